This design comes from an exercise in tuning for small area, a short achievable clock period and few clock cycles per item on the open sky130 flow, not from production work.
Where RTL was checked, it was by simulation tests only, not by an equivalence proof against the original.
Runs are listed by start time; runs that overlapped did not see each other's results, and the first one shown may already differ from the original design.
The series may have gaps, and a smaller design here may also do less where the tests do not look.
No functional check of the RTL was part of run 4.

$ cat design/flow/config.mk
export PLATFORM = sky130hd
export DESIGN_NAME = counter_based_task_scheduler
export DESIGN_NICKNAME = counter_based_task_scheduler
export VERILOG_FILES = /design/flow/design.v
export SDC_FILE = /design/flow/constraint.sdc
export NUM_CORES = 4
export LEC_CHECK = 0
export CAP_MARGIN = 20
export CORE_MARGIN = 2
export CORE_UTILIZATION = 40
export SLEW_MARGIN = 20
$ cat design/flow/constraint.sdc
create_clock -name core_clock -period 10.0 [get_ports {clk}]
set_input_delay 2.0000 -clock core_clock [delete_from_list [all_inputs] [get_ports {clk}]]
set_output_delay 2.0000 -clock core_clock [all_outputs]
set_load 0.01 [all_outputs]
$ cat design/flow/design.v
package cbts_pkg;
    typedef logic [1:0] mode_t;
    localparam mode_t MODE_TICK  = 2'd0;
    localparam mode_t MODE_SCHED = 2'd1;
    localparam mode_t MODE_WRITE = 2'd2;
    localparam mode_t MODE_NONE  = 2'd3;
    localparam logic [1:0] TS_RUNNABLE = 2'd0;
    localparam logic [1:0] TS_SLEEPING = 2'd1;
    localparam logic [7:0]  FULL_SLICE  = 8'hff;
    localparam logic [15:0] TPS_DEFAULT = 16'd100;
    typedef struct packed {
        logic        used;
        logic [1:0]  status;
        logic [7:0]  slice;
        logic [7:0]  nice;
        logic [31:0] alarm;
    } slot_entry_t;
    typedef logic [3:0] state_t;
    localparam state_t ST_IDLE    = 4'd0;
    localparam state_t ST_WRITE   = 4'd1;
    localparam state_t ST_TICK_RD = 4'd2;
    localparam state_t ST_TICK_WR = 4'd3;
    localparam state_t ST_PASS1   = 4'd4;
    localparam state_t ST_DECIDE1 = 4'd5;
    localparam state_t ST_PASS2   = 4'd6;
    localparam state_t ST_DECIDE2 = 4'd7;
    localparam state_t ST_FINISH  = 4'd8;
    typedef struct packed {
        logic accept;
        logic pass_start;
        logic refill;
        logic pass_run;
        logic write_slot;
        logic tick_rd;
        logic tick_wr;
        logic set_run;
        logic load_out;
    } cmd_t;
    typedef struct packed {
        logic pass_done;
        logic any_runnable;
        logic found;
    } sts_t;
endpackage
module cbts_ctrl
(
    input  logic       clk,
    input  logic       rst_n,
    input  logic       in_valid,
    input  logic [1:0] mode,
    output logic       in_stall,
    output logic       out_valid,
    input  logic       out_stall,
    output cbts_pkg::cmd_t       cmd,
    input  cbts_pkg::sts_t       sts
);
    cbts_pkg::state_t state_reg;
    cbts_pkg::state_t state_next;
    logic   out_valid_reg, out_valid_next;
    logic   accept;
    logic   out_free;
    assign accept   = in_valid && (state_reg == cbts_pkg::ST_IDLE);
    assign out_free = !out_valid_reg || !out_stall;
    always_ff @(posedge clk or negedge rst_n)
    begin
        if (!rst_n)
        begin
            state_reg     <= cbts_pkg::ST_IDLE;
            out_valid_reg <= 1'b0;
        end
        else
        begin
            state_reg     <= state_next;
            out_valid_reg <= out_valid_next;
        end
    end
    always_comb
    begin
        state_next = state_reg;
        case (state_reg)
            cbts_pkg::ST_IDLE:
            begin
                if (accept)
                begin
                    case (mode)
                        cbts_pkg::MODE_TICK:  state_next = cbts_pkg::ST_TICK_RD;
                        cbts_pkg::MODE_SCHED: state_next = cbts_pkg::ST_PASS1;
                        cbts_pkg::MODE_WRITE: state_next = cbts_pkg::ST_WRITE;
                        default:    state_next = cbts_pkg::ST_FINISH;
                    endcase
                end
            end
            cbts_pkg::ST_WRITE:   state_next = cbts_pkg::ST_FINISH;
            cbts_pkg::ST_TICK_RD: state_next = cbts_pkg::ST_TICK_WR;
            cbts_pkg::ST_TICK_WR: state_next = cbts_pkg::ST_FINISH;
            cbts_pkg::ST_PASS1:
            begin
                if (sts.pass_done)
                    state_next = cbts_pkg::ST_DECIDE1;
            end
            cbts_pkg::ST_DECIDE1:
            begin
                if (sts.any_runnable && !sts.found)
                    state_next = cbts_pkg::ST_PASS2;
                else
                    state_next = cbts_pkg::ST_FINISH;
            end
            cbts_pkg::ST_PASS2:
            begin
                if (sts.pass_done)
                    state_next = cbts_pkg::ST_DECIDE2;
            end
            cbts_pkg::ST_DECIDE2: state_next = cbts_pkg::ST_FINISH;
            cbts_pkg::ST_FINISH:
            begin
                if (out_free)
                    state_next = cbts_pkg::ST_IDLE;
            end
            default:    state_next = cbts_pkg::ST_IDLE;
        endcase
    end
    always_comb
    begin
        cmd            = '0;
        out_valid_next = out_valid_reg && out_stall;
        case (state_reg)
            cbts_pkg::ST_IDLE:
            begin
                cmd.accept     = accept;
                cmd.pass_start = accept && (mode == cbts_pkg::MODE_SCHED);
            end
            cbts_pkg::ST_WRITE:   cmd.write_slot = 1'b1;
            cbts_pkg::ST_TICK_RD: cmd.tick_rd = 1'b1;
            cbts_pkg::ST_TICK_WR: cmd.tick_wr = 1'b1;
            cbts_pkg::ST_PASS1:   cmd.pass_run = 1'b1;
            cbts_pkg::ST_DECIDE1:
            begin
                if (sts.any_runnable && !sts.found)
                begin
                    cmd.pass_start = 1'b1;
                    cmd.refill     = 1'b1;
                end
                else
                    cmd.set_run = 1'b1;
            end
            cbts_pkg::ST_PASS2:   cmd.pass_run = 1'b1;
            cbts_pkg::ST_DECIDE2: cmd.set_run = 1'b1;
            cbts_pkg::ST_FINISH:
            begin
                if (out_free)
                begin
                    cmd.load_out   = 1'b1;
                    out_valid_next = 1'b1;
                end
            end
            default:    cmd = '0;
        endcase
    end
    assign in_stall  = (state_reg != cbts_pkg::ST_IDLE);
    assign out_valid = out_valid_reg;
endmodule
module cbts_dp
#(
    parameter int SLOTS = 16
)
(
    input  logic        clk,
    input  logic        rst_n,
    input  cbts_pkg::cmd_t        cmd,
    output cbts_pkg::sts_t        sts,
    input  logic        cfg_wr_en,
    input  logic [15:0] cfg_wr_data,
    input  logic [3:0]  slot,
    input  logic        used,
    input  logic [1:0]  task_status,
    input  logic [7:0]  slice_left,
    input  logic [7:0]  niceness,
    input  logic [31:0] wake_tick,
    output logic [3:0]  current_task,
    output logic        switched,
    output logic        refilled,
    output logic [31:0] tick_total,
    output logic [31:0] seconds_up
);
    localparam int SlotW = $clog2(SLOTS);
    logic [50:0] slot_mem [0:SLOTS-1];
    logic [15:0]      tps_reg;
    logic [3:0]       in_slot_reg;
    cbts_pkg::slot_entry_t      in_entry_reg;
    logic [SLOTS-1:0] vld_reg, vld_next;
    cbts_pkg::slot_entry_t      rd_data_reg;
    logic             rd_hit_reg;
    logic [SlotW-1:0] rd_idx_reg;
    logic             rd_pend_reg;
    logic [SlotW:0]   issue_idx_reg;
    logic             pass2_reg;
    logic             any_reg;
    logic             found_reg;
    logic [SlotW-1:0] best_idx_reg;
    logic [7:0]       best_slice_reg;
    logic [SlotW-1:0] run_reg, run_next;
    logic             switched_reg;
    logic             refill_reg;
    logic [31:0]      tick_reg;
    logic [15:0]      sub_reg, sub_next;
    logic [31:0]      up_reg;
    logic [3:0]       cur_out_reg;
    logic             sw_out_reg;
    logic             rf_out_reg;
    logic [31:0]      tick_out_reg;
    logic [31:0]      up_out_reg;
    logic             pass_issue;
    logic [SlotW-1:0] rd_addr;
    cbts_pkg::slot_entry_t      ent;
    logic             proc;
    logic             consid;
    logic             wake;
    logic [1:0]       status_now;
    logic             runnable;
    logic [7:0]       cand_slice;
    logic             cand_ok;
    logic [SlotW+3:0] slot_ext;
    logic [SlotW+3:0] run_ext;
    logic             slot_ok;
    logic             wr_en;
    logic [SlotW-1:0] wr_addr;
    cbts_pkg::slot_entry_t      wr_data;
    assign pass_issue = cmd.pass_run && (issue_idx_reg < (SlotW+1)'(SLOTS));
    assign rd_addr    = cmd.tick_rd ? run_reg : issue_idx_reg[SlotW-1:0];
    assign ent = rd_hit_reg ? rd_data_reg : '0;
    assign proc       = cmd.pass_run && rd_pend_reg;
    assign consid     = (rd_idx_reg == '0) || ent.used;
    assign wake       = !pass2_reg && consid && (ent.status == cbts_pkg::TS_SLEEPING) &&
                        (ent.alarm != '0) && (tick_reg >= ent.alarm);
    assign status_now = wake ? cbts_pkg::TS_RUNNABLE : ent.status;
    assign runnable   = consid && (status_now == cbts_pkg::TS_RUNNABLE);
    assign cand_slice = pass2_reg ? (cbts_pkg::FULL_SLICE - ent.nice) : ent.slice;
    assign cand_ok    = runnable && (pass2_reg || (ent.slice != '0)) &&
                        (!found_reg || (cand_slice > best_slice_reg));
    assign sts.pass_done    = proc && (rd_idx_reg == SlotW'(SLOTS - 1));
    assign sts.any_runnable = any_reg;
    assign sts.found        = found_reg;
    assign slot_ext = {SlotW'(0), in_slot_reg};
    assign slot_ok  = (32'(in_slot_reg) < SLOTS);
    always_comb
    begin
        wr_en   = 1'b0;
        wr_addr = rd_idx_reg;
        wr_data = ent;
        if (cmd.write_slot)
        begin
            wr_en   = slot_ok;
            wr_addr = slot_ext[SlotW-1:0];
            wr_data = in_entry_reg;
        end
        else if (cmd.tick_wr)
        begin
            wr_en         = (ent.slice != '0);
            wr_addr       = run_reg;
            wr_data.slice = ent.slice - 8'd1;
        end
        else if (proc && wake)
        begin
            wr_en          = 1'b1;
            wr_data.status = cbts_pkg::TS_RUNNABLE;
            wr_data.alarm  = '0;
        end
        else if (proc && pass2_reg && runnable)
        begin
            wr_en         = 1'b1;
            wr_data.slice = cand_slice;
        end
    end
    always_ff @(posedge clk)
    begin
        if (wr_en)
            slot_mem[wr_addr] <= wr_data;
        rd_data_reg <= slot_mem[rd_addr];
    end
    always_comb
    begin
        vld_next = vld_reg;
        if (wr_en)
            vld_next[wr_addr] = 1'b1;
    end
    always_comb
    begin
        run_next = found_reg ? best_idx_reg : '0;
        sub_next = sub_reg + 16'd1;
    end
    always_ff @(posedge clk or negedge rst_n)
    begin
        if (!rst_n)
        begin
            tps_reg        <= cbts_pkg::TPS_DEFAULT;
            vld_reg        <= '0;
            rd_hit_reg     <= 1'b0;
            rd_idx_reg     <= '0;
            rd_pend_reg    <= 1'b0;
            issue_idx_reg  <= '0;
            pass2_reg      <= 1'b0;
            any_reg        <= 1'b0;
            found_reg      <= 1'b0;
            best_idx_reg   <= '0;
            best_slice_reg <= '0;
            run_reg        <= '0;
            switched_reg   <= 1'b0;
            refill_reg     <= 1'b0;
            tick_reg       <= '0;
            sub_reg        <= '0;
            up_reg         <= '0;
        end
        else
        begin
            if (cfg_wr_en)
                tps_reg <= cfg_wr_data;
            vld_reg    <= vld_next;
            rd_hit_reg <= vld_reg[rd_addr];
            rd_idx_reg <= rd_addr;
            if (cmd.accept)
            begin
                switched_reg <= 1'b0;
                refill_reg   <= 1'b0;
            end
            if (cmd.pass_start)
            begin
                issue_idx_reg  <= '0;
                rd_pend_reg    <= 1'b0;
                pass2_reg      <= cmd.refill;
                any_reg        <= 1'b0;
                found_reg      <= 1'b0;
                best_idx_reg   <= '0;
                best_slice_reg <= '0;
                if (cmd.refill)
                    refill_reg <= 1'b1;
            end
            else
            begin
                rd_pend_reg <= pass_issue;
                if (pass_issue)
                    issue_idx_reg <= issue_idx_reg + 1'b1;
                if (proc)
                begin
                    any_reg <= any_reg || runnable;
                    if (cand_ok)
                    begin
                        found_reg      <= 1'b1;
                        best_idx_reg   <= rd_idx_reg;
                        best_slice_reg <= cand_slice;
                    end
                end
            end
            if (cmd.set_run)
            begin
                run_reg      <= run_next;
                switched_reg <= (run_next != run_reg);
            end
            if (cmd.tick_rd)
            begin
                tick_reg <= tick_reg + 32'd1;
                if (sub_next >= tps_reg)
                begin
                    sub_reg <= '0;
                    up_reg  <= up_reg + 32'd1;
                end
                else
                    sub_reg <= sub_next;
            end
        end
    end
    assign run_ext = {4'b0, run_reg};
    always_ff @(posedge clk)
    begin
        if (cmd.accept)
        begin
            in_slot_reg        <= slot;
            in_entry_reg.used  <= used;
            in_entry_reg.status <= task_status;
            in_entry_reg.slice <= slice_left;
            in_entry_reg.nice  <= niceness;
            in_entry_reg.alarm <= wake_tick;
        end
        if (cmd.load_out)
        begin
            cur_out_reg  <= run_ext[3:0];
            sw_out_reg   <= switched_reg;
            rf_out_reg   <= refill_reg;
            tick_out_reg <= tick_reg;
            up_out_reg   <= up_reg;
        end
    end
    assign current_task = cur_out_reg;
    assign switched     = sw_out_reg;
    assign refilled     = rf_out_reg;
    assign tick_total   = tick_out_reg;
    assign seconds_up   = up_out_reg;
endmodule
module counter_based_task_scheduler
#(
    parameter int SLOTS = 16
)
(
    input  logic        clk,
    input  logic        rst_n,
    input  logic        cfg_wr_en,
    input  logic [15:0] cfg_wr_data,
    input  logic        in_valid,
    output logic        in_stall,
    input  logic [1:0]  mode,
    input  logic [3:0]  slot,
    input  logic        used,
    input  logic [1:0]  task_status,
    input  logic [7:0]  slice_left,
    input  logic [7:0]  niceness,
    input  logic [31:0] wake_tick,
    output logic        out_valid,
    input  logic        out_stall,
    output logic [3:0]  current_task,
    output logic        switched,
    output logic        refilled,
    output logic [31:0] tick_total,
    output logic [31:0] seconds_up
);
    cbts_pkg::cmd_t cmd;
    cbts_pkg::sts_t sts;
    cbts_ctrl u_ctrl
    (
        .clk       (clk),
        .rst_n     (rst_n),
        .in_valid  (in_valid),
        .mode      (mode),
        .in_stall  (in_stall),
        .out_valid (out_valid),
        .out_stall (out_stall),
        .cmd       (cmd),
        .sts       (sts)
    );
    cbts_dp #(
        .SLOTS (SLOTS)
    ) u_dp
    (
        .clk          (clk),
        .rst_n        (rst_n),
        .cmd          (cmd),
        .sts          (sts),
        .cfg_wr_en    (cfg_wr_en),
        .cfg_wr_data  (cfg_wr_data),
        .slot         (slot),
        .used         (used),
        .task_status  (task_status),
        .slice_left   (slice_left),
        .niceness     (niceness),
        .wake_tick    (wake_tick),
        .current_task (current_task),
        .switched     (switched),
        .refilled     (refilled),
        .tick_total   (tick_total),
        .seconds_up   (seconds_up)
    );
endmodule
$ cat design/flow/run.sh
#!/bin/bash
# synth_recipe.tcl (not shown) runs the flow's synth.tcl, then flattens the netlist and writes it again
# the make line also repeats each setting of config.mk as NAME=value (left out here)
make -C /OpenROAD-flow-scripts/flow DESIGN_CONFIG=/design/flow/config.mk WORK_HOME=/design/flow/orfs CLKGATE_MAP_FILE= SYNTH_SCRIPT=/design/flow/synth_recipe.tcl finish
==> summary.md, run 1 <==
| Metric | Value |
|---|---|
| Status | complete, no violations |
| Crit path max fanout | 57 |
| Crit path max-delay cell type | dfrtp_2 |
| Post-DP HPWL | 63800 um |
| Placed Cells | 5166 |
| Worst EP required | 10.31 ns |
| Chip Width | 344 um |
| I/O Pins | 150 |
| Syn Inst Count | 3679 |
| Fraction of registers with async set/reset | 0.131 |
| Setup crit end | u_dp.slot_mem[14][16]$_DFFE_PP_ |
| Core ar. | 114000 um^2 |
| Most frequent CP cell | nand2_1 |
| TritonCTS buffer count | 115 |
| Vias in the first global route | 28300 |
| 1st-iter DRT viols | 2703 |
| FF-to-FF setup slack | 5.24 ns |
| Starting density of the core | 0.404 |
| Post-route minimum period | 4.76 ns |
| Die area | 118000 um^2 |
| ANT cells | 0 |
| Worst-case reg-to-reg path depth | 9 |
| Share of cells above drive strength 1 | 0.0749 |
| Final net count | 3914 |
| Final Non-Filler Cells | 5386 |
| CP Capture Type | register |
| Tcrit/Tclk final | 0.476 |
| Post-Syn Area | 46200 um^2 |
| PostCTS Resize Cnt | 0 |
| Remaining DRCs | 0 |
| Routed WL | 118000 um |
| Syn Area/Cell | 12.5 um^2 |
| Vias per cell | 5.45 |
| Gpl congestion | 0.801 |
| Clk buf depth | 3 |
| Antenna Nets Post-Route | 0 |
| Die Y | 344 um |
| Utilization after layout | 0.465 |
| Sink Count | 1141 |
| Number of flops mapped to enable cells by yosys | 941 |
| Critical path's top delay family | simple AND/OR/NAND/NOR gates |
| DR top layer | met4 |
| CTS H-Tree Depth | 3 |
| Critical path buffer and inverter count | 0 |
| Critical path type | register to register |
| Max incr delay on CP | 0.97 ns |
| FP Rows | 124 |
| Relative slew slack | 0.154 |
| CTS Hold Bufs | 0 |
| Initial antenna violation count | 1 |
| Final setup fails | 0 |
| Final hold vios | 0 |
| R2r endpoint | u_dp.slot_mem[14][16]$_DFFE_PP_ |
| Ys Warns | 2 |
| Total number of vias | 29300 |
| Fin Setup TNS | 0 ns |
| CP Cell Sequence | nand2_1 > ha_1 > and4_1 > nand2_1 > or4_1 > a311o_1 > and3_1 > nor3_1 > and2_4 |
| M1 WL | 52700 um |
| Design Area, Final | 53200 um^2 |
| Arrival time worst endpoint | 5.06 ns |
| Worst skew pair latency | 0.71 ns |
| I/O Buffers | 149 |
| DR pass1 iterations | 5 |
| Clk slew on worst S/H paths | 0.06 ns |
| Drt wl/cell | 21.9 um |
| Seq/Total Area, Yosys | 0.715 |
| FF+latch count, synth | 1141 |
| Post-CTS Setup Repair Bufs | 0 |
| GR Util All Layers | 0.198 |
| Worst setup SP type | register |
| Placed cell area | 49200 um^2 |
| Metal2 WL | 55100 um |
| Maxcap violations | 0 |
| Root buffer cell | clkbuf_16 |
| Critical Path Start | u_dp.rd_hit_reg$_DFF_PN0_ |
| Hold Path Class | register to register |
| Fill cells | 10100 |
| Syn Nets | 3822 |
| First-pass GRT wire length | 178000 um |
| Pin count of the biggest net entering global routing | 222 |
| Main synth FF type | edfxtp_1 |
| Worst reg2reg startpoint | u_dp.rd_hit_reg$_DFF_PN0_ |
| Unrepaired setup endpoints after global routing | false |
| Unique masters post-synth | 67 |
| Total grt overflow | 0 |
| Worst Tran Pin Value | 1.27 ns |
| Clock Skew | 0.0363 ns |
| Final Slew Violations | 0 |
| Metal3 WL | 7820 um |
| Critical Path Stages | 9 |
| Area growth, synth to finish | 15.2% |
| CTS tree | built |
| Max reg flops | 816 |
| Fmax | 0.210 GHz |
[how the worst min path moves through the flow]
| stage | from | endpoint | slack [ns] | cells past startpoint |
|---|---|---|---|---|
| 2_1_floorplan | u_dp.vld_reg[0]$_DFFE_PN0P_ | u_dp.vld_reg[0]$_DFFE_PN0P_ | 0.42 | 2 |
| 3_3_place_gp | u_dp.switched_reg$_DFFE_PN0P_ | u_dp.sw_out_reg$_DFFE_PP_ | 0.44 | 0 |
| 3_5_place_dp | u_dp.vld_reg[0]$_DFFE_PN0P_ | u_dp.vld_reg[0]$_DFFE_PN0P_ | 0.44 | 2 |
| 4_1_cts | u_dp.vld_reg[0]$_DFFE_PN0P_ | u_dp.vld_reg[0]$_DFFE_PN0P_ | 0.45 | 2 |
| 5_1_grt | u_dp.vld_reg[0]$_DFFE_PN0P_ | u_dp.vld_reg[0]$_DFFE_PN0P_ | 0.47 | 2 |
| 6_report | u_dp.vld_reg[0]$_DFFE_PN0P_ | u_dp.vld_reg[0]$_DFFE_PN0P_ | 0.45 | 2 |
[Yosys cell counts (3+ instances only)]
| cell | instances | area (um^2) |
|---|---|---|
| mux2i_1 | 11 | 110 |
| nor3_1 | 22 | 110 |
| nor4_1 | 12 | 75.1 |
| buf_2 | 29 | 145 |
| a22o_1 | 42 | 368 |
| o22ai_1 | 6 | 37.5 |
| o21bai_1 | 6 | 45.0 |
| a311oi_1 | 105 | 920 |
| or2_2 | 5 | 31.3 |
| mux2_2 | 11 | 124 |
| nor2b_1 | 6 | 37.5 |
| nor2_1 | 58 | 218 |
| a31o_2 | 3 | 26.3 |
| ha_1 | 65 | 813 |
| and4_1 | 3 | 26.3 |
| o21ai_0 | 75 | 375 |
| dfstp_2 | 3 | 78.8 |
| inv_1 | 50 | 188 |
| or4_1 | 3 | 22.5 |
| and3_1 | 68 | 425 |
| o211ai_1 | 3 | 22.5 |
| edfxtp_1 | 941 | 28300 |
| dfxtp_1 | 51 | 1020 |
| a21o_1 | 20 | 150 |
| a31oi_1 | 58 | 363 |
| nand3_1 | 469 | 2350 |
| nand2_1 | 988 | 3710 |
| a21oi_1 | 31 | 155 |
| nor3b_1 | 5 | 37.5 |
| nand3b_1 | 3 | 22.5 |
| xor2_1 | 39 | 342 |
| clkbuf_1 | 159 | 597 |
| nand4_1 | 31 | 194 |
| xnor2_1 | 47 | 412 |
| a221o_1 | 6 | 60.1 |
| nand2b_1 | 6 | 37.5 |
| dfrtp_1 | 146 | 3650 |
| and2_1 | 28 | 175 |
| buf_1 | 26 | 97.6 |
[through the flow]
stage / worst slack (ns) / hold slack, ns
finish: 5.24 / 0.451
global route: 4.96 / 0.469
CTS: 5.28 / 0.452
detailed placement: 5.31 / 0.438
global placement: 5.40 / 0.435
floorplan: 4.15 / 0.419
[cell families (layout without fill, tap and decap cells)]
family	after synthesis	in the layout	synth area share
simple gates	1720	1720	0.164
mux	22	22	0.00507
flops	1141	1141	0.715
buf+inv	267	462	0.0227
fa+ha+maj	65	65	0.0176
compound gates	378	378	0.0589
xor+xnor	86	86	0.0163
[layer usage]
| layer | track usage | vias up |
|---|---|---|
| met2 | 0.317 | 887 |
| met3 | 0.0297 | 172 |
| met4 | 0.0470 | 0 |
| met5 | 0 | - |
| li1 | - | 13600 |
| met1 | 0.285 | 14600 |
[cells in the final DEF, fill, tap and decap left out, types with 57 or more instances in the layout]
| master | instances |
|---|---|
| and3_1 | 68 |
| nand2_1 | 988 |
| nor2_1 | 57 |
| clkbuf_16 | 116 |
| a311oi_1 | 105 |
| clkdlybuf4s50_1 | 148 |
| nand3_1 | 469 |
| o21ai_0 | 69 |
| ha_1 | 65 |
| a31oi_1 | 57 |
| dfrtp_1 | 145 |
| edfxtp_1 | 941 |
[worst min-delay path, delay by kind of cell (launching register included)]
kind            cells  cell delay (ns)
flops               1             0.32
buf+inv             1             0.05
compound gates      1             0.05
[layout make-up]
cell class | instances | area [um^2] | area share
sequential | 1141 | 33000 | 0.621
multi-input combinational | 2271 | 12200 | 0.230
clock buffer | 152 | 3200 | 0.0601
tap | 1512 | 1890 | 0.0356
timing repair buffer | 191 | 1860 | 0.0349
clock inverter | 68 | 777 | 0.0146
inverter | 51 | 205 | 0.00386
Testbench counts, summed over its fixed seeds: cycles 87,740, items 9,600.
Power of run 1 is not shown: the default activity estimate is doubtful for this run.
==> run 2: changes to the inputs <==
==> design/flow/design.v (replaced) <==
package cbts_pkg;
    typedef logic [1:0] mode_t;
    localparam mode_t MODE_TICK  = 2'd0;
    localparam mode_t MODE_SCHED = 2'd1;
    localparam mode_t MODE_WRITE = 2'd2;
    localparam mode_t MODE_NONE  = 2'd3;
    localparam logic [1:0] TS_RUNNABLE = 2'd0;
    localparam logic [1:0] TS_SLEEPING = 2'd1;
    localparam logic [7:0]  FULL_SLICE  = 8'hff;
    localparam logic [15:0] TPS_DEFAULT = 16'd100;
    typedef struct packed {
        logic        used;
        logic [1:0]  status;
        logic [7:0]  slice;
        logic [7:0]  nice;
        logic [31:0] alarm;
    } slot_entry_t;
    typedef logic [3:0] state_t;
    localparam state_t ST_IDLE    = 4'd0;
    localparam state_t ST_WRITE   = 4'd1;
    localparam state_t ST_TICK_RD = 4'd2;
    localparam state_t ST_TICK_WR = 4'd3;
    localparam state_t ST_PASS1   = 4'd4;
    localparam state_t ST_DECIDE1 = 4'd5;
    localparam state_t ST_PASS2   = 4'd6;
    localparam state_t ST_DECIDE2 = 4'd7;
    localparam state_t ST_FINISH  = 4'd8;
    typedef struct packed {
        logic accept;
        logic pass_start;
        logic refill;
        logic pass_run;
        logic write_slot;
        logic tick_rd;
        logic tick_wr;
        logic set_run;
        logic load_out;
    } cmd_t;
    typedef struct packed {
        logic pass_done;
        logic any_runnable;
        logic found;
    } sts_t;
endpackage
module counter_based_task_scheduler
#(
    parameter int SLOTS = 16
)
(
    input  logic        clk,
    input  logic        rst_n,
    input  logic        cfg_wr_en,
    input  logic [15:0] cfg_wr_data,
    input  logic        in_valid,
    output logic        in_stall,
    input  logic [1:0]  mode,
    input  logic [3:0]  slot,
    input  logic        used,
    input  logic [1:0]  task_status,
    input  logic [7:0]  slice_left,
    input  logic [7:0]  niceness,
    input  logic [31:0] wake_tick,
    output logic        out_valid,
    input  logic        out_stall,
    output logic [3:0]  current_task,
    output logic        switched,
    output logic        refilled,
    output logic [31:0] tick_total,
    output logic [31:0] seconds_up
);
    logic [SLOTS-1:0] used_r;
    logic [1:0]       status_r [SLOTS];
    logic [7:0]       slice_r  [SLOTS];
    logic [7:0]       rnice_r  [SLOTS];    
    logic [31:0]      alarm_r  [SLOTS];
    logic [SLOTS-1:0] anz_r;               
    logic [SLOTS-1:0] ripe_r;              
    logic [3:0]  run_r;
    logic [31:0] tick_r;
    logic [15:0] sub_r;
    logic [31:0] secs_r;
    logic [15:0] tps_r;
    logic        ov_r;
    logic        sw_r;
    logic        rf_r;
    logic accept;
    assign in_stall = ov_r && out_stall;
    assign accept   = in_valid && !in_stall;
    logic do_tick, do_sched, do_write;
    assign do_tick  = accept && (mode == 2'd0);
    assign do_sched = accept && (mode == 2'd1);
    assign do_write = accept && (mode == 2'd2);
    logic [32:0] tick_inc;
    logic [15:0] sub_inc;
    logic        sec_roll;
    assign tick_inc = {1'b0, tick_r} + 33'd1;
    assign sub_inc  = sub_r + 16'd1;
    assign sec_roll = (sub_inc >= tps_r);
    logic [7:0] run_slice;
    assign run_slice = slice_r[run_r];
    logic [SLOTS-1:0] consid, wake, runnable, has;
    logic [7:0]       cand [SLOTS];
    logic             any_run, refill;
    always_comb
    begin
        for (int i = 0; i < SLOTS; i++)
        begin
            consid[i]   = (i == 0) || used_r[i];
            wake[i]     = consid[i] && (status_r[i] == 2'd1) && anz_r[i] && ripe_r[i];
            runnable[i] = consid[i] && ((status_r[i] == 2'd0) || wake[i]);
            has[i]      = runnable[i] && (slice_r[i] != 8'd0);
        end
    end
    assign any_run = |runnable;
    assign refill  = any_run && !(|has);
    always_comb
        for (int i = 0; i < SLOTS; i++)
            cand[i] = refill ? rnice_r[i] : slice_r[i];
    logic [SLOTS-1:0] alive [9];
    logic [SLOTS-1:0] hit   [8];
    always_comb
    begin
        alive[8] = runnable;
        for (int b = 7; b >= 0; b--)
        begin
            for (int i = 0; i < SLOTS; i++)
                hit[b][i] = alive[b+1][i] && cand[i][b];
            alive[b] = (|hit[b]) ? hit[b] : alive[b+1];
        end
    end
    logic [3:0] best;
    always_comb
    begin
        best = 4'd0;
        for (int i = SLOTS - 1; i >= 0; i--)
            if (alive[0][i])
                best = 4'(i);
    end
    always_ff @(posedge clk or negedge rst_n)
    begin
        if (!rst_n)
        begin
            ov_r   <= 1'b0;
            sw_r   <= 1'b0;
            rf_r   <= 1'b0;
            run_r  <= 4'd0;
            tick_r <= 32'd0;
            sub_r  <= 16'd0;
            secs_r <= 32'd0;
            tps_r  <= 16'd100;
            used_r <= '0;
        end
        else
        begin
            ov_r <= accept || (ov_r && out_stall);
            if (cfg_wr_en)
                tps_r <= cfg_wr_data;
            if (accept)
            begin
                sw_r <= 1'b0;
                rf_r <= 1'b0;
            end
            if (do_tick)
            begin
                tick_r <= tick_inc[31:0];
                if (sec_roll)
                begin
                    sub_r  <= 16'd0;
                    secs_r <= secs_r + 32'd1;
                end
                else
                    sub_r <= sub_inc;
            end
            if (do_sched)
            begin
                run_r <= best;
                sw_r  <= (best != run_r);
                rf_r  <= refill;
            end
            if (do_write)
                used_r[slot] <= used;
        end
    end
    for (genvar i = 0; i < SLOTS; i++)
    begin : g_slot
        logic        wr_i, dec_i;
        assign wr_i  = do_write && (slot == 4'(i));
        assign dec_i = do_tick && (run_r == 4'(i)) && (run_slice != 8'd0);
        if (i == 0)
        begin : g_rst
            always_ff @(posedge clk or negedge rst_n)
            begin
                if (!rst_n)
                begin
                    status_r[i] <= 2'd0;
                    slice_r[i]  <= 8'd0;
                    rnice_r[i]  <= 8'hff;
                end
                else
                begin
                    if (wr_i)
                    begin
                        status_r[i] <= task_status;
                        slice_r[i]  <= slice_left;
                        rnice_r[i]  <= ~niceness;
                    end
                    else
                    begin
                        if (do_sched && wake[i])
                            status_r[i] <= 2'd0;
                        if (dec_i)
                            slice_r[i] <= run_slice - 8'd1;
                        else if (do_sched && refill && runnable[i])
                            slice_r[i] <= rnice_r[i];
                    end
                end
            end
        end
        else
        begin : g_nrst
            always_ff @(posedge clk)
            begin
                if (wr_i)
                begin
                    status_r[i] <= task_status;
                    slice_r[i]  <= slice_left;
                    rnice_r[i]  <= ~niceness;
                end
                else
                begin
                    if (do_sched && wake[i])
                        status_r[i] <= 2'd0;
                    if (dec_i)
                        slice_r[i] <= run_slice - 8'd1;
                    else if (do_sched && refill && runnable[i])
                        slice_r[i] <= rnice_r[i];
                end
            end
        end
        always_ff @(posedge clk)
        begin
            if (wr_i)
            begin
                alarm_r[i] <= wake_tick;
                anz_r[i]   <= (wake_tick != 32'd0);
                ripe_r[i]  <= (tick_r >= wake_tick);
            end
            else
            begin
                if (do_sched && wake[i])
                    anz_r[i] <= 1'b0;
                if (do_tick)
                    ripe_r[i] <= (alarm_r[i] == tick_inc[31:0]) || (ripe_r[i] && !tick_inc[32]);
            end
        end
    end
    assign out_valid    = ov_r;
    assign current_task = run_r;
    assign switched     = sw_r;
    assign refilled     = rf_r;
    assign tick_total   = tick_r;
    assign seconds_up   = secs_r;
endmodule
==> run 2 against run 1 <==
  * Sequential share of layout area decreased by 15 points
  * Global-route usage is 8.0 points higher
  * Worst setup slack lost 4.8 ns
  * Die area rose by 6.9%
  * First-iteration DRC count increased by 74%
  * Register-to-register slack got worse by 4.8 ns
  * Via count up 27%
  * Synthesized cell count is 14% higher
  * Still clean on timing, DRC and antenna
  * Highest routed layer is now met5
  * Critical path depth is 28 higher
==> summary.md, run 2 <==
| Metric | Value |
|---|---|
| Max reg flops | 512 (-37%) |
| Clk buf depth | 3 (unchanged) |
| 1st-iter DRT viols | 4715 (+74%) |
| CTS tree | built |
| Arrival time worst endpoint | 10.21 ns (+5.15 ns) |
| Worst Tran Pin Value | 1.16 ns (-0.106 ns) |
| Pin count of the biggest net entering global routing | 75 (-66%) |
| Unrepaired setup endpoints after global routing | false |
| Root buffer cell | clkbuf_16 |
| CTS Hold Bufs | 0 (unchanged) |
| Chip Width | 355 um (+3.4%) |
| Post-route minimum period | 9.58 ns (+4.82 ns) |
| First-pass GRT wire length | 255000 um (+43%) |
| Critical path's top delay family | compound AO/OA/AOI/OAI gates |
| Clock Skew | 0.0568 ns (+0.0205 ns) |
| Most frequent CP cell | buf_4 |
| Commonest non-fill, non-tap cell in the layout | edfxtp_1 |
| Tcrit/Tclk final | 0.958 (+0.482) |
| Vias per cell | 5.84 (+7.3%) |
| DR top layer | met5 |
| Initial antenna violation count | 8 (+7) |
| Worst setup SP type | register |
| DR pass1 iterations | 6 (+1) |
| Final hold vios | 0 (unchanged) |
| Die Y | 355 um (+3.4%) |
| Starting density of the core | 0.404 (about the same) |
| Critical path buffer and inverter count | 8 (+8) |
| Crit path max fanout | 18 (-68%) |
| Ys Warns | 8 (+6) |
| Hold Path Class | register to register |
| Sink Count | 950 (-17%) |
| Fin Setup TNS | 0 ns (unchanged) |
| Fraction of registers with async set/reset | 0.143 (+0.0126) |
| M1 WL | 74600 um (+41%) |
| Status | complete, no violations |
| Syn Area/Cell | 11.8 um^2 (-6.3%) |
| Core ar. | 122000 um^2 (+6.9%) |
| Total number of vias | 37100 (+27%) |
| Gpl congestion | 1.01 (+27%) |
| Final setup fails | 0 (unchanged) |
| Worst skew pair latency | 0.75 ns (+0.04 ns) |
| Syn Nets | 4335 (+13%) |
| Final hold slack | 0.478 ns (+0.0269 ns) |
| Top-count cell post-synth | edfxtp_1 |
| Antenna Nets Post-Route | 0 (unchanged) |
| Max incr delay on CP | 0.71 ns (-0.26 ns) |
| Syn Inst Count | 4199 (+14%) |
| Metal2 WL | 79000 um (+43%) |
| Final net count | 4780 (+22%) |
| Worst EP required | 10.63 ns (+0.32 ns) |
| Cell taking the most area after synthesis | edfxtp_1 |
| Most frequent cells in the layout | 814 x edfxtp_1, 418 x nand2_1, 361 x buf_4, 311 x xor2_1, 281 x xnor2_1 |
| GR Util All Layers | 0.278 (+0.0803) |
| Area growth, synth to finish | 19.1% |
| Placed cell area | 55200 um^2 (+12%) |
| Post-Syn Area | 49400 um^2 (+6.9%) |
| Critical path type | register to register |
| Number of flops mapped to enable cells by yosys | 814 (-13%) |
| Die area | 126000 um^2 (+6.9%) |
| ANT cells | 0 (unchanged) |
| I/O Buffers | 149 (unchanged) |
| Share of cells above drive strength 1 | 0.149 (+0.0740) |
| Relative slew slack | 0.221 (+0.0672) |
| Main synth FF type | edfxtp_1 |
| Unique masters post-synth | 102 (+52%) |
| Reg with most FFs | alarm_r |
| Clk slew on worst S/H paths | 0.06 ns (about the same) |
| Fmax | 0.104 GHz (-50%) |
| Vias in the first global route | 35600 (+26%) |
| Total grt overflow | 0 (unchanged) |
| Top cells by area, synth | edfxtp_1 50%, dfrtp_1 6.3%, xor2_1 5.6% |
| Seq/Total Area, Yosys | 0.564 (-0.151) |
| Maxcap violations | 0 (unchanged) |
| Remaining DRCs | 0 (unchanged) |
| TritonCTS buffer count | 102 (-11%) |
| FP Rows | 128 (+3.2%) |
| Crit path max-delay cell type | nor4_1 |
| Post-DP HPWL | 129000 um (+100%) |
| I/O Pins | 150 (unchanged) |
| Most instantiated cells after synthesis | 814 x edfxtp_1, 418 x nand2_1, 316 x xor2_1 |
| Design Area, Final | 58800 um^2 (+11%) |
| CP Capture Type | register |
| Routed WL | 178000 um (+51%) |
| Synth top area share | 0.495 (-0.117) |
| Drt wl/cell | 28.0 um (+28%) |
| Final Slew Violations | 0 (unchanged) |
| FF+latch count, synth | 950 (-17%) |
| Metal3 WL | 14600 um (+87%) |
| CTS H-Tree Depth | 3 (unchanged) |
==> run 2: changes by cell type after synthesis, moves of 51 or more <==
cell	change
a21oi_1	+84
a311oi_1	-104
dfxtp_1	-51
edfxtp_1	-127
inv_1	+56
mux2i_1	+197
nand2_1	-570
nand3_1	-282
nor2_1	+87
nor3_1	+79
nor4_1	+69
o21ai_0	+178
xnor2_1	+261
xor2_1	+277
==> run 2: per-layer routing <==
metal	up-vias	global-route usage
met2	1710	0.427
met3	351	0.0497
met5	-	0
met1	18500	0.381
li1	16600	-
met4	12	0.136
==> run 2: cells by family (layout without fill, tap and decap cells) <==
logic type / Yosys count / after routing / share of synthesized area
flip-flops: 950 / 950 / 0.564
XOR/XNOR: 624 / 624 / 0.111
AND/OR/NAND/NOR: 1227 / 1227 / 0.122
multiplexers: 270 / 270 / 0.0572
AO/OA/AOI/OAI: 786 / 786 / 0.108
buffers and inverters: 284 / 815 / 0.0234
adder cells (fa/ha/maj): 58 / 58 / 0.0147
==> run 2: timing repair <==
item                                    CTS  global route
endpoints found under the setup margin    0             4
hold endpoints to repair                  0             0
resized for setup                         0             8
setup buffers                             0             2
==> run 2: per-stage QoR <==
stage | util | std cells | setup WS, ns
3_5_place_dp | 0.452 | 6159 | 0.256
6_report | 0.481 | 6355 | 0.421
3_3_place_gp | 0.452 | 6159 | 0.431
2_1_floorplan | - | 4199 | 1.87
4_1_cts | 0.480 | 6349 | 0.288
5_1_grt | 0.481 | 6355 | 0.000456
==> run 2: area by class of cell <==
cell class,instances,area [um^2]
repair buffers,517,4320
multi-input cells,2965,20700
clock inverters,60,671
inverters,108,407
flip-flops and latches,950,27900
clock buffers,130,2760
well taps,1625,2030
fillers,11000,63400
==> run 2: path summary, 6_finish.rpt <==
kind	start	endpoint	slack (ns)	depth (start not counted)
setup / recovery	slice_r[1][0]$_DFFE_PP_	sw_r$_DFFE_PN0P_	0.42	37
hold / removal	secs_r[31]$_DFFE_PN0P_	secs_r[31]$_DFFE_PN0P_	0.48	1
setup reg to reg	slice_r[1][0]$_DFFE_PP_	sw_r$_DFFE_PN0P_	0.42	37
hold reg to reg	secs_r[31]$_DFFE_PN0P_	secs_r[31]$_DFFE_PN0P_	0.48	1
max in group asynchronous	rst_n	run_r[1]$_DFFE_PN0P_	7.61	2
min in group asynchronous	rst_n	tick_r[17]$_DFFE_PN0P_	1.20	1
Testbench counts for the RTL of run 2, summed over its fixed seeds: cycles 9,608, items 9,600.
Power of run 2 is not shown: the default activity estimate is doubtful for this run.
==> run 3: changes to the inputs <==
--- a/design/flow/design.v
+++ b/design/flow/design.v
@@ -70,9 +70,10 @@
 );
-    logic [SLOTS-1:0] used_r;
-    logic [1:0]       status_r [SLOTS];
-    logic [7:0]       slice_r  [SLOTS];
-    logic [7:0]       rnice_r  [SLOTS];    
-    logic [31:0]      alarm_r  [SLOTS];
-    logic [SLOTS-1:0] anz_r;               
-    logic [SLOTS-1:0] ripe_r;              
+    localparam logic [1:0] C_RUN   = 2'b00;
+    localparam logic [1:0] C_RIPE  = 2'b01;
+    localparam logic [1:0] C_SLEEP = 2'b10;
+    localparam logic [1:0] C_NEVER = 2'b11;
+    logic [1:0]  cls_r   [SLOTS];
+    logic [7:0]  slice_r [SLOTS];
+    logic [7:0]  rnice_r [SLOTS];    
+    logic [31:0] alarm_r [SLOTS];
     logic [3:0]  run_r;
@@ -100,40 +101,71 @@
     assign run_slice = slice_r[run_r];
-    logic [SLOTS-1:0] consid, wake, runnable, has;
-    logic [7:0]       cand [SLOTS];
+    logic [1:0] wr_cls_used;    
+    always_comb
+    begin
+        if (task_status == 2'd0)
+            wr_cls_used = C_RUN;
+        else if (task_status == 2'd1 && wake_tick != 32'd0)
+            wr_cls_used = (tick_r >= wake_tick) ? C_RIPE : C_SLEEP;
+        else
+            wr_cls_used = C_NEVER;
+    end
+    logic [SLOTS-1:0] runnable, has;
     logic             any_run, refill;
     always_comb
-    begin
         for (int i = 0; i < SLOTS; i++)
         begin
-            consid[i]   = (i == 0) || used_r[i];
-            wake[i]     = consid[i] && (status_r[i] == 2'd1) && anz_r[i] && ripe_r[i];
-            runnable[i] = consid[i] && ((status_r[i] == 2'd0) || wake[i]);
+            runnable[i] = !cls_r[i][1];
             has[i]      = runnable[i] && (slice_r[i] != 8'd0);
         end
-    end
     assign any_run = |runnable;
     assign refill  = any_run && !(|has);
-    always_comb
-        for (int i = 0; i < SLOTS; i++)
-            cand[i] = refill ? rnice_r[i] : slice_r[i];
-    logic [SLOTS-1:0] alive [9];
-    logic [SLOTS-1:0] hit   [8];
+    function automatic logic [SLOTS-1:0] elim2(input logic [SLOTS-1:0] a,
+                                               input logic [SLOTS-1:0] hi,
+                                               input logic [SLOTS-1:0] lo);
+        logic [SLOTS-1:0] h3;
+        logic [SLOTS-1:0] h2;
+        logic [SLOTS-1:0] h1;
+        h3 = a & hi & lo;
+        h2 = a & hi;
+        h1 = a & lo;
+        if (|h3)
+            elim2 = h3;
+        else if (|h2)
+            elim2 = h2;
+        else if (|h1)
+            elim2 = h1;
+        else
+            elim2 = a;
+    endfunction
+    logic [SLOTS-1:0] kbit_s [8];
+    logic [SLOTS-1:0] kbit_n [8];
+    always_comb
+        for (int b = 0; b < 8; b++)
+            for (int i = 0; i < SLOTS; i++)
+            begin
+                kbit_s[b][i] = slice_r[i][b];
+                kbit_n[b][i] = rnice_r[i][b];
+            end
+    logic [SLOTS-1:0] alive_s [5];
+    logic [SLOTS-1:0] alive_n [5];
     always_comb
     begin
-        alive[8] = runnable;
-        for (int b = 7; b >= 0; b--)
-        begin
-            for (int i = 0; i < SLOTS; i++)
-                hit[b][i] = alive[b+1][i] && cand[i][b];
-            alive[b] = (|hit[b]) ? hit[b] : alive[b+1];
-        end
-    end
-    logic [3:0] best;
-    always_comb
-    begin
-        best = 4'd0;
+        alive_s[4] = runnable;
+        alive_n[4] = runnable;
+        for (int s = 3; s >= 0; s--)
+        begin
+            alive_s[s] = elim2(alive_s[s+1], kbit_s[2*s+1], kbit_s[2*s]);
+            alive_n[s] = elim2(alive_n[s+1], kbit_n[2*s+1], kbit_n[2*s]);
+        end
+    end
+    function automatic logic [3:0] lowest(input logic [SLOTS-1:0] a);
+        lowest = 4'd0;
         for (int i = SLOTS - 1; i >= 0; i--)
-            if (alive[0][i])
-                best = 4'(i);
-    end
+            if (a[i])
+                lowest = 4'(i);
+    endfunction
+    logic [3:0] best_s, best_n, best;
+    assign best_s = lowest(alive_s[0]);
+    assign best_n = lowest(alive_n[0]);
+    assign best   = refill ? best_n : best_s;
     always_ff @(posedge clk or negedge rst_n)
@@ -150,3 +182,2 @@
             tps_r  <= 16'd100;
-            used_r <= '0;
         end
@@ -179,4 +210,2 @@
             end
-            if (do_write)
-                used_r[slot] <= used;
         end
@@ -185,5 +214,24 @@
     begin : g_slot
-        logic        wr_i, dec_i;
+        logic       wr_i, dec_i, eq_i;
+        logic [1:0] cls_n;
         assign wr_i  = do_write && (slot == 4'(i));
         assign dec_i = do_tick && (run_r == 4'(i)) && (run_slice != 8'd0);
+        assign eq_i  = (alarm_r[i] == tick_inc[31:0]);
+        always_comb
+        begin
+            cls_n = cls_r[i];
+            if (wr_i)
+                cls_n = (i == 0 || used) ? wr_cls_used : C_NEVER;
+            else if (do_sched && cls_r[i] == C_RIPE)
+                cls_n = C_RUN;
+            else if (do_tick && cls_r[i] == C_SLEEP && eq_i)
+                cls_n = C_RIPE;
+            else if (do_tick && cls_r[i] == C_RIPE && tick_inc[32])
+                cls_n = C_SLEEP;
+        end
+        always_ff @(posedge clk or negedge rst_n)
+            if (!rst_n)
+                cls_r[i] <= (i == 0) ? C_RUN : C_NEVER;
+            else
+                cls_r[i] <= cls_n;
         if (i == 0)
@@ -194,24 +242,14 @@
                 begin
-                    status_r[i] <= 2'd0;
-                    slice_r[i]  <= 8'd0;
-                    rnice_r[i]  <= 8'hff;
-                end
-                else
-                begin
-                    if (wr_i)
-                    begin
-                        status_r[i] <= task_status;
-                        slice_r[i]  <= slice_left;
-                        rnice_r[i]  <= ~niceness;
-                    end
-                    else
-                    begin
-                        if (do_sched && wake[i])
-                            status_r[i] <= 2'd0;
-                        if (dec_i)
-                            slice_r[i] <= run_slice - 8'd1;
-                        else if (do_sched && refill && runnable[i])
-                            slice_r[i] <= rnice_r[i];
-                    end
-                end
+                    slice_r[i] <= 8'd0;
+                    rnice_r[i] <= 8'hff;
+                end
+                else if (wr_i)
+                begin
+                    slice_r[i] <= slice_left;
+                    rnice_r[i] <= ~niceness;
+                end
+                else if (dec_i)
+                    slice_r[i] <= run_slice - 8'd1;
+                else if (do_sched && refill && runnable[i])
+                    slice_r[i] <= rnice_r[i];
             end
@@ -224,15 +262,9 @@
                 begin
-                    status_r[i] <= task_status;
-                    slice_r[i]  <= slice_left;
-                    rnice_r[i]  <= ~niceness;
-                end
-                else
-                begin
-                    if (do_sched && wake[i])
-                        status_r[i] <= 2'd0;
-                    if (dec_i)
-                        slice_r[i] <= run_slice - 8'd1;
-                    else if (do_sched && refill && runnable[i])
-                        slice_r[i] <= rnice_r[i];
-                end
+                    slice_r[i] <= slice_left;
+                    rnice_r[i] <= ~niceness;
+                end
+                else if (dec_i)
+                    slice_r[i] <= run_slice - 8'd1;
+                else if (do_sched && refill && runnable[i])
+                    slice_r[i] <= rnice_r[i];
             end
@@ -240,17 +272,4 @@
         always_ff @(posedge clk)
-        begin
             if (wr_i)
-            begin
                 alarm_r[i] <= wake_tick;
-                anz_r[i]   <= (wake_tick != 32'd0);
-                ripe_r[i]  <= (tick_r >= wake_tick);
-            end
-            else
-            begin
-                if (do_sched && wake[i])
-                    anz_r[i] <= 1'b0;
-                if (do_tick)
-                    ripe_r[i] <= (alarm_r[i] == tick_inc[31:0]) || (ripe_r[i] && !tick_inc[32]);
-            end
-        end
     end
==> run 3 against run 2 <==
  * Count of clock-buffer cells in the layout fell by 4
  * Hold slack worse by 0.012 ns
  * Area after synthesis down 4.1%
  * Register-to-register slack gained 0.64 ns
  * First-iteration DRC count increased by 6.9%
  * Critical path type unchanged
  * Largest cell class unchanged
==> summary.md, run 3 <==
| Metric | Value |
|---|---|
| Worst EP required | 10.56 ns (-0.07 ns) |
| Final setup fails | 0 (unchanged) |
| Fmax | 0.112 GHz (+7.1%) |
| Syn Nets | 4242 (-2.1%) |
| Cell taking the most area after synthesis | edfxtp_1 |
| Worst skew pair latency | 0.70 ns (-0.05 ns) |
| Post-CTS Setup Repair Bufs | 0 (unchanged) |
| Post-DP HPWL | 127000 um (-1.4%) |
| Pin count of the biggest net entering global routing | 56 (-25%) |
| I/O Pins | 150 (unchanged) |
| Most instantiated cells after synthesis | 752 x edfxtp_1, 348 x xnor2_1, 311 x nor2_1 |
| Post-route minimum period | 8.94 ns (-0.639 ns) |
| Initial antenna violation count | 6 (-2) |
| Core ar. | 118000 um^2 (-3.6%) |
| Unique masters post-synth | 98 (-3.9%) |
| CP Capture Type | register |
| Tcrit/Tclk final | 0.894 (-0.0639) |
| Max incr delay on CP | 0.72 ns (about the same) |
| Fraction of registers with async set/reset | 0.167 (+0.0241) |
| 1st-iter DRT viols | 5038 (+6.9%) |
| Status | complete, no violations |
| Max reg flops | 512 (unchanged) |
| Maxcap violations | 0 (unchanged) |
| Top cells by area, synth | edfxtp_1 48%, xnor2_1 6.4%, dfrtp_1 5.8% |
| Number of flops mapped to enable cells by yosys | 752 (-7.6%) |
| CTS H-Tree Depth | 3 (unchanged) |
| Utilization after layout | 0.466 (-0.0151) |
| TritonCTS buffer count | 98 (-3.9%) |
| Commonest non-fill, non-tap cell in the layout | edfxtp_1 |
| PostCTS Resize Cnt | 0 (unchanged) |
| M1 WL | 76200 um (+2.2%) |
| Most frequent CP cell | buf_4 |
| Sink Count | 903 (-4.9%) |
| Area growth, synth to finish | 15.9% |
| Final net count | 4449 (-6.9%) |
| Final hold vios | 0 (unchanged) |
| Metal3 WL | 18200 um (+25%) |
| Relative slew slack | 0.105 (-0.116) |
| Worst setup SP type | register |
| Placed cell area | 51500 um^2 (-6.9%) |
| Routed WL | 181000 um (+1.8%) |
| Most frequent cells in the layout | 752 x edfxtp_1, 321 x xnor2_1, 306 x nor2_1, 272 x xor2_1, 266 x nand2_1 |
| Clock Skew | 0.0593 ns (+0.00248 ns) |
| DR pass1 iterations | 6 (unchanged) |
| Die Y | 348 um (-2.0%) |
| Top-count cell post-synth | edfxtp_1 |
| Synth top area share | 0.477 (-0.0182) |
| Unrepaired setup endpoints after global routing | false |
| Reg with most FFs | alarm_r |
| Seq/Total Area, Yosys | 0.558 (-0.00656) |
| Final Slew Violations | 0 (unchanged) |
| Clk slew on worst S/H paths | 0.06 ns (about the same) |
| Main synth FF type | edfxtp_1 |
| Share of cells above drive strength 1 | 0.104 (-0.0450) |
| CTS Hold Bufs | 0 (unchanged) |
| Fin Setup TNS | 0 ns (unchanged) |
| Drt wl/cell | 30.4 um (+8.9%) |
| Clk buf depth | 3 (unchanged) |
| Worst Tran Pin Value | 1.33 ns (+0.167 ns) |
| Antenna Nets Post-Route | 0 (unchanged) |
| Chip Width | 348 um (-2.0%) |
| Ys Warns | 9 (+1) |
| Syn Inst Count | 4111 (-2.1%) |
| Vias per cell | 6.23 (+6.7%) |
| Arrival time worst endpoint | 9.50 ns (-0.71 ns) |
| DR top layer | met5 |
| Starting density of the core | 0.402 (-0.00192) |
| Gpl congestion | 1.02 (+0.75%) |
| Post-Syn Area | 47400 um^2 (-4.1%) |
| Critical path type | register to register |
| Crit path max-delay cell type | nor4_1 |
| Remaining DRCs | 0 (unchanged) |
| GR Util All Layers | 0.292 (+0.0137) |
| Total number of vias | 37000 (-0.26%) |
| FP Rows | 126 (-1.6%) |
| CTS tree | built |
| Total grt overflow | 0 (unchanged) |
| Die area | 121000 um^2 (-4.0%) |
| FF+latch count, synth | 903 (-4.9%) |
| I/O Buffers | 149 (unchanged) |
| First-pass GRT wire length | 258000 um (+1.3%) |
| Metal2 WL | 78100 um (-1.1%) |
| Root buffer cell | clkbuf_16 |
| Syn Area/Cell | 11.5 um^2 (-2.0%) |
| Vias in the first global route | 35500 (-0.47%) |
| Hold Path Class | register to register |
| Design Area, Final | 54900 um^2 (-6.6%) |
| Crit path max fanout | 20 (+2) |
-- run 3: cell count changes after synthesis, sizes merged, moves of 59 or more --
cell and delta:
a21oi +88, a221o +94, edfxtp -62, inv +65, mux2i -195, nand2 -153, nand3 -123, nand4 +59
nor2 +166, nor3 -67, o21ai -99
-- run 3: final timing paths --
path,slack [ns],from,end,depth (start not counted)
worst max register to register,1.06,cls_r[7][1]$_DFFE_PN1P_,sw_r$_DFFE_PN0P_,28
worst min-delay path,0.47,secs_r[31]$_DFFE_PN0P_,secs_r[31]$_DFFE_PN0P_,1
min in group asynchronous,1.31,rst_n,tick_r[26]$_DFFE_PN0P_,1
worst max-delay path,1.06,cls_r[7][1]$_DFFE_PN1P_,sw_r$_DFFE_PN0P_,28
worst min register to register,0.47,secs_r[31]$_DFFE_PN0P_,secs_r[31]$_DFFE_PN0P_,1
max in group asynchronous,7.38,rst_n,secs_r[3]$_DFFE_PN0P_,2
-- run 3: cells by family after synthesis --
group / Yosys count / share of synthesized area
xor+xnor: 626 / 0.116
fa+ha+maj: 53 / 0.0140
simple gates: 1152 / 0.124
buf+inv: 357 / 0.0294
compound gates: 1000 / 0.155
flops: 903 / 0.558
mux: 20 / 0.00465
-- run 3: layer usage --
metal  GRT usage  vias to the layer above
met2       0.438                     2299
met1       0.413                    18200
met3      0.0586                      472
met4       0.120                        6
li1            -                    16000
met5           0                        -
-- run 3: cell type report --
type	instances	area [um^2]
clock buffers	126	2630
inverters	176	661
multi-input cells	2851	20000
diodes	3	7.51
fillers	10600	62900
clock inverters	58	753
well taps	1536	1920
repair buffers	288	2540
flip-flops and latches	903	26400
-- run 3: through the flow --
| stage | hold slack (ns) | cells | setup WS (ns) |
|---|---|---|---|
| after floorplan | 0.470 | 4111 | 2.98 |
| after CTS | 0.476 | 5936 | 1.30 |
| final | 0.466 | 5941 | 1.06 |
| after global routing | 0.506 | 5939 | 0.768 |
| after detailed placement | 0.467 | 5752 | 1.39 |
| after global placement | 0.461 | 5752 | 1.09 |
-- run 3: critical path: cells and delay by family, from the launching register on --
family / cells / cell delay [ns]
AO/OA/AOI/OAI: 12 / 3.50
XOR/XNOR: 1 / 0.17
buffers and inverters: 4 / 0.92
flip-flops: 1 / 0.71
AND/OR/NAND/NOR: 11 / 3.49
Testbench counts for the RTL of run 3, summed over its fixed seeds: cycles 9,608, items 9,600.
Power of run 3 is not shown: the default activity estimate is doubtful for this run.
==> run 4: changes to the inputs <==
--- a/design/flow/design.v
+++ b/design/flow/design.v
@@ -83,2 +83,8 @@
     logic [15:0] tps_r;
+    logic             vb_r;          
+    logic             pb_r;          
+    logic             rfb_r;         
+    logic             rollb_r;       
+    logic [SLOTS-1:0] mids_r;        
+    logic [SLOTS-1:0] midn_r;
     logic        ov_r;
@@ -86,5 +92,7 @@
     logic        rf_r;
-    logic accept;
+    logic [31:0] tick_o;
+    logic accept, fire_b;
     assign in_stall = ov_r && out_stall;
     assign accept   = in_valid && !in_stall;
+    assign fire_b   = vb_r && !in_stall;
     logic do_tick, do_sched, do_write;
@@ -93,30 +101,11 @@
     assign do_write = accept && (mode == 2'd2);
-    logic [32:0] tick_inc;
-    logic [15:0] sub_inc;
-    logic        sec_roll;
-    assign tick_inc = {1'b0, tick_r} + 33'd1;
-    assign sub_inc  = sub_r + 16'd1;
-    assign sec_roll = (sub_inc >= tps_r);
-    logic [7:0] run_slice;
-    assign run_slice = slice_r[run_r];
-    logic [1:0] wr_cls_used;    
-    always_comb
-    begin
-        if (task_status == 2'd0)
-            wr_cls_used = C_RUN;
-        else if (task_status == 2'd1 && wake_tick != 32'd0)
-            wr_cls_used = (tick_r >= wake_tick) ? C_RIPE : C_SLEEP;
-        else
-            wr_cls_used = C_NEVER;
-    end
-    logic [SLOTS-1:0] runnable, has;
-    logic             any_run, refill;
-    always_comb
-        for (int i = 0; i < SLOTS; i++)
-        begin
-            runnable[i] = !cls_r[i][1];
-            has[i]      = runnable[i] && (slice_r[i] != 8'd0);
-        end
-    assign any_run = |runnable;
-    assign refill  = any_run && !(|has);
+    logic [SLOTS-1:0] kbit_s [8];
+    logic [SLOTS-1:0] kbit_n [8];
+    always_comb
+        for (int b = 0; b < 8; b++)
+            for (int i = 0; i < SLOTS; i++)
+            begin
+                kbit_s[b][i] = slice_r[i][b];
+                kbit_n[b][i] = rnice_r[i][b];
+            end
     function automatic logic [SLOTS-1:0] elim2(input logic [SLOTS-1:0] a,
@@ -139,33 +128,55 @@
     endfunction
-    logic [SLOTS-1:0] kbit_s [8];
-    logic [SLOTS-1:0] kbit_n [8];
-    always_comb
-        for (int b = 0; b < 8; b++)
-            for (int i = 0; i < SLOTS; i++)
-            begin
-                kbit_s[b][i] = slice_r[i][b];
-                kbit_n[b][i] = rnice_r[i][b];
-            end
-    logic [SLOTS-1:0] alive_s [5];
-    logic [SLOTS-1:0] alive_n [5];
-    always_comb
-    begin
-        alive_s[4] = runnable;
-        alive_n[4] = runnable;
-        for (int s = 3; s >= 0; s--)
-        begin
-            alive_s[s] = elim2(alive_s[s+1], kbit_s[2*s+1], kbit_s[2*s]);
-            alive_n[s] = elim2(alive_n[s+1], kbit_n[2*s+1], kbit_n[2*s]);
-        end
-    end
-    function automatic logic [3:0] lowest(input logic [SLOTS-1:0] a);
-        lowest = 4'd0;
-        for (int i = SLOTS - 1; i >= 0; i--)
-            if (a[i])
-                lowest = 4'(i);
-    endfunction
-    logic [3:0] best_s, best_n, best;
-    assign best_s = lowest(alive_s[0]);
-    assign best_n = lowest(alive_n[0]);
-    assign best   = refill ? best_n : best_s;
+    logic [SLOTS-1:0] runnable, has;
+    logic             any_run, refill;
+    always_comb
+        for (int i = 0; i < SLOTS; i++)
+        begin
+            runnable[i] = !cls_r[i][1];
+            has[i]      = runnable[i] && (slice_r[i] != 8'd0);
+        end
+    assign any_run = |runnable;
+    assign refill  = any_run && !(|has);
+    logic [SLOTS-1:0] as3, an3, as2, an2;
+    assign as3 = elim2(runnable, kbit_s[7], kbit_s[6]);
+    assign an3 = elim2(runnable, kbit_n[7], kbit_n[6]);
+    assign as2 = elim2(as3, kbit_s[5], kbit_s[4]);
+    assign an2 = elim2(an3, kbit_n[5], kbit_n[4]);
+    logic [SLOTS-1:0] as0, an0, fin, first;
+    assign as0 = elim2(elim2(mids_r, kbit_s[3], kbit_s[2]), kbit_s[1], kbit_s[0]);
+    assign an0 = elim2(elim2(midn_r, kbit_n[3], kbit_n[2]), kbit_n[1], kbit_n[0]);
+    assign fin = rfb_r ? an0 : as0;
+    always_comb
+    begin
+        first = '0;
+        for (int i = 0; i < SLOTS; i++)
+            first[i] = fin[i] && !(|(fin & ((SLOTS)'(1) << i) - (SLOTS)'(1)));
+    end
+    logic [3:0] best;
+    always_comb
+    begin
+        best = 4'd0;
+        for (int i = 0; i < SLOTS; i++)
+            if (first[i])
+                best = best | 4'(i);
+    end
+    logic [SLOTS-1:0] run_oh;
+    always_comb
+        for (int i = 0; i < SLOTS; i++)
+            run_oh[i] = pb_r ? first[i] : (run_r == 4'(i));
+    logic [32:0] tick_inc;
+    logic [15:0] sub_inc;
+    logic        sec_roll;
+    assign tick_inc = {1'b0, tick_r} + 33'd1;
+    assign sub_inc  = sub_r + 16'd1;
+    assign sec_roll = (sub_inc >= tps_r);
+    logic [1:0] wr_cls_used;    
+    always_comb
+    begin
+        if (task_status == 2'd0)
+            wr_cls_used = C_RUN;
+        else if (task_status == 2'd1 && wake_tick != 32'd0)
+            wr_cls_used = (tick_r >= wake_tick) ? C_RIPE : C_SLEEP;
+        else
+            wr_cls_used = C_NEVER;
+    end
     always_ff @(posedge clk or negedge rst_n)
@@ -174,10 +185,10 @@
         begin
-            ov_r   <= 1'b0;
-            sw_r   <= 1'b0;
-            rf_r   <= 1'b0;
-            run_r  <= 4'd0;
-            tick_r <= 32'd0;
-            sub_r  <= 16'd0;
-            secs_r <= 32'd0;
-            tps_r  <= 16'd100;
+            ov_r    <= 1'b0;
+            vb_r    <= 1'b0;
+            pb_r    <= 1'b0;
+            run_r   <= 4'd0;
+            tick_r  <= 32'd0;
+            sub_r   <= 16'd0;
+            secs_r  <= 32'd0;
+            tps_r   <= 16'd100;
         end
@@ -185,9 +196,9 @@
         begin
-            ov_r <= accept || (ov_r && out_stall);
+            ov_r <= fire_b || (ov_r && out_stall);
             if (cfg_wr_en)
                 tps_r <= cfg_wr_data;
-            if (accept)
-            begin
-                sw_r <= 1'b0;
-                rf_r <= 1'b0;
+            if (!in_stall)
+            begin
+                vb_r <= accept;
+                pb_r <= do_sched;
             end
@@ -197,6 +208,3 @@
                 if (sec_roll)
-                begin
-                    sub_r  <= 16'd0;
-                    secs_r <= secs_r + 32'd1;
-                end
+                    sub_r <= 16'd0;
                 else
@@ -204,8 +212,25 @@
             end
-            if (do_sched)
-            begin
-                run_r <= best;
-                sw_r  <= (best != run_r);
-                rf_r  <= refill;
-            end
+            if (fire_b)
+            begin
+                if (pb_r)
+                    run_r <= best;
+                if (rollb_r)
+                    secs_r <= secs_r + 32'd1;
+            end
+        end
+    end
+    always_ff @(posedge clk)
+    begin
+        if (!in_stall)
+        begin
+            rfb_r   <= refill;
+            rollb_r <= do_tick && sec_roll;
+            mids_r  <= as2;
+            midn_r  <= an2;
+        end
+        if (fire_b)
+        begin
+            sw_r   <= pb_r && (best != run_r);
+            rf_r   <= pb_r && rfb_r;
+            tick_o <= tick_r;
         end
@@ -217,3 +242,3 @@
         assign wr_i  = do_write && (slot == 4'(i));
-        assign dec_i = do_tick && (run_r == 4'(i)) && (run_slice != 8'd0);
+        assign dec_i = do_tick && run_oh[i] && (slice_r[i] != 8'd0);
         assign eq_i  = (alarm_r[i] == tick_inc[31:0]);
@@ -251,3 +276,3 @@
                 else if (dec_i)
-                    slice_r[i] <= run_slice - 8'd1;
+                    slice_r[i] <= slice_r[i] - 8'd1;
                 else if (do_sched && refill && runnable[i])
@@ -266,3 +291,3 @@
                 else if (dec_i)
-                    slice_r[i] <= run_slice - 8'd1;
+                    slice_r[i] <= slice_r[i] - 8'd1;
                 else if (do_sched && refill && runnable[i])
@@ -279,3 +304,3 @@
     assign refilled     = rf_r;
-    assign tick_total   = tick_r;
+    assign tick_total   = tick_o;
     assign seconds_up   = secs_r;
--- a/design/flow/config.mk
+++ b/design/flow/config.mk
@@ -9,3 +9,4 @@
 export CORE_MARGIN = 2
-export CORE_UTILIZATION = 40
+export CORE_UTILIZATION = 65
+export SETUP_SLACK_MARGIN = 4
 export SLEW_MARGIN = 20
==> run 4 against run 3 <==
  * Critical path depth down 15
  * Count of clock-buffer cells in the layout is 14 lower
  * Hold slack better by 0.0092 ns
  * Die area is 35% lower
  * Critical path type is now primary input to register
  * Critical endpoint is now cls_r[13][1]$_DFFE_PN1P_
==> summary.md, run 4 <==
| Metric | Value |
|---|---|
| Cell taking the most area after synthesis | edfxtp_1 |
| Final hold vios | 0 (unchanged) |
| Syn Area/Cell | 11.8 um^2 (+2.2%) |
| Worst reg2reg startpoint | tick_r[0]$_DFFE_PN0P_ |
| Seq/Total Area, Yosys | 0.575 (+0.0173) |
| Syn Nets | 4365 (+2.9%) |
| Post-route minimum period | 6.48 ns (-2.46 ns) |
| FP Rows | 101 (-20%) |
| Maxcap violations | 0 (unchanged) |
| Critical path type | primary input to register |
| Most instantiated cells after synthesis | 820 x edfxtp_1, 373 x xor2_1, 352 x nand2_1 |
| Pin count of the biggest net entering global routing | 85 (+52%) |
| Top-count cell post-synth | edfxtp_1 |
| Hold Path Class | register to register |
| Final Slew Violations | 0 (unchanged) |
| Setup crit end | cls_r[13][1]$_DFFE_PN1P_ |
| CTS H-Tree Depth | 3 (unchanged) |
| 1st-iter DRT viols | 8264 (+64%) |
| Status | complete, no violations |
| Die Y | 280 um (-20%) |
| Clock Skew | 0.0700 ns (+0.0107 ns) |
| Crit path max fanout | 18 (-10%) |
| Synth top area share | 0.498 (+0.0208) |
| Drt wl/cell | 38.1 um (+25%) |
| Total grt overflow | 0 (unchanged) |
| Vias in the first global route | 39300 (+11%) |
| Worst Tran Pin Value | 1.28 ns (-0.0532 ns) |
| Tcrit/Tclk final | 0.648 (-0.246) |
| Max reg flops | 512 (unchanged) |
| Clk slew on worst S/H paths | 0.07 ns (about the same) |
| Number of flops mapped to enable cells by yosys | 820 (+9.0%) |
| Ys Warns | 7 (-2) |
| First-pass GRT wire length | 287000 um (+11%) |
| Final setup fails | 0 (unchanged) |
| Worst skew pair latency | 0.73 ns (+0.03 ns) |
| FF+latch count, synth | 971 (+7.5%) |
| Chip Width | 280 um (-20%) |
| Unrepaired setup endpoints after global routing | true |
| Worst setup SP type | primary input |
| Utilization after layout | 0.749 (+0.283) |
| Relative slew slack | 0.146 (+0.0410) |
| CP Capture Type | register |
| Root buffer cell | clkbuf_16 |
| CTS tree | built |
| Commonest non-fill, non-tap cell in the layout | edfxtp_1 |
| Remaining DRCs | 0 (unchanged) |
| Antenna Nets Post-Route | 0 (unchanged) |
| Fmax | 0.154 GHz (+38%) |
| Most frequent cells in the layout | 820 x edfxtp_1, 354 x xor2_1, 347 x nand2_1, 324 x xnor2_1, 264 x o21ai_0 |
| Reg with most FFs | alarm_r |
| Vias per cell | 7.52 (+21%) |
| Sink Count | 971 (+7.5%) |
| FF-to-FF setup slack | 3.67 ns (+2.61 ns) |
| Share of cells above drive strength 1 | 0.117 (+0.0128) |
| Area occupied by multi-input gates | 20400 um^2 (+2.2%) |
| Initial antenna violation count | 15 (+9) |
| Arrival time worst endpoint | 7.07 ns (-2.43 ns) |
| Final net count | 4574 (+2.8%) |
| I/O Pins | 150 (unchanged) |
| CTS Hold Bufs | 0 (unchanged) |
| Routed WL | 209000 um (+15%) |
| Worst EP required | 10.59 ns (+0.03 ns) |
| I/O Buffers | 149 (unchanged) |
| Post-DP HPWL | 132000 um (+4.3%) |
| Post-Syn Area | 49500 um^2 (+4.5%) |
| Starting density of the core | 0.654 (+0.252) |
| GR Util All Layers | 0.521 (+0.229) |
| Fill cells | 4407 (-58%) |
| Critical Path Start | wake_tick[29] |
| Area growth, synth to finish | 14.5% |
| Main synth FF type | edfxtp_1 |
| Syn Inst Count | 4204 (+2.3%) |
| Die area | 78400 um^2 (-35%) |
| Fin Setup TNS | 0 ns (unchanged) |
| Worst-case reg-to-reg path depth | 19 (-32%) |
| R2r endpoint | cls_r[10][0]$_DFFE_PN1P_ |
| Core ar. | 75700 um^2 (-36%) |
| DR pass1 iterations | 7 (+1) |
| Gpl congestion | 1.09 (+6.4%) |
| Fraction of registers with async set/reset | 0.156 (-0.0117) |
| TritonCTS buffer count | 96 (-2.0%) |
| Register area | 28500 um^2 (+7.7%) |
| Top cells by area, synth | edfxtp_1 50%, xor2_1 6.6%, xnor2_1 5.9% |
| Clk buf depth | 3 (unchanged) |
| Total number of vias | 41200 (+11%) |
| Unique masters post-synth | 93 (-5.1%) |
run 4: cell count changes after synthesis, sizes merged, moves of 46 or more:
cell,previous run,this run
a21oi,205,102
a221o,105,2
edfxtp,752,820
mux2i,13,110
nand2,266,352
nand2b,62,13
nand3,64,110
nand4,99,148
nor2,311,206
o2111ai,64,12
o21ai,167,272
xor2,278,373
run 4: metal layers:
layer  wire [um]  GRT usage  up-vias  part of all wire
li1            -          -    16000                 -
met1       63800      0.607    19300              0.31
met2       89200      0.779     4450              0.43
met3       30200      0.167     1422              0.14
met4       25300      0.459       16              0.12
met5         188          0        -           0.00090
run 4: how the worst min path moves through the flow:
stage | slack (ns) | start | end | cells after the start
floorplan | 0.45 | tick_r[7]$_DFFE_PN0P_ | tick_o[7]$_DFFE_PP_ | 0
detailed placement | 0.47 | secs_r[31]$_DFFE_PN0P_ | secs_r[31]$_DFFE_PN0P_ | 1
global route | 0.51 | secs_r[31]$_DFFE_PN0P_ | secs_r[31]$_DFFE_PN0P_ | 1
finish | 0.48 | secs_r[31]$_DFFE_PN0P_ | secs_r[31]$_DFFE_PN0P_ | 1
global placement | 0.46 | secs_r[31]$_DFFE_PN0P_ | secs_r[31]$_DFFE_PN0P_ | 1
CTS | 0.48 | secs_r[31]$_DFFE_PN0P_ | secs_r[31]$_DFFE_PN0P_ | 1
run 4: cells by family after synthesis:
group | share of synthesized area
and+or+nand+nor | 0.118
xor gates and xnor gates | 0.125
DFF | 0.575
AOI/OAI and AO/OA | 0.107
buffers and inverters | 0.0281
muxes | 0.0257
adders and majority gates | 0.0210
run 4: metrics by stage:
stage	std cells	hold slack (ns)	area, um^2	setup slack, ns
floorplan	4204	0.449	49500	4.21
detailed placement	5259	0.470	52700	2.89
CTS	5449	0.482	56200	3.96
global placement	5258	0.461	52700	2.93
global route	5474	0.513	56700	3.72
finish	5482	0.476	56700	3.52
run 4: worst max-delay path: stages:
cell             delay, ns
clkdlybuf4s50_1       1.32
inv_1                 0.15
ha_1                  0.39
nand4_1               0.12
nor2_1                0.74
o211ai_1              0.35
nor2_1                0.50
nor2_1                0.07
and3_1                0.30
o31ai_1               0.16
o2bb2ai_1             0.18
and2_1                0.57
o22ai_1               0.19
run 4: area by class of cell:
class                      instances  share of cell area
antenna                           10            0.000442
clock buffer                     112              0.0442
clock inverter                    67              0.0139
inverter                         175              0.0117
multi-input combinational       2877               0.360
sequential                       971               0.502
tap                              978              0.0216
timing repair buffer             292              0.0464
run 4: timing repair:
action                                  4_1_cts  5_1_grt
setup buffers                                11       18
resized for setup                            27       43
pin swaps                                     7        9
endpoints found under the setup margin      214      236
cloned                                        0        1
hold endpoints to repair                      0        0
Power of run 4 is not shown: the default activity estimate is doubtful for this run.
==> run 5: changes to the inputs <==
--- a/design/flow/design.v
+++ b/design/flow/design.v
@@ -70,6 +70,6 @@
 );
-    localparam logic [1:0] C_RUN   = 2'b00;
-    localparam logic [1:0] C_RIPE  = 2'b01;
-    localparam logic [1:0] C_SLEEP = 2'b10;
-    localparam logic [1:0] C_NEVER = 2'b11;
+    localparam logic [1:0] C_NEVER = 2'b00;
+    localparam logic [1:0] C_SLEEP = 2'b01;
+    localparam logic [1:0] C_RUN   = 2'b10;
+    localparam logic [1:0] C_RIPE  = 2'b11;
     logic [1:0]  cls_r   [SLOTS];
@@ -77,3 +77,3 @@
     logic [7:0]  rnice_r [SLOTS];    
-    logic [31:0] alarm_r [SLOTS];
+    logic [31:0] alarm_r [SLOTS];    
     logic [3:0]  run_r;
@@ -93,10 +93,37 @@
     logic [31:0] tick_o;
-    logic accept, fire_b;
+    logic accept, fire_a, fire_b;
     assign in_stall = ov_r && out_stall;
     assign accept   = in_valid && !in_stall;
+    assign fire_a   = va_r && !in_stall;
     assign fire_b   = vb_r && !in_stall;
+    logic        va_r;
+    logic [1:0]  a_mode;
+    logic [3:0]  a_slot;
+    logic        a_used;
+    logic [1:0]  a_status;
+    logic [7:0]  a_slice;
+    logic [7:0]  a_nice;
+    logic [31:0] a_alarm;
+    always_ff @(posedge clk or negedge rst_n)
+        if (!rst_n)
+            va_r <= 1'b0;
+        else if (!in_stall)
+            va_r <= accept;
+    always_ff @(posedge clk)
+        if (accept)
+        begin
+            a_mode   <= mode;
+            a_slot   <= slot;
+            a_used   <= used;
+            a_status <= task_status;
+            a_slice  <= slice_left;
+            a_nice   <= niceness;
+            a_alarm  <= wake_tick;
+        end
+    logic [31:0] a_alarm_m1;
+    assign a_alarm_m1 = a_alarm - 32'd1;
     logic do_tick, do_sched, do_write;
-    assign do_tick  = accept && (mode == 2'd0);
-    assign do_sched = accept && (mode == 2'd1);
-    assign do_write = accept && (mode == 2'd2);
+    assign do_tick  = fire_a && (a_mode == 2'd0);
+    assign do_sched = fire_a && (a_mode == 2'd1);
+    assign do_write = fire_a && (a_mode == 2'd2);
     logic [SLOTS-1:0] kbit_s [8];
@@ -128,2 +155,9 @@
     endfunction
+    function automatic logic [SLOTS-1:0] elim1(input logic [SLOTS-1:0] a,
+                                               input logic [SLOTS-1:0] b);
+        if (|(a & b))
+            elim1 = a & b;
+        else
+            elim1 = a;
+    endfunction
     logic [SLOTS-1:0] runnable, has;
@@ -133,3 +167,3 @@
         begin
-            runnable[i] = !cls_r[i][1];
+            runnable[i] = cls_r[i][1];
             has[i]      = runnable[i] && (slice_r[i] != 8'd0);
@@ -138,3 +172,3 @@
     assign refill  = any_run && !(|has);
-    logic [SLOTS-1:0] as3, an3, as2, an2;
+    logic [SLOTS-1:0] as3, an3, as2, an2, as1, an1;
     assign as3 = elim2(runnable, kbit_s[7], kbit_s[6]);
@@ -143,5 +177,7 @@
     assign an2 = elim2(an3, kbit_n[5], kbit_n[4]);
+    assign as1 = elim1(as2, kbit_s[3]);
+    assign an1 = elim1(an2, kbit_n[3]);
     logic [SLOTS-1:0] as0, an0, fin, first;
-    assign as0 = elim2(elim2(mids_r, kbit_s[3], kbit_s[2]), kbit_s[1], kbit_s[0]);
-    assign an0 = elim2(elim2(midn_r, kbit_n[3], kbit_n[2]), kbit_n[1], kbit_n[0]);
+    assign as0 = elim2(elim1(mids_r, kbit_s[2]), kbit_s[1], kbit_s[0]);
+    assign an0 = elim2(elim1(midn_r, kbit_n[2]), kbit_n[1], kbit_n[0]);
     assign fin = rfb_r ? an0 : as0;
@@ -161,6 +197,11 @@
     end
-    logic [SLOTS-1:0] run_oh;
+    logic [SLOTS-1:0] run_dec, run_oh;
+    logic             same;      
     always_comb
         for (int i = 0; i < SLOTS; i++)
-            run_oh[i] = pb_r ? first[i] : (run_r == 4'(i));
+        begin
+            run_dec[i] = (run_r == 4'(i));
+            run_oh[i]  = pb_r ? first[i] : run_dec[i];
+        end
+    assign same = (|(first & run_dec)) || (!(|fin) && run_dec[0]);
     logic [32:0] tick_inc;
@@ -174,6 +215,6 @@
     begin
-        if (task_status == 2'd0)
+        if (a_status == 2'd0)
             wr_cls_used = C_RUN;
-        else if (task_status == 2'd1 && wake_tick != 32'd0)
-            wr_cls_used = (tick_r >= wake_tick) ? C_RIPE : C_SLEEP;
+        else if (a_status == 2'd1 && a_alarm != 32'd0)
+            wr_cls_used = (tick_r >= a_alarm) ? C_RIPE : C_SLEEP;
         else
@@ -201,3 +242,3 @@
             begin
-                vb_r <= accept;
+                vb_r <= fire_a;
                 pb_r <= do_sched;
@@ -227,4 +268,4 @@
             rollb_r <= do_tick && sec_roll;
-            mids_r  <= as2;
-            midn_r  <= an2;
+            mids_r  <= as1;
+            midn_r  <= an1;
         end
@@ -232,3 +273,3 @@
         begin
-            sw_r   <= pb_r && (best != run_r);
+            sw_r   <= pb_r && !same;
             rf_r   <= pb_r && rfb_r;
@@ -241,5 +282,5 @@
         logic [1:0] cls_n;
-        assign wr_i  = do_write && (slot == 4'(i));
+        assign wr_i  = do_write && (a_slot == 4'(i));
         assign dec_i = do_tick && run_oh[i] && (slice_r[i] != 8'd0);
-        assign eq_i  = (alarm_r[i] == tick_inc[31:0]);
+        assign eq_i  = (alarm_r[i] == tick_r);
         always_comb
@@ -248,3 +289,3 @@
             if (wr_i)
-                cls_n = (i == 0 || used) ? wr_cls_used : C_NEVER;
+                cls_n = (i == 0 || a_used) ? wr_cls_used : C_NEVER;
             else if (do_sched && cls_r[i] == C_RIPE)
@@ -272,4 +313,4 @@
                 begin
-                    slice_r[i] <= slice_left;
-                    rnice_r[i] <= ~niceness;
+                    slice_r[i] <= a_slice;
+                    rnice_r[i] <= ~a_nice;
                 end
@@ -287,4 +328,4 @@
                 begin
-                    slice_r[i] <= slice_left;
-                    rnice_r[i] <= ~niceness;
+                    slice_r[i] <= a_slice;
+                    rnice_r[i] <= ~a_nice;
                 end
@@ -298,3 +339,3 @@
             if (wr_i)
-                alarm_r[i] <= wake_tick;
+                alarm_r[i] <= a_alarm_m1;
     end
==> design/flow/flow/run.sh (new file) <==
#!/bin/bash
set -euo pipefail
export SETUP_SLACK_MARGIN=5.6
bash standard.sh > standard.log 2>&1
==> design/flow/standard.sh (new file) <==
#!/bin/bash
# synth_recipe.tcl (not shown) runs the flow's synth.tcl, then flattens the netlist and writes it again
# the make line also repeats each setting of config.mk as NAME=value (left out here)
make -C /OpenROAD-flow-scripts/flow DESIGN_CONFIG=/design/flow/config.mk WORK_HOME=/design/flow/orfs CLKGATE_MAP_FILE= SYNTH_SCRIPT=/design/flow/synth_recipe.tcl "${@:-finish}"
--- a/design/flow/config.mk
+++ b/design/flow/config.mk
@@ -10,3 +10,4 @@
 export CORE_UTILIZATION = 65
-export SETUP_SLACK_MARGIN = 4
+export CTS_CLUSTER_DIAMETER = 80
+export CTS_CLUSTER_SIZE = 24
 export SLEW_MARGIN = 20
removed: design/flow/run.sh
==> run 5 against run 4 <==
  * Final area grew 8.3%
  * First-iteration DRC count shrank 12%
  * Worst setup slack gained 1.7 ns
  * Fmax grew 35%
==> summary.md, run 5 <==
| Metric | Value |
|---|---|
| Seq/Total Area, Yosys | 0.580 (+0.00457) |
| FP Rows | 103 (+2.0%) |
| Total grt overflow | 0 (unchanged) |
| Final net count | 4880 (+6.7%) |
| Unique masters post-synth | 90 (-3.2%) |
| Commonest non-fill, non-tap cell in the layout | edfxtp_1 |
| Routed WL | 207000 um (-0.87%) |
| CP Capture Type | register |
| Worst EP required | 10.38 ns (-0.21 ns) |
| Fraction of registers with async set/reset | 0.148 (-0.00779) |
| CTS Hold Bufs | 0 (unchanged) |
| Crit path max-delay cell type | edfxtp_1 |
| Syn Nets | 4551 (+4.3%) |
| Root buffer cell | clkbuf_16 |
| Critical path type | register to register |
| CTS tree | built |
| Top-count cell post-synth | edfxtp_1 |
| Chip Width | 287 um (+2.5%) |
| Clock Skew | 0.0264 ns (-0.0436 ns) |
| Syn Inst Count | 4389 (+4.4%) |
| Status | complete, no violations |
| Final hold vios | 0 (unchanged) |
| Endpoint, Worst Hold | rnice_r[0][5]$_DFFE_PN1P_ |
| Ys Warns | 7 (unchanged) |
| Post-route minimum period | 4.78 ns (-1.70 ns) |
| Vias in the first global route | 40400 (+2.9%) |
| CTS H-Tree Depth | 2 (-1) |
| DR pass1 iterations | 10 (+3) |
| Area growth, synth to finish | 18.0% |
| I/O Pins | 150 (unchanged) |
| Arrival time worst endpoint | 5.16 ns (-1.91 ns) |
| Die Y | 287 um (+2.5%) |
| Unrepaired setup endpoints after global routing | true |
| Final Slew Violations | 0 (unchanged) |
| CP Cell Sequence | a22o_1 > a221oi_2 > buf_4 > and4_2 > o211ai_1 > o2111ai_2 > or3_4 > o31a_4 > o21ai_2 > a22oi_2 > buf_4 > nand4_4 > buf_6 > buf_6 > nor3_4 > buf_4 > buf_6 > a21oi_4 > buf_12 > mux2i_1 > o21ai_0 |
| FF+latch count, synth | 1029 (+6.0%) |
| Total number of vias | 42800 (+3.9%) |
| Initial antenna violation count | 15 (unchanged) |
| Core ar. | 79100 um^2 (+4.5%) |
| Number of flops mapped to enable cells by yosys | 877 (+7.0%) |
| Syn Area/Cell | 11.9 um^2 (+0.71%) |
| Post-DP HPWL | 133000 um (+0.84%) |
| Worst skew pair latency | 0.68 ns (-0.05 ns) |
| Fmax | 0.209 GHz (+35%) |
| Worst reg2reg startpoint | slice_r[5][2]$_DFFE_PP_ |
| 1st-iter DRT viols | 7313 (-12%) |
| Drt wl/cell | 35.5 um (-6.6%) |
| Hold Path Class | register to register |
| Worst Tran Pin Value | 1.24 ns (-0.0382 ns) |
| GR Util All Layers | 0.493 (-0.0279) |
| Tcrit/Tclk final | 0.478 (-0.170) |
| Hold path cells | 1 (unchanged) |
| First-pass GRT wire length | 288000 um (+0.35%) |
| Vias per cell | 7.36 (-2.1%) |
| Crit path max fanout | 9 (-9) |
| Final setup fails | 0 (unchanged) |
| Synth top area share | 0.506 (+0.00857) |
| Worst setup SP type | register |
| Most instantiated cells after synthesis | 877 x edfxtp_1, 385 x xor2_1, 374 x nand2_1 |
| Fill cells | 4854 (+10%) |
| Starting density of the core | 0.658 (+0.00379) |
| Fin Setup TNS | 0 ns (unchanged) |
| Pin count of the biggest net entering global routing | 63 (-26%) |
| TritonCTS buffer count | 52 (-46%) |
| Sink Count | 1029 (+6.0%) |
| Final hold slack | 0.410 ns (-0.0662 ns) |
| Worst-case reg-to-reg path depth | 21 (+2) |
| Max incr delay on CP | 0.52 ns (-0.80 ns) |
| Maxcap violations | 0 (unchanged) |
| Clk buf depth | 3 (unchanged) |
| R2r endpoint | slice_r[15][7]$_DFFE_PP_ |
| FF-to-FF setup slack | 5.22 ns (+1.55 ns) |
| Share of cells above drive strength 1 | 0.174 (+0.0577) |
| Max reg flops | 512 (unchanged) |
| Cell taking the most area after synthesis | edfxtp_1 |
| I/O Buffers | 149 (unchanged) |
| Top cells by area, synth | edfxtp_1 51%, dfrtp_1 6.7%, xor2_1 6.5% |
| Die area | 82300 um^2 (+5.1%) |
| Post-Syn Area | 52000 um^2 (+5.1%) |
| Main synth FF type | edfxtp_1 |
| Remaining DRCs | 0 (unchanged) |
| Reg with most FFs | alarm_r |
| Min-delay src | a_nice[5]$_DFFE_PP_ |
| Relative slew slack | 0.173 (+0.0273) |
| Clk slew on worst S/H paths | 0.10 ns (+0.03 ns) |
| Antenna Nets Post-Route | 0 (unchanged) |
| Most frequent cells in the layout | 877 x edfxtp_1, 384 x xor2_1, 354 x nand2_1, 289 x xnor2_1, 248 x buf_4 |
| Gpl congestion | 1.16 (+6.7%) |
==> run 5: kinds of logic after synthesis <==
group / count (synthesis) / share of synthesized area
xor gates and xnor gates: 697 / 0.117
AOI/OAI and AO/OA: 807 / 0.111
and+or+nand+nor: 1255 / 0.121
DFF: 1029 / 0.580
buffers and inverters: 423 / 0.0323
muxes: 94 / 0.0185
adders and majority gates: 84 / 0.0202
==> run 5: worst max path at each step <==
stage	from	end	slack, ns
floorplan	out_stall	cls_r[1][1]$_DFFE_PN0P_	5.60
global placement	slice_r[3][2]$_DFFE_PP_	slice_r[14][3]$_DFFE_PP_	3.32
detailed placement	slice_r[3][2]$_DFFE_PP_	slice_r[14][3]$_DFFE_PP_	3.44
CTS	slice_r[5][2]$_DFFE_PP_	slice_r[8][6]$_DFFE_PP_	5.44
global route	cls_r[3][1]$_DFFE_PN0P_	midn_r[3]$_DFFE_PN_	5.15
finish	slice_r[5][2]$_DFFE_PP_	slice_r[15][7]$_DFFE_PP_	5.22
==> run 5: stage by stage <==
step                 util  setup WS (ns)  std cells  area [um^2]
detailed placement  0.697           3.44       5458        55200
global placement    0.697           3.32       5457        55100
CTS                 0.754           5.44       5732        59600
global route        0.776           5.15       5812        61400
floorplan               -           5.60       4389        52200
finish              0.776           5.22       5821        61400
==> run 5: timing repair <==
item | in CTS | in global routing
pin swaps | 114 | 99
cloned | 15 | 8
resized for setup | 348 | 225
endpoints found under the setup margin | 755 | 377
endpoints found under the hold margin | 0 | 0
setup buffers | 161 | 71
==> run 5: layout make-up <==
type                       count  area [um^2]  area share
antenna                        9         22.5    0.000367
multi-input combinational   2949        22900       0.373
timing repair buffer         479         4520      0.0736
sequential                  1029        30200       0.492
clock inverter                16          175     0.00285
clock buffer                  82         1450      0.0235
tap                         1050         1310      0.0214
timing repair inverter         1         7.51    0.000122
inverter                     206          831      0.0135
==> run 5: worst max-delay path, delay by kind of cell (launching register included) <==
kind	cells	cell delay, ns
AO/OA/AOI/OAI	9	1.78
buffers and inverters	7	0.99
flip-flops	1	0.52
multiplexers	1	0.21
AND/OR/NAND/NOR	4	0.93
==> run 5: per-layer routing <==
layer / GRT usage / part of all wire
met1: 0.605 / 0.32
met3: 0.161 / 0.15
met2: 0.729 / 0.43
met4: 0.373 / 0.10
met5: 0.00930 / 0.0010
Testbench counts for the RTL of run 5, summed over its fixed seeds: cycles 9,624, items 9,600.
Power of run 5 is not shown: the default activity estimate is doubtful for this run.
==> run 6: changes to the inputs <==
--- a/design/flow/design.v
+++ b/design/flow/design.v
@@ -155,9 +155,2 @@
     endfunction
-    function automatic logic [SLOTS-1:0] elim1(input logic [SLOTS-1:0] a,
-                                               input logic [SLOTS-1:0] b);
-        if (|(a & b))
-            elim1 = a & b;
-        else
-            elim1 = a;
-    endfunction
     logic [SLOTS-1:0] runnable, has;
@@ -177,7 +170,7 @@
     assign an2 = elim2(an3, kbit_n[5], kbit_n[4]);
-    assign as1 = elim1(as2, kbit_s[3]);
-    assign an1 = elim1(an2, kbit_n[3]);
+    assign as1 = elim2(as2, kbit_s[3], kbit_s[2]);
+    assign an1 = elim2(an2, kbit_n[3], kbit_n[2]);
     logic [SLOTS-1:0] as0, an0, fin, first;
-    assign as0 = elim2(elim1(mids_r, kbit_s[2]), kbit_s[1], kbit_s[0]);
-    assign an0 = elim2(elim1(midn_r, kbit_n[2]), kbit_n[1], kbit_n[0]);
+    assign as0 = elim2(mids_r, kbit_s[1], kbit_s[0]);
+    assign an0 = elim2(midn_r, kbit_n[1], kbit_n[0]);
     assign fin = rfb_r ? an0 : as0;
@@ -197,11 +190,6 @@
     end
-    logic [SLOTS-1:0] run_dec, run_oh;
-    logic             same;      
+    logic [SLOTS-1:0] run_oh;
     always_comb
         for (int i = 0; i < SLOTS; i++)
-        begin
-            run_dec[i] = (run_r == 4'(i));
-            run_oh[i]  = pb_r ? first[i] : run_dec[i];
-        end
-    assign same = (|(first & run_dec)) || (!(|fin) && run_dec[0]);
+            run_oh[i] = pb_r ? first[i] : (run_r == 4'(i));
     logic [32:0] tick_inc;
@@ -273,3 +261,3 @@
         begin
-            sw_r   <= pb_r && !same;
+            sw_r   <= pb_r && (best != run_r);
             rf_r   <= pb_r && rfb_r;
==> design/flow/run.sh (new file) <==
#!/bin/bash
# synth_recipe.tcl (not shown) runs the flow's synth.tcl, then flattens the netlist and writes it again
# the make line also repeats each setting of config.mk as NAME=value (left out here)
make -C /OpenROAD-flow-scripts/flow DESIGN_CONFIG=/design/flow/config.mk WORK_HOME=/design/flow/orfs CLKGATE_MAP_FILE= SYNTH_SCRIPT=/design/flow/synth_recipe.tcl finish
--- a/design/flow/config.mk
+++ b/design/flow/config.mk
@@ -12,2 +12,3 @@
 export CTS_CLUSTER_SIZE = 24
+export SETUP_SLACK_MARGIN = 5
 export SLEW_MARGIN = 20
removed: design/flow/flow/run.sh
removed: design/flow/standard.sh
==> run 6 against run 5 <==
  * Via count decreased by 4.7%
  * Critical path depth decreased by 17
  * Flip-flop and latch count unchanged
  * Final area decreased by 5.4%
  * Fmax decreased by 3.7%
  * Largest cell class unchanged
  * First-iteration DRC count decreased by 0.64%
==> summary.md, run 6 <==
| Metric | Value |
|---|---|
| Main synth FF type | edfxtp_1 |
| Commonest non-fill, non-tap cell in the layout | edfxtp_1 |
| Vias in the first global route | 38200 (-5.6%) |
| Syn Inst Count | 4461 (+1.6%) |
| CTS H-Tree Depth | 2 (unchanged) |
| Area growth, synth to finish | 12.0% |
| FP Rows | 103 (unchanged) |
| Remaining DRCs | 0 (unchanged) |
| Arrival time worst endpoint | 2.96 ns (-2.20 ns) |
| CP Cell Sequence | buf_6 > nand2_8 > inv_4 > clkdlybuf4s50_1 |
| Fin Setup TNS | 0 ns (unchanged) |
| Min-delay src | a_nice[5]$_DFFE_PP_ |
| Worst reg2reg startpoint | rnice_r[3][1]$_DFFE_PP_ |
| GR Util All Layers | 0.474 (-0.0194) |
| Most frequent cells in the layout | 877 x edfxtp_1, 427 x nand2_1, 403 x xnor2_1, 266 x xor2_1, 263 x o21ai_0 |
| Worst EP required | 8.00 ns (-2.38 ns) |
| CP Capture Type | output port |
| Vias per cell | 7.11 (-3.3%) |
| Sink Count | 1029 (unchanged) |
| Crit path max-delay cell type | clkdlybuf4s50_1 |
| Syn Nets | 4623 (+1.6%) |
| Synth top area share | 0.508 (+0.00176) |
| Pin count of the biggest net entering global routing | 84 (+33%) |
| Max incr delay on CP | 0.53 ns (about the same) |
| Seq/Total Area, Yosys | 0.582 (+0.00201) |
| Worst setup SP type | primary input |
| Post-Syn Area | 51800 um^2 (-0.35%) |
| Tcrit/Tclk final | 0.496 (+0.0182) |
| Chip Width | 286 um (-0.17%) |
| Fraction of registers with async set/reset | 0.148 (unchanged) |
| Die Y | 286 um (-0.17%) |
| Worst skew pair latency | 0.70 ns (+0.02 ns) |
| Most instantiated cells after synthesis | 877 x edfxtp_1, 434 x nand2_1, 424 x xnor2_1 |
| Clk buf depth | 3 (unchanged) |
| Hold Path Class | register to register |
| FF+latch count, synth | 1029 (unchanged) |
| Status | complete, no violations |
| Number of flops mapped to enable cells by yosys | 877 (unchanged) |
| Post-DP HPWL | 134000 um (+0.63%) |
| Final net count | 4798 (-1.7%) |
| Clk slew on worst S/H paths | 0.09 ns (about the same) |
| Critical path buffer and inverter count | 3 (-4) |
| 1st-iter DRT viols | 7266 (-0.64%) |
| Core ar. | 79000 um^2 (-0.16%) |
| Pre-CTS setup slack | 3.62 ns (+0.180 ns) |
| Clock Skew | 0.0644 ns (+0.0380 ns) |
| Starting density of the core | 0.656 (-0.00121) |
| Top-count cell post-synth | edfxtp_1 |
| First-pass GRT wire length | 276000 um (-4.4%) |
| Initial antenna violation count | 11 (-4) |
| Root buffer cell | clkbuf_16 |
| Gpl congestion | 1.11 (-3.9%) |
| Critical path's top delay family | buffers and inverters |
| Syn Area/Cell | 11.6 um^2 (-2.0%) |
| Final critical-path setup slack | 5.04 ns (-0.182 ns) |
| Critical path type | primary input to output port |
| I/O Buffers | 149 (unchanged) |
| Worst Tran Pin Value | 1.28 ns (+0.0415 ns) |
| Hold path cells | 1 (unchanged) |
| Top cells by area, synth | edfxtp_1 51%, xnor2_1 7.2%, dfrtp_1 6.8% |
| Fmax | 0.201 GHz (-3.7%) |
| Final Non-Filler Cells | 5739 (-1.4%) |
| Ys Warns | 7 (unchanged) |
| CTS tree | built |
| Reg with most FFs | alarm_r |
| FF-to-FF setup slack | 5.05 ns (-0.17 ns) |
| DR pass1 iterations | 10 (unchanged) |
| I/O Pins | 150 (unchanged) |
| Post-route minimum period | 4.96 ns (+0.182 ns) |
| Crit path max fanout | 10 (+1) |
| Total grt overflow | 0 (unchanged) |
| Maxcap violations | 0 (unchanged) |
| Total number of vias | 40800 (-4.7%) |
| Unique masters post-synth | 100 (+11%) |
| Placed Cells | 5540 (+1.5%) |
| Final hold vios | 0 (unchanged) |
| Worst-case reg-to-reg path depth | 15 (-29%) |
| Max reg flops | 512 (unchanged) |
| TritonCTS buffer count | 54 (+3.8%) |
| Relative slew slack | 0.139 (-0.0347) |
| CTS Hold Bufs | 0 (unchanged) |
| Cell taking the most area after synthesis | edfxtp_1 |
| Die area | 82000 um^2 (-0.34%) |
| Final Slew Violations | 0 (unchanged) |
| Final setup fails | 0 (unchanged) |
| R2r endpoint | slice_r[15][0]$_DFFE_PP_ |
| Routed WL | 196000 um (-5.3%) |
| Unrepaired setup endpoints after global routing | false |
| Antenna Nets Post-Route | 0 (unchanged) |
| Drt wl/cell | 34.1 um (-3.9%) |
| Share of cells above drive strength 1 | 0.104 (-0.0700) |
| Endpoint, Worst Hold | rnice_r[0][5]$_DFFE_PN1P_ |
==> run 6: cell count changes in the layout (fill, tap and decap cells not counted), sizes merged, moves of 60 or more <==
cell,change
o211ai,-71
xnor2,+112
buf,-148
xor2,-119
nand2,+60
o21ai,+69
==> run 6: metal layers <==
layer / track usage / vias to the layer above / wire [um] / share of wire
met1: 0.593 / 19500 / 64900 / 0.33
met2: 0.715 / 3527 / 85300 / 0.44
li1: - / 16800 / - / -
met5: 0 / - / 78 / 0.00040
met3: 0.133 / 1017 / 26700 / 0.14
met4: 0.336 / 8 / 19000 / 0.097
==> run 6: worst max-delay path by stage <==
stage	start	endpoint	slack, ns	depth (start not counted)
after floorplan	out_stall	cls_r[14][1]$_DFFE_PN0P_	5.05	13
after global placement	out_stall	slice_r[0][1]$_DFFE_PN0P_	3.67	12
after detailed placement	out_stall	slice_r[0][7]$_DFFE_PN0P_	3.62	12
after CTS	cls_r[0][1]$_DFFE_PN1P_	midn_r[12]$_DFFE_PN_	4.99	16
after global routing	cls_r[1][1]$_DFFE_PN0P_	mids_r[13]$_DFFE_PN_	4.98	15
final	out_stall	in_stall	5.04	4
==> run 6: timing repair <==
item | CTS | global route
gates cloned | 3 | 5
pin swaps | 11 | 26
gates resized for setup | 73 | 87
setup buffers | 16 | 64
setup endpoints to repair | 455 | 214
hold endpoints to repair | 0 | 0
==> run 6: area by class of cell <==
class,count,area (um^2)
flip-flops and latches,1029,30200
multi-input cells,3018,21100
clock buffers,83,1470
fillers,5368,20900
clock inverters,17,255
well taps,1050,1310
diodes,9,22.5
inverters,203,769
repair buffers,330,2990
==> run 6: cells by family (layout without fill, tap and decap cells) <==
family          count (synthesis)  in the layout  synth area share
simple gates                 1341           1348             0.129
other cells                     0              9                 0
xor+xnor                      690            690             0.117
fa+ha+maj                      84             84            0.0203
compound gates                845            846             0.111
flops                        1029           1029             0.582
buf+inv                       422            633            0.0318
mux                            50             50           0.00982
==> run 6: stage by stage <==
stage	util	hold slack (ns)	instance area [um^2]
after global routing	0.735	0.504	58100
after global placement	0.695	0.432	54900
after detailed placement	0.695	0.449	54900
after floorplan	-	0.387	51900
after CTS	0.721	0.463	57000
final	0.735	0.471	58100
Testbench counts for the RTL of run 6, summed over its fixed seeds: cycles 9,624, items 9,600.
Power of run 6 is not shown: the default activity estimate is doubtful for this run.
==> run 7: changes to the inputs <==
--- a/design/flow/design.v
+++ b/design/flow/design.v
@@ -155,2 +155,9 @@
     endfunction
+    function automatic logic [SLOTS-1:0] elim1(input logic [SLOTS-1:0] a,
+                                               input logic [SLOTS-1:0] b);
+        if (|(a & b))
+            elim1 = a & b;
+        else
+            elim1 = a;
+    endfunction
     logic [SLOTS-1:0] runnable, has;
@@ -170,7 +177,7 @@
     assign an2 = elim2(an3, kbit_n[5], kbit_n[4]);
-    assign as1 = elim2(as2, kbit_s[3], kbit_s[2]);
-    assign an1 = elim2(an2, kbit_n[3], kbit_n[2]);
+    assign as1 = elim1(as2, kbit_s[3]);
+    assign an1 = elim1(an2, kbit_n[3]);
     logic [SLOTS-1:0] as0, an0, fin, first;
-    assign as0 = elim2(mids_r, kbit_s[1], kbit_s[0]);
-    assign an0 = elim2(midn_r, kbit_n[1], kbit_n[0]);
+    assign as0 = elim2(elim1(mids_r, kbit_s[2]), kbit_s[1], kbit_s[0]);
+    assign an0 = elim2(elim1(midn_r, kbit_n[2]), kbit_n[1], kbit_n[0]);
     assign fin = rfb_r ? an0 : as0;
@@ -190,6 +197,11 @@
     end
-    logic [SLOTS-1:0] run_oh;
+    logic [SLOTS-1:0] run_dec, run_oh;
+    logic             same;      
     always_comb
         for (int i = 0; i < SLOTS; i++)
-            run_oh[i] = pb_r ? first[i] : (run_r == 4'(i));
+        begin
+            run_dec[i] = (run_r == 4'(i));
+            run_oh[i]  = pb_r ? first[i] : run_dec[i];
+        end
+    assign same = (|(first & run_dec)) || (!(|fin) && run_dec[0]);
     logic [32:0] tick_inc;
@@ -261,3 +273,3 @@
         begin
-            sw_r   <= pb_r && (best != run_r);
+            sw_r   <= pb_r && !same;
             rf_r   <= pb_r && rfb_r;
@@ -290,2 +302,7 @@
                 cls_r[i] <= cls_n;
+        logic       rf_i, ld_i;
+        logic [7:0] slice_d;
+        assign rf_i    = do_sched && refill && runnable[i];
+        assign ld_i    = wr_i || rf_i || dec_i;
+        assign slice_d = wr_i ? a_slice : rf_i ? rnice_r[i] : (slice_r[i] - 8'd1);
         if (i == 0)
@@ -299,11 +316,9 @@
                 end
-                else if (wr_i)
+                else
                 begin
-                    slice_r[i] <= a_slice;
-                    rnice_r[i] <= ~a_nice;
+                    if (wr_i)
+                        rnice_r[i] <= ~a_nice;
+                    if (ld_i)
+                        slice_r[i] <= slice_d;
                 end
-                else if (dec_i)
-                    slice_r[i] <= slice_r[i] - 8'd1;
-                else if (do_sched && refill && runnable[i])
-                    slice_r[i] <= rnice_r[i];
             end
@@ -315,10 +330,5 @@
                 if (wr_i)
-                begin
-                    slice_r[i] <= a_slice;
                     rnice_r[i] <= ~a_nice;
-                end
-                else if (dec_i)
-                    slice_r[i] <= slice_r[i] - 8'd1;
-                else if (do_sched && refill && runnable[i])
-                    slice_r[i] <= rnice_r[i];
+                if (ld_i)
+                    slice_r[i] <= slice_d;
             end
==> run 7 against run 6 <==
  * Clock skew hardly changed
  * Sequential share of layout area increased by 1.7 points
  * Non-clock buffer count is 10 lower
  * Flip-flop and latch count unchanged
  * Final area down 3.3%
  * Worst setup slack got worse by 0.15 ns
  * Count of clock-buffer cells in the layout up 3
  * Register-to-register slack lost 0.16 ns
  * Largest cell class unchanged
  * Die area is 3.0% lower
==> summary.md, run 7 <==
| Metric | Value |
|---|---|
| Crit path max-delay cell type | nand3_2 |
| Crit path max fanout | 16 (+6) |
| Critical path's top delay family | simple AND/OR/NAND/NOR gates |
| Worst Tran Pin Value | 1.25 ns (-0.0319 ns) |
| Tcrit/Tclk final | 0.511 (+0.0147) |
| Arrival time worst endpoint | 5.67 ns (+2.71 ns) |
| CTS tree | built |
| Pin count of the biggest net entering global routing | 62 (-26%) |
| Worst setup SP type | register |
| Routed WL | 183000 um (-6.5%) |
| Gpl congestion | 1.12 (+0.41%) |
| Unique masters post-synth | 87 (-13%) |
| I/O Buffers | 149 (unchanged) |
| Final Slew Violations | 0 (unchanged) |
| Cell taking the most area after synthesis | edfxtp_1 |
| Worst reg2reg startpoint | slice_r[3][1]$_DFFE_PP_ |
| Post-route minimum period | 5.11 ns (+0.147 ns) |
| Die Y | 282 um (-1.5%) |
| Top-count cell post-synth | edfxtp_1 |
| Share of cells above drive strength 1 | 0.0993 (-0.00493) |
| Final hold vios | 0 (unchanged) |
| Syn Inst Count | 4210 (-5.6%) |
| CTS H-Tree Depth | 2 (unchanged) |
| Status | complete, no violations |
| Syn Nets | 4357 (-5.8%) |
| Clk slew on worst S/H paths | 0.09 ns (about the same) |
| DR pass1 iterations | 10 (unchanged) |
| Most frequent cells in the layout | 877 x edfxtp_1, 438 x xnor2_1, 397 x nand2_1, 310 x o21ai_0, 242 x xor2_1 |
| Final setup fails | 0 (unchanged) |
| Most instantiated cells after synthesis | 877 x edfxtp_1, 457 x xnor2_1, 400 x nand2_1 |
| Remaining DRCs | 0 (unchanged) |
| Commonest non-fill, non-tap cell in the layout | edfxtp_1 |
| CP Capture Type | register |
| Max reg flops | 512 (unchanged) |
| Fin Setup TNS | 0 ns (unchanged) |
| Hold Path Class | register to register |
| Critical Path Start | slice_r[3][1]$_DFFE_PP_ |
| Reg with most FFs | alarm_r |
| Maxcap violations | 0 (unchanged) |
| 1st-iter DRT viols | 7151 (-1.6%) |
| I/O Pins | 150 (unchanged) |
| Setup crit end | slice_r[0][2]$_DFFE_PN0P_ |
| Vias per cell | 7.11 (about the same) |
| Total number of vias | 38900 (-4.6%) |
| Syn Area/Cell | 11.9 um^2 (+2.7%) |
| Clock Skew | 0.0648 ns (+0.000437 ns) |
| Post-DP HPWL | 124000 um (-7.7%) |
| Initial antenna violation count | 15 (+4) |
| Worst EP required | 10.56 ns (+2.56 ns) |
| Worst-case reg-to-reg path depth | 13 (-2) |
| Ys Warns | 7 (unchanged) |
| Core ar. | 76200 um^2 (-3.5%) |
| Antenna Nets Post-Route | 0 (unchanged) |
| Main synth FF type | edfxtp_1 |
| CP Cell Sequence | inv_1 > ha_1 > nand2_1 > or3_1 > o31ai_1 > nand4_1 > or2_2 > nor4b_2 > buf_4 > nand2_1 > nand3_2 > o21ai_0 > a22o_1 |
| GR Util All Layers | 0.458 (-0.0162) |
| CTS Hold Bufs | 0 (unchanged) |
| Relative slew slack | 0.168 (+0.0291) |
| R2r endpoint | slice_r[0][2]$_DFFE_PN0P_ |
| FP Rows | 101 (-1.9%) |
| Sink Count | 1029 (unchanged) |
| Root buffer cell | clkbuf_16 |
| FF-to-FF setup slack | 4.89 ns (-0.16 ns) |
| Fraction of registers with async set/reset | 0.148 (unchanged) |
| Worst skew pair latency | 0.72 ns (+0.02 ns) |
| Total grt overflow | 0 (unchanged) |
| Unrepaired setup endpoints after global routing | false |
| Critical path buffer and inverter count | 2 (-1) |
| Fill cells | 5037 (-6.2%) |
| Post-Syn Area | 50300 um^2 (-3.1%) |
| Starting density of the core | 0.660 (+0.00328) |
| Clk buf depth | 3 (unchanged) |
| Area growth, synth to finish | 11.8% |
| Critical path type | register to register |
| Top cells by area, synth | edfxtp_1 52%, xnor2_1 8.0%, dfrtp_1 7.0% |
| Vias in the first global route | 36700 (-3.9%) |
| Critical Path Stages | 13 (+9) |
| FF+latch count, synth | 1029 (unchanged) |
| Chip Width | 282 um (-1.5%) |
| Number of flops mapped to enable cells by yosys | 877 (unchanged) |
| First-pass GRT wire length | 256000 um (-7.2%) |
| Final net count | 4541 (-5.4%) |
| Die area | 79600 um^2 (-3.0%) |
| Most frequent CP cell | nand2_1 |
| Seq/Total Area, Yosys | 0.600 (+0.0184) |
| TritonCTS buffer count | 53 (-1.9%) |
| Drt wl/cell | 33.5 um (-2.0%) |
| Max incr delay on CP | 0.62 ns (+0.09 ns) |
| Fmax | 0.196 GHz (-2.9%) |
| Synth top area share | 0.524 (+0.0160) |
==> run 7: cell count changes after synthesis, moves of 23 or more <==
cell / delta
mux2i_1: -26
nand2_1: -34
nand3_1: -23
nor2_1: -77
o21ai_0: +45
o221ai_1: +23
xnor2_1: +33
xor2_1: -24
==> run 7: how the worst min path moves through the flow <==
stage / startpoint / depth (start not counted) / end
after floorplan: a_nice[0]$_DFFE_PP_ / 1 / rnice_r[0][0]$_DFFE_PN1P_
after global placement: a_nice[6]$_DFFE_PP_ / 1 / rnice_r[0][6]$_DFFE_PN1P_
after detailed placement: a_nice[6]$_DFFE_PP_ / 1 / rnice_r[0][6]$_DFFE_PN1P_
after CTS: a_nice[6]$_DFFE_PP_ / 1 / rnice_r[0][6]$_DFFE_PN1P_
after global routing: a_nice[6]$_DFFE_PP_ / 1 / rnice_r[0][6]$_DFFE_PN1P_
final: a_nice[6]$_DFFE_PP_ / 1 / rnice_r[0][6]$_DFFE_PN1P_
==> run 7: per-layer routing <==
metal,GRT usage,wire (um),up-vias
li1,-,-,15900
met4,0.214,10900,18
met1,0.604,63400,18700
met2,0.646,75500,3525
met3,0.206,33100,795
met5,0.0293,438,-
==> run 7: cells by family (layout without fill, tap and decap cells) <==
group                      Yosys count  in the layout  share of synthesized area
AOI/OAI and AO/OA                  811            813                      0.108
xor gates and xnor gates           699            699                      0.122
adders and majority gates           69             69                     0.0172
buffers and inverters              393            617                     0.0307
DFF                               1029           1029                      0.600
muxes                               20             20                    0.00406
other                                0              8                          0
and+or+nand+nor                   1189           1192                      0.118
==> run 7: cell type report <==
cell class / instances / area [um^2] / share of cell area
Sequential cell: 1029 / 30200 / 0.537
Multi-Input combinational cell: 2793 / 19400 / 0.345
Timing Repair Buffer: 320 / 2880 / 0.0513
Clock buffer: 86 / 1490 / 0.0265
Tap cell: 1030 / 1290 / 0.0229
Inverter: 197 / 752 / 0.0134
Clock inverter: 14 / 223 / 0.00396
Antenna cell: 8 / 20.0 / 0.000356
==> run 7: per-stage QoR <==
| step | setup slack (ns) | hold slack [ns] | utilization | area (um^2) | cells |
|---|---|---|---|---|---|
| after floorplan | 5.00 | 0.407 | - | 50300 | 4210 |
| after global routing | 4.97 | 0.480 | 0.737 | 56200 | 5470 |
| after global placement | 3.05 | 0.409 | 0.699 | 53300 | 5290 |
| final | 4.89 | 0.437 | 0.737 | 56200 | 5477 |
| after CTS | 5.00 | 0.440 | 0.729 | 55600 | 5426 |
| after detailed placement | 3.06 | 0.422 | 0.699 | 53300 | 5291 |
==> run 7: timing repair <==
action	CTS	global route
resized for setup	64	45
setup endpoints to repair	586	235
setup buffers	33	38
pin swaps	19	18
gates cloned	2	5
==> run 7: worst reg2reg max path: stages, from the launching register on <==
cell      delay, ns
edfxtp_1       0.45
inv_1          0.18
ha_1           0.23
nand2_1        0.31
or3_1          0.54
o31ai_1        0.59
nand4_1        0.16
or2_2          0.33
nor4b_2        0.24
buf_4          0.34
nand2_1        0.59
nand3_2        0.62
o21ai_0        0.20
a22o_1         0.21
Testbench counts for the RTL of run 7, summed over its fixed seeds: cycles 9,624, items 9,600.
Power of run 7 is not shown: the default activity estimate is doubtful for this run.
==> run 8: changes to the inputs <==
==> design/flow/flow/run.sh (new file) <==
#!/bin/bash
set -euo pipefail
export SETUP_SLACK_MARGIN=5.3
bash standard.sh > standard.log 2>&1
==> design/flow/standard.sh (new file) <==
#!/bin/bash
# synth_recipe.tcl (not shown) runs the flow's synth.tcl, then flattens the netlist and writes it again
# the make line also repeats each setting of config.mk as NAME=value (left out here)
make -C /OpenROAD-flow-scripts/flow DESIGN_CONFIG=/design/flow/config.mk WORK_HOME=/design/flow/orfs CLKGATE_MAP_FILE= SYNTH_SCRIPT=/design/flow/synth_recipe.tcl "${@:-finish}"
--- a/design/flow/config.mk
+++ b/design/flow/config.mk
@@ -12,3 +12,2 @@
 export CTS_CLUSTER_SIZE = 24
-export SETUP_SLACK_MARGIN = 5
 export SLEW_MARGIN = 20
removed: design/flow/run.sh
==> run 8 against run 7 <==
  * Still clean
  * Critical path depth rose by 2
  * Non-clock buffer count grew 33
  * Global-route usage up 0.92 points
  * Clock skew is 0.024 ns lower
  * Via count up 1.8%
  * Wire length rose by 2.7%
  * Sequential share of layout area decreased by 0.75 points
  * Critical path type unchanged
  * Critical endpoint is now slice_r[6][3]$_DFFE_PP_
==> summary.md, run 8 <==
| Metric | Value |
|---|---|
| Complex-gate fraction of the synthesized area | 0.108 (unchanged) |
| Sink Count | 1029 (unchanged) |
| Worst Tran Pin Value | 1.21 ns (-0.0336 ns) |
| Reg with most FFs | alarm_r |
| Final Slew Violations | 0 (unchanged) |
| Critical path buffer and inverter count | 2 (unchanged) |
| Worst EP required | 10.40 ns (-0.16 ns) |
| Remaining DRCs | 0 (unchanged) |
| Vias in the first global route | 37200 (+1.4%) |
| Final net count | 4578 (+0.81%) |
| Core ar. | 76200 um^2 (unchanged) |
| Crit path max-delay cell type | or4_4 |
| Total number of vias | 39600 (+1.8%) |
| Synth top area share | 0.524 (unchanged) |
| Area occupied by multi-input gates | 20000 um^2 (+3.3%) |
| 1st-iter DRT viols | 7138 (-0.18%) |
| Initial antenna violation count | 8 (-7) |
| Register area | 30200 um^2 (about the same) |
| Syn Nets | 4357 (unchanged) |
| Root buffer cell | clkbuf_16 |
| Fmax | 0.208 GHz (+6.5%) |
| Fraction of registers with async set/reset | 0.148 (unchanged) |
| Critical path's top delay family | simple AND/OR/NAND/NOR gates |
| CTS H-Tree Depth | 2 (unchanged) |
| DR pass1 iterations | 12 (+2) |
| CP Capture Type | register |
| Main synth FF type | edfxtp_1 |
| Share of cells above drive strength 1 | 0.120 (+0.0211) |
| Clock Skew | 0.0409 ns (-0.0239 ns) |
| Most frequent CP cell | o211ai_1 |
| I/O Buffers | 149 (unchanged) |
| Most frequent cells in the layout | 877 x edfxtp_1, 436 x xnor2_1, 398 x nand2_1, 303 x o21ai_0, 242 x xor2_1 |
| First-pass GRT wire length | 261000 um (+1.9%) |
| Drt wl/cell | 34.2 um (+2.1%) |
| Antenna Nets Post-Route | 0 (unchanged) |
| Max reg flops | 512 (unchanged) |
| Worst setup SP type | register |
| Final hold vios | 0 (unchanged) |
| Relative slew slack | 0.184 (+0.0162) |
| CTS tree | built |
| Critical Path Stages | 15 (+2) |
| I/O Pins | 150 (unchanged) |
| Clk slew on worst S/H paths | 0.11 ns (+0.02 ns) |
| Top cells by area, synth | edfxtp_1 52%, xnor2_1 8.0%, dfrtp_1 7.0% |
| Post-Syn Area | 50300 um^2 (unchanged) |
| Post-synthesis adder-cell area fraction | 0.0172 (unchanged) |
| Post-route minimum period | 4.80 ns (-0.313 ns) |
| Clk buf depth | 3 (unchanged) |
| Status | complete, no violations |
| Worst-case reg-to-reg path depth | 15 (+2) |
| Pre-CTS setup slack | 3.10 ns (+0.0349 ns) |
| Maxcap violations | 0 (unchanged) |
| CP Cell Sequence | a22o_1 > a221oi_2 > and4_4 > o211ai_1 > or2_2 > nand4_1 > nor4_1 > a21boi_4 > buf_12 > o221a_1 > nand4bb_4 > or4_4 > o32a_1 > o211ai_1 > buf_4 |
| GR Util All Layers | 0.467 (+0.00918) |
| Die Y | 282 um (unchanged) |
| Seq/Total Area, Yosys | 0.600 (unchanged) |
| Routed WL | 188000 um (+2.7%) |
| Pin count of the biggest net entering global routing | 81 (+31%) |
| Most instantiated cells after synthesis | 877 x edfxtp_1, 457 x xnor2_1, 400 x nand2_1 |
| Multiplexer area fraction after synthesis | 0.00406 (unchanged) |
| Final setup fails | 0 (unchanged) |
| Starting density of the core | 0.660 (unchanged) |
| Hold path cells | 1 (unchanged) |
| Syn Area/Cell | 11.9 um^2 (unchanged) |
| Ys Warns | 7 (unchanged) |
| Total grt overflow | 0 (unchanged) |
| Final critical-path setup slack | 5.20 ns (+0.313 ns) |
| Largest family of logic cells by synthesized area | XOR/XNOR gates |
| Fraction of the mapped netlist area in simple logic gates | 0.118 (unchanged) |
| Die area | 79600 um^2 (unchanged) |
| Fill cells | 4761 (-5.5%) |
| Worst skew pair latency | 0.70 ns (-0.02 ns) |
| Hold Path Class | register to register |
| Syn Inst Count | 4210 (unchanged) |
| Unrepaired setup endpoints after global routing | true |
| Fin Setup TNS | 0 ns (unchanged) |
| Top-count cell post-synth | edfxtp_1 |
| Number of flops mapped to enable cells by yosys | 877 (unchanged) |
| FP Rows | 101 (unchanged) |
| TritonCTS buffer count | 52 (-1.9%) |
| FF+latch count, synth | 1029 (unchanged) |
| Commonest non-fill, non-tap cell in the layout | edfxtp_1 |
| Cell taking the most area after synthesis | edfxtp_1 |
| Crit path max fanout | 7 (-9) |
| Vias per cell | 7.20 (+1.2%) |
| Critical path type | register to register |
| Unique masters post-synth | 87 (unchanged) |
| Post-DP HPWL | 126000 um (+2.1%) |
| Arrival time worst endpoint | 5.19 ns (-0.48 ns) |
| Gpl congestion | 1.07 (-4.3%) |
| Chip Width | 282 um (unchanged) |
| Post-synthesis xor/xnor area fraction | 0.122 (unchanged) |
| Tcrit/Tclk final | 0.480 (-0.0313) |
| Area growth, synth to finish | 13.4% |
| Max incr delay on CP | 0.57 ns (-0.05 ns) |
==> run 8: changes by cell type in the layout (fill, tap and decap cells not counted), moves of 7 or more <==
cell      previous run  this run
o21ai_0            310       303
buf_4              159       187
o221a_4              1         8
o221a_2             21        14
o221ai_1            29        17
a221oi_1            18        11
o221ai_2             9        16
==> run 8: metal layers <==
metal | global-route usage | up-vias | share of wire
met3 | 0.195 | 804 | 0.18
met5 | 0 | - | 0.0012
met4 | 0.230 | 16 | 0.063
li1 | - | 16000 | -
met2 | 0.667 | 3892 | 0.42
met1 | 0.617 | 19000 | 0.34
==> run 8: layout make-up <==
cell class / instances / share of cell area
tap: 1030 / 0.0226
antenna: 3 / 0.000132
multi-input combinational: 2798 / 0.351
inverter: 197 / 0.0131
sequential: 1029 / 0.529
clock inverter: 15 / 0.00332
clock buffer: 82 / 0.0252
timing repair buffer: 353 / 0.0550
==> run 8: kinds of logic (layout without fill, tap and decap cells) <==
kind of cell,Yosys count,count (layout)
simple gates,1189,1196
other cells,0,3
buf+inv,393,647
flops,1029,1029
compound gates,811,814
fa+ha+maj,69,69
mux,20,20
xor+xnor,699,699
==> run 8: worst paths after layout <==
| kind | from | end | slack, ns |
|---|---|---|---|
| setup reg to reg | mids_r[11]$_DFFE_PN_ | slice_r[6][3]$_DFFE_PP_ | 5.20 |
| hold reg to reg | a_nice[4]$_DFFE_PP_ | rnice_r[0][4]$_DFFE_PN1P_ | 0.44 |
| max in group asynchronous | rst_n | tps_r[1]$_DFFE_PN0P_ | 7.14 |
| min in group asynchronous | rst_n | secs_r[31]$_DFFE_PN0P_ | 1.33 |
| hold / removal | a_nice[4]$_DFFE_PP_ | rnice_r[0][4]$_DFFE_PN1P_ | 0.44 |
| setup / recovery | mids_r[11]$_DFFE_PN_ | slice_r[6][3]$_DFFE_PP_ | 5.20 |
==> run 8: timing repair <==
action                                  in CTS  in global routing
pin swaps                                   34                 51
gates resized for setup                    109                111
endpoints found under the setup margin     961                319
setup buffers                               69                 32
gates cloned                                 9                  2
hold buffers                                 0                  0
==> run 8: through the flow <==
| step | util | area [um^2] | cells | hold slack [ns] |
|---|---|---|---|---|
| floorplan | - | 50300 | 4210 | 0.407 |
| global placement | 0.699 | 53300 | 5293 | 0.415 |
| detailed placement | 0.699 | 53300 | 5295 | 0.420 |
| CTS | 0.735 | 56000 | 5470 | 0.440 |
| global route | 0.748 | 57000 | 5504 | 0.455 |
| finish | 0.748 | 57000 | 5507 | 0.435 |
==> run 8: worst register-to-register path: cells and delay by family, from the launching register on <==
family / cells / cell delay, ns
AO/OA/AOI/OAI: 7 / 1.77
buffers and inverters: 2 / 0.41
flip-flops: 1 / 0.49
AND/OR/NAND/NOR: 6 / 1.83
Power of run 8 is not shown: the default activity estimate is doubtful for this run.
==> run 9: changes to the inputs <==
--- a/design/flow/design.v
+++ b/design/flow/design.v
@@ -77,2 +77,3 @@
     logic [7:0]  rnice_r [SLOTS];    
+    logic [SLOTS-1:0] snz_r;         
     logic [31:0] alarm_r [SLOTS];    
@@ -88,3 +89,3 @@
     logic [SLOTS-1:0] mids_r;        
-    logic [SLOTS-1:0] midn_r;
+    logic             rfp_r;         
     logic        ov_r;
@@ -93,7 +94,9 @@
     logic [31:0] tick_o;
+    logic stall_o, rf_need, rf_first;
     logic accept, fire_a, fire_b;
-    assign in_stall = ov_r && out_stall;
+    assign stall_o  = ov_r && out_stall;
+    assign in_stall = stall_o || rf_need;
     assign accept   = in_valid && !in_stall;
     assign fire_a   = va_r && !in_stall;
-    assign fire_b   = vb_r && !in_stall;
+    assign fire_b   = vb_r && !stall_o;
     logic        va_r;
@@ -129,3 +132,2 @@
     logic [SLOTS-1:0] kbit_s [8];
-    logic [SLOTS-1:0] kbit_n [8];
     always_comb
@@ -135,3 +137,2 @@
                 kbit_s[b][i] = slice_r[i][b];
-                kbit_n[b][i] = rnice_r[i][b];
             end
@@ -168,3 +169,3 @@
             runnable[i] = cls_r[i][1];
-            has[i]      = runnable[i] && (slice_r[i] != 8'd0);
+            has[i]      = runnable[i] && snz_r[i];
         end
@@ -172,13 +173,10 @@
     assign refill  = any_run && !(|has);
-    logic [SLOTS-1:0] as3, an3, as2, an2, as1, an1;
+    assign rf_need  = va_r && (a_mode == 2'd1) && refill && !rfp_r;
+    assign rf_first = rf_need && !stall_o;
+    logic [SLOTS-1:0] as3, as2, as1;
     assign as3 = elim2(runnable, kbit_s[7], kbit_s[6]);
-    assign an3 = elim2(runnable, kbit_n[7], kbit_n[6]);
     assign as2 = elim2(as3, kbit_s[5], kbit_s[4]);
-    assign an2 = elim2(an3, kbit_n[5], kbit_n[4]);
     assign as1 = elim1(as2, kbit_s[3]);
-    assign an1 = elim1(an2, kbit_n[3]);
-    logic [SLOTS-1:0] as0, an0, fin, first;
-    assign as0 = elim2(elim1(mids_r, kbit_s[2]), kbit_s[1], kbit_s[0]);
-    assign an0 = elim2(elim1(midn_r, kbit_n[2]), kbit_n[1], kbit_n[0]);
-    assign fin = rfb_r ? an0 : as0;
+    logic [SLOTS-1:0] fin, first;
+    assign fin = elim2(elim1(mids_r, kbit_s[2]), kbit_s[1], kbit_s[0]);
     always_comb
@@ -229,2 +227,3 @@
             pb_r    <= 1'b0;
+            rfp_r   <= 1'b0;
             run_r   <= 4'd0;
@@ -240,3 +239,3 @@
                 tps_r <= cfg_wr_data;
-            if (!in_stall)
+            if (!stall_o)
             begin
@@ -245,2 +244,6 @@
             end
+            if (rf_first)
+                rfp_r <= 1'b1;
+            else if (fire_a)
+                rfp_r <= 1'b0;
             if (do_tick)
@@ -264,8 +267,7 @@
     begin
-        if (!in_stall)
+        if (!stall_o)
         begin
-            rfb_r   <= refill;
+            rfb_r   <= rfp_r;
             rollb_r <= do_tick && sec_roll;
             mids_r  <= as1;
-            midn_r  <= an1;
         end
@@ -283,3 +285,3 @@
         assign wr_i  = do_write && (a_slot == 4'(i));
-        assign dec_i = do_tick && run_oh[i] && (slice_r[i] != 8'd0);
+        assign dec_i = do_tick && run_oh[i] && snz_r[i];
         assign eq_i  = (alarm_r[i] == tick_r);
@@ -290,3 +292,3 @@
                 cls_n = (i == 0 || a_used) ? wr_cls_used : C_NEVER;
-            else if (do_sched && cls_r[i] == C_RIPE)
+            else if ((do_sched || rf_first) && cls_r[i] == C_RIPE)
                 cls_n = C_RUN;
@@ -302,7 +304,9 @@
                 cls_r[i] <= cls_n;
-        logic       rf_i, ld_i;
+        logic       rf_i, ld_i, snz_d;
         logic [7:0] slice_d;
-        assign rf_i    = do_sched && refill && runnable[i];
+        assign rf_i    = rf_first && runnable[i];
         assign ld_i    = wr_i || rf_i || dec_i;
         assign slice_d = wr_i ? a_slice : rf_i ? rnice_r[i] : (slice_r[i] - 8'd1);
+        assign snz_d   = wr_i ? (a_slice != 8'd0) : rf_i ? (rnice_r[i] != 8'd0) :
+                                (slice_r[i][7:1] != 7'd0);
         if (i == 0)
@@ -314,2 +318,3 @@
                     slice_r[i] <= 8'd0;
+                    snz_r[i]   <= 1'b0;
                     rnice_r[i] <= 8'hff;
@@ -321,3 +326,6 @@
                     if (ld_i)
+                    begin
                         slice_r[i] <= slice_d;
+                        snz_r[i]   <= snz_d;
+                    end
                 end
@@ -332,3 +340,6 @@
                 if (ld_i)
+                begin
                     slice_r[i] <= slice_d;
+                    snz_r[i]   <= snz_d;
+                end
             end
==> design/flow/run.sh (new file) <==
#!/bin/bash
# synth_recipe.tcl (not shown) runs the flow's synth.tcl, then flattens the netlist and writes it again
# the make line also repeats each setting of config.mk as NAME=value (left out here)
make -C /OpenROAD-flow-scripts/flow DESIGN_CONFIG=/design/flow/config.mk WORK_HOME=/design/flow/orfs CLKGATE_MAP_FILE= SYNTH_SCRIPT=/design/flow/synth_recipe.tcl finish
--- a/design/flow/config.mk
+++ b/design/flow/config.mk
@@ -12,2 +12,3 @@
 export CTS_CLUSTER_SIZE = 24
+export SETUP_SLACK_MARGIN = 5
 export SLEW_MARGIN = 20
removed: design/flow/flow/run.sh
removed: design/flow/standard.sh
==> run 9 against run 8 <==
  * Global-route usage decreased by 6.1 points
  * Count of clock-buffer cells in the layout decreased by 2
  * Clock skew increased by 0.024 ns
  * Flip-flop and latch count increased by 1
  * Core utilization decreased by 2.8 points
  * Non-clock buffer count decreased by 104
  * Cell count decreased by 5.1%
  * Register-to-register slack got worse by 0.26 ns
  * Wire length decreased by 14%
==> summary.md, run 9 <==
| Metric | Value |
|---|---|
| Most frequent cells in the layout | 876 x edfxtp_1, 451 x nand2_1, 419 x xnor2_1, 305 x o21ai_0, 260 x xor2_1 |
| Fmax | 0.198 GHz (-5.1%) |
| Relative slew slack | 0.155 (-0.0295) |
| Synth top area share | 0.531 (+0.00735) |
| Final setup fails | 0 (unchanged) |
| Worst skew pair latency | 0.70 ns (about the same) |
| Starting density of the core | 0.654 (-0.00553) |
| CTS tree | built |
| Most instantiated cells after synthesis | 876 x edfxtp_1, 453 x nand2_1, 445 x xnor2_1 |
| CTS Hold Bufs | 0 (unchanged) |
| Die Y | 280 um (-0.74%) |
| Setup crit end | slice_r[5][7]$_DFFE_PP_ |
| Post-Syn Area | 49500 um^2 (-1.5%) |
| Final hold vios | 0 (unchanged) |
| Die area | 78400 um^2 (-1.5%) |
| Drt wl/cell | 30.8 um (-9.9%) |
| Fin Setup TNS | 0 ns (unchanged) |
| Critical Path Start | slice_r[12][2]$_DFFE_PP_ |
| Top-count cell post-synth | edfxtp_1 |
| Status | complete, no violations |
| Total number of vias | 35700 (-10%) |
| Fill cells | 5213 (+9.5%) |
| CP Capture Type | register |
| First-pass GRT wire length | 228000 um (-13%) |
| Pin count of the biggest net entering global routing | 86 (+6.2%) |
| Core ar. | 75700 um^2 (-0.66%) |
| Seq/Total Area, Yosys | 0.609 (+0.00952) |
| DR pass1 iterations | 6 (-6) |
| Ys Warns | 6 (-1) |
| Final Slew Violations | 0 (unchanged) |
| Gpl congestion | 1.02 (-4.8%) |
| 1st-iter DRT viols | 4841 (-32%) |
| I/O Pins | 150 (unchanged) |
| Clk buf depth | 3 (unchanged) |
| R2r endpoint | slice_r[5][7]$_DFFE_PP_ |
| FP Rows | 101 (unchanged) |
| Area growth, synth to finish | 9.99% |
| Commonest non-fill, non-tap cell in the layout | edfxtp_1 |
| Post-DP HPWL | 105000 um (-17%) |
| Unrepaired setup endpoints after global routing | true |
| Root buffer cell | clkbuf_16 |
| Remaining DRCs | 0 (unchanged) |
| Max reg flops | 512 (unchanged) |
| Number of flops mapped to enable cells by yosys | 876 (-0.11%) |
| Critical path type | register to register |
| Vias in the first global route | 33600 (-9.8%) |
| Worst Tran Pin Value | 1.27 ns (+0.0536 ns) |
| Initial antenna violation count | 2 (-6) |
| TritonCTS buffer count | 52 (unchanged) |
| Clk slew on worst S/H paths | 0.10 ns (about the same) |
| Unique masters post-synth | 88 (+1.1%) |
| Syn Nets | 4248 (-2.5%) |
| GR Util All Layers | 0.406 (-0.0607) |
| I/O Buffers | 149 (unchanged) |
| Syn Inst Count | 4101 (-2.6%) |
| Worst EP required | 10.29 ns (-0.11 ns) |
| Antenna Nets Post-Route | 0 (unchanged) |
| Main synth FF type | edfxtp_1 |
| Sink Count | 1030 (+0.097%) |
| Vias per cell | 6.82 (-5.3%) |
| FF+latch count, synth | 1030 (+0.097%) |
| Tcrit/Tclk final | 0.506 (+0.0257) |
| Crit path max fanout | 11 (+4) |
| Syn Area/Cell | 12.1 um^2 (+1.1%) |
| Worst setup SP type | register |
| Total grt overflow | 0 (unchanged) |
| Fraction of registers with async set/reset | 0.150 (+0.00180) |
| Routed WL | 161000 um (-14%) |
| Share of cells above drive strength 1 | 0.0697 (-0.0508) |
| Worst-case reg-to-reg path depth | 13 (-2) |
| Maxcap violations | 0 (unchanged) |
| Placed cell area | 52300 um^2 (-1.9%) |
| Worst reg2reg startpoint | slice_r[12][2]$_DFFE_PP_ |
| Cell taking the most area after synthesis | edfxtp_1 |
| Post-route minimum period | 5.06 ns (+0.257 ns) |
| FF-to-FF setup slack | 4.94 ns (-0.26 ns) |
| Final net count | 4354 (-4.9%) |
| CTS H-Tree Depth | 2 (unchanged) |
| Chip Width | 280 um (-0.74%) |
| Arrival time worst endpoint | 5.34 ns (+0.15 ns) |
| Design Area, Final | 54500 um^2 (-4.4%) |
| Top cells by area, synth | edfxtp_1 53%, xnor2_1 7.9%, dfrtp_1 7.2% |
| Clock Skew | 0.0651 ns (+0.0242 ns) |
| Hold Path Class | register to register |
| Reg with most FFs | alarm_r |
==> run 9: cell count changes after synthesis, moves of 20 or more <==
cell / change
nor3_1: -23
o221a_2: -20
inv_1: -36
nand4_1: -23
a21o_1: +23
nor2_1: -26
o221ai_1: -29
nand3_1: -43
nor4_1: +60
nand2_1: +53
==> run 9: repair_timing <==
item	4_1_cts	5_1_grt
gates cloned	0	4
pin swaps	13	6
resized for setup	27	32
endpoints found under the setup margin	560	222
setup buffers	20	13
==> run 9: final cells by class <==
type	count	area (um^2)	area share
Clock inverter	16	228	0.00418
Antenna cell	1	2.50	0.0000460
Inverter	162	648	0.0119
Clock buffer	80	1430	0.0262
Multi-Input combinational cell	2712	18500	0.339
Timing Repair Buffer	249	2280	0.0419
Tap cell	978	1220	0.0225
Sequential cell	1030	30200	0.554
==> run 9: worst min-delay path by stage <==
| stage | start | endpoint | depth (start not counted) |
|---|---|---|---|
| floorplan | a_nice[0]$_DFFE_PP_ | rnice_r[0][0]$_DFFE_PN1P_ | 1 |
| global placement | a_nice[6]$_DFFE_PP_ | rnice_r[0][6]$_DFFE_PN1P_ | 1 |
| detailed placement | a_nice[6]$_DFFE_PP_ | rnice_r[0][6]$_DFFE_PN1P_ | 1 |
| CTS | a_nice[6]$_DFFE_PP_ | rnice_r[0][6]$_DFFE_PN1P_ | 1 |
| global route | a_nice[6]$_DFFE_PP_ | rnice_r[0][6]$_DFFE_PN1P_ | 1 |
| finish | a_nice[6]$_DFFE_PP_ | rnice_r[0][6]$_DFFE_PN1P_ | 1 |
==> run 9: per-layer routing <==
metal	GRT usage	part of all wire	vias up
met1	0.524	0.35	17500
li1	-	-	15200
met3	0.0789	0.12	547
met2	0.655	0.47	2447
met4	0.219	0.063	2
met5	0	0.00029	-
==> run 9: worst max-delay path: stages (launching register included) <==
cell and delay, ns:
edfxtp_1 0.51, a22o_1 0.28, a221oi_2 0.08, and4_4 0.24, buf_4 0.14, o2111ai_1 0.44
o221ai_1 0.28, nor4_1 0.34, o2111ai_1 0.39, a21o_4 0.37, a221o_1 0.41, nor2_1 0.10
a21oi_1 0.14, o211ai_1 0.93
==> run 9: kinds of logic (layout without fill, tap and decap cells) <==
kind of cell | count (synthesis) | count (layout) | share of synthesized area
adder cells (fa/ha/maj) | 69 | 69 | 0.0174
multiplexers | 22 | 22 | 0.00460
AND/OR/NAND/NOR | 1181 | 1183 | 0.119
XOR/XNOR | 706 | 706 | 0.125
buffers and inverters | 363 | 507 | 0.0303
AO/OA/AOI/OAI | 730 | 732 | 0.0939
flip-flops | 1030 | 1030 | 0.609
other | 0 | 1 | 0
==> run 9: through the flow <==
stage / util / worst slack [ns] / hold WS (ns) / instances
6_report: 0.719 / 4.94 / 0.442 / 5228
3_3_place_gp: 0.690 / 3.55 / 0.414 / 5091
5_1_grt: 0.719 / 4.89 / 0.463 / 5228
3_5_place_dp: 0.691 / 3.58 / 0.444 / 5093
2_1_floorplan: - / 5.02 / 0.407 / 4101
4_1_cts: 0.716 / 4.99 / 0.445 / 5209
Testbench counts for the RTL of run 9, summed over its fixed seeds: cycles 9,630, items 9,600.
Power of run 9 is not shown: the default activity estimate is doubtful for this run.
==> run 10: changes to the inputs <==
==> design/flow/flow/run.sh (new file) <==
#!/bin/bash
set -euo pipefail
export SETUP_SLACK_MARGIN=5.3
bash standard.sh > standard.log 2>&1
==> design/flow/standard.sh (new file) <==
#!/bin/bash
# synth_recipe.tcl (not shown) runs the flow's synth.tcl, then flattens the netlist and writes it again
# the make line also repeats each setting of config.mk as NAME=value (left out here)
make -C /OpenROAD-flow-scripts/flow DESIGN_CONFIG=/design/flow/config.mk WORK_HOME=/design/flow/orfs CLKGATE_MAP_FILE= SYNTH_SCRIPT=/design/flow/synth_recipe.tcl "${@:-finish}"
--- a/design/flow/config.mk
+++ b/design/flow/config.mk
@@ -12,3 +12,2 @@
 export CTS_CLUSTER_SIZE = 24
-export SETUP_SLACK_MARGIN = 5
 export SLEW_MARGIN = 20
removed: design/flow/run.sh
==> run 10 against run 9 <==
  * Core utilization grew 0.70 points
  * Worst setup slack gained 0.26 ns
  * Fmax grew 5.5%
  * Register-to-register slack gained 0.44 ns
  * Count of clock-buffer cells in the layout grew 5
  * Largest cell class unchanged
==> summary.md, run 10 <==
| Metric | Value |
|---|---|
| Status | complete, no violations |
| Unique masters post-synth | 88 (unchanged) |
| GR Util All Layers | 0.402 (-0.00436) |
| Critical path type | register to output port |
| CTS tree | built |
| Clk buf depth | 3 (unchanged) |
| Ys Warns | 6 (unchanged) |
| First-pass GRT wire length | 227000 um (-0.57%) |
| Area occupied by multi-input gates | 18700 um^2 (+1.0%) |
| Fmax | 0.209 GHz (+5.5%) |
| Final setup fails | 0 (unchanged) |
| Syn Nets | 4248 (unchanged) |
| Antenna Nets Post-Route | 0 (unchanged) |
| Crit path max fanout | 3 (-8) |
| I/O Buffers | 149 (unchanged) |
| CP Cell Sequence | nor2b_1 > nand3_1 > nor3_2 > a32oi_2 > inv_2 > buf_6 |
| Clk slew on worst S/H paths | 0.09 ns (about the same) |
| Clock Skew | 0.0354 ns (-0.0297 ns) |
| Chip Width | 280 um (unchanged) |
| Core ar. | 75700 um^2 (unchanged) |
| Arrival time worst endpoint | 2.79 ns (-2.55 ns) |
| Root buffer cell | clkbuf_16 |
| Gpl congestion | 1.05 (+3.4%) |
| Drt wl/cell | 30.1 um (-2.2%) |
| Register area | 30200 um^2 (about the same) |
| CP Capture Type | output port |
| Die area | 78400 um^2 (unchanged) |
| Die Y | 280 um (unchanged) |
| Critical path's top delay family | simple AND/OR/NAND/NOR gates |
| Fill cells | 5171 (-0.81%) |
| Tcrit/Tclk final | 0.479 (-0.0262) |
| FP Rows | 101 (unchanged) |
| Top cells by area, synth | edfxtp_1 53%, xnor2_1 7.9%, dfrtp_1 7.2% |
| Share of cells above drive strength 1 | 0.0858 (+0.0161) |
| Seq/Total Area, Yosys | 0.609 (unchanged) |
| Maxcap violations | 0 (unchanged) |
| Synth top area share | 0.531 (unchanged) |
| Max incr delay on CP | 0.49 ns (-0.44 ns) |
| Most frequent cells in the layout | 876 x edfxtp_1, 452 x nand2_1, 419 x xnor2_1, 304 x o21ai_0, 260 x xor2_1 |
| Initial antenna violation count | 1 (-1) |
| Critical path buffer and inverter count | 2 (+1) |
| TritonCTS buffer count | 53 (+1.9%) |
| CTS H-Tree Depth | 2 (unchanged) |
| Starting density of the core | 0.654 (unchanged) |
| Pin count of the biggest net entering global routing | 91 (+5.8%) |
| Vias in the first global route | 33400 (-0.59%) |
| Post-DP HPWL | 102000 um (-2.1%) |
| Most instantiated cells after synthesis | 876 x edfxtp_1, 453 x nand2_1, 445 x xnor2_1 |
| Reg with most FFs | alarm_r |
| Cell taking the most area after synthesis | edfxtp_1 |
| Routed WL | 159000 um (-1.5%) |
| Syn Inst Count | 4101 (unchanged) |
| Relative slew slack | 0.159 (+0.00455) |
| Top-count cell post-synth | edfxtp_1 |
| Main synth FF type | edfxtp_1 |
| Unrepaired setup endpoints after global routing | false |
| Sink Count | 1030 (unchanged) |
| Commonest non-fill, non-tap cell in the layout | edfxtp_1 |
| Worst EP required | 8.00 ns (-2.29 ns) |
| Vias per cell | 6.78 (-0.62%) |
| Fraction of registers with async set/reset | 0.150 (unchanged) |
| Worst Tran Pin Value | 1.26 ns (-0.00817 ns) |
| Total number of vias | 35700 (+0.14%) |
| Worst skew pair latency | 0.68 ns (-0.02 ns) |
| Fin Setup TNS | 0 ns (unchanged) |
| Hold Path Class | register to register |
| Post-route minimum period | 4.79 ns (-0.262 ns) |
| Final net count | 4392 (+0.87%) |
| Max reg flops | 512 (unchanged) |
| Worst setup SP type | register |
| 1st-iter DRT viols | 5670 (+17%) |
| Number of flops mapped to enable cells by yosys | 876 (unchanged) |
| Post-Syn Area | 49500 um^2 (unchanged) |
| Crit path max-delay cell type | nor2b_1 |
| I/O Pins | 150 (unchanged) |
| Area growth, synth to finish | 11.1% |
| DR pass1 iterations | 8 (+2) |
| Remaining DRCs | 0 (unchanged) |
| FF+latch count, synth | 1030 (unchanged) |
| Final hold vios | 0 (unchanged) |
| Syn Area/Cell | 12.1 um^2 (unchanged) |
| Final Slew Violations | 0 (unchanged) |
| Total grt overflow | 0 (unchanged) |
| Utilization after layout | 0.726 (+0.00704) |
## run 10: cell counts after synthesis
No cell type changed its count.
## run 10: cell families after synthesis
| logic type | after synthesis | synth area share |
|---|---|---|
| simple gates | 1181 | 0.119 |
| flops | 1030 | 0.609 |
| compound gates | 730 | 0.0939 |
| xor+xnor | 706 | 0.125 |
| buf+inv | 363 | 0.0303 |
| fa+ha+maj | 69 | 0.0174 |
| mux | 22 | 0.00460 |
## run 10: cell type report
class,instances,area share
clock inverter,14,0.00364
sequential,1030,0.549
clock buffer,85,0.0265
timing repair buffer,287,0.0469
antenna,1,0.0000455
multi-input combinational,2711,0.339
tap,978,0.0223
inverter,162,0.0126
## run 10: path summary, 6_finish.rpt
check	from	end	slack, ns	cells after the start
worst min-delay path	a_nice[6]$_DFFE_PP_	rnice_r[0][6]$_DFFE_PN1P_	0.43	1
worst max register to register	slice_r[8][6]$_DFFE_PP_	mids_r[15]$_DFFE_PN_	5.38	12
max in group asynchronous	rst_n	cls_r[9][1]$_DFFE_PN0P_	6.93	2
worst max-delay path	a_mode[1]$_DFFE_PP_	in_stall	5.21	6
worst min register to register	a_nice[6]$_DFFE_PP_	rnice_r[0][6]$_DFFE_PN1P_	0.43	1
min in group asynchronous	rst_n	secs_r[31]$_DFFE_PN0P_	1.43	1
## run 10: repair_timing
item	in CTS	in global routing
resized for setup	46	80
cloned	1	3
setup endpoints to repair	819	434
setup buffers	33	38
hold buffers	0	0
pin swaps	18	21
## run 10: layer usage
layer  vias up  GRT usage  share of wire
li1      15300          -              -
met1     17400      0.541           0.36
met2      2509      0.633           0.46
met3       571     0.0723           0.12
met4         0      0.207          0.064
met5         -          0              0
## run 10: worst reg2reg max path: cells and delay by family (launching register included)
family / cells / cell delay, ns
AOI/OAI and AO/OA: 8 / 2.46
and+or+nand+nor: 4 / 1.25
DFF: 1 / 0.65
## run 10: stage by stage
stage          cells  cell area, um^2  hold WS [ns]  setup WS (ns)
2_1_floorplan   4101            49500         0.407           5.42
3_3_place_gp    5088            52200         0.416           3.77
3_5_place_dp    5090            52300         0.423           3.75
4_1_cts         5223            54300         0.436           5.30
5_1_grt         5267            55000         0.472           5.22
6_report        5268            55000         0.434           5.21
Power of run 10 is not shown: the default activity estimate is doubtful for this run.
==> run 11: changes to the inputs <==
==> design/flow/flow/run.sh (replaced) <==
#!/bin/bash
set -euo pipefail
export SETUP_SLACK_MARGIN=5.5
bash standard.sh > standard.log 2>&1
==> run 11 against run 10 <==
  * Synthesized cell count did not move
  * Clock skew up 0.034 ns
  * Final area rose by 1.3%
  * Still clean on timing, DRC and antenna
  * Wire length up 1.7%
  * First-iteration DRC count is 6.6% lower
  * Register-to-register slack got worse by 0.10 ns
  * Flip-flop and latch count unchanged
  * Area after synthesis did not move
==> summary.md, run 11 <==
| Metric | Value |
|---|---|
| Status | complete, no violations |
| Main synth FF type | edfxtp_1 |
| Fmax | 0.212 GHz (+1.5%) |
| Final Slew Violations | 0 (unchanged) |
| Reg with most FFs | alarm_r |
| 1st-iter DRT viols | 5297 (-6.6%) |
| Root buffer cell | clkbuf_16 |
| Sink Count | 1030 (unchanged) |
| FF+latch count, synth | 1030 (unchanged) |
| Fin Setup TNS | 0 ns (unchanged) |
| Most instantiated cells after synthesis | 876 x edfxtp_1, 453 x nand2_1, 445 x xnor2_1 |
| CTS H-Tree Depth | 2 (unchanged) |
| Maxcap violations | 0 (unchanged) |
| Synth top area share | 0.531 (unchanged) |
| Critical path buffer and inverter count | 5 (+3) |
| Clock Skew | 0.0698 ns (+0.0344 ns) |
| Utilization after layout | 0.736 (+0.00921) |
| Drt wl/cell | 30.4 um (+0.79%) |
| Die area | 78400 um^2 (unchanged) |
| Antenna Nets Post-Route | 0 (unchanged) |
| Critical path type | register to register |
| Fraction of registers with async set/reset | 0.150 (unchanged) |
| Max reg flops | 512 (unchanged) |
| Worst EP required | 10.37 ns (+2.37 ns) |
| Worst skew pair latency | 0.69 ns (about the same) |
| DR pass1 iterations | 7 (-1) |
| Most frequent CP cell | buf_4 |
| Final hold vios | 0 (unchanged) |
| Relative slew slack | 0.159 (-0.000593) |
| Tcrit/Tclk final | 0.472 (-0.00720) |
| Post-DP HPWL | 103000 um (+0.34%) |
| Area growth, synth to finish | 12.5% |
| Crit path max-delay cell type | nor3b_1 |
| Post-route minimum period | 4.72 ns (-0.0720 ns) |
| Initial antenna violation count | 5 (+4) |
| Final setup fails | 0 (unchanged) |
| Clk slew on worst S/H paths | 0.10 ns (about the same) |
| Core ar. | 75700 um^2 (unchanged) |
| Remaining DRCs | 0 (unchanged) |
| CP Cell Sequence | a22o_1 > a221oi_4 > buf_4 > and4_4 > buf_4 > o211ai_1 > nand4_1 > nor4_2 > nand4_1 > a21oi_4 > buf_4 > buf_4 > o21ai_0 > nor3b_1 > a31oi_4 > o211ai_1 > buf_4 |
| Max incr delay on CP | 0.52 ns (+0.03 ns) |
| GR Util All Layers | 0.408 (+0.00565) |
| FP Rows | 101 (unchanged) |
| TritonCTS buffer count | 52 (-1.9%) |
| Fill cells | 5040 (-2.5%) |
| Cell taking the most area after synthesis | edfxtp_1 |
| Worst setup SP type | register |
| Share of cells above drive strength 1 | 0.104 (+0.0177) |
| Top-count cell post-synth | edfxtp_1 |
| Pin count of the biggest net entering global routing | 91 (unchanged) |
| Total number of vias | 36100 (+1.0%) |
| Vias in the first global route | 33800 (+1.4%) |
| Post-Syn Area | 49500 um^2 (unchanged) |
| Starting density of the core | 0.654 (unchanged) |
| Arrival time worst endpoint | 5.09 ns (+2.30 ns) |
| CP Capture Type | register |
| Seq/Total Area, Yosys | 0.609 (unchanged) |
| CTS tree | built |
| Chip Width | 280 um (unchanged) |
| Unrepaired setup endpoints after global routing | true |
| Worst Tran Pin Value | 1.25 ns (-0.00929 ns) |
| I/O Pins | 150 (unchanged) |
| Commonest non-fill, non-tap cell in the layout | edfxtp_1 |
| Critical path's top delay family | simple AND/OR/NAND/NOR gates |
| Total grt overflow | 0 (unchanged) |
| Syn Inst Count | 4101 (unchanged) |
| Gpl congestion | 1.04 (-1.7%) |
| Ys Warns | 6 (unchanged) |
| Most frequent cells in the layout | 876 x edfxtp_1, 450 x nand2_1, 419 x xnor2_1, 304 x o21ai_0, 260 x xor2_1 |
| Clk buf depth | 3 (unchanged) |
| Hold Path Class | register to register |
| Unique masters post-synth | 88 (unchanged) |
| First-pass GRT wire length | 230000 um (+1.3%) |
| Vias per cell | 6.79 (+0.12%) |
| Crit path max fanout | 12 (+9) |
| Top cells by area, synth | edfxtp_1 53%, xnor2_1 7.9%, dfrtp_1 7.2% |
| I/O Buffers | 149 (unchanged) |
| Syn Nets | 4248 (unchanged) |
| Final net count | 4440 (+1.1%) |
| Syn Area/Cell | 12.1 um^2 (unchanged) |
| Die Y | 280 um (unchanged) |
| Number of flops mapped to enable cells by yosys | 876 (unchanged) |
| Routed WL | 161000 um (+1.7%) |
==> run 11: final cells by class <==
cell class | count | area, um^2 | share of cell area
sequential | 1030 | 30200 | 0.542
clock inverter | 14 | 169 | 0.00303
antenna | 1 | 2.50 | 0.0000449
clock buffer | 84 | 1440 | 0.0259
multi-input combinational | 2711 | 18900 | 0.339
timing repair buffer | 336 | 3090 | 0.0555
tap | 978 | 1220 | 0.0220
inverter | 162 | 696 | 0.0125
==> run 11: cell families after synthesis <==
logic type	Yosys count	synth area share
and+or+nand+nor	1181	0.119
muxes	22	0.00460
AOI/OAI and AO/OA	730	0.0939
xor gates and xnor gates	706	0.125
adders and majority gates	69	0.0174
buffers and inverters	363	0.0303
DFF	1030	0.609
==> run 11: through the flow <==
stage	hold slack, ns	std cells	area (um^2)	setup WS, ns
2_1_floorplan	0.407	4101	49500	5.54
3_3_place_gp	0.421	5092	52300	3.49
3_5_place_dp	0.442	5092	52300	3.44
4_1_cts	0.453	5281	55000	5.50
5_1_grt	0.454	5316	55700	5.20
6_report	0.449	5316	55700	5.28
==> run 11: repair_timing <==
item                                   4_1_cts  5_1_grt
cloned                                       4        3
resized for setup                           97      114
hold buffers                                 0        0
setup endpoints to repair                  912      294
endpoints found under the hold margin        0        0
pin swaps                                   29       29
setup buffers                               87       31
==> run 11: worst paths after layout <==
kind	slack, ns	from	to	cells past startpoint
worst min-delay path	0.45	a_nice[3]$_DFFE_PP_	rnice_r[0][3]$_DFFE_PN1P_	1
max in group asynchronous	6.90	rst_n	cls_r[15][1]$_DFFE_PN0P_	2
worst min register to register	0.45	a_nice[3]$_DFFE_PP_	rnice_r[0][3]$_DFFE_PN1P_	1
min in group asynchronous	1.41	rst_n	secs_r[31]$_DFFE_PN0P_	1
worst max register to register	5.28	slice_r[11][2]$_DFFE_PP_	slice_r[10][2]$_DFFE_PP_	17
worst max-delay path	5.28	slice_r[11][2]$_DFFE_PP_	slice_r[10][2]$_DFFE_PP_	17
==> run 11: worst reg2reg max path: cells and delay by family, from the launching register on <==
kind                   cells  cell delay (ns)
AOI/OAI and AO/OA          7             1.51
and+or+nand+nor            5             1.53
DFF                        1             0.50
buffers and inverters      5             0.85
==> run 11: per-layer routing <==
layer / part of all wire / wire length, um / GRT usage / vias to the layer above
met5: 0.000093 / 15 / 0 / -
met4: 0.065 / 10500 / 0.213 / 2
met3: 0.11 / 18500 / 0.0723 / 591
met2: 0.47 / 75100 / 0.656 / 2452
met1: 0.35 / 57200 / 0.535 / 17700
li1: - / - / - / 15300
Power of run 11 is not shown: the default activity estimate is doubtful for this run.

re-timing with driven ports:
The results above use ideal ports. As a check the final layouts listed here were re-extracted and re-timed, cells and wires unchanged. Step 1: set_driving_cell puts a clkbuf_16 on clk and a buf_2 on each other input, an assumption about the parent block. Step 2, shift: input delay + t, output delay - t, t = (earliest + latest rising clock arrival at the registers) / 2. This alone moves slack from input paths to output paths. Three values: ideal ports, drivers, drivers and shift; two values: the first two.
run | shift t [ns] | setup WS [ns] | worst setup path after step 2 | worst register clock-pin slew, ns | pins driven straight from the clock port
run 1 | 0.766 | 5.245 / 5.245 / 5.245 | register to register | 0.07 / 0.07 | 1
run 2 | 0.791 | 0.421 / 0.421 / 0.421 | register to register | 0.07 / 0.07 | 1
run 3 | 0.750 | 1.060 / 1.060 / 1.060 | register to register | 0.07 / 0.07 | 1
run 4 | 0.773 | 3.522 / 3.569 / 2.796 | input to register | 0.09 / 0.09 | 1
run 5 | 0.742 | 5.218 / 5.218 / 4.728 | input to register | 0.11 / 0.11 | 1
run 6 | 0.738 | 5.036 / 4.997 / 4.457 | input to register | 0.11 / 0.11 | 1
run 7 | 0.757 | 4.889 / 4.889 / 4.280 | input to register | 0.10 / 0.10 | 1
run 8 | 0.749 | 5.202 / 5.202 / 4.601 | input to register | 0.11 / 0.11 | 1
run 9 | 0.744 | 4.945 / 4.945 / 4.377 | input to register | 0.10 / 0.10 | 1
run 10 | 0.730 | 5.207 / 5.136 / 4.771 | input to register | 0.11 / 0.11 | 1
run 11 | 0.725 | 5.279 / 5.279 / 4.636 | input to register | 0.10 / 0.10 | 1
After both steps setup and hold are still met in every run listed. For run 4, which loses most, drivers alone change the setup slack by +0.047 ns; drivers and shift together by -0.726 ns.
